What follows belongs to an exercise in optimizing a design on an open flow for small area; a production flow would make more cautious choices.
RTL that was checked went through simulation tests only; none was proved equivalent to the original.
The runs stand in the order in which they began. Some may have run side by side, so a run need not build on the results above it, and the first need not be the original design.
The series may have gaps, and a smaller design here may also do less where the tests do not look.
Function not checked in runs 5, 6, 8 and 9: the RTL went through the layout flow alone.
No activity file was given, so power comes from the tool's default toggle rates.

`design/flow/config.mk`:
```
export PLATFORM = sky130hd
export DESIGN_NAME = step_detector_cadence_core
export DESIGN_NICKNAME = step_detector_cadence_core
export VERILOG_FILES = /design/flow/design.v
export SDC_FILE = /design/flow/constraint.sdc
export NUM_CORES = 4
export LEC_CHECK = 0
export CAP_MARGIN = 20
export CORE_MARGIN = 2
export CORE_UTILIZATION = 40
export SLEW_MARGIN = 20
```
`design/flow/constraint.sdc`:
```
create_clock -name core_clock -period 9.0 [get_ports {clock}]
set_input_delay 1.8000 -clock core_clock [delete_from_list [all_inputs] [get_ports {clock}]]
set_output_delay 1.8000 -clock core_clock [all_outputs]
set_load 0.01 [all_outputs]
```
`design/flow/design.v`:
```
`timescale 1ns / 1ps
package sdc_pkg;
   localparam int ACCEL_W      = 16;
   localparam int TIME_W       = 32;
   localparam int THR_W        = 15;
   localparam int INTV_W       = 16;
   localparam int STEP_COUNT_W = 24;
   localparam int CAD_W        = 17;
   localparam int CSR_IDX_W    = 3;
   localparam int CSR_DATA_W   = 16;
   localparam int COUNT_WIDTH_DEF = 24;
   localparam logic [CSR_IDX_W-1:0] CSR_PEAK_THRESHOLD  = 3'd0;
   localparam logic [CSR_IDX_W-1:0] CSR_RELEASE_MARGIN  = 3'd1;
   localparam logic [CSR_IDX_W-1:0] CSR_MIN_INTERVAL_MS = 3'd2;
   localparam logic [CSR_IDX_W-1:0] CSR_MAX_INTERVAL_MS = 3'd3;
   localparam logic [CSR_IDX_W-1:0] CSR_IDLE_TIMEOUT_MS = 3'd4;
   localparam logic [THR_W-1:0]  PEAK_THRESHOLD_RST  = 15'd3072;
   localparam logic [THR_W-1:0]  RELEASE_MARGIN_RST  = 15'd256;
   localparam logic [INTV_W-1:0] MIN_INTERVAL_RST    = 16'd200;
   localparam logic [INTV_W-1:0] MAX_INTERVAL_RST    = 16'd3000;
   localparam logic [INTV_W-1:0] IDLE_TIMEOUT_RST    = 16'd2500;
   localparam int MUL_W  = 17;
   localparam int PROD_W = 32;
   localparam int                 DIV_W     = 24;
   localparam logic [DIV_W-1:0]   DIV_NUMER = 24'd15360000;  
   localparam logic [CAD_W-1:0]   CAD_MAX   = 17'd131071;
   localparam logic [MUL_W-1:0]   W_OLD     = 17'd179;
   localparam logic [MUL_W-1:0]   W_NEW     = 17'd77;
   localparam logic [PROD_W-1:0]  AVG_ROUND = 32'd128;
   typedef struct packed {
      logic busy;
      logic done;
   } sdc_div_stat_type;
endpackage
`timescale 1ns / 1ps
module sdc_div (
   input  logic                          clock,
   input  logic                          reset,
   input  logic                          start,
   input  logic [sdc_pkg::DIV_W-1:0]     dividend,
   input  logic [sdc_pkg::INTV_W-1:0]    divisor,
   output sdc_pkg::sdc_div_stat_type     stat,
   output logic [sdc_pkg::DIV_W-1:0]     quotient
);
   localparam int INTV_W = sdc_pkg::INTV_W;
   localparam int DIV_W = sdc_pkg::DIV_W;
   localparam int CNT_W = $clog2(DIV_W);
   localparam logic [CNT_W-1:0] CNT_LAST = CNT_W'(DIV_W - 1);
   logic              busy_ff, busy_in;
   logic              done_ff, done_in;
   logic [CNT_W-1:0]  cnt_ff, cnt_in;
   logic [INTV_W-1:0] rem_ff, rem_in;
   logic [DIV_W-1:0]  quo_ff, quo_in;
   logic [INTV_W-1:0] dsr_ff, dsr_in;
   logic [INTV_W:0]   shifted;
   logic [INTV_W:0]   diff;
   logic              fits;
   assign shifted = {rem_ff, quo_ff[DIV_W-1]};
   assign diff    = shifted - {1'b0, dsr_ff};
   assign fits    = shifted >= {1'b0, dsr_ff};
   always_comb begin
      busy_in = busy_ff;
      done_in = 1'b0;
      cnt_in  = cnt_ff;
      rem_in  = rem_ff;
      quo_in  = quo_ff;
      dsr_in  = dsr_ff;
      if (start) begin
         busy_in = 1'b1;
         cnt_in  = '0;
         rem_in  = '0;
         quo_in  = dividend;
         dsr_in  = divisor;
      end else if (busy_ff) begin
         rem_in = fits ? diff[INTV_W-1:0] : shifted[INTV_W-1:0];
         quo_in = {quo_ff[DIV_W-2:0], fits};
         cnt_in = cnt_ff + 1'b1;
         if (cnt_ff == CNT_LAST) begin
            busy_in = 1'b0;
            done_in = 1'b1;
         end
      end
   end
   always_ff @(posedge clock) begin
      if (reset) begin
         busy_ff <= 1'b0;
         done_ff <= 1'b0;
         cnt_ff  <= '0;
      end else begin
         busy_ff <= busy_in;
         done_ff <= done_in;
         cnt_ff  <= cnt_in;
      end
      rem_ff <= rem_in;
      quo_ff <= quo_in;
      dsr_ff <= dsr_in;
   end
   assign stat.busy = busy_ff;
   assign stat.done = done_ff;
   assign quotient  = quo_ff;
endmodule
`timescale 1ns / 1ps
module step_detector_cadence_core #(
   parameter int COUNT_WIDTH = sdc_pkg::COUNT_WIDTH_DEF
) (
   input  logic                                  clock,
   input  logic                                  reset,
   input  logic                                  csr_we,
   input  logic [sdc_pkg::CSR_IDX_W-1:0]         csr_index,
   input  logic [sdc_pkg::CSR_DATA_W-1:0]        csr_wdata,
   input  logic                                  req_valid,
   output logic                                  req_stall,
   input  logic signed [sdc_pkg::ACCEL_W-1:0]    req_accel_x,
   input  logic signed [sdc_pkg::ACCEL_W-1:0]    req_accel_y,
   input  logic signed [sdc_pkg::ACCEL_W-1:0]    req_accel_z,
   input  logic [sdc_pkg::TIME_W-1:0]            req_time_ms,
   input  logic                                  req_clear_count,
   output logic                                  rsp_valid,
   input  logic                                  rsp_stall,
   output logic                                  rsp_stepped,
   output logic [sdc_pkg::STEP_COUNT_W-1:0]      rsp_step_count,
   output logic [sdc_pkg::CAD_W-1:0]             rsp_cadence
);
   localparam int ACCEL_W = sdc_pkg::ACCEL_W;
   localparam int TIME_W = sdc_pkg::TIME_W;
   localparam int THR_W = sdc_pkg::THR_W;
   localparam int INTV_W = sdc_pkg::INTV_W;
   localparam int STEP_COUNT_W = sdc_pkg::STEP_COUNT_W;
   localparam int CAD_W = sdc_pkg::CAD_W;
   localparam logic [sdc_pkg::CSR_IDX_W-1:0] CSR_PEAK_THRESHOLD = sdc_pkg::CSR_PEAK_THRESHOLD;
   localparam logic [sdc_pkg::CSR_IDX_W-1:0] CSR_RELEASE_MARGIN = sdc_pkg::CSR_RELEASE_MARGIN;
   localparam logic [sdc_pkg::CSR_IDX_W-1:0] CSR_MIN_INTERVAL_MS = sdc_pkg::CSR_MIN_INTERVAL_MS;
   localparam logic [sdc_pkg::CSR_IDX_W-1:0] CSR_MAX_INTERVAL_MS = sdc_pkg::CSR_MAX_INTERVAL_MS;
   localparam logic [sdc_pkg::CSR_IDX_W-1:0] CSR_IDLE_TIMEOUT_MS = sdc_pkg::CSR_IDLE_TIMEOUT_MS;
   localparam logic [sdc_pkg::THR_W-1:0] PEAK_THRESHOLD_RST = sdc_pkg::PEAK_THRESHOLD_RST;
   localparam logic [sdc_pkg::THR_W-1:0] RELEASE_MARGIN_RST = sdc_pkg::RELEASE_MARGIN_RST;
   localparam logic [sdc_pkg::INTV_W-1:0] MIN_INTERVAL_RST = sdc_pkg::MIN_INTERVAL_RST;
   localparam logic [sdc_pkg::INTV_W-1:0] MAX_INTERVAL_RST = sdc_pkg::MAX_INTERVAL_RST;
   localparam logic [sdc_pkg::INTV_W-1:0] IDLE_TIMEOUT_RST = sdc_pkg::IDLE_TIMEOUT_RST;
   localparam int MUL_W = sdc_pkg::MUL_W;
   localparam int PROD_W = sdc_pkg::PROD_W;
   localparam int DIV_W = sdc_pkg::DIV_W;
   localparam logic [sdc_pkg::DIV_W-1:0] DIV_NUMER = sdc_pkg::DIV_NUMER;
   localparam logic [sdc_pkg::CAD_W-1:0] CAD_MAX = sdc_pkg::CAD_MAX;
   localparam logic [sdc_pkg::MUL_W-1:0] W_OLD = sdc_pkg::W_OLD;
   localparam logic [sdc_pkg::MUL_W-1:0] W_NEW = sdc_pkg::W_NEW;
   localparam logic [sdc_pkg::PROD_W-1:0] AVG_ROUND = sdc_pkg::AVG_ROUND;
   typedef enum logic [6:0] {
      S_IDLE   = 7'b0000001,
      S_MUL    = 7'b0000010,
      S_ACC    = 7'b0000100,
      S_DECIDE = 7'b0001000,
      S_DIV    = 7'b0010000,
      S_AVG    = 7'b0100000,
      S_DONE   = 7'b1000000
   } state_type;
   typedef enum logic [2:0] {
      MI_X   = 3'd0,    
      MI_Y   = 3'd1,    
      MI_Z   = 3'd2,    
      MI_THR = 3'd3,    
      MI_LVL = 3'd4,    
      MI_OLD = 3'd5,    
      MI_NEW = 3'd6     
   } mul_op_type;
   localparam logic [COUNT_WIDTH-1:0] COUNT_MAX = '1;
   logic [THR_W-1:0]  peak_thr_ff;
   logic [THR_W-1:0]  margin_ff;
   logic [INTV_W-1:0] min_intv_ff;
   logic [INTV_W-1:0] max_intv_ff;
   logic [INTV_W-1:0] idle_to_ff;
   state_type          state_ff, state_in;
   mul_op_type         op_ff, op_in;
   logic [ACCEL_W-1:0] x_ff, x_in, y_ff, y_in, z_ff, z_in;
   logic [TIME_W-1:0]  now_ff, now_in;
   logic [PROD_W-1:0]  prod_ff, prod_in;
   logic [PROD_W-1:0]  acc_ff, acc_in;       
   logic [PROD_W-1:0]  thr2_ff, thr2_in;
   logic [PROD_W-1:0]  lvl2_ff, lvl2_in;
   logic [CAD_W-1:0]   inst_ff, inst_in;
   logic               stepped_ff, stepped_in;
   logic                   latched_ff, latched_in;
   logic [COUNT_WIDTH-1:0] steps_ff, steps_in;
   logic [TIME_W-1:0]      last_ff, last_in;
   logic                   have_last_ff, have_last_in;
   logic [CAD_W-1:0]       cad_ff, cad_in;
   logic                    rsp_valid_ff, rsp_valid_in;
   logic                    rsp_stepped_ff, rsp_stepped_in;
   logic [STEP_COUNT_W-1:0] rsp_count_ff, rsp_count_in;
   logic [CAD_W-1:0]        rsp_cad_ff, rsp_cad_in;
   logic [MUL_W-1:0]   mul_a, mul_b;
   logic [2*MUL_W-1:0] mul_p;
   logic                 div_start;
   logic [DIV_W-1:0]     div_dividend;
   logic [INTV_W-1:0]    div_divisor;
   sdc_pkg::sdc_div_stat_type     div_stat;
   logic [DIV_W-1:0]     div_quo;
   logic              req_xfer, rsp_xfer;
   logic [TIME_W-1:0] since_last;
   logic              hit, go_div, rearm_en;
   logic [THR_W-1:0]  lvl;
   assign req_xfer = req_valid && !req_stall;
   assign rsp_xfer = rsp_valid_ff && !rsp_stall;
   function automatic logic [MUL_W-1:0] mag17(input logic [ACCEL_W-1:0] v);
      logic [MUL_W-1:0] ext;
      ext = {v[ACCEL_W-1], v};
      mag17 = v[ACCEL_W-1] ? (MUL_W'(0) - ext) : ext;
   endfunction
   assign rearm_en = margin_ff < peak_thr_ff;
   assign lvl      = peak_thr_ff - margin_ff;
   always_comb begin
      case (op_ff)
         MI_X: begin
            mul_a = mag17(x_ff);
            mul_b = mag17(x_ff);
         end
         MI_Y: begin
            mul_a = mag17(y_ff);
            mul_b = mag17(y_ff);
         end
         MI_Z: begin
            mul_a = mag17(z_ff);
            mul_b = mag17(z_ff);
         end
         MI_THR: begin
            mul_a = MUL_W'(peak_thr_ff);
            mul_b = MUL_W'(peak_thr_ff);
         end
         MI_LVL: begin
            mul_a = MUL_W'(lvl);
            mul_b = MUL_W'(lvl);
         end
         MI_OLD: begin
            mul_a = W_OLD;
            mul_b = cad_ff;
         end
         MI_NEW: begin
            mul_a = W_NEW;
            mul_b = inst_ff;
         end
         default: begin
            mul_a = '0;
            mul_b = '0;
         end
      endcase
   end
   assign mul_p = mul_a * mul_b;
   assign since_last   = now_ff - last_ff;
   assign hit          = (acc_ff > thr2_ff) && !latched_ff;
   assign go_div       = hit && have_last_ff
                         && (since_last > TIME_W'(min_intv_ff))
                         && (since_last < TIME_W'(max_intv_ff));
   assign div_start    = (state_ff == S_DECIDE) && go_div;
   assign div_dividend = DIV_NUMER + DIV_W'(since_last[INTV_W-1:1]);
   assign div_divisor  = since_last[INTV_W-1:0];
   sdc_div u_div (
      .clock    (clock),
      .reset    (reset),
      .start    (div_start),
      .dividend (div_dividend),
      .divisor  (div_divisor),
      .stat     (div_stat),
      .quotient (div_quo)
   );
   always_comb begin
      state_in       = state_ff;
      op_in          = op_ff;
      x_in           = x_ff;
      y_in           = y_ff;
      z_in           = z_ff;
      now_in         = now_ff;
      prod_in        = prod_ff;
      acc_in         = acc_ff;
      thr2_in        = thr2_ff;
      lvl2_in        = lvl2_ff;
      inst_in        = inst_ff;
      stepped_in     = stepped_ff;
      latched_in     = latched_ff;
      steps_in       = steps_ff;
      last_in        = last_ff;
      have_last_in   = have_last_ff;
      cad_in         = cad_ff;
      rsp_valid_in   = rsp_valid_ff && !rsp_xfer;
      rsp_stepped_in = rsp_stepped_ff;
      rsp_count_in   = rsp_count_ff;
      rsp_cad_in     = rsp_cad_ff;
      case (state_ff)
         S_IDLE: begin
            if (req_xfer) begin
               x_in       = req_accel_x;
               y_in       = req_accel_y;
               z_in       = req_accel_z;
               now_in     = req_time_ms;
               stepped_in = 1'b0;
               op_in      = MI_X;
               if (req_clear_count) begin
                  steps_in = '0;
               end
               state_in = S_MUL;
            end
         end
         S_MUL: begin
            prod_in  = mul_p[PROD_W-1:0];
            state_in = S_ACC;
         end
         S_ACC: begin
            state_in = S_MUL;
            op_in    = mul_op_type'(op_ff + 3'd1);
            case (op_ff)
               MI_X:   acc_in  = prod_ff;
               MI_Y:   acc_in  = acc_ff + prod_ff;
               MI_Z:   acc_in  = acc_ff + prod_ff;
               MI_THR: thr2_in = prod_ff;
               MI_LVL: begin
                  lvl2_in  = prod_ff;
                  state_in = S_DECIDE;
               end
               MI_OLD: acc_in = prod_ff;
               MI_NEW: begin
                  acc_in   = acc_ff + prod_ff;
                  state_in = S_AVG;
               end
               default: state_in = S_IDLE;
            endcase
         end
         S_DECIDE: begin
            if (hit) begin
               latched_in   = 1'b1;
               stepped_in   = 1'b1;
               last_in      = now_ff;
               have_last_in = 1'b1;
               if (steps_ff != COUNT_MAX) begin
                  steps_in = steps_ff + 1'b1;
               end
            end else if (since_last > TIME_W'(idle_to_ff)) begin
               cad_in = '0;
            end
            if (rearm_en && (acc_ff < lvl2_ff)) begin
               latched_in = 1'b0;
            end
            state_in = go_div ? S_DIV : S_DONE;
         end
         S_DIV: begin
            if (div_stat.done) begin
               inst_in  = (div_quo > DIV_W'(CAD_MAX)) ? CAD_MAX : div_quo[CAD_W-1:0];
               op_in    = MI_OLD;
               state_in = S_MUL;
            end
         end
         S_AVG: begin
            acc_in   = acc_ff + AVG_ROUND;
            cad_in   = CAD_W'((acc_ff + AVG_ROUND) >> 8);
            state_in = S_DONE;
         end
         S_DONE: begin
            if (!rsp_valid_ff || !rsp_stall) begin
               rsp_valid_in   = 1'b1;
               rsp_stepped_in = stepped_ff;
               rsp_count_in   = STEP_COUNT_W'(steps_ff);
               rsp_cad_in     = cad_ff;
               state_in       = S_IDLE;
            end
         end
         default: state_in = S_IDLE;
      endcase
   end
   always_ff @(posedge clock) begin
      if (reset) begin
         peak_thr_ff <= PEAK_THRESHOLD_RST;
         margin_ff   <= RELEASE_MARGIN_RST;
         min_intv_ff <= MIN_INTERVAL_RST;
         max_intv_ff <= MAX_INTERVAL_RST;
         idle_to_ff  <= IDLE_TIMEOUT_RST;
      end else if (csr_we) begin
         case (csr_index)
            CSR_PEAK_THRESHOLD:  peak_thr_ff <= csr_wdata[THR_W-1:0];
            CSR_RELEASE_MARGIN:  margin_ff   <= csr_wdata[THR_W-1:0];
            CSR_MIN_INTERVAL_MS: min_intv_ff <= csr_wdata[INTV_W-1:0];
            CSR_MAX_INTERVAL_MS: max_intv_ff <= csr_wdata[INTV_W-1:0];
            CSR_IDLE_TIMEOUT_MS: idle_to_ff  <= csr_wdata[INTV_W-1:0];
            default: ;
         endcase
      end
   end
   always_ff @(posedge clock) begin
      if (reset) begin
         state_ff     <= S_IDLE;
         op_ff        <= MI_X;
         latched_ff   <= 1'b0;
         steps_ff     <= '0;
         last_ff      <= '0;
         have_last_ff <= 1'b0;
         cad_ff       <= '0;
         rsp_valid_ff <= 1'b0;
      end else begin
         state_ff     <= state_in;
         op_ff        <= op_in;
         latched_ff   <= latched_in;
         steps_ff     <= steps_in;
         last_ff      <= last_in;
         have_last_ff <= have_last_in;
         cad_ff       <= cad_in;
         rsp_valid_ff <= rsp_valid_in;
      end
      x_ff           <= x_in;
      y_ff           <= y_in;
      z_ff           <= z_in;
      now_ff         <= now_in;
      prod_ff        <= prod_in;
      acc_ff         <= acc_in;
      thr2_ff        <= thr2_in;
      lvl2_ff        <= lvl2_in;
      inst_ff        <= inst_in;
      stepped_ff     <= stepped_in;
      rsp_stepped_ff <= rsp_stepped_in;
      rsp_count_ff   <= rsp_count_in;
      rsp_cad_ff     <= rsp_cad_in;
   end
   assign req_stall      = (state_ff != S_IDLE);
   assign rsp_valid      = rsp_valid_ff;
   assign rsp_stepped    = rsp_stepped_ff;
   assign rsp_step_count = rsp_count_ff;
   assign rsp_cadence    = rsp_cad_ff;
endmodule
```
`design/flow/run.sh`:
```
#!/bin/bash
# synth_recipe.tcl (not shown) runs the flow's synth.tcl, then flattens the netlist and writes it again
# the make line also repeats each setting of config.mk as NAME=value (left out here)
make -C /OpenROAD-flow-scripts/flow DESIGN_CONFIG=/design/flow/config.mk WORK_HOME=/design/flow/orfs CLKGATE_MAP_FILE= SYNTH_SCRIPT=/design/flow/synth_recipe.tcl finish
```
==> results of run 1 <==
==> layout by cell type (no fill, tap or decap), drive strengths merged, types with 75 or more instances in the layout <==
cell           Yosys  layout
dfxtp            187     187
xor2              75      75
o21ai            117     117
clkbuf           124      82
a21oi            289     289
buf               14     108
nand2            561     561
edfxtp           308     308
ha               312     312
nor2             255     255
inv              519     521
a21o              80      80
xnor2             80      80
clkdlybuf4s50      0     147
fa               227     227
==> routing by layer <==
metal | vias up | GRT usage | part of all wire | wire [um]
li1 | 13800 | - | - | -
met1 | 13800 | 0.287 | 0.43 | 44500
met2 | 807 | 0.357 | 0.47 | 47800
met3 | 200 | 0.0398 | 0.063 | 6500
met4 | 6 | 0.0731 | 0.036 | 3720
met5 | - | 0 | 0.00046 | 47
==> state kept, by name, summed over array words and instances, names as in the netlist, 24 cells and up <==
| name | cells |
|---|---|
| acc_ff | 32 |
| rsp_count_ff | 24 |
| steps_ff | 24 |
| prod_ff | 32 |
| now_ff | 32 |
| thr2_ff | 32 |
| u_div.quo_ff | 24 |
| lvl2_ff | 32 |
| last_ff | 32 |
==> critical path: cells and delay by family (launching register included) <==
family                   cells  cell delay, ns
flip-flops                   1            0.32
XOR/XNOR                     1            0.14
buffers and inverters        7            0.65
adder cells (fa/ha/maj)      9            3.62
AO/OA/AOI/OAI               15            3.38
AND/OR/NAND/NOR              2            0.22
==> logic make-up (layout without fill, tap and decap cells) <==
kind of cell	Yosys count	after routing	synth area share
adder cells (fa/ha/maj)	539	539	0.230
flip-flops	495	495	0.353
buffers and inverters	658	881	0.0682
XOR/XNOR	155	155	0.0369
multiplexers	43	43	0.0138
other	2	15	0.000204
AND/OR/NAND/NOR	1242	1242	0.156
AO/OA/AOI/OAI	796	797	0.142
==> what timing repair did <==
item	4_1_cts	5_1_grt
setup buffers	0	5
hold buffers	0	0
endpoints found under the setup margin	0	11
endpoints found under the hold margin	0	0
gates resized for setup	0	24
==> per-stage QoR <==
stage / worst slack, ns / std cells / hold WS (ns)
6_report: 0.414 / 5353 / 0.450
5_1_grt: -0.0120 / 5353 / 0.465
4_1_cts: 0.113 / 5347 / 0.452
3_5_place_dp: 0.159 / 5241 / 0.444
3_3_place_gp: 0.169 / 5241 / 0.439
2_1_floorplan: 0.572 / 3943 / 0.400
==> area by class of cell <==
cell class | instances | area share
Multi-Input combinational cell | 2791 | 0.510
Clock buffer | 82 | 0.0375
Inverter | 520 | 0.0464
Clock inverter | 24 | 0.00755
Timing Repair Buffer | 255 | 0.0550
Sequential cell | 495 | 0.309
Tap cell | 1186 | 0.0353
==> path summary, 6_finish.rpt <==
check,from,endpoint,depth (start not counted)
max,peak_thr_ff[0]$_SDFFE_PP0P_,prod_ff[31]$_DFFE_PP_,34
max reg2reg,peak_thr_ff[0]$_SDFFE_PP0P_,prod_ff[31]$_DFFE_PP_,34
min reg2reg,last_ff[27]$_SDFFE_PP0P_,last_ff[27]$_SDFFE_PP0P_,2
min,last_ff[27]$_SDFFE_PP0P_,last_ff[27]$_SDFFE_PP0P_,2
==> metrics.cfg, run 1 <==
[cells_and_area]
nNetsFinal = 4763
drive_gt1_frac = 0.0706
stdcell_area_mm2 = 0.0421
n_antenna_cell = 0
finish.utilization = 0.461
area_growth_pct = 14.5
fillers = 8851
multi_input_area_mm2 = 0.0215
ff_latch_area_mm2 = 0.0130

[synthesis]
synth_top_cell_area_share = 0.251
syn_area_mm2 = 0.0368
synth_top_cell_by_area = edfxtp_1
synth_edf_count = 308
syn_avg_cell_area_um2 = 9.36
netlist_top_cells_area = edfxtp_1, fa_1, ha_1, dfxtp_1, nand2_1
synthFlopType = edfxtp_1
ys_types = 89
ys_seq_area_frac = 0.353
synth_most_common_cell = nand2_1
async_flop_share = 0
ys_ff_latch = 495
yosys_warnings = 2
synthTopCellsByCount = nand2_1, inv_1, ha_1, edfxtp_1, a21oi_1
syn_inst = 3930

[clock_network]
clk_latency_ns = 0.67
htree_levels = 2
cts-root-buf = clkbuf_16
cts_tree = built
numCtsBuffers = 56
path_clk_slew_ns = 0.07
clk_path_buf_depth = 3
cts_sinks = 495

[placed_design]
place_hpwl_um = 78600
portBuffers = 148
gp_congestion = 0.946
place_area_mm2 = 0.0401

[setup_path]
cp_max_fo = 5
critPathCaptureType = flop
crit_path_start_kind = flop
crit_arrival_ns = 8.98
worst_ep_required_time_ns = 9.39
path_common_cell = fa_1
cpPeakStageDelay_ns = 0.56
cp_slowest_cell = fa_1
reg2reg_slack_ns = 0.41
criticalPathCategory = flop to flop

[floorplan]
die_x_um = 307
dieArea_mm2 = 0.0944
coreArea_mm2 = 0.0914
die_y_um = 307
rows = 111
io_pins = 149
initial_core_util = 0.402

[routing]
wl_per_cell_um = 19.2
via_per_inst = 5.35
drc = 0
drtIter0Drc = 2051
totalWireLength_um = 103000
vias = 28600
dr.pass1.iters = 5
final_antenna_net_count = 0

[timing]
relSlewSlack = 0.212
fmax_mhz = 116
worst_pin_slew_ns = 1.18
setup_violations = 0
period_needed_ns = 8.59
skew_ns = 0.0535
period_share = 0.954
slew_violations = 0
setup_tns_ns = 0
hold_viol = 0

[global_route]
grt_start_max_net_pins = 64
grt_pass1_vias = 28000
grt_use_total = 0.217
grt.overflow.total = 0
antenna_found_initial = 6
grt_first_pass_wirelength_um = 159000

[status]
status = timing/DRC/antenna clean

[job]
maxCapViolCount = 0

[min_path]
hp-class = flop to flop

Power of run 1 is not shown: default switching activity piles up to over one toggle a cycle in this logic, so the estimate is an artifact.
==> inputs of run 2 (changes only) <==
==> design/flow/design.v (replaced) <==
`timescale 1ns / 1ps
package sdc_pkg;
   localparam int ACCEL_W      = 16;
   localparam int TIME_W       = 32;
   localparam int THR_W        = 15;
   localparam int INTV_W       = 16;
   localparam int STEP_COUNT_W = 24;
   localparam int CAD_W        = 17;
   localparam int CSR_IDX_W    = 3;
   localparam int CSR_DATA_W   = 16;
   localparam int COUNT_WIDTH_DEF = 24;
   localparam logic [CSR_IDX_W-1:0] CSR_PEAK_THRESHOLD  = 3'd0;
   localparam logic [CSR_IDX_W-1:0] CSR_RELEASE_MARGIN  = 3'd1;
   localparam logic [CSR_IDX_W-1:0] CSR_MIN_INTERVAL_MS = 3'd2;
   localparam logic [CSR_IDX_W-1:0] CSR_MAX_INTERVAL_MS = 3'd3;
   localparam logic [CSR_IDX_W-1:0] CSR_IDLE_TIMEOUT_MS = 3'd4;
   localparam logic [THR_W-1:0]  PEAK_THRESHOLD_RST  = 15'd3072;
   localparam logic [THR_W-1:0]  RELEASE_MARGIN_RST  = 15'd256;
   localparam logic [INTV_W-1:0] MIN_INTERVAL_RST    = 16'd200;
   localparam logic [INTV_W-1:0] MAX_INTERVAL_RST    = 16'd3000;
   localparam logic [INTV_W-1:0] IDLE_TIMEOUT_RST    = 16'd2500;
   localparam int MUL_W  = 17;
   localparam int PROD_W = 32;
   localparam int                 DIV_W     = 24;
   localparam logic [DIV_W-1:0]   DIV_NUMER = 24'd15360000;  
   localparam logic [CAD_W-1:0]   CAD_MAX   = 17'd131071;
   localparam logic [MUL_W-1:0]   W_OLD     = 17'd179;
   localparam logic [MUL_W-1:0]   W_NEW     = 17'd77;
   localparam logic [PROD_W-1:0]  AVG_ROUND = 32'd128;
   typedef struct packed {
      logic busy;
      logic done;
   } sdc_div_stat_type;
endpackage
`timescale 1ns / 1ps
`timescale 1ns / 1ps
module step_detector_cadence_core #(
   parameter int COUNT_WIDTH = 24
) (
   input  logic               clock,
   input  logic               reset,
   input  logic               csr_we,
   input  logic [2:0]         csr_index,
   input  logic [15:0]        csr_wdata,
   input  logic               req_valid,
   output logic               req_stall,
   input  logic signed [15:0] req_accel_x,
   input  logic signed [15:0] req_accel_y,
   input  logic signed [15:0] req_accel_z,
   input  logic [31:0]        req_time_ms,
   input  logic               req_clear_count,
   output logic               rsp_valid,
   input  logic               rsp_stall,
   output logic               rsp_stepped,
   output logic [23:0]        rsp_step_count,
   output logic [16:0]        rsp_cadence
);
   localparam logic [2:0] P_IDLE = 3'd0, P_M1 = 3'd1, P_M2 = 3'd2, P_DL = 3'd3,
                          P_DIV = 3'd4, P_AVG = 3'd5, P_LT = 3'd6, P_DONE = 3'd7;
   logic [14:0] thr_ff, mrg_ff;
   logic [15:0] min_ff, max_ff, idle_ff;
   always_ff @(posedge clock) begin
      if (reset) begin
         thr_ff  <= 15'd3072;
         mrg_ff  <= 15'd256;
         min_ff  <= 16'd200;
         max_ff  <= 16'd3000;
         idle_ff <= 16'd2500;
      end else if (csr_we) begin
         case (csr_index)
            3'd0: thr_ff  <= csr_wdata[14:0];
            3'd1: mrg_ff  <= csr_wdata[14:0];
            3'd2: min_ff  <= csr_wdata;
            3'd3: max_ff  <= csr_wdata;
            3'd4: idle_ff <= csr_wdata;
            default: ;
         endcase
      end
   end
   logic [2:0] ph, ph_nx;
   logic [9:0] cnt;
   wire  [4:0] c    = cnt[4:0];
   wire  [3:0] ii   = cnt[3:0];
   wire  [4:0] kk   = cnt[8:4];
   wire  [5:0] ka   = cnt[9:4];
   wire  [4:0] nn   = cnt[9:5];
   wire        last32 = &c;
   wire        first  = (c == 5'd0);
   wire        mend   = last32 && (cnt[8:5] == 4'hF);
   logic [31:0] L;            
   logic [23:0] C;            
   logic [16:0] D;            
   logic        armed, have_last, hit, rsp_valid_ff;
   logic [16:0] R, Q;
   logic [8:0] acc;
   logic        bw, cc, prev, sub, mlt, sat;
   logic        gt_min, lt_max, gt_idle, gt117;
   wire tb     = req_time_ms[c];
   wire lb     = L[0];
   wire bw_in  = first ? 1'b0 : bw;
   wire db     = tb ^ lb ^ bw_in;
   wire bw_nx  = (~tb & lb) | (~(tb ^ lb) & bw_in);
   localparam logic [6:0] K117 = 7'd117;
   wire minb  = ~c[4] & min_ff[c[3:0]];
   wire maxb  = ~c[4] & max_ff[c[3:0]];
   wire idlb  = ~c[4] & idle_ff[c[3:0]];
   wire k117b = (c < 5'd7) & K117[c[2:0]];
   wire gt_min_nx  = (db != minb)  ? db   : (~first & gt_min);
   wire lt_max_nx  = (db != maxb)  ? maxb : (~first & lt_max);
   wire gt_idle_nx = (db != idlb)  ? db   : (~first & gt_idle);
   wire gt117_nx   = (db != k117b) ? db   : (~first & gt117);
   wire [4:0] jd     = kk - {1'b0, ii};
   wire       jvalid = (kk >= {1'b0, ii}) && !jd[4];
   wire [3:0] j      = jd[3:0];
   wire [15:0] t16   = {1'b0, thr_ff};
   wire [15:0] m16   = (ph == P_M2) ? {1'b0, mrg_ff} : 16'd0;
   wire xp = req_accel_x[ii] & req_accel_x[j];
   wire yp = req_accel_y[ii] & req_accel_y[j];
   wire zp = req_accel_z[ii] & req_accel_z[j];
   wire [1:0] nxyz = {1'b0, xp} + {1'b0, yp} + {1'b0, zp};
   wire       neg  = (ii == 4'd15) ^ (j == 4'd15);
   wire       ai   = t16[ii] ^ m16[ii];
   wire       aj   = t16[j] ^ m16[j];
   wire       pp   = ai & aj;
   wire       same = (t16[ii] == t16[j]);
   wire       corr = (ph == P_M1) && (kk == 5'd0) && (ii == 4'd0);
   logic [3:0] v_m;
   always_comb begin
      v_m = '0;
      if (jvalid) begin
         v_m = neg ? (4'd0 - {2'b00, nxyz}) : {2'b00, nxyz};
         if (pp) v_m = same ? v_m - 4'd1 : v_m + 4'd1;
      end
      if (corr) v_m = v_m - 4'd1;
   end
   wire rb = sub & ~sat;
   wire dt0 = D[0]  & (ka <= 6'd16);
   wire dt1 = D[16] & (ka >= 6'd1) & (ka <= 6'd17);
   wire dt4 = D[13] & (ka >= 6'd4) & (ka <= 6'd20);
   wire dt5 = D[12] & (ka >= 6'd5) & (ka <= 6'd21);
   wire dt7 = D[10] & (ka >= 6'd7) & (ka <= 6'd23);
   wire qt0 = Q[0]  & (ka <= 6'd16);
   wire qt2 = Q[15] & (ka >= 6'd2) & (ka <= 6'd18);
   wire qt3 = Q[14] & (ka >= 6'd3) & (ka <= 6'd19);
   wire qt6 = Q[11] & (ka >= 6'd6) & (ka <= 6'd22);
   wire cst = (ka == 6'd7) | (rb & ((ka == 6'd0) | (ka == 6'd2) | (ka == 6'd3) | (ka == 6'd6)));
   logic [2:0] v_a;
   always_comb begin
      v_a = '0;
      if (ii == 4'd0)      v_a = 3'(dt0) + 3'(dt1) + 3'(dt4) + 3'(dt5) + 3'(dt7);
      else if (ii == 4'd1) v_a = 3'(qt0) + 3'(qt2) + 3'(qt3) + 3'(qt6) + 3'(cst);
   end
   wire [8:0] v9  = (ph == P_AVG) ? {6'd0, v_a} : {{5{v_m[3]}}, v_m};
   wire [8:0] nxt = acc + v9;
   wire              col_end = (ii == 4'd15);
   wire              obit = nxt[0];
   wire nbit = (nn == 5'd2) | (nn == 5'd3);
   wire da   = first ? nbit : prev;
   wire dbb  = db ^ sub;
   wire dcin = first ? sub : cc;
   wire ds   = da ^ dbb ^ dcin;
   wire dco  = (da & dbb) | (dcin & (da ^ dbb));
   wire upd  = hit & have_last & gt_min_nx & lt_max_nx;
   wire kill = ~hit & gt_idle_nx;
   wire start = (ph == P_IDLE) && req_valid && !rsp_valid_ff && last32;
   wire accept = (ph == P_DONE) && req_valid;
   always_comb begin
      ph_nx = ph;
      case (ph)
         P_IDLE: if (start) ph_nx = P_M1;
         P_M1:   if (mend) ph_nx = P_M2;
         P_M2:   if (mend) ph_nx = P_DL;
         P_DL:   if (last32) ph_nx = upd ? P_DIV : (hit ? P_LT : P_DONE);
         P_DIV:  if (last32 && nn == 5'd17) ph_nx = P_AVG;
         P_AVG:  if (last32 && nn == 5'd16) ph_nx = P_LT;
         P_LT:   if (last32) ph_nx = P_DONE;
         P_DONE: if (accept) ph_nx = P_IDLE;
         default: ph_nx = P_IDLE;
      endcase
   end
   always_ff @(posedge clock) begin
      if (reset) begin
         ph           <= P_IDLE;
         cnt          <= '0;
         rsp_valid_ff <= 1'b0;
         armed        <= 1'b1;
         have_last    <= 1'b0;
      end else begin
         ph       <= ph_nx;
         cnt[4:0] <= cnt[4:0] + 5'd1;
         if (ph_nx != ph) cnt[9:5] <= '0;
         else if (last32) cnt[9:5] <= cnt[9:5] + 5'd1;
         if (rsp_valid_ff && !rsp_stall) rsp_valid_ff <= 1'b0;
         if (accept) begin
            rsp_valid_ff <= 1'b1;
            have_last    <= have_last | hit;
         end
         if (ph == P_M2 && mend) armed <= (mlt & nxt[8]) | (armed & ~hit);
      end
   end
   always_ff @(posedge clock) begin
      if (reset || (start && req_clear_count)) C <= '0;
      else if (ph == P_DL && c < 5'd24) C <= {C[0] ^ cc, C[23:1]};
   end
   always_ff @(posedge clock) begin
      if (reset || (ph == P_DL && last32 && kill)) D <= '0;
      else if (ph == P_AVG && col_end)
         D <= {D[0], D[16:10], ((ka >= 6'd8) && (ka <= 6'd24)) ? obit : D[9], D[8:1]};
   end
   always_ff @(posedge clock) L <= {(ph == P_LT) ? tb : lb, L[31:1]};
   always_ff @(posedge clock) begin
      if (start || (ph == P_M1 && mend) || (ph == P_DIV && ph_nx == P_AVG)) acc <= '0;
      else acc <= col_end ? {nxt[8], nxt[8:1]} : nxt;
   end
   always_ff @(posedge clock) begin
      bw      <= bw_nx;
      prev    <= R[0];
      gt_min  <= gt_min_nx;
      lt_max  <= lt_max_nx;
      gt_idle <= gt_idle_nx;
      gt117   <= gt117_nx;
      if (ph == P_M1 && mend) hit <= armed & ~nxt[8];
      if (ph == P_M1 && mend) mlt <= 1'b0;
      else if (ph == P_M2 && kk == 5'd0 && ai) mlt <= t16[ii];
      if (ph == P_M2 && mend) cc <= hit & ~(&C);
      else if (ph == P_DL) cc <= C[0] & cc;
      else if (ph == P_DIV) cc <= dco;
      if (ph == P_DL && last32) begin
         sat <= ~gt117_nx;
         sub <= 1'b1;
      end else if (ph == P_DIV && c == 5'd16) sub <= ~ds;
   end
   always_ff @(posedge clock) begin
      if (ph == P_DL && last32) R <= 17'd117;
      else if (ph == P_DIV && c <= 5'd16) R <= {ds, R[16:1]};
      if (ph == P_DIV && nn != 5'd0 && c <= 5'd15)
         Q <= {Q[0], first ? (sub | sat) : Q[16], Q[15:1]};
      else if (ph == P_AVG && col_end)
         Q <= {Q[0], Q[16:1]};
   end
   assign req_stall      = (ph != P_DONE);
   assign rsp_valid      = rsp_valid_ff;
   assign rsp_stepped    = hit;
   assign rsp_step_count = C;
   assign rsp_cadence    = D;
endmodule
==> metrics.cfg, run 2 <==
[cells_and_area]
top_regs = L (32), C (24)
layout.cells.most_common = nand2_1
mostFrequentLayoutCells = nand2_1, dfxtp_1, a21oi_1, clkdlybuf4s50_1, mux4_2
final_cells = 1705  ; -68%
largest_reg_flops = 32
area_growth_pct = 23.1
nNetsFinal = 1460  ; -69%
n_antenna_cell = 0  ; unchanged
drive_gt1_frac = 0.104  ; +0.0337
largest-register = L
stdcell_area_mm2 = 0.0137  ; -68%

[placed_design]
gp_congestion = 0.812  ; -14%
portBuffers = 148  ; unchanged
place_area_mm2 = 0.0128  ; -68%
place_hpwl_um = 19500  ; -75%
place_inst = 1661  ; -68%

[global_route]
grt_start_max_net_pins = 67  ; +4.7%
met3_usage = 0.0234  ; -0.0164
grt.overflow.total = 0  ; unchanged
gr-usage-met1 = 0.285  ; -0.00248
grt.busiest_layer = met2
grt_pass1_vias = 8697  ; -69%
grt_first_pass_wirelength_um = 46200  ; -71%
grtUsageMet2 = 0.317  ; -0.0394
antenna_found_initial = 0  ; -6
grt_use_total = 0.196  ; -0.0208

[timing]
period_share = 0.873  ; -0.0806
period_needed_ns = 7.86  ; -0.725 ns
skew_ns = 0.0213  ; -0.0322 ns
setup_violations = 0  ; unchanged
hold_viol = 0  ; unchanged
fmax_mhz = 127  ; +9.2%
worst_pin_slew_ns = 0.946  ; -0.237 ns
rsz0062_at_grt = no
setup_tns_ns = 0  ; unchanged
relSlewSlack = 0.367  ; +0.155
slew_violations = 0  ; unchanged

[clock_network]
numCtsBuffers = 24  ; -57%
post_cts_buffers = 0  ; unchanged
cts_tree = built
ctsResizeCount = 0  ; unchanged
htree_levels = 1  ; -1
hold_buffers = 0  ; unchanged
clk_latency_ns = 0.53  ; -0.14 ns
clk_path_buf_depth = 3  ; unchanged
cts_sinks = 221  ; -55%
cts-root-buf = clkbuf_16
path_clk_slew_ns = 0.06  ; about the same

[setup_path]
cp_max_fo = 6  ; +1
worst_ep_required_time_ns = 9.46  ; +0.07 ns
cpPeakStageDelay_ns = 0.65  ; +0.09 ns
crit_arrival_ns = 8.32  ; -0.66 ns
cp_slowest_cell = fa_1
critPathCaptureType = flop
path_cells = clkdlybuf4s50_1 -> mux4_2 -> mux4_2 -> o211a_1 -> fa_1 -> inv_1 -> ha_1 -> mux2_2 -> inv_1 -> fa_1 -> a211o_1 -> ha_1 -> mux2_2 -> o22ai_1 -> fa_1 -> a21o_1 -> a21oi_1 -> o21bai_1 -> a21oi_1 -> o21bai_1 -> a21oi_1 -> xnor2_1 -> or4b_1 -> nand3_1
crit_path_start_kind = input pin
criticalPathCategory = input pin to flop

[synthesis]
synth_edf_count = 20  ; -94%
async_flop_share = 0  ; unchanged
synthFlopType = dfxtp_1
ys_ff_latch = 221  ; -55%
yosys_warnings = 1  ; -1
syn_area_mm2 = 0.0111  ; -70%
syn_inst = 1205  ; -69%
netlist_top_cells_area = dfxtp_1, mux4_2, nand2_1, a21oi_1, edfxtp_1
synthTopCellsByCount = nand2_1, dfxtp_1, a21oi_1, mux4_2, clkbuf_1
synth_top_cell_by_area = dfxtp_1
syn_avg_cell_area_um2 = 9.21  ; -1.6%
ys_seq_area_frac = 0.417  ; +0.0634
synth_most_common_cell = nand2_1
ys_types = 73  ; -18%
synth_top_cell_area_share = 0.363  ; +0.111

[power]
irDropWorstVdd_uv = 135
power.clock.fraction = 0.409
p_seq_frac = 0.404
power.switching_mw = 0.678
p_leak_nw = 4.97
p_sw_frac = 0.259
pwr-share-comb = 0.187
power.internal_mw = 1.94
power-per-cell-area_mw_per_mm2 = 192

[routing]
dr.pass1.iters = 4  ; -1
vias = 9081  ; -68%
wl_per_cell_um = 16.7  ; -13%
drc = 0  ; unchanged
drtIter0Drc = 617  ; -70%
final_antenna_net_count = 0  ; unchanged
via_per_inst = 5.33  ; -0.46%
totalWireLength_um = 28500  ; -72%

[floorplan]
initial_core_util = 0.410  ; +0.00709
coreArea_mm2 = 0.0271  ; -70%
die_x_um = 171  ; -44%
dieArea_mm2 = 0.0291  ; -69%
io_pins = 149  ; unchanged
die_y_um = 171  ; -44%
rows = 60  ; -46%

[min_path]
hp-class = flop to flop

[job]
maxCapViolCount = 0  ; unchanged

[status]
status = timing/DRC/antenna clean

==> run 2: cell types whose count changed after synthesis, moves of 208 or more <==
cell	delta
inv_1	-491
edfxtp_1	-288
ha_1	-282
nand2_1	-224
fa_1	-217
nor2_1	-208
==> run 2: path summary, 6_finish.rpt <==
kind / from / end / slack (ns) / cells past startpoint
hold reg to reg: L[1]$_DFF_P_ / L[0]$_DFF_P_ / 0.32 / 0
hold / removal: L[1]$_DFF_P_ / L[0]$_DFF_P_ / 0.32 / 0
setup / recovery: req_accel_x[7] / acc[7]$_SDFF_PP0_ / 1.14 / 24
setup reg to reg: cnt[4]$_SDFF_PP0_ / acc[7]$_SDFF_PP0_ / 1.34 / 29
==> run 2: area by class of cell <==
| type | count | area [um^2] |
|---|---|---|
| Fill cell | 2549 | 13400 |
| Multi-Input combinational cell | 879 | 6020 |
| Sequential cell | 221 | 4630 |
| Timing Repair Buffer | 160 | 1570 |
| Clock buffer | 30 | 653 |
| Tap cell | 372 | 465 |
| Clock inverter | 14 | 219 |
| Inverter | 29 | 109 |
==> run 2: worst max-delay path, delay by kind of cell <==
kind / cells / cell delay, ns
AO/OA/AOI/OAI: 9 / 1.59
adder cells (fa/ha/maj): 5 / 2.15
multiplexers: 4 / 1.40
AND/OR/NAND/NOR: 2 / 0.55
XOR/XNOR: 1 / 0.20
buffers and inverters: 3 / 0.63
==> run 2: stage by stage <==
stage / setup WS [ns] / hold slack (ns) / total power [mW] / util
after floorplan: 1.18 / 0.310 / 1.43 / -
after CTS: 1.16 / 0.326 / 2.64 / 0.504
after detailed placement: 0.607 / 0.313 / 1.57 / 0.472
final: 1.14 / 0.325 / 2.62 / 0.504
after global routing: 0.833 / 0.331 / 2.74 / 0.504
after global placement: 0.765 / 0.310 / 1.56 / 0.472
==> run 2: cells by family after synthesis <==
| logic type | share of synthesized area |
|---|---|
| AOI/OAI and AO/OA | 0.124 |
| muxes | 0.145 |
| adders and majority gates | 0.0537 |
| and+or+nand+nor | 0.196 |
| DFF | 0.417 |
| buffers and inverters | 0.0421 |
| xor gates and xnor gates | 0.0233 |
==> run 2: layer usage <==
metal	up-vias	wire, um
li1	4448	-
met1	4386	13700
met2	219	13200
met3	28	1200
met4	0	398
met5	-	0
==> run 2: power by group through the flow <==
stage | Clock (mW) | Combinational [mW] | Sequential [mW]
3_3_place_gp | 0 | 0.479 | 1.08
4_1_cts | 1.09 | 0.492 | 1.06
5_1_grt | 1.13 | 0.547 | 1.06
2_1_floorplan | 0 | 0.356 | 1.07
3_5_place_dp | 0 | 0.490 | 1.08
6_report | 1.07 | 0.489 | 1.06
==> inputs of run 3 (changes only) <==
--- a/design/flow/design.v
+++ b/design/flow/design.v
@@ -59,23 +59,21 @@
                           P_DIV = 3'd4, P_AVG = 3'd5, P_LT = 3'd6, P_DONE = 3'd7;
    logic [14:0] thr_ff, mrg_ff;
    logic [15:0] min_ff, max_ff, idle_ff;
-   always_ff @(posedge clock) begin
-      if (reset) begin
-         thr_ff  <= 15'd3072;
-         mrg_ff  <= 15'd256;
-         min_ff  <= 16'd200;
-         max_ff  <= 16'd3000;
-         idle_ff <= 16'd2500;
-      end else if (csr_we) begin
-         case (csr_index)
-            3'd0: thr_ff  <= csr_wdata[14:0];
-            3'd1: mrg_ff  <= csr_wdata[14:0];
-            3'd2: min_ff  <= csr_wdata;
-            3'd3: max_ff  <= csr_wdata;
-            3'd4: idle_ff <= csr_wdata;
-            default: ;
-         endcase
-      end
+   localparam logic [15:0] THR_RST = 16'd3072, MRG_RST = 16'd256, MIN_RST = 16'd200,
+                           MAX_RST = 16'd3000, IDLE_RST = 16'd2500;
+   wire [15:0] rmask = {16{reset}};
+   wire [15:0] thr_d  = (csr_wdata & ~rmask) | (THR_RST & rmask);
+   wire [15:0] mrg_d  = (csr_wdata & ~rmask) | (MRG_RST & rmask);
+   wire [15:0] min_d  = (csr_wdata & ~rmask) | (MIN_RST & rmask);
+   wire [15:0] max_d  = (csr_wdata & ~rmask) | (MAX_RST & rmask);
+   wire [15:0] idle_d = (csr_wdata & ~rmask) | (IDLE_RST & rmask);
+   wire        wr     = csr_we & ~reset;
+   always_ff @(posedge clock) begin
+      if (reset || (wr && csr_index == 3'd0)) thr_ff  <= thr_d[14:0];
+      if (reset || (wr && csr_index == 3'd1)) mrg_ff  <= mrg_d[14:0];
+      if (reset || (wr && csr_index == 3'd2)) min_ff  <= min_d;
+      if (reset || (wr && csr_index == 3'd3)) max_ff  <= max_d;
+      if (reset || (wr && csr_index == 3'd4)) idle_ff <= idle_d;
    end
    logic [2:0] ph, ph_nx;
    logic [9:0] cnt;
@@ -91,7 +89,7 @@
    logic [23:0] C;            
    logic [16:0] D;            
    logic        armed, have_last, hit, rsp_valid_ff;
-   logic [16:0] R, Q;
+   logic [16:0] Q;
    logic [8:0] acc;
    logic        bw, cc, prev, sub, mlt, sat;
    logic        gt_min, lt_max, gt_idle, gt117;
@@ -134,29 +132,31 @@
       if (corr) v_m = v_m - 4'd1;
    end
    wire rb = sub & ~sat;
-   wire dt0 = D[0]  & (ka <= 6'd16);
-   wire dt1 = D[16] & (ka >= 6'd1) & (ka <= 6'd17);
-   wire dt4 = D[13] & (ka >= 6'd4) & (ka <= 6'd20);
-   wire dt5 = D[12] & (ka >= 6'd5) & (ka <= 6'd21);
-   wire dt7 = D[10] & (ka >= 6'd7) & (ka <= 6'd23);
-   wire qt0 = Q[0]  & (ka <= 6'd16);
-   wire qt2 = Q[15] & (ka >= 6'd2) & (ka <= 6'd18);
-   wire qt3 = Q[14] & (ka >= 6'd3) & (ka <= 6'd19);
-   wire qt6 = Q[11] & (ka >= 6'd6) & (ka <= 6'd22);
-   wire cst = (ka == 6'd7) | (rb & ((ka == 6'd0) | (ka == 6'd2) | (ka == 6'd3) | (ka == 6'd6)));
-   logic [2:0] v_a;
-   always_comb begin
-      v_a = '0;
-      if (ii == 4'd0)      v_a = 3'(dt0) + 3'(dt1) + 3'(dt4) + 3'(dt5) + 3'(dt7);
-      else if (ii == 4'd1) v_a = 3'(qt0) + 3'(qt2) + 3'(qt3) + 3'(qt6) + 3'(cst);
-   end
-   wire [8:0] v9  = (ph == P_AVG) ? {6'd0, v_a} : {{5{v_m[3]}}, v_m};
+   logic tap;
+   always_comb begin
+      case (ii)
+         4'd0: tap = D[0];
+         4'd1: tap = Q[0];
+         4'd2: tap = D[16];
+         4'd3: tap = Q[15];
+         4'd4: tap = Q[14];
+         4'd5: tap = D[13];
+         4'd6: tap = D[12];
+         4'd7: tap = Q[11];
+         4'd8: tap = D[10];
+         default: tap = 1'b0;
+      endcase
+   end
+   wire [5:0] te  = ka - ((ii == 4'd0) ? 6'd0 : {2'b00, ii} - 6'd1);
+   wire       cst = (ka == 6'd7) | (rb & ((ka == 6'd0) | (ka == 6'd2) | (ka == 6'd3) | (ka == 6'd6)));
+   wire       v_a = (ii == 4'd9) ? cst : (tap & (te <= 6'd16));
+   wire [8:0] v9  = (ph == P_AVG) ? {8'd0, v_a} : {{5{v_m[3]}}, v_m};
    wire [8:0] nxt = acc + v9;
    wire              col_end = (ii == 4'd15);
    wire              obit = nxt[0];
    wire nbit = (nn == 5'd2) | (nn == 5'd3);
    wire da   = first ? nbit : prev;
-   wire dbb  = db ^ sub;
+   wire dbb  = (~c[4] & lb) ^ sub;
    wire dcin = first ? sub : cc;
    wire ds   = da ^ dbb ^ dcin;
    wire dco  = (da & dbb) | (dcin & (da ^ dbb));
@@ -207,14 +207,21 @@
       else if (ph == P_AVG && col_end)
          D <= {D[0], D[16:10], ((ka >= 6'd8) && (ka <= 6'd24)) ? obit : D[9], D[8:1]};
    end
-   always_ff @(posedge clock) L <= {(ph == P_LT) ? tb : lb, L[31:1]};
+   logic lin;
+   always_comb begin
+      if (ph == P_LT) lin = tb;
+      else if (ph == P_DL && hit) lin = c[4] ? ((c < 5'd23) & K117[c[2:0]]) : db;
+      else lin = lb;
+   end
+   always_ff @(posedge clock)
+      L <= {lin, L[31:17], (ph == P_DIV && !c[4]) ? ds : L[16], L[15:1]};
    always_ff @(posedge clock) begin
       if (start || (ph == P_M1 && mend) || (ph == P_DIV && ph_nx == P_AVG)) acc <= '0;
       else acc <= col_end ? {nxt[8], nxt[8:1]} : nxt;
    end
    always_ff @(posedge clock) begin
       bw      <= bw_nx;
-      prev    <= R[0];
+      prev    <= L[16];
       gt_min  <= gt_min_nx;
       lt_max  <= lt_max_nx;
       gt_idle <= gt_idle_nx;
@@ -231,8 +238,6 @@
       end else if (ph == P_DIV && c == 5'd16) sub <= ~ds;
    end
    always_ff @(posedge clock) begin
-      if (ph == P_DL && last32) R <= 17'd117;
-      else if (ph == P_DIV && c <= 5'd16) R <= {ds, R[16:1]};
       if (ph == P_DIV && nn != 5'd0 && c <= 5'd15)
          Q <= {Q[0], first ? (sub | sat) : Q[16], Q[15:1]};
       else if (ph == P_AVG && col_end)
==> metrics.cfg, run 3 <==
[synthesis]
syn_area_mm2 = 0.0104  ; -6.7%
synth_edf_count = 98  ; +390%
synthXorXnorAreaFrac = 0.0226  ; -0.000750
synth-simple-area-share = 0.139  ; -0.0569
ys_ff_latch = 204  ; -7.7%
yosys.area_share.adder = 0.0534  ; -0.000276
async_flop_share = 0  ; unchanged
synthFlopType = dfxtp_1
syn_inst = 910  ; -24%
netlist_top_cells_area = edfxtp_1, dfxtp_1, mux4_2, nand2_1, ha_1
synth_most_common_cell = nand2_1
syn_avg_cell_area_um2 = 11.4  ; +24%
yosys_warnings = 1  ; unchanged
synth_compound_area_frac = 0.0996  ; -0.0240
synth_comb_area_leader = multiplexers
synth_top_cell_by_area = edfxtp_1
ys_seq_area_frac = 0.489  ; +0.0723
synth_top_cell_area_share = 0.284  ; -0.0785
synthTopCellsByCount = nand2_1, dfxtp_1, edfxtp_1, a21oi_1, mux4_2
synth_mux_area_frac = 0.164  ; +0.0194
ys_types = 75  ; +2.7%

[timing]
worst_pin_slew_ns = 0.858  ; -0.0874 ns
setup_violations = 0  ; unchanged
period_needed_ns = 8.45  ; +0.590 ns
relSlewSlack = 0.428  ; +0.0606
period_share = 0.939  ; +0.0655
rsz0062_at_grt = no
fmax_mhz = 118  ; -7.0%
hold_viol = 0  ; unchanged
slew_violations = 0  ; unchanged
skew_ns = 0.0108  ; -0.0105 ns
setup_tns_ns = 0  ; unchanged

[cells_and_area]
area_growth_pct = 25.3
final_cells = 1398  ; -18%
mostFrequentLayoutCells = nand2_1, clkdlybuf4s50_1, dfxtp_1, edfxtp_1, a21oi_1
largest-register = L
drive_gt1_frac = 0.140  ; +0.0362
top_regs = L (32), C (24)
n_antenna_cell = 0  ; unchanged
fillers = 2196  ; -14%
layout.cells.most_common = nand2_1
stdcell_area_mm2 = 0.0130  ; -5.0%
nNetsFinal = 1195  ; -18%
largest_reg_flops = 32  ; unchanged

[routing]
drc = 0  ; unchanged
wl_per_cell_um = 17.8  ; +6.3%
dr.pass1.iters = 4  ; unchanged
totalWireLength_um = 24800  ; -13%
vias = 7420  ; -18%
final_antenna_net_count = 0  ; unchanged
via_per_inst = 5.31  ; -0.35%
drtIter0Drc = 391  ; -37%

[setup_path]
worst_ep_required_time_ns = 9.28  ; -0.18 ns
reg2reg_slack_ns = 0.86  ; -0.48 ns
cpPeakStageDelay_ns = 0.64  ; about the same
crit_path_start_kind = input pin
crit_arrival_ns = 8.73  ; +0.41 ns
cp_slowest_cell = fa_1
cp_max_fo = 5  ; -1
critPathCaptureType = flop
criticalPathCategory = input pin to flop

[power]
power.switching_mw = 0.699  ; +3.1%
irDropWorstVdd_uv = 172  ; +27%
pwr-share-comb = 0.221  ; +0.034
power.clock.fraction = 0.376  ; -0.033
power.internal_mw = 1.94  ; about the same
p_seq_frac = 0.403  ; about the same
p_leak_nw = 4.65  ; -6.5%
power-per-cell-area_mw_per_mm2 = 203  ; +6.1%
p_sw_frac = 0.265  ; +0.00585

[clock_network]
cts_sinks = 204  ; -7.7%
cts_tree = built
path_clk_slew_ns = 0.06  ; about the same
numCtsBuffers = 23  ; -4.2%
htree_levels = 1  ; unchanged
cts-root-buf = clkbuf_16
clk_path_buf_depth = 3  ; unchanged
clk_latency_ns = 0.52  ; about the same
hold_buffers = 0  ; unchanged
post_cts_buffers = 0  ; unchanged

[floorplan]
coreArea_mm2 = 0.0253  ; -6.5%
dieArea_mm2 = 0.0272  ; -6.5%
rows = 58  ; -3.3%
initial_core_util = 0.409  ; -0.000510
die_y_um = 165  ; -3.3%
die_x_um = 165  ; -3.3%
io_pins = 149  ; unchanged

[min_path]
hp-class = flop to flop

[placed_design]
place_inst = 1356  ; -18%
place_hpwl_um = 17800  ; -9.0%
portBuffers = 148  ; unchanged
gp_congestion = 0.804  ; -0.97%
place_area_mm2 = 0.0121  ; -4.9%

[status]
status = timing/DRC/antenna clean

[global_route]
grt_first_pass_wirelength_um = 40100  ; -13%
grt.overflow.total = 0  ; unchanged
antenna_found_initial = 0  ; unchanged
grt_pass1_vias = 7329  ; -16%
grt_use_total = 0.188  ; -0.00749
grt_start_max_net_pins = 47  ; -30%

[job]
maxCapViolCount = 0  ; unchanged

run 3: cell types whose count changed after synthesis, moves of 5 or more:
cell and delta:
a21oi_1 -74, buf_2 +6, clkbuf_1 -28, dfxtp_1 -95
edfxtp_1 +78, mux4_1 +5, nand2_1 -188, nand3_1 -16
nand3b_1 -20, nor2_1 +10, nor2b_1 +19, o21ai_0 +11
or2_2 +8
run 3: path summary, 6_finish.rpt:
| kind | from | endpoint | cells past startpoint |
|---|---|---|---|
| max | req_accel_x[15] | hit$_DFFE_PP_ | 30 |
| min | L[19]$_DFF_P_ | L[18]$_DFF_P_ | 0 |
| max reg2reg | cnt[4]$_SDFF_PP0_ | hit$_DFFE_PP_ | 35 |
| min reg2reg | L[19]$_DFF_P_ | L[18]$_DFF_P_ | 0 |
run 3: area by class of cell:
| type | count | area (um^2) | share of cell area |
|---|---|---|---|
| clock buffer | 32 | 703 | 0.0542 |
| clock inverter | 10 | 128 | 0.00983 |
| sequential | 204 | 5070 | 0.390 |
| timing repair buffer | 163 | 1590 | 0.122 |
| tap | 330 | 413 | 0.0318 |
| multi-input combinational | 628 | 4960 | 0.382 |
| inverter | 31 | 116 | 0.00896 |
run 3: cell families (layout without fill, tap and decap cells):
| kind of cell | after synthesis | after routing |
|---|---|---|
| and+or+nand+nor | 310 | 310 |
| buffers and inverters | 78 | 236 |
| xor gates and xnor gates | 25 | 25 |
| DFF | 204 | 204 |
| adders and majority gates | 41 | 41 |
| muxes | 86 | 86 |
| AOI/OAI and AO/OA | 165 | 165 |
| other | 1 | 1 |
run 3: stage by stage:
stage | utilization | total power, mW | hold slack, ns | setup WS (ns)
6_report | 0.513 | 2.64 | 0.325 | 0.550
5_1_grt | 0.513 | 2.78 | 0.330 | 0.0153
4_1_cts | 0.512 | 2.67 | 0.327 | 0.594
3_5_place_dp | 0.480 | 1.67 | 0.312 | 0.0738
3_3_place_gp | 0.480 | 1.66 | 0.312 | 0.254
2_1_floorplan | - | 1.51 | 0.310 | 0.719
run 3: worst max-delay path: cells and delay by family:
kind | cells | cell delay, ns
buffers and inverters | 4 | 0.77
AND/OR/NAND/NOR | 9 | 1.50
XOR/XNOR | 1 | 0.18
AO/OA/AOI/OAI | 10 | 1.86
multiplexers | 2 | 0.98
adder cells (fa/ha/maj) | 4 | 1.66
run 3: per-layer routing:
layer / part of all wire / track usage / up-vias
met5: 0 / 0 / -
met4: 0.022 / 0.0427 / 0
li1: - / - / 3643
met2: 0.46 / 0.303 / 174
met1: 0.48 / 0.268 / 3559
met3: 0.041 / 0.0311 / 44
run 3: power groups by stage:
| stage | registers (mW) | clock network [mW] | logic, mW |
|---|---|---|---|
| after floorplan | 1.08 | 0 | 0.435 |
| after global placement | 1.08 | 0 | 0.576 |
| after detailed placement | 1.08 | 0 | 0.583 |
| after CTS | 1.06 | 1.02 | 0.586 |
| after global routing | 1.07 | 1.06 | 0.647 |
| final | 1.06 | 0.993 | 0.582 |
run 3: timing repair:
action / CTS / global route
endpoints found under the setup margin: 0 / 1
hold endpoints to repair: 0 / 0
gates resized for setup: 0 / 1
==> inputs of run 4 (changes only) <==
==> design/flow/flow/run.sh (new file) <==
#!/bin/bash
# Standard layout, with two changes: the port buffers are the smallest buffer (buf_1) and
# clock tree synthesis uses clkbuf_4 leaf buffers without dummy loads.
set -euo pipefail
cd "$(dirname "${BASH_SOURCE[0]}")/.."
bash standard.sh synth > synth_flow.log 2>&1
bash standard.sh \
   BUFFER_PORTS_ARGS="-buffer_cell sky130_fd_sc_hd__buf_1" \
   CTS_ARGS="-sink_clustering_enable -repair_clock_nets -dont_use_dummy_load -buf_list sky130_fd_sc_hd__clkbuf_4" \
   finish > layout_flow.log 2>&1
==> design/flow/standard.sh (new file) <==
#!/bin/bash
# synth_recipe.tcl (not shown) runs the flow's synth.tcl, then flattens the netlist and writes it again
# the make line also repeats each setting of config.mk as NAME=value (left out here)
make -C /OpenROAD-flow-scripts/flow DESIGN_CONFIG=/design/flow/config.mk WORK_HOME=/design/flow/orfs CLKGATE_MAP_FILE= SYNTH_SCRIPT=/design/flow/synth_recipe.tcl "${@:-finish}"
removed: design/flow/run.sh
==> metrics.cfg, run 4 <==
[cells_and_area]
top_regs = L (32), C (24)
drive_gt1_frac = 0.149  ; +0.00904
area_growth_pct = 12.1
fillers = 2421  ; +10%
largest-register = L
stdcell_area_mm2 = 0.0116  ; -11%
layout.cells.most_common = nand2_1
multi_input_area_mm2 = 0.00496  ; unchanged
ff_latch_area_mm2 = 0.00507  ; about the same
largest_reg_flops = 32  ; unchanged
nNetsFinal = 1223  ; +2.3%
mostFrequentLayoutCells = nand2_1, buf_1, dfxtp_1, edfxtp_1, a21oi_1

[timing]
period_needed_ns = 7.94  ; -0.507 ns
setup_tns_ns = 0  ; unchanged
fmax_mhz = 126  ; +6.4%
relSlewSlack = 0.413  ; -0.0152
worst_pin_slew_ns = 0.881  ; +0.0228 ns
setup_violations = 0  ; unchanged
slew_violations = 0  ; unchanged
skew_ns = 0.0913  ; +0.0805 ns
period_share = 0.883  ; -0.0564
hold_viol = 0  ; unchanged
rsz0062_at_grt = no
layout_setup_ws_ns = 1.06  ; +0.507 ns

[setup_path]
crit_path_start_kind = flop
criticalPathCategory = flop to flop
critPathCaptureType = flop
cp_slowest_cell = fa_1
crit_arrival_ns = 8.32  ; -0.41 ns
path_common_cell = o21ai_0
cpPeakStageDelay_ns = 0.62  ; -0.02 ns
worst_ep_required_time_ns = 9.38  ; +0.10 ns
cp_max_fo = 8  ; +3
reg2reg_slack_ns = 1.06  ; +0.20 ns

[synthesis]
ys_types = 75  ; unchanged
synth_most_common_cell = nand2_1
synthTopCellsByCount = nand2_1, dfxtp_1, edfxtp_1, a21oi_1, mux4_2
ys_seq_area_frac = 0.489  ; unchanged
synth_edf_count = 98  ; unchanged
syn_inst = 910  ; unchanged
ys_ff_latch = 204  ; unchanged
yosys_warnings = 1  ; unchanged
synthFlopType = dfxtp_1
async_flop_share = 0  ; unchanged
synth_top_cell_area_share = 0.284  ; unchanged
syn_area_mm2 = 0.0104  ; unchanged
netlist_top_cells_area = edfxtp_1, dfxtp_1, mux4_2, nand2_1, ha_1
synth_top_cell_by_area = edfxtp_1
syn_avg_cell_area_um2 = 11.4  ; unchanged

[clock_network]
htree_levels = 2  ; +1
post_cts_buffers = 0  ; unchanged
cts-root-buf = clkbuf_4
clk_latency_ns = 0.63  ; +0.11 ns
path_clk_slew_ns = 0.07  ; about the same
numCtsBuffers = 51  ; +120%
hold_buffers = 0  ; unchanged
clk_path_buf_depth = 3  ; unchanged
cts_tree = built
cts_sinks = 204  ; unchanged
ctsResizeCount = 0  ; unchanged

[floorplan]
initial_core_util = 0.409  ; unchanged
die_y_um = 165  ; unchanged
rows = 58  ; unchanged
coreArea_mm2 = 0.0253  ; unchanged
dieArea_mm2 = 0.0272  ; unchanged
io_pins = 149  ; unchanged
die_x_um = 165  ; unchanged

[global_route]
antenna_found_initial = 1  ; +1
grt_use_total = 0.185  ; -0.00385
grt_first_pass_wirelength_um = 39200  ; -2.3%
grt_pass1_vias = 7577  ; +3.4%
grt_start_max_net_pins = 47  ; unchanged
grt.overflow.total = 0  ; unchanged

[routing]
totalWireLength_um = 24400  ; -1.8%
dr.pass1.iters = 5  ; +1
vias = 7603  ; +2.5%
final_antenna_net_count = 0  ; unchanged
drtIter0Drc = 426  ; +9.0%
drc = 0  ; unchanged
via_per_inst = 5.40  ; +1.7%
wl_per_cell_um = 17.3  ; -2.5%

[placed_design]
place_hpwl_um = 17300  ; -2.6%
place_ws_ns = 0.487  ; +0.414 ns
gp_congestion = 0.838  ; +4.2%
portBuffers = 148  ; unchanged
place_area_mm2 = 0.0112  ; -7.6%

[min_path]
hp-class = flop to flop

[power]
power-per-cell-area_mw_per_mm2 = 188  ; -7.5%
irDropWorstVdd_uv = 110  ; -36%
p_leak_nw = 4.09  ; -12%

[job]
maxCapViolCount = 0  ; unchanged

[status]
status = timing/DRC/antenna clean

-- run 4: routing by layer --
layer / track usage / share of wire
met4: 0.0668 / 0.024
met2: 0.289 / 0.46
met5: 0 / 0
met1: 0.254 / 0.46
met3: 0.0392 / 0.057
-- run 4: area by class of cell --
| type | instances | area share |
|---|---|---|
| diodes | 1 | 0.000215 |
| clock buffers | 51 | 0.0330 |
| inverters | 31 | 0.0100 |
| multi-input cells | 628 | 0.427 |
| flip-flops and latches | 204 | 0.436 |
| well taps | 330 | 0.0355 |
| repair buffers | 163 | 0.0576 |
-- run 4: report_power, final --
group | total, mW | internal (mW) | switching (mW)
Combinational | 0.548 | 0.257 | 0.291
Sequential | 1.06 | 1.04 | 0.0218
Clock | 0.572 | 0.256 | 0.316
Total | 2.18 | 1.55 | 0.629
-- run 4: critical path, delay by kind of cell (launching register included) --
kind | cells | cell delay (ns)
adders and majority gates | 6 | 2.61
AOI/OAI and AO/OA | 11 | 2.43
and+or+nand+nor | 10 | 1.43
muxes | 2 | 0.49
buffers and inverters | 3 | 0.47
DFF | 1 | 0.35
-- run 4: worst paths after layout --
path                           from       endpoint  depth (start not counted)
setup reg to reg  cnt[2]$_SDFF_PP0_  hit$_DFFE_PP_                         32
setup / recovery  cnt[2]$_SDFF_PP0_  hit$_DFFE_PP_                         32
hold reg to reg       L[28]$_DFF_P_  L[27]$_DFF_P_                          0
hold / removal        L[28]$_DFF_P_  L[27]$_DFF_P_                          0
-- run 4: through the flow --
step	util	total power, mW	instances	hold slack [ns]
final	0.459	2.18	1408	0.312
after global routing	0.459	2.34	1408	0.309
after CTS	0.458	2.22	1407	0.320
after detailed placement	0.443	1.63	1356	0.312
after global placement	0.443	1.62	1356	0.312
after floorplan	-	1.51	910	0.310
-- run 4: cell families (layout without fill, tap and decap cells) --
kind of cell             count (synthesis)  count (layout)  share of synthesized area
AND/OR/NAND/NOR                        310             310                      0.139
other                                    1               2                   0.000362
flip-flops                             204             204                      0.489
adder cells (fa/ha/maj)                 41              41                     0.0534
AO/OA/AOI/OAI                          165             165                     0.0997
XOR/XNOR                                25              25                     0.0226
buffers and inverters                   78             245                     0.0320
multiplexers                            86              86                      0.164
==> inputs of run 5 (changes only) <==
--- a/design/flow/design.v
+++ b/design/flow/design.v
@@ -148,8 +148,7 @@
       endcase
    end
    wire [5:0] te  = ka - ((ii == 4'd0) ? 6'd0 : {2'b00, ii} - 6'd1);
-   wire       cst = (ka == 6'd7) | (rb & ((ka == 6'd0) | (ka == 6'd2) | (ka == 6'd3) | (ka == 6'd6)));
-   wire       v_a = (ii == 4'd9) ? cst : (tap & (te <= 6'd16));
+   wire       v_a = tap & (te <= 6'd16);
    wire [8:0] v9  = (ph == P_AVG) ? {8'd0, v_a} : {{5{v_m[3]}}, v_m};
    wire [8:0] nxt = acc + v9;
    wire              col_end = (ii == 4'd15);
@@ -216,7 +215,8 @@
    always_ff @(posedge clock)
       L <= {lin, L[31:17], (ph == P_DIV && !c[4]) ? ds : L[16], L[15:1]};
    always_ff @(posedge clock) begin
-      if (start || (ph == P_M1 && mend) || (ph == P_DIV && ph_nx == P_AVG)) acc <= '0;
+      if (start || (ph == P_M1 && mend)) acc <= '0;
+      else if (ph == P_DIV && ph_nx == P_AVG) acc <= {2'b01, rb, 2'b00, rb, rb, 1'b0, rb};
       else acc <= col_end ? {nxt[8], nxt[8:1]} : nxt;
    end
    always_ff @(posedge clock) begin
--- a/design/flow/flow/run.sh
+++ b/design/flow/flow/run.sh
@@ -6,5 +6,5 @@
 bash standard.sh synth > synth_flow.log 2>&1
 bash standard.sh \
    BUFFER_PORTS_ARGS="-buffer_cell sky130_fd_sc_hd__buf_1" \
-   CTS_ARGS="-sink_clustering_enable -repair_clock_nets -dont_use_dummy_load -buf_list sky130_fd_sc_hd__clkbuf_4" \
+   CTS_ARGS="-sink_clustering_enable -repair_clock_nets -dont_use_dummy_load -buf_list sky130_fd_sc_hd__clkbuf_2" \
    finish > layout_flow.log 2>&1
==> metrics.cfg, run 5 <==
[status]
status = timing/DRC/antenna clean

[synthesis]
syn_avg_cell_area_um2 = 11.5  ; +0.60%
ys_seq_area_frac = 0.486  ; -0.00294
netlist_top_cells_area = edfxtp_1, dfxtp_1, mux4_2, nand2_1, ha_1
async_flop_share = 0  ; unchanged
ys_ff_latch = 204  ; unchanged
syn_area_mm2 = 0.0104  ; +0.60%
ys_types = 90  ; +20%
synth_edf_count = 98  ; unchanged
syn_inst = 910  ; unchanged
synth_most_common_cell = nand2_1
synth_top_cell_by_area = edfxtp_1
synthFlopType = dfxtp_1
yosys_warnings = 1  ; unchanged
synth_top_cell_area_share = 0.282  ; -0.00171
synthTopCellsByCount = nand2_1, dfxtp_1, edfxtp_1, a21oi_1, mux4_2

[timing]
worst_pin_slew_ns = 1.07  ; +0.187 ns
period_needed_ns = 8.13  ; +0.190 ns
setup_tns_ns = 0  ; unchanged
slew_violations = 0  ; unchanged
fmax_mhz = 123  ; -2.3%
rsz0062_at_grt = no
period_share = 0.904  ; +0.0211
hold_ws_ns = 0.301  ; -0.0110 ns
skew_ns = 0.110  ; +0.0185 ns
setup_violations = 0  ; unchanged
relSlewSlack = 0.288  ; -0.124
hold_viol = 0  ; unchanged

[routing]
drc = 0  ; unchanged
final_antenna_net_count = 0  ; unchanged
dr.pass1.iters = 5  ; unchanged
vias = 7620  ; +0.22%
wl_per_cell_um = 17.2  ; -0.40%
drtIter0Drc = 531  ; +25%
via_per_inst = 5.41  ; +0.15%
totalWireLength_um = 24300  ; -0.33%

[setup_path]
reg2reg_slack_ns = 0.87  ; -0.19 ns
cp_slowest_cell = fa_1
criticalPathCategory = flop to flop
cp_max_fo = 22  ; +14
critPathCaptureType = flop
worst_ep_required_time_ns = 9.47  ; +0.09 ns
crit_arrival_ns = 8.61  ; +0.29 ns
crit_path_start_kind = flop
cpPeakStageDelay_ns = 0.63  ; about the same

[clock_network]
cts_sinks = 204  ; unchanged
post_cts_buffers = 0  ; unchanged
hold_buffers = 0  ; unchanged
clk_path_buf_depth = 3  ; unchanged
numCtsBuffers = 52  ; +2.0%
ctsResizeCount = 0  ; unchanged
htree_levels = 2  ; unchanged
clk_latency_ns = 0.80  ; +0.17 ns
cts_tree = built
path_clk_slew_ns = 0.10  ; +0.03 ns
cts-root-buf = clkbuf_2

[floorplan]
rows = 59  ; +1.7%
die_y_um = 165  ; +0.29%
io_pins = 149  ; unchanged
coreArea_mm2 = 0.0258  ; +2.0%
initial_core_util = 0.403  ; -0.00566
dieArea_mm2 = 0.0274  ; +0.59%
die_x_um = 165  ; +0.29%

[power]
p_sw_frac = 0.305  ; +0.0172
irDropWorstVdd_uv = 87.5  ; -21%
p_leak_nw = 4.03  ; -1.5%
power-per-cell-area_mw_per_mm2 = 183  ; -2.9%
power.internal_mw = 1.46  ; -6.1%
pwr-share-comb = 0.268  ; +0.017
power_mw = 2.10  ; -3.8%
power.switching_mw = 0.641  ; +1.9%
p_seq_frac = 0.509  ; +0.022
power.clock.fraction = 0.223  ; -0.039

[global_route]
grt_use_total = 0.182  ; -0.00206
grt_start_max_net_pins = 49  ; +4.3%
grt.overflow.total = 0  ; unchanged
antenna_found_initial = 2  ; +1
grt_first_pass_wirelength_um = 39000  ; -0.67%
grt_pass1_vias = 7464  ; -1.5%

[min_path]
hp-class = flop to flop

[cells_and_area]
ff_latch_area_mm2 = 0.00507  ; unchanged
layout.cells.most_common = buf_1
nNetsFinal = 1219  ; -0.33%
fillers = 2519  ; +4.0%
top_regs = L (32), C (24)
area_growth_pct = 10.4
mostFrequentLayoutCells = buf_1, nand2_1, dfxtp_1, edfxtp_1, a21oi_1
multi_input_area_mm2 = 0.00501  ; +0.93%
largest-register = L
drive_gt1_frac = 0.162  ; +0.0127
largest_reg_flops = 32  ; unchanged
stdcell_area_mm2 = 0.0115  ; -0.99%

[placed_design]
portBuffers = 148  ; unchanged
place_area_mm2 = 0.0112  ; unchanged
place_hpwl_um = 17300  ; +0.24%
gp_congestion = 0.833  ; -0.60%

[job]
maxCapViolCount = 0  ; unchanged

==> run 5: logic make-up after synthesis <==
family,count (synthesis),share of synthesized area
mux,82,0.156
other cells,1,0.000360
fa+ha+maj,41,0.0531
compound gates,168,0.103
flops,204,0.486
buf+inv,77,0.0348
xor+xnor,24,0.0223
simple gates,313,0.144
==> run 5: cell type report <==
type	instances	share of cell area
Sequential cell	204	0.441
Multi-Input combinational cell	629	0.436
Timing Repair Buffer	157	0.0543
Tap cell	335	0.0364
Clock buffer	52	0.0226
Inverter	31	0.0101
Antenna cell	1	0.000218
==> run 5: metal layers <==
metal	vias up	routed length, um	GRT usage
li1	3679	-	-
met1	3679	11100	0.249
met2	215	11400	0.293
met3	45	1270	0.0365
met4	2	502	0.0588
met5	-	13	0
==> run 5: critical path: cells and delay by family, from the launching register on <==
kind | cells | cell delay, ns
fa+ha+maj | 7 | 2.86
flops | 1 | 0.48
buf+inv | 5 | 0.93
simple gates | 7 | 1.12
compound gates | 8 | 1.32
xor+xnor | 1 | 0.16
mux | 2 | 1.02
==> run 5: power by group through the flow <==
stage	clock (mW)	combinational, mW	sequential, mW
2_1_floorplan	0	0.450	1.08
3_3_place_gp	0	0.560	1.09
3_5_place_dp	0	0.565	1.09
4_1_cts	0.494	0.568	1.07
5_1_grt	0.537	0.629	1.08
6_report	0.468	0.563	1.07
==> run 5: metrics by stage <==
stage               cells  setup WS (ns)  utilization
floorplan             910           1.03            -
global placement     1356          0.977        0.435
detailed placement   1356          0.877        0.435
CTS                  1408          0.877        0.445
global route         1409          0.284        0.445
finish               1409          0.867        0.445
==> run 5: final timing paths <==
kind                                         from            end  cells past startpoint
worst max-delay path            cnt[4]$_SDFF_PP0_  hit$_DFFE_PP_                     30
worst min-delay path                L[31]$_DFF_P_  L[30]$_DFF_P_                      0
worst max register to register  cnt[4]$_SDFF_PP0_  hit$_DFFE_PP_                     30
worst min register to register      L[31]$_DFF_P_  L[30]$_DFF_P_                      0
==> inputs of run 6 (changes only) <==
--- a/design/flow/flow/run.sh
+++ b/design/flow/flow/run.sh
@@ -6,5 +6,5 @@
 bash standard.sh synth > synth_flow.log 2>&1
 bash standard.sh \
    BUFFER_PORTS_ARGS="-buffer_cell sky130_fd_sc_hd__buf_1" \
-   CTS_ARGS="-sink_clustering_enable -repair_clock_nets -dont_use_dummy_load -buf_list sky130_fd_sc_hd__clkbuf_2" \
+   CTS_ARGS="-sink_clustering_enable -repair_clock_nets -dont_use_dummy_load -buf_list sky130_fd_sc_hd__clkbuf_8" \
    finish > layout_flow.log 2>&1
==> metrics.cfg, run 6 <==
[status]
status = timing/DRC/antenna clean

[timing]
period_needed_ns = 8.13  ; -0.00712 ns
worst_pin_slew_ns = 1.07  ; +0.00568 ns
skew_ns = 0.0407  ; -0.0690 ns
slew_violations = 0  ; unchanged
hold_ws_ns = 0.307  ; +0.00589 ns
setup_tns_ns = 0  ; unchanged
setup_violations = 0  ; unchanged
layout_setup_ws_ns = 0.874  ; +0.00712 ns
hold_viol = 0  ; unchanged
period_share = 0.903  ; about the same
fmax_mhz = 123  ; about the same
relSlewSlack = 0.284  ; -0.00379
rsz0062_at_grt = no

[floorplan]
die_x_um = 165  ; unchanged
dieArea_mm2 = 0.0274  ; unchanged
coreArea_mm2 = 0.0258  ; unchanged
rows = 59  ; unchanged
io_pins = 149  ; unchanged
initial_core_util = 0.403  ; unchanged
die_y_um = 165  ; unchanged

[synthesis]
synthTopCellsByCount = nand2_1, dfxtp_1, edfxtp_1, a21oi_1, mux4_2
synth_top_cell_by_area = edfxtp_1
ys_seq_area_frac = 0.486  ; unchanged
syn_inst = 910  ; unchanged
yosys_warnings = 1  ; unchanged
synth_most_common_cell = nand2_1
syn_area_mm2 = 0.0104  ; unchanged
synth_top_cell_area_share = 0.282  ; unchanged
syn_avg_cell_area_um2 = 11.5  ; unchanged
synth_edf_count = 98  ; unchanged
netlist_top_cells_area = edfxtp_1, dfxtp_1, mux4_2, nand2_1, ha_1
ys_ff_latch = 204  ; unchanged
async_flop_share = 0  ; unchanged
ys_types = 90  ; unchanged
synthFlopType = dfxtp_1

[global_route]
grt.overflow.total = 0  ; unchanged
grt_start_max_net_pins = 49  ; unchanged
grt_use_total = 0.182  ; -0.000799
antenna_found_initial = 1  ; -1
grt_first_pass_wirelength_um = 38700  ; -0.73%
grt_pass1_vias = 7282  ; -2.4%

[job]
maxCapViolCount = 0  ; unchanged

[cells_and_area]
largest-register = L
largest_reg_flops = 32  ; unchanged
area_growth_pct = 12.6
stdcell_area_mm2 = 0.0117  ; +2.0%
mostFrequentLayoutCells = buf_1, nand2_1, dfxtp_1, edfxtp_1, a21oi_1
n_antenna_cell = 0  ; -1
layout.cells.most_common = buf_1
nNetsFinal = 1203  ; -1.3%
drive_gt1_frac = 0.149  ; -0.0127
fillers = 2476  ; -1.7%
final_cells = 1392  ; -1.2%
top_regs = L (32), C (24)

[setup_path]
critPathCaptureType = flop
crit_path_start_kind = flop
worst_r2r_endpoint = hit$_DFFE_PP_
cp_slowest_cell = fa_1
crit_arrival_ns = 8.38  ; -0.23 ns
cp-startpoint = cnt[4]$_SDFF_PP0_
worst_ep_required_time_ns = 9.26  ; -0.21 ns
worstSetupEndpoint = hit$_DFFE_PP_
reg2reg_slack_ns = 0.87  ; about the same
cpPeakStageDelay_ns = 0.63  ; about the same
rr_startpoint = cnt[4]$_SDFF_PP0_
cp_max_fo = 22  ; unchanged
criticalPathCategory = flop to flop
rr_worst_depth = 30  ; unchanged

[power]
power.switching_mw = 0.646  ; +0.71%
pwr-share-comb = 0.244  ; -0.024
p_sw_frac = 0.279  ; -0.0258
power.clock.fraction = 0.292  ; +0.069
power.internal_mw = 1.67  ; +14%
power-per-cell-area_mw_per_mm2 = 197  ; +7.8%
p_leak_nw = 4.07  ; +1.1%
p_seq_frac = 0.464  ; -0.045
irDropWorstVdd_uv = 112  ; +28%

[routing]
wl_per_cell_um = 17.3  ; +0.65%
drc = 0  ; unchanged
final_antenna_net_count = 0  ; unchanged
vias = 7546  ; -0.97%
totalWireLength_um = 24200  ; -0.56%
drtIter0Drc = 573  ; +7.9%
dr.pass1.iters = 5  ; unchanged
via_per_inst = 5.42  ; +0.24%

[placed_design]
place_ws_ns = 0.877  ; unchanged
portBuffers = 148  ; unchanged
place_hpwl_um = 17300  ; unchanged
place_area_mm2 = 0.0112  ; unchanged
gp_congestion = 0.833  ; unchanged
place_inst = 1356  ; unchanged

[clock_network]
hold_buffers = 0  ; unchanged
clk_path_buf_depth = 3  ; unchanged
path_clk_slew_ns = 0.06  ; -0.04 ns
htree_levels = 2  ; unchanged
numCtsBuffers = 36  ; -31%
cts-root-buf = clkbuf_8
cts_sinks = 204  ; unchanged
clk_latency_ns = 0.53  ; -0.27 ns
ctsResizeCount = 0  ; unchanged
cts_tree = built
post_cts_buffers = 0  ; unchanged

[min_path]
hp-class = flop to flop

==> run 6: cell type report <==
cell class	instances	area (um^2)	share of cell area
inverters	31	116	0.00992
repair buffers	157	624	0.0532
multi-input cells	629	5010	0.427
flip-flops and latches	204	5070	0.432
well taps	335	419	0.0357
clock buffers	36	495	0.0422
==> run 6: worst max-delay path, delay by kind of cell (launching register included) <==
family,cells,cell delay (ns)
buffers and inverters,5,0.92
AOI/OAI and AO/OA,8,1.33
muxes,2,1.02
xor gates and xnor gates,1,0.16
adders and majority gates,7,2.85
and+or+nand+nor,7,1.12
DFF,1,0.47
==> run 6: logic make-up after synthesis <==
kind of cell    count (synthesis)  share of synthesized area
compound gates                168                      0.103
xor+xnor                       24                     0.0223
fa+ha+maj                      41                     0.0531
buf+inv                        77                     0.0348
flops                         204                      0.486
mux                            82                      0.156
other cells                     1                   0.000360
simple gates                  313                      0.144
==> run 6: worst min path at each step <==
stage / slack, ns / from / endpoint / depth (start not counted)
6_report: 0.31 / L[11]$_DFF_P_ / L[10]$_DFF_P_ / 0
4_1_cts: 0.31 / L[11]$_DFF_P_ / L[10]$_DFF_P_ / 0
2_1_floorplan: 0.31 / L[1]$_DFF_P_ / L[0]$_DFF_P_ / 0
5_1_grt: 0.32 / L[11]$_DFF_P_ / L[10]$_DFF_P_ / 0
3_5_place_dp: 0.31 / L[27]$_DFF_P_ / L[26]$_DFF_P_ / 0
3_3_place_gp: 0.31 / L[4]$_DFF_P_ / L[3]$_DFF_P_ / 0
==> run 6: per-layer routing <==
layer | vias to the layer above | routed length [um] | share of wire | GRT usage
li1 | 3625 | - | - | -
met1 | 3685 | 11200 | 0.46 | 0.250
met2 | 187 | 11200 | 0.46 | 0.291
met3 | 47 | 1210 | 0.050 | 0.0400
met4 | 2 | 556 | 0.023 | 0.0490
met5 | - | 13 | 0.00054 | 0
==> run 6: power by group through the flow <==
stage / registers, mW / clock network (mW) / logic [mW]
5_1_grt: 1.08 / 0.741 / 0.629
3_3_place_gp: 1.09 / 0 / 0.560
6_report: 1.07 / 0.676 / 0.563
4_1_cts: 1.07 / 0.703 / 0.568
2_1_floorplan: 1.08 / 0 / 0.450
3_5_place_dp: 1.09 / 0 / 0.565
==> run 6: per-stage QoR <==
| step | util | total power, mW |
|---|---|---|
| 2_1_floorplan | - | 1.53 |
| 3_3_place_gp | 0.435 | 1.65 |
| 3_5_place_dp | 0.435 | 1.66 |
| 4_1_cts | 0.454 | 2.34 |
| 5_1_grt | 0.454 | 2.45 |
| 6_report | 0.454 | 2.31 |
==> inputs of run 7 (changes only) <==
--- a/design/flow/design.v
+++ b/design/flow/design.v
@@ -79,19 +79,18 @@
    logic [9:0] cnt;
    wire  [4:0] c    = cnt[4:0];
    wire  [3:0] ii   = cnt[3:0];
-   wire  [4:0] kk   = cnt[8:4];
    wire  [5:0] ka   = cnt[9:4];
    wire  [4:0] nn   = cnt[9:5];
    wire        last32 = &c;
    wire        first  = (c == 5'd0);
-   wire        mend   = last32 && (cnt[8:5] == 4'hF);
+   wire        mend   = last32 && (cnt[9:5] == 5'h1F);
    logic [31:0] L;            
    logic [23:0] C;            
    logic [16:0] D;            
    logic        armed, have_last, hit, rsp_valid_ff;
    logic [16:0] Q;
    logic [8:0] acc;
-   logic        bw, cc, prev, sub, mlt, sat;
+   logic        bw, cc, prev, sub, mlt, sat, rs;
    logic        gt_min, lt_max, gt_idle, gt117;
    wire tb     = req_time_ms[c];
    wire lb     = L[0];
@@ -107,29 +106,48 @@
    wire lt_max_nx  = (db != maxb)  ? maxb : (~first & lt_max);
    wire gt_idle_nx = (db != idlb)  ? db   : (~first & gt_idle);
    wire gt117_nx   = (db != k117b) ? db   : (~first & gt117);
-   wire [4:0] jd     = kk - {1'b0, ii};
-   wire       jvalid = (kk >= {1'b0, ii}) && !jd[4];
+   wire [3:0] mi     = cnt[4:1];
+   wire       mb     = cnt[0];
+   wire [4:0] mk     = cnt[9:5];
+   wire [4:0] jd     = mk - {1'b0, mi};
+   wire       jvalid = (mk >= {1'b0, mi}) && !jd[4];
    wire [3:0] j      = jd[3:0];
+   wire [3:0] sel    = mb ? j : mi;
    wire [15:0] t16   = {1'b0, thr_ff};
-   wire [15:0] m16   = (ph == P_M2) ? {1'b0, mrg_ff} : 16'd0;
-   wire xp = req_accel_x[ii] & req_accel_x[j];
-   wire yp = req_accel_y[ii] & req_accel_y[j];
-   wire zp = req_accel_z[ii] & req_accel_z[j];
+   wire [15:0] m16   = (ph == P_M1) ? 16'd0 : {1'b0, mrg_ff};
+   wire xs = req_accel_x[sel];
+   wire ys = req_accel_y[sel];
+   wire zs = req_accel_z[sel];
+   wire ts = t16[sel];
+   wire ms = m16[sel];
+   logic xl, yl, zl, tl, ml;
+   always_ff @(posedge clock) begin
+      xl <= xs;
+      yl <= ys;
+      zl <= zs;
+      tl <= ts;
+      ml <= ms;
+   end
+   wire xp = xl & xs;
+   wire yp = yl & ys;
+   wire zp = zl & zs;
    wire [1:0] nxyz = {1'b0, xp} + {1'b0, yp} + {1'b0, zp};
-   wire       neg  = (ii == 4'd15) ^ (j == 4'd15);
-   wire       ai   = t16[ii] ^ m16[ii];
-   wire       aj   = t16[j] ^ m16[j];
+   wire       neg  = (mi == 4'd15) ^ (j == 4'd15);
+   wire       ai   = tl ^ ml;
+   wire       aj   = ts ^ ms;
    wire       pp   = ai & aj;
-   wire       same = (t16[ii] == t16[j]);
-   wire       corr = (ph == P_M1) && (kk == 5'd0) && (ii == 4'd0);
+   wire       same = (tl == ts);
+   wire       corr = (ph == P_M1) && (mk == 5'd0) && (mi == 4'd0);
    logic [3:0] v_m;
    always_comb begin
       v_m = '0;
-      if (jvalid) begin
-         v_m = neg ? (4'd0 - {2'b00, nxyz}) : {2'b00, nxyz};
-         if (pp) v_m = same ? v_m - 4'd1 : v_m + 4'd1;
+      if (mb) begin
+         if (jvalid) begin
+            v_m = neg ? (4'd0 - {2'b00, nxyz}) : {2'b00, nxyz};
+            if (pp) v_m = same ? v_m - 4'd1 : v_m + 4'd1;
+         end
+         if (corr) v_m = v_m - 4'd1;
       end
-      if (corr) v_m = v_m - 4'd1;
    end
    wire rb = sub & ~sat;
    logic tap;
@@ -151,7 +169,7 @@
    wire       v_a = tap & (te <= 6'd16);
    wire [8:0] v9  = (ph == P_AVG) ? {8'd0, v_a} : {{5{v_m[3]}}, v_m};
    wire [8:0] nxt = acc + v9;
-   wire              col_end = (ii == 4'd15);
+   wire              col_end = (ph == P_AVG) ? (ii == 4'd15) : last32;
    wire              obit = nxt[0];
    wire nbit = (nn == 5'd2) | (nn == 5'd3);
    wire da   = first ? nbit : prev;
@@ -194,7 +212,7 @@
             rsp_valid_ff <= 1'b1;
             have_last    <= have_last | hit;
          end
-         if (ph == P_M2 && mend) armed <= (mlt & nxt[8]) | (armed & ~hit);
+         if (ph == P_DL && last32) armed <= (mlt & rs) | (armed & ~hit);
       end
    end
    always_ff @(posedge clock) begin
@@ -227,8 +245,8 @@
       gt_idle <= gt_idle_nx;
       gt117   <= gt117_nx;
       if (ph == P_M1 && mend) hit <= armed & ~nxt[8];
-      if (ph == P_M1 && mend) mlt <= 1'b0;
-      else if (ph == P_M2 && kk == 5'd0 && ai) mlt <= t16[ii];
+      if (!mb) mlt <= (ts ^ ms) ? ts : (~first & mlt);
+      if (ph == P_M2 && mend) rs <= nxt[8];
       if (ph == P_M2 && mend) cc <= hit & ~(&C);
       else if (ph == P_DL) cc <= C[0] & cc;
       else if (ph == P_DIV) cc <= dco;
--- a/design/flow/flow/run.sh
+++ b/design/flow/flow/run.sh
@@ -6,5 +6,5 @@
 bash standard.sh synth > synth_flow.log 2>&1
 bash standard.sh \
    BUFFER_PORTS_ARGS="-buffer_cell sky130_fd_sc_hd__buf_1" \
-   CTS_ARGS="-sink_clustering_enable -repair_clock_nets -dont_use_dummy_load -buf_list sky130_fd_sc_hd__clkbuf_8" \
+   CTS_ARGS="-sink_clustering_enable -repair_clock_nets -dont_use_dummy_load -buf_list sky130_fd_sc_hd__clkbuf_2" \
    finish > layout_flow.log 2>&1
==> metrics.cfg, run 7 <==
[cells_and_area]
largest_reg_flops = 32  ; unchanged
finish.utilization = 0.449  ; -0.00561
area_growth_pct = 11.2
top_regs = L (32), C (24)
ff_latch_area_mm2 = 0.00521  ; +2.7%
multi_input_area_mm2 = 0.00453  ; -9.6%
nNetsFinal = 1230  ; +2.2%
largest-register = L
mostFrequentLayoutCells = buf_1, nand2_1, dfxtp_1, edfxtp_1, a21oi_1
fillers = 2404  ; -2.9%
drive_gt1_frac = 0.127  ; -0.0230
layout.cells.most_common = buf_1

[setup_path]
criticalPathCategory = flop to flop
reg2reg_slack_ns = 0.85  ; -0.02 ns
cpPeakStageDelay_ns = 0.57  ; -0.06 ns
cp_max_fo = 17  ; -23%
cp_slowest_cell = fa_1
critPathCaptureType = flop
crit_path_start_kind = flop
worst_ep_required_time_ns = 9.47  ; +0.21 ns
crit_arrival_ns = 8.62  ; +0.24 ns

[routing]
wl_per_cell_um = 15.9  ; -8.5%
via_per_inst = 5.21  ; -3.8%
final_antenna_net_count = 0  ; unchanged
totalWireLength_um = 22400  ; -7.1%
vias = 7373  ; -2.3%
dr.pass1.iters = 5  ; unchanged
drtIter0Drc = 401  ; -30%
drc = 0  ; unchanged

[synthesis]
ys_ff_latch = 210  ; +2.9%
syn_inst = 912  ; +0.22%
synthTopCellsByCount = nand2_1, dfxtp_1, edfxtp_1, a21oi_1, nor2_1
yosys_warnings = 1  ; unchanged
synth_most_common_cell = nand2_1
syn_area_mm2 = 0.0101  ; -3.3%
netlist_top_cells_area = edfxtp_1, dfxtp_1, mux4_2, nand2_1, ha_1
ys_types = 75  ; -17%
synth_edf_count = 100  ; +2.0%
ys_seq_area_frac = 0.517  ; +0.0308
synth_top_cell_by_area = edfxtp_1
async_flop_share = 0  ; unchanged
synthFlopType = dfxtp_1
syn_avg_cell_area_um2 = 11.0  ; -3.6%
synth_top_cell_area_share = 0.298  ; +0.0157

[clock_network]
path_clk_slew_ns = 0.09  ; +0.03 ns
htree_levels = 2  ; unchanged
numCtsBuffers = 54  ; +50%
clk_latency_ns = 0.87  ; +0.34 ns
cts_sinks = 210  ; +2.9%
clk_path_buf_depth = 3  ; unchanged
cts-root-buf = clkbuf_2
cts_tree = built
post_cts_buffers = 0  ; unchanged

[timing]
hold_viol = 0  ; unchanged
setup_violations = 0  ; unchanged
worst_pin_slew_ns = 0.935  ; -0.139 ns
rsz0062_at_grt = no
setup_tns_ns = 0  ; unchanged
layout_setup_ws_ns = 0.849  ; -0.0249 ns
period_needed_ns = 8.15  ; +0.0249 ns
period_share = 0.906  ; +0.00277
relSlewSlack = 0.377  ; +0.0924
slew_violations = 0  ; unchanged
fmax_mhz = 123  ; -0.31%
skew_ns = 0.163  ; +0.123 ns

[global_route]
antenna_found_initial = 1  ; unchanged
grt_first_pass_wirelength_um = 36400  ; -5.8%
grt_start_max_net_pins = 46  ; -6.1%
grt_pass1_vias = 7112  ; -2.3%
grt.overflow.total = 0  ; unchanged
grt_use_total = 0.172  ; -0.00975

[placed_design]
portBuffers = 148  ; unchanged
place_hpwl_um = 16100  ; -7.4%
place_ws_ns = 0.808  ; -0.0690 ns
gp_congestion = 0.819  ; -1.6%

[power]
p_leak_nw = 4.06  ; -0.41%
pwr-share-comb = 0.244  ; about the same
p_seq_frac = 0.526  ; +0.062
p_sw_frac = 0.302  ; +0.0222
power-per-cell-area_mw_per_mm2 = 188  ; -4.5%
power.internal_mw = 1.47  ; -12%
power.switching_mw = 0.635  ; -1.6%
irDropWorstVdd_uv = 80.2  ; -28%
power.clock.fraction = 0.230  ; -0.062

[floorplan]
coreArea_mm2 = 0.0250  ; -3.4%
die_x_um = 163  ; -1.6%
initial_core_util = 0.403  ; about the same
die_y_um = 163  ; -1.6%
io_pins = 149  ; unchanged
rows = 58  ; -1.7%
dieArea_mm2 = 0.0265  ; -3.3%

[status]
status = timing/DRC/antenna clean

[min_path]
hp-class = flop to flop

[job]
maxCapViolCount = 0  ; unchanged

run 7: kinds of logic after synthesis:
group / Yosys count / share of synthesized area
and+or+nand+nor: 319 / 0.148
DFF: 210 / 0.517
AOI/OAI and AO/OA: 168 / 0.104
buffers and inverters: 77 / 0.0334
muxes: 69 / 0.117
adders and majority gates: 43 / 0.0571
xor gates and xnor gates: 25 / 0.0232
other: 1 / 0.000372
run 7: path summary, 6_finish.rpt:
check        cells past startpoint               from            end
max                             31  cnt[1]$_SDFF_PP0_  hit$_DFFE_PP_
max reg2reg                     31  cnt[1]$_SDFF_PP0_  hit$_DFFE_PP_
min                              0      L[11]$_DFF_P_  L[10]$_DFF_P_
min reg2reg                      0      L[11]$_DFF_P_  L[10]$_DFF_P_
run 7: cell type report:
class                      count  area share
timing repair buffer         160      0.0578
inverter                      34      0.0114
tap                          330      0.0369
multi-input combinational    625       0.405
sequential                   210       0.465
clock buffer                  54      0.0241
antenna                        1    0.000223
run 7: layer usage:
layer	wire (um)	vias to the layer above	GRT usage	share of wire
li1	-	3637	-	-
met1	10400	3518	0.239	0.46
met2	10600	175	0.272	0.47
met3	946	43	0.0334	0.042
met4	452	0	0.0559	0.020
met5	0	-	0	0
run 7: critical path, delay by kind of cell, from the launching register on:
family	cells	cell delay, ns
AOI/OAI and AO/OA	9	1.62
xor gates and xnor gates	1	0.28
adders and majority gates	7	2.82
buffers and inverters	2	0.29
DFF	1	0.35
muxes	4	1.40
and+or+nand+nor	8	1.00
run 7: through the flow:
stage          cell area [um^2]  hold WS [ns]  cells  total power [mW]
6_report                  11200         0.312   1414              2.11
2_1_floorplan             10100         0.310    912              1.53
3_5_place_dp              10900         0.312   1359              1.64
5_1_grt                   11200         0.318   1414              2.25
4_1_cts                   11200         0.314   1413              2.14
3_3_place_gp              10900         0.311   1359              1.64
run 7: power groups by stage:
stage / clock network [mW] / logic (mW) / registers [mW]
2_1_floorplan: 0 / 0.407 / 1.12
3_3_place_gp: 0 / 0.508 / 1.13
3_5_place_dp: 0 / 0.515 / 1.13
4_1_cts: 0.511 / 0.519 / 1.11
5_1_grt: 0.554 / 0.585 / 1.12
6_report: 0.484 / 0.514 / 1.11
run 7: repair_timing:
item                       CTS  global route
hold buffers                 0             0
gates resized for setup      0             1
setup endpoints to repair    0             2
==> inputs of run 8 (changes only) <==
--- a/design/flow/design.v
+++ b/design/flow/design.v
@@ -89,7 +89,7 @@
    logic [16:0] D;            
    logic        armed, have_last, hit, rsp_valid_ff;
    logic [16:0] Q;
-   logic [8:0] acc;
+   logic [7:0] acc;
    logic        bw, cc, prev, sub, mlt, sat, rs;
    logic        gt_min, lt_max, gt_idle, gt117;
    wire tb     = req_time_ms[c];
@@ -167,8 +167,8 @@
    end
    wire [5:0] te  = ka - ((ii == 4'd0) ? 6'd0 : {2'b00, ii} - 6'd1);
    wire       v_a = tap & (te <= 6'd16);
-   wire [8:0] v9  = (ph == P_AVG) ? {8'd0, v_a} : {{5{v_m[3]}}, v_m};
-   wire [8:0] nxt = acc + v9;
+   wire [7:0] v9  = (ph == P_AVG) ? {7'd0, v_a} : {{4{v_m[3]}}, v_m};
+   wire [7:0] nxt = acc + v9;
    wire              col_end = (ph == P_AVG) ? (ii == 4'd15) : last32;
    wire              obit = nxt[0];
    wire nbit = (nn == 5'd2) | (nn == 5'd3);
@@ -234,8 +234,8 @@
       L <= {lin, L[31:17], (ph == P_DIV && !c[4]) ? ds : L[16], L[15:1]};
    always_ff @(posedge clock) begin
       if (start || (ph == P_M1 && mend)) acc <= '0;
-      else if (ph == P_DIV && ph_nx == P_AVG) acc <= {2'b01, rb, 2'b00, rb, rb, 1'b0, rb};
-      else acc <= col_end ? {nxt[8], nxt[8:1]} : nxt;
+      else if (ph == P_DIV && ph_nx == P_AVG) acc <= {1'b1, rb, 2'b00, rb, rb, 1'b0, rb};
+      else acc <= col_end ? {nxt[7] & (ph != P_AVG), nxt[7:1]} : nxt;
    end
    always_ff @(posedge clock) begin
       bw      <= bw_nx;
@@ -244,9 +244,9 @@
       lt_max  <= lt_max_nx;
       gt_idle <= gt_idle_nx;
       gt117   <= gt117_nx;
-      if (ph == P_M1 && mend) hit <= armed & ~nxt[8];
+      if (ph == P_M1 && mend) hit <= armed & ~nxt[7];
       if (!mb) mlt <= (ts ^ ms) ? ts : (~first & mlt);
-      if (ph == P_M2 && mend) rs <= nxt[8];
+      if (ph == P_M2 && mend) rs <= nxt[7];
       if (ph == P_M2 && mend) cc <= hit & ~(&C);
       else if (ph == P_DL) cc <= C[0] & cc;
       else if (ph == P_DIV) cc <= dco;
==> design/flow/flow/run.sh (replaced) <==
#!/bin/bash
# Standard synthesis and layout, with two changes: the port buffers are the smallest buffer
# (buf_1), and clock tree synthesis uses clkbuf_2 buffers and no dummy loads.
set -euo pipefail
cd "$(dirname "${BASH_SOURCE[0]}")/.."
bash standard.sh synth > synth_flow.log 2>&1
bash standard.sh \
   BUFFER_PORTS_ARGS="-buffer_cell sky130_fd_sc_hd__buf_1" \
   CTS_ARGS="-sink_clustering_enable -repair_clock_nets -dont_use_dummy_load -buf_list sky130_fd_sc_hd__clkbuf_2" \
   finish > layout_flow.log 2>&1
==> metrics.cfg, run 8 <==
[setup_path]
cpPeakStageDelay_ns = 0.74  ; +0.17 ns
crit_path_start_kind = flop
crit_arrival_ns = 8.44  ; -0.18 ns
worst_ep_required_time_ns = 9.51  ; +0.04 ns
cp_slowest_cell = fa_1
criticalPathCategory = flop to flop
crit_family = adder cells
cp_max_fo = 22  ; +5
worst-path-buf-inv = 2  ; unchanged
critPathCaptureType = flop

[cells_and_area]
largest_reg_flops = 32  ; unchanged
drive_gt1_frac = 0.111  ; -0.0154
area_growth_pct = 10.8
finish.utilization = 0.454  ; +0.00526
nNetsFinal = 1262  ; +2.6%
mostFrequentLayoutCells = nand2_1, buf_1, dfxtp_1, edfxtp_1, a21oi_1
largest-register = L
layout.cells.most_common = nand2_1
top_regs = L (32), C (24)
final_cells = 1441  ; +1.9%

[global_route]
grt_use_total = 0.180  ; +0.00814
grt_start_max_net_pins = 46  ; unchanged
antenna_found_initial = 1  ; unchanged
grt_first_pass_wirelength_um = 37900  ; +3.9%
grt.overflow.total = 0  ; unchanged
grt_pass1_vias = 7425  ; +4.4%

[clock_network]
clk_latency_ns = 0.84  ; -0.03 ns
htree_levels = 2  ; unchanged
cts-root-buf = clkbuf_2
cts_tree = built
clk_path_buf_depth = 3  ; unchanged
hold_buffers = 0  ; unchanged
post_cts_buffers = 0  ; unchanged
ctsResizeCount = 0  ; unchanged
numCtsBuffers = 55  ; +1.9%
path_clk_slew_ns = 0.09  ; about the same
cts_sinks = 209  ; -0.48%

[routing]
totalWireLength_um = 23400  ; +4.3%
via_per_inst = 5.28  ; +1.2%
final_antenna_net_count = 0  ; unchanged
dr.pass1.iters = 5  ; unchanged
drtIter0Drc = 498  ; +24%
wl_per_cell_um = 16.2  ; +2.4%
vias = 7606  ; +3.2%
drc = 0  ; unchanged

[power]
power_mw = 2.13  ; +1.3%
p_leak_nw = 4.13  ; +1.7%
power-per-cell-area_mw_per_mm2 = 192  ; +2.2%
irDropWorstVdd_uv = 79.0  ; -1.5%

[floorplan]
coreArea_mm2 = 0.0245  ; -2.0%
initial_core_util = 0.409  ; +0.00597
dieArea_mm2 = 0.0263  ; -0.55%
die_x_um = 162  ; -0.27%
io_pins = 149  ; unchanged
rows = 57  ; -1.7%
die_y_um = 162  ; -0.27%

[placed_design]
place_inst = 1385  ; +1.9%
portBuffers = 148  ; unchanged
gp_congestion = 0.826  ; +0.79%
place_hpwl_um = 16400  ; +2.2%

[synthesis]
ys_ff_latch = 209  ; -0.48%
synth_top_cell_area_share = 0.300  ; +0.00168
synth_most_common_cell = nand2_1
syn_area_mm2 = 0.0100  ; -0.56%
synth_mux_area_frac = 0.0871  ; -0.0296
synthTopCellsByCount = nand2_1, dfxtp_1, edfxtp_1, a21oi_1, nor2_1
yosys_warnings = 1  ; unchanged
yosys.area_share.adder = 0.0562  ; -0.000928
ys_seq_area_frac = 0.518  ; +0.000906
async_flop_share = 0  ; unchanged
synthXorXnorAreaFrac = 0.0244  ; +0.00113
synth-simple-area-share = 0.168  ; +0.0197
syn_avg_cell_area_um2 = 10.5  ; -4.5%
synthFlopType = dfxtp_1
synth_top_cell_by_area = edfxtp_1
syn_inst = 950  ; +4.2%
synth_edf_count = 100  ; unchanged
synth_comb_area_leader = simple AND/OR/NAND/NOR gates
synth_compound_area_frac = 0.110  ; +0.00621
netlist_top_cells_area = edfxtp_1, dfxtp_1, nand2_1, mux4_2, ha_1
ys_types = 76  ; +1.3%

[status]
status = timing/DRC/antenna clean

[timing]
period_share = 0.882  ; -0.0242
skew_ns = 0.119  ; -0.0441 ns
rsz0062_at_grt = no
relSlewSlack = 0.394  ; +0.0170
setup_violations = 0  ; unchanged
hold_ws_ns = 0.319  ; +0.00663 ns
hold_viol = 0  ; unchanged
slew_violations = 0  ; unchanged
worst_pin_slew_ns = 0.901  ; -0.0338 ns
setup_tns_ns = 0  ; unchanged
period_needed_ns = 7.93  ; -0.217 ns
fmax_mhz = 126  ; +2.7%

[min_path]
hp-class = flop to flop

[job]
maxCapViolCount = 0  ; unchanged

-- run 8: final cells by class --
class | count | area [um^2]
inverters | 36 | 135
clock buffers | 55 | 275
well taps | 324 | 405
repair buffers | 156 | 617
diodes | 1 | 2.50
flip-flops and latches | 209 | 5190
multi-input cells | 660 | 4480
fillers | 2394 | 13400
-- run 8: cell families after synthesis --
family	Yosys count
XOR/XNOR	27
other	1
AND/OR/NAND/NOR	362
buffers and inverters	81
flip-flops	209
multiplexers	54
AO/OA/AOI/OAI	174
adder cells (fa/ha/maj)	42
-- run 8: report_power, final --
part	total, mW	switching [mW]	internal, mW	leakage, nW
registers	1.10	0.0301	1.07	1.85
clock network	0.497	0.338	0.158	0.228
logic	0.531	0.297	0.234	2.05
total	2.13	0.666	1.47	4.13
-- run 8: worst paths after layout --
check | from | end | slack [ns] | cells past startpoint
min | L[2]$_DFF_P_ | L[1]$_DFF_P_ | 0.32 | 0
max reg2reg | cnt[2]$_SDFF_PP0_ | hit$_DFFE_PP_ | 1.07 | 30
min reg2reg | L[2]$_DFF_P_ | L[1]$_DFF_P_ | 0.32 | 0
max | cnt[2]$_SDFF_PP0_ | hit$_DFFE_PP_ | 1.07 | 30
-- run 8: stage by stage --
step | setup WS, ns | instance area [um^2]
floorplan | 1.59 | 10000
global placement | 1.35 | 10800
detailed placement | 1.15 | 10800
CTS | 1.05 | 11100
global route | 0.299 | 11100
finish | 1.07 | 11100
-- run 8: layer usage --
| layer | track usage | vias to the layer above | share of wire |
|---|---|---|---|
| met5 | 0 | - | 0 |
| met4 | 0.0519 | 0 | 0.018 |
| met3 | 0.0475 | 42 | 0.058 |
| met2 | 0.282 | 217 | 0.46 |
| met1 | 0.247 | 3609 | 0.47 |
| li1 | - | 3738 | - |
==> inputs of run 9 (changes only) <==
--- a/design/flow/config.mk
+++ b/design/flow/config.mk
@@ -7,5 +7,6 @@
 export LEC_CHECK = 0
 export CAP_MARGIN = 20
 export CORE_MARGIN = 2
-export CORE_UTILIZATION = 40
+export CORE_UTILIZATION = 65
+export PLACE_DENSITY = 0.75
 export SLEW_MARGIN = 20
==> metrics.cfg, run 9 <==
[clock_network]
path_clk_slew_ns = 0.09  ; about the same
post_cts_buffers = 0  ; unchanged
ctsResizeCount = 0  ; unchanged
cts_sinks = 209  ; unchanged
clk_latency_ns = 0.79  ; -0.05 ns
clk_path_buf_depth = 3  ; unchanged
hold_buffers = 0  ; unchanged
numCtsBuffers = 52  ; -5.5%
cts_tree = built
htree_levels = 2  ; unchanged
cts-root-buf = clkbuf_2

[timing]
hold_viol = 0  ; unchanged
slew_violations = 0  ; unchanged
layout_setup_ws_ns = 1.08  ; +0.0168 ns
worst_pin_slew_ns = 0.854  ; -0.0473 ns
rsz0062_at_grt = no
hold_ws_ns = 0.321  ; +0.00214 ns
setup_violations = 0  ; unchanged
fmax_mhz = 126  ; +0.21%
period_needed_ns = 7.92  ; -0.0168 ns
period_share = 0.880  ; -0.00187
skew_ns = 0.152  ; +0.0324 ns
relSlewSlack = 0.430  ; +0.0365
setup_tns_ns = 0  ; unchanged

[setup_path]
cp-startpoint = cnt[5]$_SDFFE_PP0P_
crit_arrival_ns = 8.39  ; -0.05 ns
cp_max_fo = 25  ; +14%
cpPeakStageDelay_ns = 0.64  ; -0.10 ns
rr_startpoint = cnt[5]$_SDFFE_PP0P_
crit_family = adder cells
worst-path-buf-inv = 4  ; +2
critPathCaptureType = flop
crit_path_start_kind = flop
criticalPathCategory = flop to flop
worst_ep_required_time_ns = 9.48  ; -0.03 ns
cp_slowest_cell = fa_1

[global_route]
grt_first_pass_wirelength_um = 35700  ; -5.6%
grt_pass1_vias = 7465  ; +0.54%
grt_use_total = 0.276  ; +0.0959
grt_start_max_net_pins = 46  ; unchanged
antenna_found_initial = 0  ; -1
grt.overflow.total = 0  ; unchanged

[synthesis]
ys_ff_latch = 209  ; unchanged
synthTopCellsByCount = nand2_1, dfxtp_1, edfxtp_1, a21oi_1, nor2_1
async_flop_share = 0  ; unchanged
synthFlopType = dfxtp_1
syn_inst = 950  ; unchanged
netlist_top_cells_area = edfxtp_1, dfxtp_1, nand2_1, mux4_2, ha_1
synth_most_common_cell = nand2_1
ys_types = 76  ; unchanged
syn_area_mm2 = 0.0100  ; unchanged
syn_avg_cell_area_um2 = 10.5  ; unchanged
synth_top_cell_by_area = edfxtp_1
synth_top_cell_area_share = 0.300  ; unchanged
ys_seq_area_frac = 0.518  ; unchanged
yosys_warnings = 1  ; unchanged
synth_edf_count = 100  ; unchanged

[cells_and_area]
layout.cells.most_common = nand2_1
drive_gt1_frac = 0.108  ; -0.00320
mostFrequentLayoutCells = nand2_1, buf_1, dfxtp_1, edfxtp_1, a21oi_1
largest-register = L
largest_reg_flops = 32  ; unchanged
area_growth_pct = 8.79
nNetsFinal = 1258  ; -0.32%
top_regs = L (32), C (24)
final_cells = 1300  ; -9.8%
n_antenna_cell = 0  ; -1

[floorplan]
die_y_um = 128  ; -21%
io_pins = 149  ; unchanged
die_x_um = 128  ; -21%
dieArea_mm2 = 0.0164  ; -38%
coreArea_mm2 = 0.0151  ; -38%
rows = 45  ; -21%
initial_core_util = 0.661  ; +0.252

[power]
power_mw = 2.10  ; -1.6%
irDropWorstVdd_uv = 103  ; +30%
power-per-cell-area_mw_per_mm2 = 193  ; +0.27%
p_leak_nw = 4.11  ; -0.44%

[placed_design]
gp_congestion = 0.891  ; +7.8%
place_hpwl_um = 15600  ; -5.1%
portBuffers = 148  ; unchanged
place_ws_ns = 1.13  ; -0.0202 ns
place_inst = 1248  ; -9.9%

[routing]
via_per_inst = 5.91  ; +12%
wl_per_cell_um = 16.8  ; +3.4%
drc = 0  ; unchanged
dr.pass1.iters = 5  ; unchanged
vias = 7680  ; +0.97%
totalWireLength_um = 21800  ; -6.7%
drtIter0Drc = 419  ; -16%
final_antenna_net_count = 0  ; unchanged

[job]
maxCapViolCount = 0  ; unchanged

[min_path]
hp-class = flop to flop
min_from = L[24]$_DFF_P_

[status]
status = timing/DRC/antenna clean

run 9: cell count changes in the layout (fill, tap and decap cells not counted):
cell,change
and2_0,-1
and2_1,+1
buf_4,-1
clkbuf_2,-3
diode_2,-1
mux2i_2,+1
mux2i_4,-1
run 9: layout make-up:
type | instances | area, um^2
Clock buffer | 52 | 260
Fill cell | 1175 | 4250
Inverter | 36 | 135
Multi-Input combinational cell | 660 | 4470
Sequential cell | 209 | 5190
Tap cell | 188 | 235
Timing Repair Buffer | 155 | 609
run 9: worst paths after layout:
path | slack [ns] | end | cells past startpoint
worst max-delay path | 1.08 | hit$_DFFE_PP_ | 32
worst min-delay path | 0.32 | L[23]$_DFF_P_ | 0
worst min register to register | 0.32 | L[23]$_DFF_P_ | 0
worst max register to register | 1.08 | hit$_DFFE_PP_ | 32
run 9: per-layer routing:
layer / routed length, um / track usage / vias to the layer above
met5: 0 / 0 / -
met2: 10200 / 0.441 / 299
met3: 1490 / 0.0530 / 52
met4: 563 / 0.107 / 0
met1: 9620 / 0.377 / 3609
li1: - / - / 3720
run 9: cell families after synthesis:
kind of cell,synth area share
fa+ha+maj,0.0562
simple gates,0.168
mux,0.0871
other cells,0.000374
xor+xnor,0.0244
buf+inv,0.0360
flops,0.518
compound gates,0.110
run 9: power breakdown:
| group | total [mW] | internal, mW | switching [mW] |
|---|---|---|---|
| logic | 0.526 | 0.234 | 0.293 |
| registers | 1.11 | 1.07 | 0.0321 |
| clock network | 0.466 | 0.150 | 0.316 |
run 9: through the flow:
stage	area [um^2]	util
floorplan	10000	-
global placement	10600	0.702
detailed placement	10600	0.702
CTS	10900	0.719
global route	10900	0.719
finish	10900	0.719
run 9: worst reg2reg max path: cells and delay by family, from the launching register on:
family | cells | cell delay (ns)
XOR/XNOR | 1 | 0.31
flip-flops | 1 | 0.44
AO/OA/AOI/OAI | 9 | 1.52
AND/OR/NAND/NOR | 8 | 1.25
multiplexers | 3 | 0.90
buffers and inverters | 4 | 0.62
adder cells (fa/ha/maj) | 7 | 2.63
==> inputs of run 10 (changes only) <==
--- a/design/flow/design.v
+++ b/design/flow/design.v
@@ -87,7 +87,8 @@
    logic [31:0] L;            
    logic [23:0] C;            
    logic [16:0] D;            
-   logic        armed, have_last, hit, rsp_valid_ff;
+   logic        armed, have_last, hit, rsp_valid_ff, cpend;
+   wire         cclr = req_clear_count | cpend;    
    logic [16:0] Q;
    logic [7:0] acc;
    logic        bw, cc, prev, sub, mlt, sat, rs;
@@ -200,6 +201,7 @@
          ph           <= P_IDLE;
          cnt          <= '0;
          rsp_valid_ff <= 1'b0;
+         cpend        <= 1'b1;
          armed        <= 1'b1;
          have_last    <= 1'b0;
       end else begin
@@ -208,6 +210,7 @@
          if (ph_nx != ph) cnt[9:5] <= '0;
          else if (last32) cnt[9:5] <= cnt[9:5] + 5'd1;
          if (rsp_valid_ff && !rsp_stall) rsp_valid_ff <= 1'b0;
+         if (ph == P_DL && last32) cpend <= 1'b0;
          if (accept) begin
             rsp_valid_ff <= 1'b1;
             have_last    <= have_last | hit;
@@ -216,8 +219,7 @@
       end
    end
    always_ff @(posedge clock) begin
-      if (reset || (start && req_clear_count)) C <= '0;
-      else if (ph == P_DL && c < 5'd24) C <= {C[0] ^ cc, C[23:1]};
+      if (ph == P_DL && c < 5'd24) C <= {(C[0] & ~cclr) ^ cc, C[23:1]};
    end
    always_ff @(posedge clock) begin
       if (reset || (ph == P_DL && last32 && kill)) D <= '0;
@@ -247,8 +249,8 @@
       if (ph == P_M1 && mend) hit <= armed & ~nxt[7];
       if (!mb) mlt <= (ts ^ ms) ? ts : (~first & mlt);
       if (ph == P_M2 && mend) rs <= nxt[7];
-      if (ph == P_M2 && mend) cc <= hit & ~(&C);
-      else if (ph == P_DL) cc <= C[0] & cc;
+      if (ph == P_M2 && mend) cc <= hit & (cclr | ~(&C));
+      else if (ph == P_DL) cc <= C[0] & ~cclr & cc;
       else if (ph == P_DIV) cc <= dco;
       if (ph == P_DL && last32) begin
          sat <= ~gt117_nx;
==> metrics.cfg, run 10 <==
[status]
status = timing/DRC/antenna clean

[cells_and_area]
layout.cells.most_common = buf_1
largest_reg_flops = 32  ; unchanged
nNetsFinal = 1184  ; -5.9%
largest-register = L
top_regs = L (32), C (24)
mostFrequentLayoutCells = buf_1, nand2_1, edfxtp_1, dfxtp_1, a21oi_1
stdcell_area_mm2 = 0.0108  ; -0.72%
area_growth_pct = 9.58
drive_gt1_frac = 0.104  ; -0.00387

[floorplan]
dieArea_mm2 = 0.0162  ; -1.4%
initial_core_util = 0.657  ; -0.00462
die_y_um = 127  ; -0.70%
die_x_um = 127  ; -0.70%
rows = 45  ; unchanged
io_pins = 149  ; unchanged
coreArea_mm2 = 0.0150  ; -0.74%

[min_path]
min_to = L[23]$_DFF_P_
hold_depth = 0  ; unchanged
hp-class = flop to flop
min_from = L[24]$_DFF_P_

[synthesis]
synth_most_common_cell = nand2_1
synth_top_cell_by_area = edfxtp_1
async_flop_share = 0  ; unchanged
ys_ff_latch = 210  ; +0.48%
netlist_top_cells_area = edfxtp_1, dfxtp_1, mux4_2, nand2_1, ha_1
ys_seq_area_frac = 0.552  ; +0.0339
synthFlopType = edfxtp_1
synthTopCellsByCount = nand2_1, edfxtp_1, dfxtp_1, a21oi_1, nor2_1
ys_types = 69  ; -9.2%
syn_avg_cell_area_um2 = 11.3  ; +7.4%
yosys_warnings = 1  ; unchanged
synth_top_cell_area_share = 0.377  ; +0.0774
syn_inst = 872  ; -8.2%
syn_area_mm2 = 0.00987  ; -1.4%
synth_edf_count = 124  ; +24%

[setup_path]
rr_startpoint = cnt[1]$_SDFF_PP0_
worst_ep_required_time_ns = 9.53  ; +0.05 ns
cp_slowest_cell = fa_1
cpPeakStageDelay_ns = 0.69  ; +0.05 ns
crit_arrival_ns = 8.67  ; +0.28 ns
cp_max_fo = 18  ; -28%
worst_r2r_endpoint = hit$_DFFE_PP_
reg2reg_slack_ns = 0.86  ; -0.22 ns
path_common_cell = nand2_1
rr_worst_depth = 32  ; unchanged
crit_path_start_kind = flop
critPathCaptureType = flop
criticalPathCategory = flop to flop

[timing]
slew_violations = 0  ; unchanged
hold_ws_ns = 0.323  ; +0.00181 ns
setup_tns_ns = 0  ; unchanged
setup_violations = 0  ; unchanged
skew_ns = 0.133  ; -0.0183 ns
rsz0062_at_grt = no
fmax_mhz = 123  ; -2.7%
hold_viol = 0  ; unchanged
period_share = 0.904  ; +0.0247
worst_pin_slew_ns = 1.02  ; +0.162 ns
period_needed_ns = 8.14  ; +0.222 ns
relSlewSlack = 0.323  ; -0.107

[clock_network]
numCtsBuffers = 51  ; -1.9%
cts_tree = built
clk_latency_ns = 0.78  ; about the same
cts-root-buf = clkbuf_2
clk_path_buf_depth = 3  ; unchanged
hold_buffers = 0  ; unchanged
cts_sinks = 210  ; +0.48%
ctsResizeCount = 0  ; unchanged
htree_levels = 2  ; unchanged
post_cts_buffers = 0  ; unchanged
path_clk_slew_ns = 0.09  ; about the same

[power]
irDropWorstVdd_uv = 150  ; +46%
power-per-cell-area_mw_per_mm2 = 195  ; +1.5%
p_leak_nw = 4.08  ; -0.56%

[global_route]
grt.overflow.total = 0  ; unchanged
antenna_found_initial = 1  ; +1
grt_use_total = 0.271  ; -0.00541
grt_pass1_vias = 7304  ; -2.2%
grt_start_max_net_pins = 46  ; unchanged
grt_first_pass_wirelength_um = 34900  ; -2.5%

[routing]
final_antenna_net_count = 0  ; unchanged
totalWireLength_um = 21900  ; about the same
drc = 0  ; unchanged
wl_per_cell_um = 17.8  ; +6.0%
drtIter0Drc = 549  ; +31%
dr.pass1.iters = 5  ; unchanged
via_per_inst = 6.05  ; +2.4%
vias = 7423  ; -3.3%

[placed_design]
portBuffers = 148  ; unchanged
place_area_mm2 = 0.0106  ; -0.72%
gp_congestion = 0.910  ; +2.2%
place_hpwl_um = 15500  ; -0.61%

[job]
maxCapViolCount = 0  ; unchanged

## run 10: cell count changes after synthesis, moves of 5 or more
cell / previous run / this run
a21oi_1: 79 / 54
a31oi_1: 6 / 14
and3_1: 13 / 22
buf_1: 7 / 2
dfxtp_1: 109 / 86
edfxtp_1: 100 / 124
inv_1: 34 / 29
mux2i_1: 25 / 19
nand2_1: 178 / 131
nand3_1: 34 / 23
nor2_1: 40 / 47
o21ai_0: 23 / 28
or3_1: 6 / 1
## run 10: where the power goes
| part | leakage [nW] | internal [mW] | switching [mW] |
|---|---|---|---|
| clock | 0.212 | 0.147 | 0.317 |
| combinational | 1.99 | 0.231 | 0.296 |
| sequential | 1.88 | 1.09 | 0.0294 |
## run 10: how the worst max path moves through the flow
stage                          to                start  cells past startpoint  slack [ns]
detailed placement  hit$_DFFE_PP_    cnt[1]$_SDFF_PP0_                     32        0.86
global placement    hit$_DFFE_PP_    cnt[1]$_SDFF_PP0_                     32        1.28
CTS                 hit$_DFFE_PP_  cnt[5]$_SDFFE_PP0P_                     33        0.93
finish              hit$_DFFE_PP_    cnt[1]$_SDFF_PP0_                     32        0.86
floorplan           hit$_DFFE_PP_  cnt[5]$_SDFFE_PP0P_                     33        1.72
global route        hit$_DFFE_PP_  cnt[5]$_SDFFE_PP0P_                     33        0.17
## run 10: routing by layer
metal	GRT usage	routed length [um]	vias to the layer above
li1	-	-	3517
met4	0.112	666	0
met5	0	0	-
met3	0.0515	1330	68
met1	0.346	9040	3540
met2	0.458	10800	298
## run 10: per-stage QoR
step                      setup WS, ns  instances   util  total power [mW]
after floorplan                   1.72        872      -              1.54
after global placement            1.28       1175  0.702              1.63
after detailed placement         0.864       1175  0.702              1.67
after CTS                        0.932       1226  0.719              2.13
after global routing             0.175       1227  0.720              2.24
final                            0.861       1227  0.720              2.11
## run 10: worst max-delay path: cells and delay by family, from the launching register on
kind                     cells  cell delay (ns)
adder cells (fa/ha/maj)      7             2.86
AO/OA/AOI/OAI               12             2.13
AND/OR/NAND/NOR              9             1.63
flip-flops                   1             0.61
XOR/XNOR                     2             0.44
multiplexers                 1             0.26
buffers and inverters        1             0.06
## run 10: final cells by class
type / count / area (um^2)
flip-flops and latches: 210 / 5450
inverters: 30 / 113
repair buffers: 155 / 609
fillers: 1082 / 4220
multi-input cells: 592 / 4160
well taps: 188 / 235
clock buffers: 51 / 255
diodes: 1 / 2.50
## run 10: logic make-up (layout without fill, tap and decap cells)
logic type                 after synthesis  count (layout)  synth area share
AOI/OAI and AO/OA                      158             158             0.102
muxes                                   49              49            0.0830
adders and majority gates               41              41            0.0560
buffers and inverters                   70             236            0.0285
and+or+nand+nor                        317             317             0.155
DFF                                    210             210             0.552
xor gates and xnor gates                26              26            0.0231
other                                    1               2          0.000380
==> inputs of run 11 (changes only) <==
--- a/design/flow/design.v
+++ b/design/flow/design.v
@@ -91,7 +91,7 @@
    wire         cclr = req_clear_count | cpend;    
    logic [16:0] Q;
    logic [7:0] acc;
-   logic        bw, cc, prev, sub, mlt, sat, rs;
+   logic        bw, cc, prev, sub, mlt, rs;
    logic        gt_min, lt_max, gt_idle, gt117;
    wire tb     = req_time_ms[c];
    wire lb     = L[0];
@@ -138,7 +138,6 @@
    wire       aj   = ts ^ ms;
    wire       pp   = ai & aj;
    wire       same = (tl == ts);
-   wire       corr = (ph == P_M1) && (mk == 5'd0) && (mi == 4'd0);
    logic [3:0] v_m;
    always_comb begin
       v_m = '0;
@@ -147,10 +146,10 @@
             v_m = neg ? (4'd0 - {2'b00, nxyz}) : {2'b00, nxyz};
             if (pp) v_m = same ? v_m - 4'd1 : v_m + 4'd1;
          end
-         if (corr) v_m = v_m - 4'd1;
       end
    end
-   wire rb = sub & ~sat;
+   wire sat = ~gt117;
+   wire rb  = sub & ~sat;
    logic tap;
    always_comb begin
       case (ii)
@@ -235,7 +234,8 @@
    always_ff @(posedge clock)
       L <= {lin, L[31:17], (ph == P_DIV && !c[4]) ? ds : L[16], L[15:1]};
    always_ff @(posedge clock) begin
-      if (start || (ph == P_M1 && mend)) acc <= '0;
+      if (start) acc <= '1;                   
+      else if (ph == P_M1 && mend) acc <= '0;
       else if (ph == P_DIV && ph_nx == P_AVG) acc <= {1'b1, rb, 2'b00, rb, rb, 1'b0, rb};
       else acc <= col_end ? {nxt[7] & (ph != P_AVG), nxt[7:1]} : nxt;
    end
@@ -245,7 +245,7 @@
       gt_min  <= gt_min_nx;
       lt_max  <= lt_max_nx;
       gt_idle <= gt_idle_nx;
-      gt117   <= gt117_nx;
+      if (ph == P_DL) gt117 <= gt117_nx;    
       if (ph == P_M1 && mend) hit <= armed & ~nxt[7];
       if (!mb) mlt <= (ts ^ ms) ? ts : (~first & mlt);
       if (ph == P_M2 && mend) rs <= nxt[7];
@@ -253,7 +253,6 @@
       else if (ph == P_DL) cc <= C[0] & ~cclr & cc;
       else if (ph == P_DIV) cc <= dco;
       if (ph == P_DL && last32) begin
-         sat <= ~gt117_nx;
          sub <= 1'b1;
       end else if (ph == P_DIV && c == 5'd16) sub <= ~ds;
    end
==> metrics.cfg, run 11 <==
[floorplan]
rows = 44  ; -2.2%
die_x_um = 126  ; -1.2%
dieArea_mm2 = 0.0158  ; -2.4%
die_y_um = 126  ; -1.2%
io_pins = 149  ; unchanged
coreArea_mm2 = 0.0145  ; -3.7%
initial_core_util = 0.665  ; +0.00812

[global_route]
grt_first_pass_wirelength_um = 34100  ; -2.1%
grt_start_max_net_pins = 35  ; -24%
grt.overflow.total = 0  ; unchanged
grt_pass1_vias = 7102  ; -2.8%
antenna_found_initial = 0  ; -1
grt_use_total = 0.268  ; -0.00291

[routing]
dr.pass1.iters = 5  ; unchanged
vias = 6843  ; -7.8%
wl_per_cell_um = 17.9  ; +0.25%
totalWireLength_um = 20800  ; -4.7%
drtIter0Drc = 492  ; -10%
via_per_inst = 5.87  ; -3.0%
drc = 0  ; unchanged
final_antenna_net_count = 0  ; unchanged

[timing]
hold_ws_ns = 0.311  ; -0.0118 ns
skew_ns = 0.102  ; -0.0317 ns
fmax_mhz = 134  ; +9.2%
hold_viol = 0  ; unchanged
setup_tns_ns = 0  ; unchanged
slew_violations = 0  ; unchanged
period_share = 0.828  ; -0.0764
setup_violations = 0  ; unchanged
period_needed_ns = 7.45  ; -0.687 ns
rsz0062_at_grt = no
relSlewSlack = 0.419  ; +0.0956
worst_pin_slew_ns = 0.872  ; -0.143 ns

[clock_network]
clk_path_buf_depth = 3  ; unchanged
hold_buffers = 0  ; unchanged
cts_sinks = 209  ; -0.48%
cts_tree = built
htree_levels = 2  ; unchanged
numCtsBuffers = 52  ; +2.0%
post_cts_buffers = 0  ; unchanged
cts-root-buf = clkbuf_2
ctsResizeCount = 0  ; unchanged
path_clk_slew_ns = 0.10  ; about the same
clk_latency_ns = 0.79  ; about the same

[synthesis]
synthFlopType = edfxtp_1
ys_types = 62  ; -10%
netlist_top_cells_area = edfxtp_1, dfxtp_1, mux4_2, ha_1, nand2_1
syn_inst = 813  ; -6.8%
async_flop_share = 0  ; unchanged
synth_top_cell_area_share = 0.387  ; +0.00966
ys_ff_latch = 209  ; -0.48%
synth_edf_count = 124  ; unchanged
syn_avg_cell_area_um2 = 11.8  ; +4.6%
synthTopCellsByCount = edfxtp_1, nand2_1, dfxtp_1, a21oi_1, nor2_1
synth_most_common_cell = edfxtp_1
syn_area_mm2 = 0.00963  ; -2.5%
yosys_warnings = 1  ; unchanged
synth_top_cell_by_area = edfxtp_1
ys_seq_area_frac = 0.564  ; +0.0120

[cells_and_area]
layout.cells.most_common = buf_1
drive_gt1_frac = 0.115  ; +0.0110
nNetsFinal = 1127  ; -4.8%
n_antenna_cell = 0  ; -1
mostFrequentLayoutCells = buf_1, edfxtp_1, nand2_1, dfxtp_1
area_growth_pct = 9.80
stdcell_area_mm2 = 0.0106  ; -2.3%
largest_reg_flops = 32  ; unchanged
largest-register = L
top_regs = L (32), C (24)
final_cells = 1166  ; -5.0%

[setup_path]
path_common_cell = a21oi_1
crit_arrival_ns = 7.90  ; -0.77 ns
criticalPathCategory = flop to flop
worst_ep_required_time_ns = 9.45  ; -0.08 ns
reg2reg_slack_ns = 1.55  ; +0.69 ns
cpPeakStageDelay_ns = 0.67  ; -0.02 ns
rr_startpoint = cnt[2]$_SDFF_PP0_
cp_max_fo = 16  ; -2
critPathCaptureType = flop
worst_r2r_endpoint = hit$_DFFE_PP_
crit_path_start_kind = flop
rr_worst_depth = 30  ; -6.3%
cp_slowest_cell = dfxtp_1

[power]
pwr-share-comb = 0.225  ; -0.024
p_seq_frac = 0.547  ; +0.016
p_leak_nw = 3.88  ; -4.9%
power.internal_mw = 1.45  ; -1.7%
power-per-cell-area_mw_per_mm2 = 193  ; -1.5%
power.switching_mw = 0.589  ; -8.4%
irDropWorstVdd_uv = 156  ; +3.6%
p_sw_frac = 0.289  ; -0.0147
power.clock.fraction = 0.228  ; +0.008

[placed_design]
place_hpwl_um = 15000  ; -3.0%
place_area_mm2 = 0.0103  ; -2.4%
place_inst = 1114  ; -5.2%
gp_congestion = 0.892  ; -1.9%
portBuffers = 148  ; unchanged

[min_path]
hp-class = flop to flop
hold_depth = 0  ; unchanged
min_from = L[27]$_DFF_P_
min_to = L[26]$_DFF_P_

[status]
status = timing/DRC/antenna clean

[job]
maxCapViolCount = 0  ; unchanged

## run 11: cell count changes after synthesis, sizes merged, moves of 8 or more
cell    delta
nand2     -25
and3      -16
a211oi    +14
and2      +12
mux2i     +11
clkbuf     -8
## run 11: cells by family after synthesis
kind of cell,Yosys count,synth area share
AOI/OAI and AO/OA,148,0.0993
xor gates and xnor gates,24,0.0218
adders and majority gates,42,0.0582
buffers and inverters,67,0.0296
DFF,209,0.564
muxes,59,0.0967
other,1,0.000390
and+or+nand+nor,263,0.130
## run 11: how the worst max path moves through the flow
stage                              from       endpoint  slack [ns]  cells past startpoint
finish                cnt[2]$_SDFF_PP0_  hit$_DFFE_PP_        1.55                     30
global route          cnt[2]$_SDFF_PP0_  hit$_DFFE_PP_        0.90                     30
CTS                   cnt[2]$_SDFF_PP0_   rs$_DFFE_PP_        1.62                     30
detailed placement    cnt[2]$_SDFF_PP0_   rs$_DFFE_PP_        1.67                     30
global placement      cnt[2]$_SDFF_PP0_   rs$_DFFE_PP_        2.02                     30
floorplan           cnt[5]$_SDFFE_PP0P_  hit$_DFFE_PP_        2.43                     32
## run 11: cell type report
class	instances	area, um^2
Tap cell	184	230
Fill cell	1026	3910
Sequential cell	209	5430
Timing Repair Buffer	155	609
Multi-Input combinational cell	537	3930
Clock buffer	52	260
Inverter	29	109
## run 11: routing by layer
layer	GRT usage	vias up	part of all wire
li1	-	3299	-
met2	0.464	214	0.51
met1	0.342	3284	0.41
met5	0	-	0
met3	0.0467	46	0.053
met4	0.0954	0	0.023
## run 11: power by group through the flow
stage	logic (mW)	registers, mW	clock network [mW]
3_3_place_gp	0.436	1.13	0
3_5_place_dp	0.455	1.13	0
4_1_cts	0.458	1.11	0.480
2_1_floorplan	0.359	1.12	0
6_report	0.458	1.11	0.464
5_1_grt	0.514	1.12	0.522
## run 11: critical path, delay by kind of cell (launching register included)
| kind | cells | cell delay [ns] |
|---|---|---|
| adders and majority gates | 5 | 2.05 |
| AOI/OAI and AO/OA | 10 | 1.78 |
| buffers and inverters | 5 | 0.88 |
| and+or+nand+nor | 6 | 0.77 |
| DFF | 1 | 0.67 |
| muxes | 2 | 0.66 |
| xor gates and xnor gates | 2 | 0.34 |
## run 11: per-stage QoR
step / worst slack [ns] / utilization / total power [mW]
floorplan: 2.43 / - / 1.48
global placement: 2.02 / 0.711 / 1.57
detailed placement: 1.67 / 0.712 / 1.59
CTS: 1.62 / 0.730 / 2.05
global route: 0.897 / 0.730 / 2.16
finish: 1.55 / 0.730 / 2.03
==> inputs of run 12 (changes only) <==
==> design/flow/flow/run.sh (replaced) <==
#!/bin/bash
# Standard synthesis and layout, with two changes: the port buffers are the smallest buffer
# (buf_1), and clock tree synthesis uses clkbuf_4 buffers in clusters of up to 8 and no dummy loads.
set -euo pipefail
cd "$(dirname "${BASH_SOURCE[0]}")/.."
bash standard.sh synth > synth_flow.log 2>&1
bash standard.sh \
   BUFFER_PORTS_ARGS="-buffer_cell sky130_fd_sc_hd__buf_1" \
   CTS_ARGS="-sink_clustering_enable -repair_clock_nets -dont_use_dummy_load -buf_list sky130_fd_sc_hd__clkbuf_4 -sink_clustering_size 8 -sink_clustering_max_diameter 40" \
   finish > layout_flow.log 2>&1
==> metrics.cfg, run 12 <==
[status]
status = timing/DRC/antenna clean

[timing]
relSlewSlack = 0.424  ; +0.00558
rsz0062_at_grt = no
setup_violations = 0  ; unchanged
period_needed_ns = 7.31  ; -0.145 ns
worst_pin_slew_ns = 0.864  ; -0.00838 ns
layout_setup_ws_ns = 1.69  ; +0.145 ns
setup_tns_ns = 0  ; unchanged
slew_violations = 0  ; unchanged
fmax_mhz = 137  ; +2.0%
period_share = 0.812  ; -0.0161
hold_viol = 0  ; unchanged
hold_ws_ns = 0.331  ; +0.0204 ns
skew_ns = 0.0729  ; -0.0288 ns

[clock_network]
cts_tree = built
clk_latency_ns = 0.66  ; -0.13 ns
cts_sinks = 209  ; unchanged
hold_buffers = 0  ; unchanged
cts-root-buf = clkbuf_4
post_cts_buffers = 0  ; unchanged
clk_path_buf_depth = 3  ; unchanged
path_clk_slew_ns = 0.08  ; -0.02 ns
numCtsBuffers = 31  ; -40%
htree_levels = 1  ; -1
ctsResizeCount = 0  ; unchanged

[min_path]
hp-class = flop to flop
hold_depth = 0  ; unchanged
min_from = L[20]$_DFF_P_
min_to = L[19]$_DFF_P_

[synthesis]
synth_top_cell_by_area = edfxtp_1
async_flop_share = 0  ; unchanged
synth_most_common_cell = edfxtp_1
syn_avg_cell_area_um2 = 11.8  ; unchanged
ys_seq_area_frac = 0.564  ; unchanged
synth_top_cell_area_share = 0.387  ; unchanged
ys_types = 62  ; unchanged
yosys_warnings = 1  ; unchanged
netlist_top_cells_area = edfxtp_1, dfxtp_1, mux4_2, ha_1, nand2_1
syn_inst = 813  ; unchanged
synthTopCellsByCount = edfxtp_1, nand2_1, dfxtp_1, a21oi_1, nor2_1
ys_ff_latch = 209  ; unchanged
syn_area_mm2 = 0.00963  ; unchanged
synth_edf_count = 124  ; unchanged
synthFlopType = edfxtp_1

[placed_design]
gp_congestion = 0.892  ; unchanged
place_ws_ns = 1.67  ; unchanged
place_hpwl_um = 15000  ; unchanged
place_inst = 1114  ; unchanged
portBuffers = 148  ; unchanged
place_area_mm2 = 0.0103  ; unchanged

[global_route]
grt_start_max_net_pins = 35  ; unchanged
grt_use_total = 0.264  ; -0.00390
grt.overflow.total = 0  ; unchanged
grt_first_pass_wirelength_um = 33700  ; -1.3%
antenna_found_initial = 1  ; +1
grt_pass1_vias = 6841  ; -3.7%

[setup_path]
worst_ep_required_time_ns = 9.39  ; -0.06 ns
cp_slowest_cell = dfxtp_1
worst-path-buf-inv = 6  ; +1
worst_r2r_endpoint = rs$_DFFE_PP_
crit_family = adder cells
crit_path_start_kind = flop
rr_worst_depth = 30  ; unchanged
path_common_cell = a21oi_1
rr_startpoint = cnt[2]$_SDFF_PP0_
reg2reg_slack_ns = 1.69  ; +0.14 ns
critPathCaptureType = flop
criticalPathCategory = flop to flop
cpPeakStageDelay_ns = 0.66  ; about the same
cp_max_fo = 16  ; unchanged
crit_arrival_ns = 7.70  ; -0.20 ns

[job]
maxCapViolCount = 0  ; unchanged

[cells_and_area]
area_growth_pct = 9.54
drive_gt1_frac = 0.0957  ; -0.0193
stdcell_area_mm2 = 0.0105  ; -0.24%
mostFrequentLayoutCells = buf_1, edfxtp_1, nand2_1, dfxtp_1, a21oi_1
final_cells = 1146  ; -1.7%
largest_reg_flops = 32  ; unchanged
largest-register = L
layout.cells.most_common = buf_1
top_regs = L (32), C (24)
nNetsFinal = 1106  ; -1.9%

[floorplan]
die_y_um = 126  ; unchanged
io_pins = 149  ; unchanged
initial_core_util = 0.665  ; unchanged
coreArea_mm2 = 0.0145  ; unchanged
die_x_um = 126  ; unchanged
dieArea_mm2 = 0.0158  ; unchanged
rows = 44  ; unchanged

[power]
p_leak_nw = 3.81  ; -1.9%
irDropWorstVdd_uv = 153  ; -1.6%
power-per-cell-area_mw_per_mm2 = 191  ; -0.94%

[routing]
final_antenna_net_count = 0  ; unchanged
wl_per_cell_um = 18.1  ; +1.1%
drtIter0Drc = 477  ; -3.0%
vias = 6754  ; -1.3%
drc = 0  ; unchanged
totalWireLength_um = 20700  ; -0.62%
via_per_inst = 5.89  ; +0.42%
dr.pass1.iters = 5  ; unchanged

run 12: cells by family after synthesis:
family | after synthesis | synth area share
and+or+nand+nor | 263 | 0.130
DFF | 209 | 0.564
AOI/OAI and AO/OA | 148 | 0.0993
buffers and inverters | 67 | 0.0296
muxes | 59 | 0.0967
adders and majority gates | 42 | 0.0582
xor gates and xnor gates | 24 | 0.0218
other | 1 | 0.000390
run 12: per-stage QoR:
step / utilization / power (mW)
final: 0.728 / 2.01
after global routing: 0.728 / 2.13
after CTS: 0.728 / 2.03
after detailed placement: 0.712 / 1.59
after global placement: 0.711 / 1.57
after floorplan: - / 1.48
run 12: layout make-up:
type                       instances  area, um^2
antenna                            1        2.50
clock buffer                      31         233
fill                            1017        3940
inverter                          29         109
multi-input combinational        537        3930
sequential                       209        5430
tap                              184         230
timing repair buffer             155         609
run 12: worst max-delay path by stage:
stage / startpoint / endpoint / slack (ns) / cells past startpoint
floorplan: cnt[5]$_SDFFE_PP0P_ / hit$_DFFE_PP_ / 2.43 / 32
global placement: cnt[2]$_SDFF_PP0_ / rs$_DFFE_PP_ / 2.02 / 30
detailed placement: cnt[2]$_SDFF_PP0_ / rs$_DFFE_PP_ / 1.67 / 30
CTS: cnt[2]$_SDFF_PP0_ / rs$_DFFE_PP_ / 1.74 / 30
global route: cnt[2]$_SDFF_PP0_ / acc[7]$_SDFF_PP1_ / 0.98 / 30
finish: cnt[2]$_SDFF_PP0_ / rs$_DFFE_PP_ / 1.69 / 30
run 12: power breakdown:
group	internal [mW]	switching [mW]
Clock	0.157	0.282
Sequential	1.09	0.0268
Combinational	0.211	0.248
Total	1.45	0.557
run 12: layer usage:
layer / up-vias / global-route usage / part of all wire / wire [um]
met5: - / 0 / 0 / 0
met4: 0 / 0.0627 / 0.019 / 383
met3: 36 / 0.0412 / 0.048 / 996
met2: 217 / 0.470 / 0.52 / 10700
met1: 3241 / 0.342 / 0.42 / 8600
li1: 3260 / - / - / -
==> inputs of run 13 (changes only) <==
==> design/flow/flow/run.sh (replaced) <==
#!/bin/bash
# Standard synthesis and layout, with two changes: the port buffers are the smallest buffer
# (buf_1), and clock tree synthesis uses clkbuf_4 buffers in clusters of up to 10 and no dummy loads.
set -euo pipefail
cd "$(dirname "${BASH_SOURCE[0]}")/.."
bash standard.sh synth > synth_flow.log 2>&1
bash standard.sh \
   BUFFER_PORTS_ARGS="-buffer_cell sky130_fd_sc_hd__buf_1" \
   CTS_ARGS="-sink_clustering_enable -repair_clock_nets -dont_use_dummy_load -buf_list sky130_fd_sc_hd__clkbuf_4 -sink_clustering_size 10 -sink_clustering_max_diameter 40" \
   finish > layout_flow.log 2>&1
--- a/design/flow/config.mk
+++ b/design/flow/config.mk
@@ -7,6 +7,6 @@
 export LEC_CHECK = 0
 export CAP_MARGIN = 20
 export CORE_MARGIN = 2
-export CORE_UTILIZATION = 65
-export PLACE_DENSITY = 0.75
+export CORE_UTILIZATION = 70
+export PLACE_DENSITY = 0.85
 export SLEW_MARGIN = 20
==> metrics.cfg, run 13 <==
[global_route]
grt_start_max_net_pins = 46  ; +31%
antenna_found_initial = 1  ; unchanged
grt_use_total = 0.298  ; +0.0339
grt.overflow.total = 0  ; unchanged
grt_pass1_vias = 6791  ; -0.73%
grt_first_pass_wirelength_um = 33900  ; +0.60%

[power]
power.clock.fraction = 0.209  ; -0.010
irDropWorstVdd_uv = 162  ; +5.4%
power.switching_mw = 0.571  ; +2.5%
p_seq_frac = 0.555  ; +0.002
p_leak_nw = 3.79  ; -0.48%
pwr-share-comb = 0.236  ; +0.008
p_sw_frac = 0.284  ; +0.00657
power-per-cell-area_mw_per_mm2 = 191  ; +0.32%
power.internal_mw = 1.44  ; -0.83%

[synthesis]
syn_inst = 813  ; unchanged
ys_seq_area_frac = 0.564  ; unchanged
synthTopCellsByCount = edfxtp_1, nand2_1, dfxtp_1, a21oi_1, nor2_1
syn_area_mm2 = 0.00963  ; unchanged
synth_top_cell_by_area = edfxtp_1
syn_avg_cell_area_um2 = 11.8  ; unchanged
ys_types = 62  ; unchanged
synth_edf_count = 124  ; unchanged
synth_most_common_cell = edfxtp_1
netlist_top_cells_area = edfxtp_1, dfxtp_1, mux4_2, ha_1, nand2_1
synthFlopType = edfxtp_1
synth_top_cell_area_share = 0.387  ; unchanged
async_flop_share = 0  ; unchanged
ys_ff_latch = 209  ; unchanged
yosys_warnings = 1  ; unchanged

[clock_network]
cts-root-buf = clkbuf_4
htree_levels = 1  ; unchanged
cts_tree = built
clk_latency_ns = 0.64  ; -0.02 ns
path_clk_slew_ns = 0.11  ; +0.03 ns
ctsResizeCount = 0  ; unchanged
hold_buffers = 0  ; unchanged
clk_path_buf_depth = 3  ; unchanged
post_cts_buffers = 0  ; unchanged
cts_sinks = 209  ; unchanged
numCtsBuffers = 28  ; -9.7%

[floorplan]
dieArea_mm2 = 0.0147  ; -6.9%
rows = 42  ; -4.5%
coreArea_mm2 = 0.0133  ; -7.8%
die_x_um = 121  ; -3.5%
initial_core_util = 0.721  ; +0.0563
die_y_um = 121  ; -3.5%
io_pins = 149  ; unchanged

[cells_and_area]
layout.cells.most_common = buf_1
largest_reg_flops = 32  ; unchanged
top_regs = L (32), C (24)
final_cells = 1134  ; -1.0%
area_growth_pct = 9.28
mostFrequentLayoutCells = buf_1, edfxtp_1, nand2_1, dfxtp_1, a21oi_1
nNetsFinal = 1102  ; -0.36%
finish.utilization = 0.788  ; +0.0598
largest-register = L
drive_gt1_frac = 0.0909  ; -0.00482

[setup_path]
crit_path_start_kind = flop
cp_max_fo = 28  ; +12
rr_worst_depth = 29  ; -3.3%
cpPeakStageDelay_ns = 0.73  ; +0.07 ns
criticalPathCategory = flop to flop
worst_ep_required_time_ns = 9.36  ; -0.03 ns
critPathCaptureType = flop
crit_arrival_ns = 8.02  ; +0.32 ns
cp_slowest_cell = dfxtp_1

[job]
maxCapViolCount = 0  ; unchanged

[min_path]
hp-class = flop to flop
hold_depth = 0  ; unchanged

[placed_design]
place_ws_ns = 1.15  ; -0.519 ns
place_hpwl_um = 15700  ; +4.8%
portBuffers = 148  ; unchanged
place_inst = 1105  ; -0.81%
gp_congestion = 0.912  ; +2.2%

[routing]
drc = 0  ; unchanged
dr.pass1.iters = 5  ; unchanged
wl_per_cell_um = 18.8  ; +4.1%
final_antenna_net_count = 0  ; unchanged
via_per_inst = 6.08  ; +3.2%
totalWireLength_um = 21300  ; +3.0%
drtIter0Drc = 746  ; +56%
vias = 6898  ; +2.1%

[timing]
period_needed_ns = 7.66  ; +0.352 ns
rsz0062_at_grt = no
setup_violations = 0  ; unchanged
slew_violations = 0  ; unchanged
hold_ws_ns = 0.327  ; -0.00441 ns
layout_setup_ws_ns = 1.34  ; -0.352 ns
relSlewSlack = 0.384  ; -0.0405
worst_pin_slew_ns = 0.924  ; +0.0607 ns
hold_viol = 0  ; unchanged
setup_tns_ns = 0  ; unchanged
period_share = 0.851  ; +0.0392
skew_ns = 0.0492  ; -0.0237 ns
fmax_mhz = 131  ; -4.6%

[status]
status = timing/DRC/antenna clean

## run 13: cell counts after synthesis
No cell type changed its count.
## run 13: cell families (layout without fill, tap and decap cells)
family                   count (synthesis)  in the layout  synth area share
other                                    1              2          0.000390
AND/OR/NAND/NOR                        263            263             0.130
multiplexers                            59             59            0.0967
buffers and inverters                   67            211            0.0296
adder cells (fa/ha/maj)                 42             42            0.0582
AO/OA/AOI/OAI                          148            148            0.0993
flip-flops                             209            209             0.564
XOR/XNOR                                24             24            0.0218
## run 13: path summary, 6_finish.rpt
check,start,endpoint,slack (ns)
worst max-delay path,cnt[2]$_SDFF_PP0_,rs$_DFFE_PP_,1.34
worst min-delay path,L[24]$_DFF_P_,L[23]$_DFF_P_,0.33
worst max register to register,cnt[2]$_SDFF_PP0_,rs$_DFFE_PP_,1.34
worst min register to register,L[24]$_DFF_P_,L[23]$_DFF_P_,0.33
## run 13: power by group through the flow
| stage | Sequential [mW] | Combinational [mW] | Clock (mW) |
|---|---|---|---|
| global route | 1.12 | 0.525 | 0.468 |
| finish | 1.12 | 0.475 | 0.421 |
| global placement | 1.13 | 0.436 | 0 |
| detailed placement | 1.14 | 0.468 | 0 |
| floorplan | 1.12 | 0.359 | 0 |
| CTS | 1.12 | 0.472 | 0.433 |
## run 13: stage by stage
| stage | power, mW | instance area [um^2] |
|---|---|---|
| 2_1_floorplan | 1.48 | 9630 |
| 3_5_place_dp | 1.60 | 10300 |
| 3_3_place_gp | 1.57 | 10300 |
| 5_1_grt | 2.11 | 10500 |
| 4_1_cts | 2.02 | 10500 |
| 6_report | 2.01 | 10500 |
## run 13: worst max-delay path: cells and delay by family, from the launching register on
family,cells,cell delay [ns]
fa+ha+maj,5,2.14
compound gates,10,1.91
flops,1,0.73
mux,2,0.70
simple gates,5,0.70
buf+inv,5,0.69
xor+xnor,2,0.49
## run 13: final cells by class
cell class / instances / area, um^2
timing repair buffer: 154 / 601
tap: 176 / 220
sequential: 209 / 5430
antenna: 1 / 2.50
fill: 867 / 2830
inverter: 29 / 109
clock buffer: 28 / 210
multi-input combinational: 537 / 3950
## run 13: layer usage
layer | GRT usage | vias up | wire (um)
met4 | 0.0970 | 0 | 658
met3 | 0.0489 | 54 | 1460
li1 | - | 3258 | -
met1 | 0.388 | 3283 | 8450
met2 | 0.513 | 303 | 10700
met5 | 0 | - | 0

-- static timing again, ports no longer ideal --
No port has a modelled driver above. Below, the same layouts with a new extraction and two added sets of constraints. Step 1, drivers: a clkbuf_16 drives clock and a buf_2 each remaining input, both assumed. Step 2 moves the port delays by t, midway between the first and last clock arrival at a register: inputs arrive t later, outputs are due t later. That takes back most of the time a late clock gives input paths. Three values: ideal, step 1, step 2; two values: the first two.
run | t (ns) | setup WS [ns] | hold slack, ns | latest minus earliest clock arrival (ns) | worst data-port slew with drivers (ns)
run 1 | 0.709 | 0.414 / 0.414 / 0.414 | 0.450 / 0.450 / 0.450 | 0.055 / 0.056 | 0.08
run 2 | 0.566 | 1.139 / 1.165 / 0.599 | 0.325 / 0.325 / 0.325 | 0.022 / 0.023 | 0.05
run 3 | 0.561 | 0.550 / 0.572 / 0.011 | 0.325 / 0.325 / 0.325 | 0.012 / 0.012 | 0.06
run 4 | 0.631 | 1.057 / 1.057 / 0.474 | 0.312 / 0.312 / 0.312 | 0.103 / 0.103 | 0.05
run 5 | 0.785 | 0.867 / 0.867 / 0.867 | 0.301 / 0.301 / 0.301 | 0.111 / 0.110 | 0.05
run 6 | 0.547 | 0.874 / 0.874 / 0.874 | 0.307 / 0.307 / 0.307 | 0.055 / 0.055 | 0.05
run 7 | 0.818 | 0.849 / 0.849 / 0.849 | 0.312 / 0.312 / 0.312 | 0.179 / 0.180 | 0.04
run 8 | 0.822 | 1.066 / 1.066 / 1.066 | 0.319 / 0.319 / 0.319 | 0.126 / 0.126 | 0.04
run 9 | 0.749 | 1.083 / 1.083 / 1.083 | 0.321 / 0.321 / 0.321 | 0.160 / 0.160 | 0.04
run 10 | 0.754 | 0.861 / 0.861 / 0.861 | 0.323 / 0.323 / 0.323 | 0.133 / 0.133 | 0.05
run 11 | 0.771 | 1.548 / 1.548 / 1.548 | 0.311 / 0.311 / 0.311 | 0.107 / 0.107 | 0.05
run 12 | 0.659 | 1.693 / 1.693 / 1.693 | 0.331 / 0.331 / 0.331 | 0.073 / 0.072 | 0.05
run 13 | 0.655 | 1.341 / 1.341 / 1.341 | 0.327 / 0.327 / 0.327 | 0.049 / 0.049 | 0.04
After both steps every run listed still meets setup and hold. For run 4, which loses most, drivers alone change the setup slack by 0.000 ns; drivers and shift together by -0.583 ns.
